From an optimization exercise on the open Yosys and OpenROAD flow, aimed at small area, a short achievable clock period and few clock cycles; shortcuts taken in it are not production practice. RTL that was checked went through simulation tests only; none was proved equivalent to the original. Runs are listed by start time; runs that overlapped did not see each other's results, and the first one shown may already differ from the original design. Some runs may be left out. An edit can pass the tests and still lose a function that they never use. Only the layout flow was run in runs 2 to 4, 9 to 11, 19 and 20; the RTL was not checked for function there. No activity file was given, so power comes from the tool's default toggle rates.

**design/flow/design.v**
```verilog
`timescale 1ns/100ps
package bitmove_pkg;
    localparam int WORD_W = 32;
    localparam int OFS_W  = 5;
    localparam int LEN_W  = 27;
    localparam int ADDR_W = 27;
    typedef logic [WORD_W-1:0] word_t;
    typedef logic [ADDR_W+OFS_W-1:0] bit_addr_t;
    typedef struct packed {
        word_t      data;
        logic [5:0] nbits;
    } chunk_t;
    typedef logic [1:0] reg_addr_t;
    localparam reg_addr_t REG_SRC  = 2'd0;
    localparam reg_addr_t REG_DST  = 2'd1;
    localparam reg_addr_t REG_LEN  = 2'd2;
    localparam reg_addr_t REG_CTRL = 2'd3;
endpackage
`timescale 1ns/100ps
`timescale 1ns/100ps
`timescale 1ns/100ps
`timescale 1ns/100ps
`timescale 1ns/100ps
`timescale 1ns/100ps
`timescale 1ns/100ps
module bitmove_top #(
    parameter int FIFO_DEPTH = 4
) (
    input  logic                           clk,
    input  logic                           arst_n,
    input  logic                           reg_sel,
    input  logic                           reg_write,
    input  bitmove_pkg::reg_addr_t         reg_addr,
    input  bitmove_pkg::word_t             reg_wdata,
    output bitmove_pkg::word_t             reg_rdata,
    output logic                           done,
    output logic                           mem_req,
    output logic                           mem_we,
    output logic [bitmove_pkg::ADDR_W-1:0] mem_addr,
    output bitmove_pkg::word_t             mem_wdata,
    input  logic                           mem_hold,
    input  bitmove_pkg::word_t             mem_rdata
);
    localparam logic [3:0] S_IDLE = 4'b0000;
    localparam logic [3:0] S_DONE = 4'b0001;
    localparam logic [3:0] S_BUB  = 4'b0010;
    localparam logic [3:0] S_PR   = 4'b1000;   
    localparam logic [3:0] S_R0   = 4'b1001;   
    localparam logic [3:0] S_XR   = 4'b1010;   
    localparam logic [3:0] S_O0   = 4'b1100;   
    localparam logic [3:0] S_XO   = 4'b1101;   
    localparam logic [3:0] S_WR   = 4'b1110;   
    logic [31:0] src_r;
    logic [31:0] dst_r;
    logic [26:0] len_r;
    logic [3:0]  state;
    logic [3:0]  nstate;
    logic [1:0]  at;       
    logic [26:0] sa;
    logic [26:0] da;
    logic [22:0] t;
    logic [31:0] P;
    logic [31:0] W;
    logic        busy;
    logic        wr_en;
    logic        go;
    logic        adv;
    assign busy  = state[3] | state[1];
    assign wr_en = reg_sel & reg_write & ~busy;
    assign go    = wr_en & (reg_addr == 2'd3) & reg_wdata[0];
    assign adv   = ~mem_hold;
    always_ff @(posedge clk) begin
        if (wr_en && reg_addr == 2'd0) src_r <= reg_wdata;
        if (wr_en && reg_addr == 2'd1) dst_r <= reg_wdata;
        if (wr_en && reg_addr == 2'd2) len_r <= reg_wdata[26:0];
    end
    always_comb begin
        case (reg_addr)
            2'd0:    reg_rdata = src_r;
            2'd1:    reg_rdata = dst_r;
            2'd2:    reg_rdata = {5'd0, len_r};
            default: reg_rdata = {31'd0, busy};
        endcase
    end
    logic [4:0]  soff, doff, llo, r, dend;
    logic [5:0]  vd, vs;
    logic [1:0]  cd, cs;
    logic        e, flush, lp;
    logic        last, sec, third;
    logic        thi_z, thi_o;
    logic [1:0]  tlo;
    logic [31:0] fmask, lmask, m;
    assign soff  = src_r[4:0];
    assign doff  = dst_r[4:0];
    assign llo   = len_r[4:0];
    assign r     = soff - doff;
    assign e     = soff < doff;
    assign vd    = {1'b0, llo} + {1'b0, doff};
    assign vs    = {1'b0, llo} + {1'b0, soff};
    assign cd    = {vd > 6'd32, (vd != 6'd0) && (vd <= 6'd32)};
    assign cs    = {vs > 6'd32, (vs != 6'd0) && (vs <= 6'd32)};
    assign flush = (cd == cs + {1'b0, e});
    assign dend  = vd[4:0];
    assign lp    = dend != 5'd0;
    assign thi_z = (t[22:2] == '0);
    assign thi_o = (t[22:2] == '1);
    assign tlo   = t[1:0];
    always_comb begin
        case (cd)
            2'd0: begin
                last  = thi_z & (tlo == 2'd1);
                sec   = thi_z & (tlo == 2'd2);
                third = thi_z & (tlo == 2'd3);
            end
            2'd1: begin
                last  = thi_z & (tlo == 2'd0);
                sec   = thi_z & (tlo == 2'd1);
                third = thi_z & (tlo == 2'd2);
            end
            default: begin
                last  = thi_o & (tlo == 2'd3);
                sec   = thi_z & (tlo == 2'd0);
                third = thi_z & (tlo == 2'd1);
            end
        endcase
    end
    assign fmask = ~((32'd1 << doff) - 32'd1);
    assign lmask = lp ? ((32'd1 << dend) - 32'd1) : '1;
    assign m     = (at == 2'd2 ? fmask : '1) & (last ? lmask : '1);
    logic need_o0;
    logic [3:0] after_start;
    logic [3:0] first_state;
    assign need_o0     = (doff != 5'd0) | (last & (lp | flush));
    assign after_start = (last | (sec & flush)) ? S_BUB : S_XR;
    assign first_state = !e ? S_PR : S_R0;
    always_comb begin
        nstate = state;
        case (state)
            S_IDLE, S_DONE: nstate = go ? first_state : S_IDLE;
            S_PR:  if (adv) nstate = (last & flush) ? S_O0 : S_R0;
            S_R0:  if (adv) nstate = need_o0 ? S_O0 : after_start;
            S_O0:  if (adv) nstate = after_start;
            S_XR:  if (adv) nstate = S_WR;
            S_XO:  if (adv) nstate = S_BUB;
            S_BUB: if (adv) nstate = S_WR;
            S_WR:  if (adv) nstate = last ? S_DONE
                                  : sec ? (lp ? S_XO : S_WR)
                                  : (third & flush) ? S_WR : S_XR;
            default: nstate = S_IDLE;
        endcase
    end
    always_ff @(posedge clk or negedge arst_n) begin
        if (!arst_n) begin
            state <= S_IDLE;
            at    <= 2'd0;
        end else begin
            state <= nstate;
            if (adv) begin
                if (state[3] & ~state[2])                 at <= 2'd1;
                else if (state == S_O0)                   at <= 2'd2;
                else if (state == S_XO)                   at <= 2'd3;
                else                                      at <= 2'd0;
            end
        end
    end
    logic        use_d;
    logic [26:0] inc;
    logic        acc;
    assign use_d    = state[2];
    assign mem_addr = use_d ? da : sa;
    assign inc      = mem_addr + 27'd1;
    assign acc      = state[3] & adv;
    always_ff @(posedge clk) begin
        if (go) begin
            sa <= src_r[31:5];
            da <= dst_r[31:5];
            t  <= {1'b0, len_r[26:5]};
        end else if (acc) begin
            if (!use_d) sa <= inc;
            if (state == S_WR) begin
                da <= inc;
                t  <= t - 23'd1;
            end
        end
    end
    logic        src_arr, old_arr, fe;
    logic [63:0] pair;
    logic [31:0] fun;
    assign src_arr = adv & (at == 2'd1);
    assign old_arr = adv & at[1];
    assign fe      = adv & flush & (((state == S_BUB) & last) | ((state == S_WR) & sec));
    assign pair    = {mem_rdata, P} >> r;
    assign fun     = pair[31:0];
    always_ff @(posedge clk) begin
        if (src_arr) P <= mem_rdata;
        for (int i = 0; i < 32; i++) begin
            if (old_arr & ~m[i])        W[i] <= mem_rdata[i];
            else if (src_arr | fe)      W[i] <= fun[i];
        end
    end
    assign mem_req   = state[3];
    assign mem_we    = state[2] & state[1];
    assign mem_wdata = W;
    assign done      = (state == S_DONE);
endmodule
```
**design/flow/run.sh**
```bash
#!/bin/bash
# synth_recipe.tcl (not shown) runs the flow's synth.tcl, then flattens the netlist and writes it again
# the make line also repeats each setting of config.mk as NAME=value (left out here)
make -C /OpenROAD-flow-scripts/flow DESIGN_CONFIG=/design/flow/config.mk WORK_HOME=/design/flow/orfs CLKGATE_MAP_FILE= SYNTH_SCRIPT=/design/flow/synth_recipe.tcl finish
```
**design/flow/config.mk**
```make
export PLATFORM = sky130hd
export DESIGN_NAME = bitmove_top
export DESIGN_NICKNAME = bitmove_top
export VERILOG_FILES = /design/flow/design.v
export SDC_FILE = /design/flow/constraint.sdc
export NUM_CORES = 4
export LEC_CHECK = 0
export CAP_MARGIN = 20
export CORE_MARGIN = 2
export CORE_UTILIZATION = 40
export SLEW_MARGIN = 20
```
**design/flow/constraint.sdc**
```tcl
create_clock -name core_clock -period 8.0 [get_ports {clk}]
set_input_delay 1.6000 -clock core_clock [delete_from_list [all_inputs] [get_ports {clk}]]
set_output_delay 1.6000 -clock core_clock [all_outputs]
set_load 0.01 [all_outputs]
```
==> results of run 1 <==
## where the power goes
group	internal, W	leakage, nW	switching (W)
combinational	0.000634	4.21	0.000832
sequential	0.00159	2.19	0.000111
clock	0.000645	0.414	0.000537
total	0.00286	6.82	0.00148
## worst max-delay path, delay by kind of cell
family	cells	cell delay, ps
buffers and inverters	3	1650
AND/OR/NAND/NOR	2	370
AO/OA/AOI/OAI	1	90
## layer usage
metal	GRT usage [%]	share of wire, %	vias to the layer above
met5	0	0	-
met4	8.19	3.4	0
met3	3.68	6.8	82
met2	40.1	47	533
met1	32.5	43	6388
li1	-	-	6239
## synth_stat cells (5+ instances only)
cell type / number
or2_2: 9
dfrtp_1: 6
nor2_1: 140
edfxtp_1: 231
a21o_1: 41
o211ai_1: 19
a21boi_0: 5
nand2b_1: 12
o21ai_0: 160
a211oi_1: 9
xor2_1: 18
buf_1: 12
nand3_1: 25
ha_1: 24
o31a_1: 7
a31oi_1: 19
a22oi_1: 7
inv_1: 33
mux2i_1: 124
and2_1: 17
nand2_1: 291
a21oi_1: 84
buf_2: 5
and3_1: 8
clkbuf_1: 85
o221ai_1: 7
mux2_2: 50
mux4_2: 7
nor3_1: 32
xnor2_1: 35
nor4_1: 15
o31ai_1: 5
nand4_1: 11
nor2b_1: 18
## metrics by stage
step	setup slack, ps	area (um^2)	total power [W]	utilization (%)
final	2670	18600	0.00434	48.2
after global routing	2460	18600	0.00457	48.2
after CTS	2630	18600	0.00437	48.2
after detailed placement	2640	17800	0.00318	46.0
after global placement	2700	17800	0.00317	46.0
after floorplan	2210	15600	0.00260	-
## sequential cells by signal, indices dropped and copies added, names as in the netlist
register,flops
P,32
at,2
len_r,27
dst_r,32
src_r,32
t,23
state,4
da,27
W,32
sa,27
## worst min path at each step
stage	end	slack, ps
detailed placement	sa[19]$_DFFE_PP_	530
global route	da[18]$_DFFE_PP_	570
global placement	da[10]$_DFFE_PP_	530
CTS	sa[18]$_DFFE_PP_	550
floorplan	t[22]$_SDFFE_PP0P_	510
finish	sa[22]$_DFFE_PP_	550
## kinds of logic (layout without fill, tap and decap cells)
group,count (synthesis),in the layout
AOI/OAI and AO/OA,405,405
xor gates and xnor gates,53,53
adders and majority gates,27,27
buffers and inverters,143,277
DFF,238,238
muxes,182,182
and+or+nand+nor,600,600
## layout make-up
cell class              count  area, um^2
clock inverters            20         134
fillers                  3638       20000
inverters                  36         135
flip-flops and latches    238        7110
clock buffers              31         712
repair buffers            190        1830
multi-input cells        1267        8050
well taps                 518         648
==> flow_summary_export.csv, run 1 <==
group,metric,value,unit
run_status,outcome,"timing/DRC/antenna clean",
worst_setup_path,reg2reg_depth,16,
die,ios,165,
worst_setup_path,r2r_end,"W[30]$_DFFE_PP_",
clocking,cts_tree,"built",
flow_run,max_cap_violations,0,
synth,synth_area_leaders,"edfxtp_1 44%, mux2i_1 7.9%, nand2_1 7.0%",
synth,synthXorXnorAreaFrac,2.97,%
global_route,grt_pass1_wl,76300,um
synth,yosysUniqueCellTypes,79,
worst_setup_path,path_cells,"clkdlybuf4s50_1, nor2b_2, buf_4, nand2_1, o21ai_0, clkdlybuf4s50_1",
global_route,grt_pass1_vias,12700,
power,ir_drop,0.167,mV
final_layout,nNetsFinal,1859,
timing,fmax,188,MHz
final_layout,area_delta_synth_final,19.1,%
min_path,whs_path_depth,2,
synth,netlist_area,15600,um^2
detailed_routing,wl_per_cell,21.9,um
detailed_routing,post-route-drc-count,0,
worst_setup_path,startpoint,"reg_addr[1]",
synth,yosys_warnings,1,
die,die_y,202,um
clocking,cts_hold_buf,0,
synth,synthSimpleGateAreaFrac,17.0,%
detailed_routing,drt-initial-drc-count,1293,
clocking,cts.htree.levels,1,
detailed_routing,routed_via_density,5.76,
timing,slew_violations,0,
synth,yosys-mux-area-fraction,12.6,%
detailed_routing,ant_nets,0,
synth,async_flop_share,2.52,%
detailed_routing,vias,13200,
worst_setup_path,crit_top_cell,"clkdlybuf4s50_1",
final_layout,final_cells,2300,
synth,avgSynthCellArea,9.48,um^2
synth,synth_area_leader_cell,"edfxtp_1",
placed_design,dp_hpwl,37000,um
synth,ys_ff_latch,238,
worst_setup_path,crit_end,"reg_rdata[17]",
clocking,numCtsBuffers,28,
detailed_routing,routed_wl,50400,um
worst_setup_path,cp.arrival,3730,ps
final_layout,drive_above_1_share,9.15,%
placed_design,routabilityCongestion,0.907,
die,coreArea,38600,um^2
synth,ys_seq_area_share,45.5,%
timing,fin_crit,5330,ps
clocking,cts_resized,0,
timing,finalClockSkew,48.0,ps
final_layout,final_common_cell,"nand2_1",
worst_setup_path,required,6400,ps
global_route,antenna_found_initial,0,
synth,synth_fa_ha_area_share,2.31,%
clocking,cts_setup_buffers,0,
worst_setup_path,cp_slowest_cell,"clkdlybuf4s50_1",
timing,whs,548,ps
synth,synthCells,1648,
global_route,gr-usage-all-layers,24.2,%
synth,synth_top_area_share,44.4,%
synth,synth-compound-area-share,16.0,%
placed_design,place_inst,2249,
worst_setup_path,slowest_delay,750,ps
timing,worstMarginPinSlew,1060,ps
detailed_routing,drt_pass1_iterations,7,
worst_setup_path,worstSetupPathType,"in -> out",
min_path,hold_class,"reg -> reg",
global_route,grt_overflow_total,0,
worst_setup_path,r2r_slack,2960,ps
worst_setup_path,crit_path_start_kind,"input port",
timing,rsz0062_at_grt,"no",
final_layout,antenna_cells,0,
final_layout,most-common-layout-cells,"291 x nand2_1, 231 x edfxtp_1, 163 x clkdlybuf4s50_1",
timing,hold_viol,0,
synth,syn_nets,1746,
clocking,cts-root-buf,"clkbuf_16",
clocking,clk_pin_slew_worst_paths,60,ps
worst_setup_path,crit_fanout,23,
clocking,clk_latency,590,ps
synth,synth_comb_area_leader,"simple AND/OR/NAND/NOR gates",
clocking,cts.path.max_buffers,3,
timing,setup_viol,0,
die,fp-row-count,72,
power,p_leak,6.82,nW
timing,post-route-period-util,66.6,%
die,die_w,202,um
global_route,grt_max_degree,109,
min_path,hold_start,"src_r[27]$_DFFE_PP_",
placed_design,port_buffers,164,
die,initial_core_util,40.4,%
die,die-area,40700,um^2
clocking,cts_num_sinks,238,
worst_setup_path,cp-end-kind,"output port",
timing,setup_tns,0,ps
worst_setup_path,reg2reg_from,"dst_r[2]$_DFFE_PP_",
synth,synth_edf_count,231,
synth,synth-main-ff-cell,"edfxtp_1",
power,power_density,233,nW/um^2
timing,slew_headroom,29.0,%
Testbench counts, summed over its fixed seeds: cycles 9,457.
==> run 2, diff against run 1 <==
--- a/design/flow/design.v
+++ b/design/flow/design.v
@@ -185,13 +185,20 @@
     end
     logic        src_arr, old_arr, fe;
-    logic [63:0] pair;
+    logic [31:0] rot;
+    logic [31:0] hm;
     logic [31:0] fun;
     assign src_arr = adv & (at == 2'd1);
     assign old_arr = adv & at[1];
     assign fe      = adv & flush & (((state == S_BUB) & last) | ((state == S_WR) & sec));
-    assign pair    = {mem_rdata, P} >> r;
-    assign fun     = pair[31:0];
+    always_comb begin
+        rot = mem_rdata;
+        for (int k = 0; k < 5; k++) begin
+            if (r[k]) rot = (rot >> (1 << k)) | (rot << (32 - (1 << k)));
+        end
+    end
+    assign hm      = ~('1 >> r);
+    assign fun     = (hm & rot) | (~hm & P);
     always_ff @(posedge clk) begin
-        if (src_arr) P <= mem_rdata;
+        if (src_arr) P <= rot;
         for (int i = 0; i < 32; i++) begin
             if (old_arr & ~m[i])        W[i] <= mem_rdata[i];
--- a/design/flow/config.mk
+++ b/design/flow/config.mk
@@ -9,3 +9,4 @@
 export CORE_MARGIN = 2
 export CORE_UTILIZATION = 40
+export SETUP_SLACK_MARGIN = 3.0
 export SLEW_MARGIN = 20
==> flow_summary_export.csv, run 2 <==
group,metric,value,unit
run_status,outcome,"timing/DRC/antenna clean",
placed_design,dp_hpwl,35500,um
worst_setup_path,crit_fanout,38,
synth,synth-main-ff-cell,"edfxtp_1",
worst_setup_path,reg2reg_depth,10,
timing,post-route-period-util,61.3,%
global_route,grt_max_degree,54,
timing,worstMarginPinSlew,1090,ps
worst_setup_path,cp_slowest_cell,"clkdlybuf4s50_1",
detailed_routing,ant_nets,0,
die,die-area,39900,um^2
synth,yosys_warnings,1,
global_route,gr-usage-all-layers,23.9,%
synth,synthXorXnorAreaFrac,2.74,%
die,die_w,200,um
synth,synth_edf_count,231,
power,power_density,228,nW/um^2
clocking,cts-root-buf,"clkbuf_16",
die,fp-row-count,71,
worst_setup_path,reg2reg_from,"dst_r[0]$_DFFE_PP_",
synth,yosys-mux-area-fraction,16.0,%
synth,netlist_area,15300,um^2
worst_setup_path,path_cells,"buf_2, buf_6, mux2i_1, o21ai_0, clkdlybuf4s50_1",
timing,whs,514,ps
min_path,hold_class,"reg -> reg",
timing,fmax,204,MHz
die,ios,165,
timing,setup_tns,0,ps
synth,synthSimpleGateAreaFrac,16.1,%
die,initial_core_util,40.6,%
clocking,cts_tree,"built",
global_route,globalRoute.busiestLayer,"met2",
synth,synth_fa_ha_area_share,2.35,%
timing,hold_viol,0,
flow_run,max_cap_violations,0,
min_path,min_to,"t[22]$_SDFFE_PP0P_",
placed_design,post_dp_cell_area,17500,um^2
synth,async_flop_share,2.52,%
worst_setup_path,slowest_delay,510,ps
clocking,cts.htree.levels,1,
synth,ys_ff_latch,238,
worst_setup_path,cp-end-kind,"output port",
detailed_routing,vias,12500,
synth,synth_area_leaders,"edfxtp_1 45%, mux2i_1 7.2%, nand2_1 7.0%",
global_route,antenna_found_initial,2,
final_layout,most-common-layout-cells,"288 x nand2_1, 231 x edfxtp_1, 162 x clkdlybuf4s50_1",
final_layout,final_common_cell,"nand2_1",
synth,synth_top_area_share,45.2,%
synth,synth-compound-area-share,13.2,%
worst_setup_path,r2r_slack,3190,ps
synth,synth_comb_area_leader,"simple AND/OR/NAND/NOR gates",
synth,synthCells,1522,
synth,avgSynthCellArea,10.1,um^2
synth,ys_seq_area_share,46.3,%
worst_setup_path,worstSetupPathType,"in -> out",
global_route,met1_usage,33.5,%
detailed_routing,routed_via_density,5.75,
timing,slew_violations,0,
timing,slew_headroom,27.1,%
timing,rsz0062_at_grt,"no",
global_route,grt_overflow_total,0,
die,coreArea,37800,um^2
worst_setup_path,required,6400,ps
timing,setup_viol,0,
global_route,globalRouteMet3Util,3.76,%
synth,syn_nets,1620,
detailed_routing,drt-initial-drc-count,1210,
clocking,clk_pin_slew_worst_paths,60,ps
placed_design,port_buffers,164,
final_layout,nNetsFinal,1745,
global_route,grtUsageMet2,38.0,%
detailed_routing,routed_wl,48600,um
min_path,hold_start,"t[22]$_SDFFE_PP0P_",
clocking,numCtsBuffers,27,
final_layout,area_delta_synth_final,20.1,%
global_route,grt_pass1_wl,72200,um
detailed_routing,wl_per_cell,22.3,um
timing,fin_crit,4900,ps
worst_setup_path,cp.arrival,3300,ps
final_layout,drive_above_1_share,11.3,%
detailed_routing,post-route-drc-count,0,
timing,worst_slack,3100,ps
min_path,whs_path_depth,2,
worst_setup_path,crit_path_start_kind,"input port",
synth,synth_area_leader_cell,"edfxtp_1",
worst_setup_path,r2r_end,"W[28]$_DFFE_PP_",
clocking,clk_latency,560,ps
synth,yosysUniqueCellTypes,82,
clocking,cts.path.max_buffers,3,
placed_design,routabilityCongestion,0.912,
timing,finalClockSkew,20.5,ps
die,die_y,200,um
synth,synth.most_common_cell,"nand2_1",
final_layout,postLayoutCellArea,18400,um^2
detailed_routing,drt_pass1_iterations,5,
placed_design,pre_cts_slack,2570,ps
power,p_leak,6.77,nW
power,ir_drop,0.155,mV
synth,ys_top_cells_by_count,"288 x nand2_1, 231 x edfxtp_1, 124 x o21ai_0",
clocking,cts_num_sinks,238,
global_route,grt_pass1_vias,11900,
-- run 2: power breakdown --
group | total, W | internal, W | switching (W) | leakage [nW]
sequential | 0.00168 | 0.00161 | 0.0000741 | 2.20
combinational | 0.00133 | 0.000598 | 0.000734 | 4.17
clock | 0.00120 | 0.000685 | 0.000511 | 0.400
-- run 2: layer usage --
| metal | routed length, um | up-vias |
|---|---|---|
| met5 | 0 | - |
| met4 | 1440 | 0 |
| met3 | 3060 | 63 |
| met2 | 22500 | 451 |
| met1 | 21600 | 6131 |
| li1 | - | 5870 |
-- run 2: worst max-delay path by stage --
stage / start / to / cells past startpoint
final: reg_addr[0] / reg_rdata[1] / 5
after floorplan: reg_addr[0] / src_r[0]$_DFFE_PP_ / 3
after global routing: dst_r[0]$_DFFE_PP_ / W[28]$_DFFE_PP_ / 10
after global placement: reg_addr[0] / reg_rdata[20] / 6
after CTS: reg_addr[1] / reg_rdata[1] / 5
after detailed placement: reg_addr[0] / reg_rdata[1] / 6
-- run 2: cells by family after synthesis --
logic type               after synthesis
AND/OR/NAND/NOR                      549
AO/OA/AOI/OAI                        326
flip-flops                           238
multiplexers                         208
buffers and inverters                126
XOR/XNOR                              48
adder cells (fa/ha/maj)               27
-- run 2: worst max-delay path, delay by kind of cell --
| kind | cells | cell delay (ps) |
|---|---|---|
| AO/OA/AOI/OAI | 1 | 160 |
| multiplexers | 1 | 500 |
| buffers and inverters | 3 | 1030 |
-- run 2: final cells by class --
class | instances | area (um^2)
flip-flops and latches | 238 | 7110
repair buffers | 189 | 1880
clock buffers | 35 | 706
well taps | 511 | 639
diodes | 2 | 5.00
multi-input cells | 1159 | 7850
inverters | 32 | 120
clock inverters | 12 | 121
fillers | 3478 | 19300
-- run 2: metrics by stage --
stage               util [%]  instances  total power [W]
finish                  48.8       2178          0.00421
detailed placement      46.4       2125          0.00302
CTS                     48.6       2172          0.00423
global route            48.8       2178          0.00441
floorplan                  -       1522          0.00249
global placement        46.4       2125          0.00300
-- run 2: repair_timing --
action / in CTS / in global routing
hold buffers: 0 / 0
setup buffers: 0 / 2
resized for setup: 2 / 7
gates cloned: 0 / 1
endpoints found under the setup margin: 27 / 31
==> run 3, diff against run 2 <==
--- a/design/flow/config.mk
+++ b/design/flow/config.mk
@@ -9,4 +9,4 @@
 export CORE_MARGIN = 2
 export CORE_UTILIZATION = 40
-export SETUP_SLACK_MARGIN = 3.0
+export SETUP_SLACK_MARGIN = 4.0
 export SLEW_MARGIN = 20
==> flow_summary_export.csv, run 3 <==
group,metric,value,unit
run_status,outcome,"timing/DRC/antenna clean",
timing,slew_violations,0,
detailed_routing,vias,12900,
global_route,antenna_found_initial,2,
clocking,numCtsBuffers,28,
worst_setup_path,worstSetupPathType,"in -> out",
power,pwr-share-clk,28.9,%
placed_design,routabilityCongestion,0.942,
power,p_comb_share,32.7,%
synth,netlist_area,15300,um^2
synth,synth_edf_count,231,
worst_setup_path,path_cells,"buf_12, buf_16, nor2b_4, buf_12, buf_16, buf_6, nand2_4, o21ai_2, buf_2",
final_layout,final_cells,2250,
synth,ys_seq_area_share,46.3,%
worst_setup_path,cp_top_family,"buffers and inverters",
final_layout,multiInputGateArea,8180,um^2
synth,synth.most_common_cell,"nand2_1",
clocking,cts_hold_buf,0,
synth,syn_nets,1620,
global_route,grt_pass1_vias,12400,
detailed_routing,routed_via_density,5.74,
placed_design,place_inst,2125,
worst_setup_path,slowest_delay,210,ps
synth,ys_ff_latch,238,
timing,fmax,232,MHz
die,die_y,200,um
worst_setup_path,startpoint,"reg_addr[0]",
die,ios,165,
timing,hold_viol,0,
timing,fin_crit,4310,ps
detailed_routing,routed_wl,51600,um
worst_setup_path,cp_slowest_cell,"nor2b_4",
global_route,gr-usage-all-layers,25.4,%
synth,synthCells,1522,
clocking,cts.htree.levels,1,
clocking,cts_tree,"built",
power,swShare,31.7,%
final_layout,nNetsFinal,1812,
detailed_routing,drt-initial-drc-count,1173,
detailed_routing,ant_nets,0,
min_path,hold_start,"t[22]$_SDFFE_PP0P_",
global_route,grt_max_degree,105,
power,p_leak,7.36,nW
timing,slew_headroom,31.0,%
timing,post-route-period-util,53.8,%
timing,finalClockSkew,29.9,ps
clocking,clk_latency,570,ps
synth,avgSynthCellArea,10.1,um^2
placed_design,dp_hpwl,35500,um
worst_setup_path,required,6400,ps
worst_setup_path,reg2reg_from,"len_r[0]$_DFFE_PP_",
power,p_sw,0.00140,W
power,intPower,0.00302,W
timing,setup_tns,0,ps
power,p_seq_share,38.4,%
die,die-area,39900,um^2
min_path,min_to,"t[22]$_SDFFE_PP0P_",
clocking,cts-root-buf,"clkbuf_16",
worst_setup_path,r2r_slack,4100,ps
synth,synth_top_area_share,45.2,%
min_path,hold_class,"reg -> reg",
final_layout,drive_above_1_share,20.8,%
worst_setup_path,crit_path_start_kind,"input port",
power,ir_drop,0.168,mV
clocking,clk_pin_slew_worst_paths,60,ps
placed_design,port_buffers,164,
global_route,grt_pass1_wl,75700,um
synth,synth-main-ff-cell,"edfxtp_1",
clocking,cts_num_sinks,238,
synth,synth_area_leaders,"edfxtp_1 45%, mux2i_1 7.2%, nand2_1 7.0%",
synth,synth_area_leader_cell,"edfxtp_1",
die,fp-row-count,71,
die,die_w,200,um
timing,worstMarginPinSlew,1030,ps
synth,async_flop_share,2.52,%
detailed_routing,wl_per_cell,22.9,um
worst_setup_path,cp-end-kind,"output port",
die,coreArea,37800,um^2
detailed_routing,post-route-drc-count,0,
worst_setup_path,r2r_end,"W[1]$_DFFE_PP_",
final_layout,most-common-layout-cells,"264 x nand2_1, 231 x edfxtp_1, 130 x clkdlybuf4s50_1",
global_route,grt_overflow_total,0,
worst_setup_path,cp_num_buf_inv,6,
worst_setup_path,crit_fanout,6,
synth,yosys_warnings,1,
final_layout,n_fill_cell,3369,
min_path,whs_path_depth,2,
final_layout,regArea,7110,um^2
power,power_density,227,nW/um^2
synth,yosysUniqueCellTypes,82,
timing,setup_viol,0,
final_layout,area_delta_synth_final,27.1,%
detailed_routing,drt_pass1_iterations,5,
worst_setup_path,cp.arrival,2710,ps
die,initial_core_util,40.6,%
synth,ys_top_cells_by_count,"288 x nand2_1, 231 x edfxtp_1, 124 x o21ai_0",
timing,rsz0062_at_grt,"yes",
final_layout,final_common_cell,"nand2_1",
worst_setup_path,reg2reg_depth,12,
clocking,cts.path.max_buffers,3,
flow_run,max_cap_violations,0,
## run 3: cell counts after synthesis
No cell type changed its count.
## run 3: area by class of cell
class / instances / share of cell area, %
multi-input combinational: 1158 / 41.9
sequential: 238 / 36.5
timing repair buffer: 256 / 12.9
clock buffer: 31 / 3.65
tap: 511 / 3.28
clock inverter: 21 / 1.03
inverter: 32 / 0.654
antenna: 3 / 0.0385
## run 3: layer usage
metal	wire length [um]	GRT usage [%]	part of all wire (%)	vias up
li1	-	-	-	6021
met1	22600	35.7	44	6351
met2	23900	40.1	46	455
met3	3500	3.85	6.8	90
met4	1610	8.37	3.1	2
met5	13	0	0.025	-
## run 3: stage by stage
| stage | utilization, % | instance area, um^2 | setup WS (ps) | hold slack (ps) | power, W |
|---|---|---|---|---|---|
| 2_1_floorplan | - | 15400 | 3920 | 467 | 0.00249 |
| 3_3_place_gp | 46.4 | 17500 | 2760 | 481 | 0.00301 |
| 3_5_place_dp | 46.4 | 17500 | 2730 | 498 | 0.00303 |
| 4_1_cts | 50.3 | 19000 | 3680 | 513 | 0.00438 |
| 5_1_grt | 51.6 | 19500 | 3660 | 537 | 0.00462 |
| 6_report | 51.7 | 19500 | 3690 | 516 | 0.00442 |
## run 3: kinds of logic after synthesis
group | synth area share [%]
AOI/OAI and AO/OA | 13.2
xor gates and xnor gates | 2.74
adders and majority gates | 2.35
buffers and inverters | 3.32
DFF | 46.3
muxes | 16.0
and+or+nand+nor | 16.1
## run 3: timing repair
action                     4_1_cts  5_1_grt
pin swaps                        4       11
cloned                           5        2
gates resized for setup        201       80
setup endpoints to repair      123       85
setup buffers                   39       24
## run 3: worst max-delay path by stage
| stage | depth (start not counted) | endpoint | slack [ps] |
|---|---|---|---|
| after floorplan | 4 | reg_rdata[11] | 3920 |
| after global placement | 7 | reg_rdata[2] | 2760 |
| after detailed placement | 7 | reg_rdata[2] | 2730 |
| after CTS | 7 | reg_rdata[2] | 3680 |
| after global routing | 9 | reg_rdata[17] | 3660 |
| final | 9 | reg_rdata[12] | 3690 |
## run 3: power by group through the flow
stage,logic [W],registers [W],clock network (W)
2_1_floorplan,0.000802,0.00169,0
3_3_place_gp,0.00127,0.00174,0
3_5_place_dp,0.00128,0.00175,0
4_1_cts,0.00139,0.00170,0.00129
5_1_grt,0.00156,0.00171,0.00135
6_report,0.00145,0.00170,0.00128
## run 3: worst min-delay path: stages (launching register included)
cell	delay [ps]
dfxtp_1	330
o21ai_0	80
a21oi_1	60
==> run 4, diff against run 3 <==
==> design/flow/flow/run.sh (new file) <==
#!/bin/bash
# Standard layout, with the smallest buffer on each port; timing repair
# upsizes the ports that need it.
set -euo pipefail
export BUFFER_PORTS_ARGS="-buffer_cell sky130_fd_sc_hd__buf_1"
bash standard.sh > standard.log 2>&1
==> design/flow/standard.sh (new file) <==
#!/bin/bash
# synth_recipe.tcl (not shown) runs the flow's synth.tcl, then flattens the netlist and writes it again
# the make line also repeats each setting of config.mk as NAME=value (left out here)
make -C /OpenROAD-flow-scripts/flow DESIGN_CONFIG=/design/flow/config.mk WORK_HOME=/design/flow/orfs CLKGATE_MAP_FILE= SYNTH_SCRIPT=/design/flow/synth_recipe.tcl "${@:-finish}"
--- a/design/flow/config.mk
+++ b/design/flow/config.mk
@@ -9,4 +9,4 @@
 export CORE_MARGIN = 2
 export CORE_UTILIZATION = 40
-export SETUP_SLACK_MARGIN = 4.0
+export SETUP_SLACK_MARGIN = 3.0
 export SLEW_MARGIN = 20
removed: design/flow/run.sh
==> flow_summary_export.csv, run 4 <==
group,metric,value,unit
timing,setup_viol,0,
global_route,grt_overflow_total,0,
synth,synth_top_area_share,45.2,%
synth,async_flop_share,2.52,%
die,die_w,200,um
final_layout,n_fill_cell,3517,
synth,synth-main-ff-cell,"edfxtp_1",
clocking,cts.path.max_buffers,3,
die,coreArea,37800,um^2
flow_run,max_cap_violations,0,
final_layout,most-common-layout-cells,"288 x nand2_1, 231 x edfxtp_1, 162 x buf_1",
power,power_density,240,nW/um^2
die,fp-row-count,71,
placed_design,dp_hpwl,34700,um
final_layout,final_common_cell,"nand2_1",
die,initial_core_util,40.6,%
final_layout,nNetsFinal,1742,
global_route,grt_max_degree,67,
global_route,grt_pass1_wl,71900,um
global_route,grt_pass1_vias,11900,
clocking,numCtsBuffers,28,
final_layout,drive_above_1_share,11.5,%
detailed_routing,routed_wl,47700,um
placed_design,routabilityCongestion,0.946,
worst_setup_path,reg2reg_depth,12,
min_path,whs_path_depth,2,
synth,syn_nets,1620,
timing,worstMarginPinSlew,922,ps
clocking,cts_hold_buf,0,
synth,yosysUniqueCellTypes,82,
detailed_routing,vias,12600,
detailed_routing,drt_pass1_iterations,8,
clocking,cts-root-buf,"clkbuf_16",
clocking,cts_setup_buffers,0,
worst_setup_path,cp.arrival,3220,ps
synth,ys_seq_area_share,46.3,%
global_route,antenna_found_initial,2,
synth,synth_area_leader_cell,"edfxtp_1",
run_status,outcome,"timing/DRC/antenna clean",
synth,synth.most_common_cell,"nand2_1",
die,die-area,39900,um^2
synth,netlist_area,15300,um^2
detailed_routing,post-route-drc-count,0,
detailed_routing,routed_via_density,5.79,
synth,synth_edf_count,231,
synth,avgSynthCellArea,10.1,um^2
timing,slew_headroom,38.3,%
synth,ys_top_cells_by_count,"288 x nand2_1, 231 x edfxtp_1, 124 x o21ai_0",
die,ios,165,
synth,synth_area_leaders,"edfxtp_1 45%, mux2i_1 7.2%, nand2_1 7.0%",
synth,synthCells,1522,
global_route,gr-usage-all-layers,23.7,%
worst_setup_path,crit_fanout,37,
clocking,cts_resized,0,
worst_setup_path,cp-end-kind,"output port",
timing,fmax,207,MHz
clocking,cts_num_sinks,238,
worst_setup_path,r2r_slack,3400,ps
min_path,hold_class,"reg -> reg",
worst_setup_path,worstSetupPathType,"in -> out",
timing,fin_crit,4820,ps
worst_setup_path,required,6400,ps
worst_setup_path,crit_path_start_kind,"input port",
clocking,clk_latency,590,ps
clocking,cts_tree,"built",
final_layout,area_delta_synth_final,13.8,%
power,ir_drop,0.169,mV
timing,setup_tns,0,ps
synth,yosys_warnings,1,
timing,rsz0062_at_grt,"no",
timing,whs,509,ps
placed_design,port_buffers,164,
synth,ys_ff_latch,238,
clocking,cts.htree.levels,1,
die,die_y,200,um
timing,slew_violations,0,
power,p_leak,6.36,nW
timing,finalClockSkew,42.0,ps
timing,post-route-period-util,60.3,%
detailed_routing,ant_nets,0,
detailed_routing,drt-initial-drc-count,1115,
clocking,clk_pin_slew_worst_paths,60,ps
timing,hold_viol,0,
detailed_routing,wl_per_cell,21.9,um
-- run 4: worst paths after layout --
check / from / endpoint
min in group asynchronous: arst_n / state[3]$_DFFE_PN0P_
hold / removal: t[22]$_SDFFE_PP0P_ / t[22]$_SDFFE_PP0P_
hold reg to reg: t[22]$_SDFFE_PP0P_ / t[22]$_SDFFE_PP0P_
setup / recovery: reg_addr[1] / reg_rdata[24]
max in group asynchronous: arst_n / state[2]$_DFFE_PN0P_
setup reg to reg: dst_r[2]$_DFFE_PP_ / W[3]$_DFFE_PP_
-- run 4: logic make-up (layout without fill, tap and decap cells) --
logic type | Yosys count | in the layout | synth area share, %
adders and majority gates | 27 | 27 | 2.35
muxes | 208 | 208 | 16.0
buffers and inverters | 126 | 269 | 3.32
xor gates and xnor gates | 48 | 48 | 2.74
AOI/OAI and AO/OA | 326 | 326 | 13.2
and+or+nand+nor | 549 | 549 | 16.1
DFF | 238 | 238 | 46.3
other | 0 | 1 | 0
-- run 4: critical path: stages --
cell and delay [ps]:
clkbuf_2 620, nor2b_2 270, buf_4 320, nand2_1 110
o21ai_0 100, buf_1 180
-- run 4: layout make-up --
type	count	area [um^2]	area share, %
diodes	1	2.50	0.0143
clock buffers	31	712	4.08
clock inverters	20	262	1.50
inverters	32	120	0.688
multi-input cells	1158	7840	44.9
flip-flops and latches	238	7110	40.7
well taps	511	639	3.66
repair buffers	186	783	4.48
-- run 4: stage by stage --
| step | cells | total power (W) | util (%) | area (um^2) | setup slack [ps] |
|---|---|---|---|---|---|
| 6_report | 2177 | 0.00420 | 46.3 | 17500 | 3180 |
| 5_1_grt | 2176 | 0.00440 | 46.3 | 17500 | 3040 |
| 4_1_cts | 2176 | 0.00421 | 46.2 | 17500 | 3170 |
| 3_5_place_dp | 2125 | 0.00286 | 43.6 | 16500 | 3170 |
| 3_3_place_gp | 2125 | 0.00284 | 43.6 | 16500 | 3280 |
| 2_1_floorplan | 1522 | 0.00249 | - | 15400 | 3130 |
-- run 4: layer usage --
| layer | vias to the layer above | wire length (um) | track usage, % |
|---|---|---|---|
| met1 | 6208 | 21100 | 33.2 |
| li1 | 5850 | - | - |
| met4 | 2 | 1520 | 8.15 |
| met2 | 467 | 22200 | 37.6 |
| met5 | - | 13 | 0 |
| met3 | 77 | 2880 | 3.39 |
-- run 4: power by group --
part           internal (W)  total [W]  leakage, nW  switching (W)
clock network      0.000807    0.00135        0.470       0.000541
logic              0.000432    0.00117         3.69       0.000736
registers           0.00161    0.00168         2.20      0.0000731
==> run 5, diff against run 4 <==
--- a/design/flow/design.v
+++ b/design/flow/design.v
@@ -185,4 +185,5 @@
     end
     logic        src_arr, old_arr, fe;
+    logic [4:0]  rr;
     logic [31:0] rot;
     logic [31:0] hm;
@@ -191,17 +192,17 @@
     assign old_arr = adv & at[1];
     assign fe      = adv & flush & (((state == S_BUB) & last) | ((state == S_WR) & sec));
+    assign rr      = at[1] ? 5'd0 : r;
     always_comb begin
         rot = mem_rdata;
         for (int k = 0; k < 5; k++) begin
-            if (r[k]) rot = (rot >> (1 << k)) | (rot << (32 - (1 << k)));
-        end
-    end
-    assign hm      = ~('1 >> r);
+            if (rr[k]) rot = (rot >> (1 << k)) | (rot << (32 - (1 << k)));
+        end
+    end
+    assign hm      = at[1] ? ~m : ~('1 >> r);
     assign fun     = (hm & rot) | (~hm & P);
     always_ff @(posedge clk) begin
         if (src_arr) P <= rot;
         for (int i = 0; i < 32; i++) begin
-            if (old_arr & ~m[i])        W[i] <= mem_rdata[i];
-            else if (src_arr | fe)      W[i] <= fun[i];
+            if ((old_arr & ~m[i]) | src_arr | fe) W[i] <= fun[i];
         end
     end
--- a/design/flow/config.mk
+++ b/design/flow/config.mk
@@ -9,4 +9,4 @@
 export CORE_MARGIN = 2
 export CORE_UTILIZATION = 40
-export SETUP_SLACK_MARGIN = 3.0
+export SETUP_SLACK_MARGIN = 4.5
 export SLEW_MARGIN = 20
==> flow_summary_export.csv, run 5 <==
group,metric,value,unit
synth,ys_seq_area_share,46.7,%
worst_setup_path,crit_path_start_kind,"input port",
detailed_routing,drt-initial-drc-count,1212,
detailed_routing,met3_length,3790,um
global_route,grt_overflow_total,0,
worst_setup_path,worstSetupPathType,"in -> out",
flow_run,max_cap_violations,0,
die,die_y,199,um
timing,hold_viol,0,
final_layout,most-common-layout-cells,"231 x edfxtp_1, 206 x nand2_1, 129 x mux2i_1",
final_layout,drive_above_1_share,30.9,%
detailed_routing,drt_pass1_iterations,5,
synth,synthSimpleGateAreaFrac,15.0,%
synth,synthXorXnorAreaFrac,2.82,%
final_layout,final_core_util,54.1,%
synth,synth_fa_ha_area_share,2.37,%
placed_design,routabilityCongestion,0.922,
worst_setup_path,cp-end-kind,"output port",
final_layout,area_delta_synth_final,33.7,%
synth,synth_comb_area_leader,"compound AO/OA/AOI/OAI gates",
timing,whs,530,ps
die,coreArea,37600,um^2
synth,synth_edf_count,231,
detailed_routing,routed.top_layer,"met5",
placed_design,place_inst,2137,
worst_setup_path,cp_top_family,"buffers and inverters",
synth,avgSynthCellArea,9.89,um^2
global_route,grt_pass1_vias,13000,
synth,yosysUniqueCellTypes,78,
worst_setup_path,cp_slowest_cell,"buf_6",
power,p_leak,7.68,nW
final_layout,nNetsFinal,1908,
synth,async_flop_share,2.52,%
final_layout,final_cells,2342,
worst_setup_path,slowest_delay,160,ps
synth,ys_ff_latch,238,
placed_design,port_buffers,164,
min_path,hold_start,"P[27]$_DFFE_PP_",
global_route,antenna_found_initial,1,
clocking,cts.path.max_buffers,3,
synth,synth.most_common_cell,"nand2_1",
detailed_routing,ant_nets,0,
worst_setup_path,path_cells,"clkbuf_16, buf_12, nor2b_4, buf_6, buf_16, nand2_2, o21ai_2, buf_2",
power,ir_drop,0.218,mV
die,initial_core_util,40.5,%
timing,fmax,239,MHz
clocking,cts-root-buf,"clkbuf_16",
worst_setup_path,reg2reg_from,"len_r[0]$_DFFE_PP_",
worst_setup_path,required,6400,ps
die,die-area,39600,um^2
clocking,cts_num_sinks,238,
worst_setup_path,startpoint,"reg_addr[0]",
detailed_routing,routed_via_density,5.87,
synth,synth-main-ff-cell,"edfxtp_1",
timing,fin_crit,4190,ps
synth,ys_top_cells_by_count,"247 x nand2_1, 231 x edfxtp_1, 142 x mux2i_1",
timing,setup_tns,0,ps
synth,yosys-mux-area-fraction,14.7,%
synth,yosys_warnings,1,
timing,setup_viol,0,
power,power_density,251,nW/um^2
synth,netlist_area,15200,um^2
detailed_routing,wl_per_cell,22.8,um
timing,post-route-period-util,52.3,%
synth,synth-compound-area-share,15.0,%
detailed_routing,wl_met2,25800,um
worst_setup_path,cp_num_buf_inv,5,
synth,syn_nets,1637,
power,power.total,0.00510,W
timing,finalClockSkew,16.1,ps
die,fp-row-count,71,
die,ios,165,
timing,worstMarginPinSlew,1000,ps
detailed_routing,routed_wl,53300,um
placed_design,dp_hpwl,34600,um
global_route,grt_pass1_wl,77600,um
global_route,grt_max_degree,55,
min_path,hold_class,"reg -> reg",
clocking,cts_tree,"built",
worst_setup_path,crit_fanout,6,
synth,synthCells,1539,
synth,synth_top_area_share,45.6,%
clocking,cts_hold_buf,0,
synth,synth_area_leader_cell,"edfxtp_1",
clocking,cts.htree.levels,1,
detailed_routing,vias,13700,
clocking,clk_latency,570,ps
clocking,clk_pin_slew_worst_paths,60,ps
detailed_routing,post-route-drc-count,0,
die,die_w,199,um
final_layout,antenna_cells,0,
worst_setup_path,cp.arrival,2590,ps
timing,slew_headroom,33.1,%
synth,synth_area_leaders,"edfxtp_1 46%, mux2i_1 9.3%, nand2_1 6.1%",
final_layout,final_common_cell,"edfxtp_1",
timing,rsz0062_at_grt,"yes",
clocking,numCtsBuffers,28,
timing,slew_violations,0,
detailed_routing,wl_met1,21800,um
run_status,outcome,"timing/DRC/antenna clean",
global_route,gr-usage-all-layers,25.8,%
==> run 5: final timing paths <==
path / to / slack (ps) / depth (start not counted)
min reg2reg: W[27]$_DFFE_PP_ / 530 / 1
min: W[27]$_DFFE_PP_ / 530 / 1
min in group asynchronous: at[0]$_DFFE_PN0N_ / 950 / 1
max reg2reg: W[6]$_DFFE_PP_ / 4140 / 19
max in group asynchronous: state[2]$_DFFE_PN0P_ / 6670 / 1
max: reg_rdata[23] / 3810 / 8
==> run 5: stage by stage <==
stage          worst slack, ps  instance area (um^2)
6_report                  3810                 20300
3_3_place_gp              3200                 16700
3_5_place_dp              3020                 16700
5_1_grt                   3770                 20300
4_1_cts                   3820                 19400
2_1_floorplan             4100                 15800
==> run 5: cells by family (layout without fill, tap and decap cells) <==
family          Yosys count  in the layout
flops                   238            238
simple gates            514            522
buf+inv                 131            414
xor+xnor                 49             49
fa+ha+maj                27             27
compound gates          366            367
mux                     214            214
==> run 5: power breakdown <==
group          leakage [nW]  switching (W)  internal (W)  total (W)
sequential             2.18       0.000121       0.00166    0.00178
combinational          5.05        0.00119      0.000866    0.00206
clock                 0.445       0.000524      0.000738    0.00126
total                  7.68        0.00184       0.00326    0.00510
==> run 5: area by class of cell <==
cell class	instances	area, um^2
fillers	3254	17200
multi-input cells	1179	9080
flip-flops and latches	238	7120
repair buffers	329	2450
clock buffers	31	712
well taps	511	639
clock inverters	20	196
inverters	34	149
==> run 5: repair_timing <==
item                                    4_1_cts  5_1_grt
endpoints found under the setup margin      291      131
cloned                                       12        5
pin swaps                                    59       56
setup buffers                                94       43
resized for setup                           194      145
==> run 5: per-layer routing <==
metal	vias up	track usage, %
li1	6252	-
met1	6778	33.5
met2	597	43.5
met3	114	3.92
met4	2	9.81
met5	-	0
==> run 5: worst register-to-register path, stage by stage (launching register included) <==
cell and delay (ps):
edfxtp_1 370, buf_4 120, buf_6 100, ha_4 120, inv_2 30, fa_2 380
nand2b_4 170, a21oi_4 230, xnor2_4 170, nand2_4 70, or3_4 340, ha_4 200
buf_12 140, clkinv_8 50, nor2_4 40, a21o_1 170, a221oi_2 330, a21oi_2 100
a21oi_2 160, mux2_4 310
Testbench counts for the RTL of run 5, summed over its fixed seeds: cycles 9,457.
==> run 6, diff against run 5 <==
--- a/design/flow/config.mk
+++ b/design/flow/config.mk
@@ -9,4 +9,4 @@
 export CORE_MARGIN = 2
 export CORE_UTILIZATION = 40
-export SETUP_SLACK_MARGIN = 4.5
+export SETUP_SLACK_MARGIN = 4.0
 export SLEW_MARGIN = 20
==> flow_summary_export.csv, run 6 <==
group,metric,value,unit
detailed_routing,routed_wl,49300,um
timing,fin_crit,4240,ps
worst_setup_path,crit_top_cell,"buf_12",
power,p_leak,6.98,nW
synth,ys_ff_latch,238,
synth,yosys_warnings,1,
power,power_density,259,nW/um^2
clocking,cts.path.max_buffers,3,
clocking,numCtsBuffers,27,
die,die_w,199,um
die,ios,165,
worst_setup_path,cp-end-kind,"output port",
final_layout,n_fill_cell,3527,
timing,slew_violations,0,
synth,synthSimpleGateAreaFrac,15.0,%
synth,synth-compound-area-share,15.0,%
global_route,grt_pass1_vias,12500,
final_layout,most-common-layout-cells,"231 x edfxtp_1, 231 x nand2_1, 136 x mux2i_1",
synth,avgSynthCellArea,9.89,um^2
synth,synth_area_leader_cell,"edfxtp_1",
run_status,outcome,"timing/DRC/antenna clean",
worst_setup_path,slowest_delay,140,ps
synth,syn_nets,1637,
worst_setup_path,r2r_slack,4090,ps
synth,yosysUniqueCellTypes,78,
clocking,cts-root-buf,"clkbuf_16",
synth,async_flop_share,2.52,%
clocking,clk_latency,560,ps
global_route,grt_overflow_total,0,
detailed_routing,drt-initial-drc-count,1116,
worst_setup_path,r2r_end,"W[2]$_DFFE_PP_",
timing,slew_headroom,29.7,%
placed_design,port_buffers,164,
worst_setup_path,cp.depth,9,
power,power.total,0.00482,W
synth,synth_top_area_share,45.6,%
worst_setup_path,cp_top_family,"buffers and inverters",
min_path,whs_path_depth,1,
synth,synth_edf_count,231,
die,die-area,39600,um^2
die,initial_core_util,40.5,%
detailed_routing,routed_via_density,5.73,
worst_setup_path,cp_slowest_cell,"buf_12",
timing,finalClockSkew,13.3,ps
worst_setup_path,crit_end,"reg_rdata[24]",
placed_design,routabilityCongestion,0.908,
clocking,cts_num_sinks,238,
worst_setup_path,reg2reg_depth,12,
clocking,cts.htree.levels,1,
synth,ys_seq_area_share,46.7,%
timing,hold_viol,0,
synth,synth_fa_ha_area_share,2.37,%
synth,synthXorXnorAreaFrac,2.82,%
placed_design,dp_hpwl,33400,um
die,coreArea,37600,um^2
worst_setup_path,startpoint,"reg_addr[1]",
final_layout,nNetsFinal,1820,
synth,netlist_area,15200,um^2
detailed_routing,post-route-drc-count,0,
global_route,gr-usage-all-layers,24.3,%
worst_setup_path,crit_fanout,6,
worst_setup_path,reg2reg_from,"dst_r[1]$_DFFE_PP_",
final_layout,area_delta_synth_final,22.0,%
worst_setup_path,cp_num_buf_inv,6,
timing,post-route-period-util,53.0,%
timing,setup_tns,0,ps
power,ir_drop,0.176,mV
timing,whs,532,ps
detailed_routing,vias,12900,
flow_run,max_cap_violations,0,
synth,synth.most_common_cell,"nand2_1",
global_route,grt_pass1_wl,73600,um
clocking,clk_pin_slew_worst_paths,60,ps
detailed_routing,wl_per_cell,21.9,um
timing,worstMarginPinSlew,1050,ps
global_route,antenna_found_initial,3,
timing,fmax,236,MHz
detailed_routing,ant_nets,0,
min_path,hold_class,"reg -> reg",
worst_setup_path,required,6400,ps
synth,synth_area_leaders,"edfxtp_1 46%, mux2i_1 9.3%, nand2_1 6.1%",
worst_setup_path,cp.arrival,2640,ps
timing,setup_viol,0,
synth,yosys-mux-area-fraction,14.7,%
synth,ys_top_cells_by_count,"247 x nand2_1, 231 x edfxtp_1, 142 x mux2i_1",
worst_setup_path,worstSetupPathType,"in -> out",
synth,synth_comb_area_leader,"compound AO/OA/AOI/OAI gates",
detailed_routing,drt_pass1_iterations,5,
timing,rsz0062_at_grt,"yes",
synth,synthCells,1539,
worst_setup_path,path_cells,"clkbuf_16, buf_12, nor2b_4, buf_12, buf_12, buf_16, nand2_4, o21ai_2, buf_2",
die,die_y,199,um
global_route,grt_max_degree,102,
die,fp-row-count,71,
synth,synth-main-ff-cell,"edfxtp_1",
worst_setup_path,crit_path_start_kind,"input port",
clocking,cts_tree,"built",
final_layout,drive_above_1_share,19.7,%
[run 6: cell counts after synthesis]
Identical to the previous run, type by type.
[run 6: kinds of logic (layout without fill, tap and decap cells)]
| kind of cell | after synthesis | after routing |
|---|---|---|
| AND/OR/NAND/NOR | 514 | 515 |
| AO/OA/AOI/OAI | 366 | 369 |
| flip-flops | 238 | 238 |
| multiplexers | 214 | 214 |
| buffers and inverters | 131 | 331 |
| XOR/XNOR | 49 | 49 |
| adder cells (fa/ha/maj) | 27 | 27 |
| other | 0 | 2 |
[run 6: timing repair]
action,in CTS,in global routing
cloned,8,1
pin swaps,19,17
setup endpoints to repair,106,100
gates resized for setup,116,42
setup buffers,34,20
hold buffers,0,0
[run 6: power by group]
group          total, W  switching [W]  internal (W)
Clock           0.00130       0.000538      0.000761
Combinational   0.00174        0.00106      0.000683
Sequential      0.00177       0.000120       0.00165
Total           0.00482        0.00172       0.00310
[run 6: cell type report]
cell class	count	area, um^2	area share (%)
Tap cell	511	639	3.44
Clock inverter	17	199	1.07
Sequential cell	238	7110	38.3
Multi-Input combinational cell	1174	8140	43.9
Clock buffer	33	738	3.98
Inverter	34	130	0.701
Timing Repair Buffer	247	1600	8.61
Antenna cell	2	5.00	0.0270
[run 6: metal layers]
metal	global-route usage [%]	vias up	wire [um]
met3	4.36	100	3470
met2	40.8	503	23500
met1	31.3	6268	20400
met4	9.07	0	1890
li1	-	6066	-
met5	0	-	0
[run 6: stage by stage]
step | util [%] | setup WS, ps | std cells | area (um^2)
after floorplan | - | 3970 | 1539 | 15400
after detailed placement | 43.7 | 2550 | 2140 | 16400
after global routing | 49.4 | 3730 | 2254 | 18600
after CTS | 48.5 | 3760 | 2232 | 18200
final | 49.4 | 3760 | 2256 | 18600
after global placement | 43.7 | 2730 | 2140 | 16400
[run 6: how the worst min path moves through the flow]
stage / end / startpoint / slack [ps]
floorplan: W[17]$_DFFE_PP_ / P[17]$_DFFE_PP_ / 500
global placement: W[2]$_DFFE_PP_ / P[2]$_DFFE_PP_ / 520
detailed placement: W[2]$_DFFE_PP_ / P[2]$_DFFE_PP_ / 520
CTS: W[4]$_DFFE_PP_ / P[4]$_DFFE_PP_ / 540
global route: W[2]$_DFFE_PP_ / P[2]$_DFFE_PP_ / 550
finish: W[4]$_DFFE_PP_ / P[4]$_DFFE_PP_ / 530
==> run 7, diff against run 6 <==
==> design/flow/flow/run.sh (replaced) <==
#!/bin/bash
# The standard layout with two changes:
#  - synthesis maps logic with an area-oriented ABC script and plain gates
#    for adders (registers are mapped as in the standard synthesis);
#  - each port gets the smallest buffer; timing repair upsizes where needed.
set -euo pipefail
here=$(pwd)
{ head -n 1 synth_recipe.tcl; cat flow/abc_area.tcl; tail -n +2 synth_recipe.tcl; } > own_synth.tcl
sed "s|$here/synth_recipe.tcl|$here/own_synth.tcl|" standard.sh > own_standard.sh
grep -q own_synth.tcl own_standard.sh
export OWN_ABC_SCRIPT='+strash;&get,-n;&st;&syn2;&dch;&nf,-a,-R,1000;&st;&syn2;&dch;&nf,-a,-R,1000;&put;dnsize'
export ADDER_MAP_FILE=
export BUFFER_PORTS_ARGS="-buffer_cell sky130_fd_sc_hd__buf_1"
bash own_standard.sh > standard.log 2>&1
==> design/flow/flow/abc_area.tcl (new file) <==
# Sourced into the synthesis script after its first line: ORFS's abc call is
# redirected to an area-oriented mapping script (flops are mapped before abc,
# so the registers are those of the standard synthesis).
proc abc {args} {
  set i [lsearch -exact $args -script]
  if {$i >= 0} { set args [lreplace $args $i [expr {$i + 1}] -script $::env(OWN_ABC_SCRIPT)] }
  set j [lsearch -exact $args -D]
  if {$j >= 0} { set args [lreplace $args $j [expr {$j + 1}]] }
  yosys abc {*}$args
}
--- a/design/flow/config.mk
+++ b/design/flow/config.mk
@@ -8,5 +8,5 @@
 export CAP_MARGIN = 20
 export CORE_MARGIN = 2
-export CORE_UTILIZATION = 40
+export CORE_UTILIZATION = 60
 export SETUP_SLACK_MARGIN = 4.0
 export SLEW_MARGIN = 20
==> flow_summary_export.csv, run 7 <==
group,metric,value,unit
synth,synth.most_common_cell,"edfxtp_1",
clocking,cts_tree,"built",
worst_setup_path,cp.arrival,2580,ps
clocking,cts-root-buf,"clkbuf_16",
timing,worstMarginPinSlew,1100,ps
synth,syn_nets,1320,
synth,synth-main-ff-cell,"edfxtp_1",
global_route,grtUsageMet2,55.6,%
clocking,cts.path.max_buffers,3,
worst_setup_path,cp-end-kind,"output port",
global_route,met1_usage,41.0,%
synth,ys_seq_area_share,52.4,%
detailed_routing,post-route-drc-count,0,
timing,setup_tns,0,ps
clocking,numCtsBuffers,25,
worst_setup_path,cp_num_buf_inv,5,
clocking,cts_num_sinks,238,
synth,yosys_warnings,1,
worst_setup_path,worstSetupPathType,"in -> out",
timing,fmax,239,MHz
timing,hold_viol,0,
clocking,clk_latency,540,ps
power,p_sw,0.00149,W
detailed_routing,wl_per_cell,22.5,um
timing,slew_headroom,26.5,%
worst_setup_path,cp_slowest_cell,"nor2b_4",
synth,synth_top_area_share,51.2,%
final_layout,antenna_cells,0,
worst_setup_path,cp_top_family,"buffers and inverters",
timing,setup_viol,0,
synth,synthCells,1249,
placed_design,dp_hpwl,25800,um
detailed_routing,routed_wl,41000,um
placed_design,routabilityCongestion,1.06,
power,intPower,0.00294,W
final_layout,final_cells,1824,
die,die_w,154,um
global_route,grt_pass1_wl,59700,um
synth,async_flop_share,2.52,%
die,die_y,154,um
run_status,outcome,"timing/DRC/antenna clean",
worst_setup_path,crit_fanout,7,
global_route,grt_pass1_vias,10900,
die,initial_core_util,60.4,%
flow_run,max_cap_violations,0,
worst_setup_path,crit_top_cell,"buf_12",
global_route,globalRoute.busiestLayer,"met2",
detailed_routing,vias,11600,
worst_setup_path,slowest_delay,150,ps
die,die-area,23800,um^2
global_route,globalRouteMet3Util,4.37,%
final_layout,drive_above_1_share,15.8,%
detailed_routing,drt_pass1_iterations,7,
final_layout,final_common_cell,"edfxtp_1",
timing,fin_crit,4180,ps
synth,synth_edf_count,231,
synth,avgSynthCellArea,10.9,um^2
placed_design,place_inst,1714,
detailed_routing,ant_nets,0,
synth,netlist_area,13600,um^2
worst_setup_path,crit_path_start_kind,"input port",
clocking,cts_hold_buf,0,
worst_setup_path,required,6400,ps
final_layout,nNetsFinal,1591,
worst_setup_path,path_cells,"clkbuf_16, buf_12, nor2b_4, buf_6, buf_12, nand2_1, o21ai_2, buf_2",
timing,post-route-period-util,52.3,%
synth,synth_area_leaders,"edfxtp_1 51%, mux2i_1 11%, mux2_1 5.7%",
synth,yosysUniqueCellTypes,47,
power,p_leak,6.39,nW
timing,whs,531,ps
synth,ys_ff_latch,238,
timing,slew_violations,0,
die,fp-row-count,55,
power,ir_drop,0.239,mV
min_path,hold_class,"reg -> reg",
global_route,antenna_found_initial,0,
global_route,grt_overflow_total,0,
die,coreArea,22400,um^2
global_route,gr-usage-all-layers,32.3,%
clocking,clk_pin_slew_worst_paths,60,ps
power,swShare,33.7,%
final_layout,area_delta_synth_final,23.9,%
global_route,grt_max_degree,66,
power,p_comb_share,34.5,%
die,ios,165,
synth,ys_top_cells_by_count,"231 x edfxtp_1, 148 x mux2i_1, 141 x nor2_1",
power,p_seq_share,39.3,%
final_layout,n_fill_cell,1592,
timing,finalClockSkew,11.6,ps
clocking,cts.htree.levels,1,
timing,rsz0062_at_grt,"yes",
power,power_density,263,nW/um^2
detailed_routing,drt-initial-drc-count,1046,
placed_design,port_buffers,164,
power,pwr-share-clk,26.2,%
final_layout,most-common-layout-cells,"231 x edfxtp_1, 145 x mux2i_1, 133 x buf_1",
synth,synth_area_leader_cell,"edfxtp_1",
detailed_routing,routed_via_density,6.37,
[run 7: logic make-up (layout without fill, tap and decap cells)]
family                   count (synthesis)  count (layout)  synth area share [%]
buffers and inverters                   15             301                 0.415
AND/OR/NAND/NOR                        404             408                  13.3
flip-flops                             238             238                  52.4
multiplexers                           217             217                  16.7
AO/OA/AOI/OAI                          341             341                  15.0
XOR/XNOR                                30              30                  1.94
adder cells (fa/ha/maj)                  4               4                 0.295
[run 7: area by class of cell]
type | count | area [um^2] | area share (%)
flip-flops and latches | 238 | 7110 | 42.3
inverters | 15 | 65.1 | 0.387
clock buffers | 31 | 648 | 3.86
repair buffers | 240 | 1540 | 9.18
clock inverters | 15 | 161 | 0.960
multi-input cells | 1000 | 6920 | 41.2
well taps | 285 | 357 | 2.12
[run 7: stage by stage]
step           power, W  utilization, %  setup slack, ps  area, um^2
5_1_grt         0.00462            74.9             3780       16800
6_report        0.00443            74.9             3820       16800
3_5_place_dp    0.00310            66.0             3020       14800
2_1_floorplan   0.00267               -             3560       13700
4_1_cts         0.00436            72.2             3850       16200
3_3_place_gp    0.00307            66.0             3100       14800
[run 7: path summary, 6_finish.rpt]
check / from / endpoint / slack [ps] / cells after the start
max in group asynchronous: arst_n / state[2]$_DFFE_PN0P_ / 6770 / 1
worst min register to register: P[21]$_DFFE_PP_ / W[21]$_DFFE_PP_ / 530 / 1
worst max register to register: len_r[1]$_DFFE_PP_ / W[16]$_DFFE_PP_ / 4040 / 17
min in group asynchronous: arst_n / state[1]$_DFFE_PN0P_ / 950 / 1
worst max-delay path: reg_addr[0] / reg_rdata[23] / 3820 / 8
worst min-delay path: P[21]$_DFFE_PP_ / W[21]$_DFFE_PP_ / 530 / 1
[run 7: repair_timing]
action / 4_1_cts / 5_1_grt
setup buffers: 19 / 29
endpoints found under the setup margin: 126 / 100
resized for setup: 89 / 80
pin swaps: 8 / 33
gates cloned: 8 / 8
[run 7: layer usage]
layer / share of wire [%] / vias to the layer above / wire length [um]
li1: - / 5339 / -
met1: 38 / 5573 / 15600
met2: 49 / 596 / 20200
met3: 7.7 / 112 / 3180
met4: 5.0 / 0 / 2050
met5: 0 / - / 0
[run 7: power by group through the flow]
stage / logic [W] / registers, W / clock network (W)
global route: 0.00165 / 0.00176 / 0.00121
CTS: 0.00145 / 0.00174 / 0.00117
detailed placement: 0.00134 / 0.00176 / 0
floorplan: 0.000874 / 0.00179 / 0
global placement: 0.00131 / 0.00176 / 0
finish: 0.00153 / 0.00174 / 0.00116
[run 7: worst register-to-register path, cell delays in order, from the launching register on]
cell,delay [ps]
edfxtp_1,510
nand2_2,130
a21oi_4,210
maj3_2,250
o21a_2,190
a21o_4,190
nand2_2,90
or3_4,460
nand2b_4,180
a21oi_4,190
nor3b_1,70
a31oi_1,210
nor2_1,80
nand2_1,80
o21ai_1,100
a21oi_4,350
buf_12,190
a21bo_1,220
==> run 8, diff against run 7 <==
--- a/design/flow/config.mk
+++ b/design/flow/config.mk
@@ -8,5 +8,5 @@
 export CAP_MARGIN = 20
 export CORE_MARGIN = 2
-export CORE_UTILIZATION = 60
+export CORE_UTILIZATION = 40
 export SETUP_SLACK_MARGIN = 4.0
 export SLEW_MARGIN = 20
==> flow_summary_export.csv, run 8 <==
group,metric,value,unit
worst_setup_path,slowest_delay,200,ps
clocking,cts_tree,"built",
worst_setup_path,required,6400,ps
clocking,cts_num_sinks,238,
timing,slew_headroom,29.3,%
timing,post-route-period-util,51.1,%
final_layout,area_delta_synth_final,25.4,%
synth,syn_nets,1320,
die,fp-row-count,67,
clocking,cts.path.max_buffers,3,
synth,synth.most_common_cell,"edfxtp_1",
timing,setup_tns,0,ps
timing,worstMarginPinSlew,1060,ps
min_path,hold_class,"reg -> reg",
synth,yosysUniqueCellTypes,47,
synth,synthCells,1249,
detailed_routing,post-route-drc-count,0,
timing,fin_crit,4080,ps
final_layout,nNetsFinal,1572,
timing,whs,534,ps
die,die_w,188,um
global_route,gr-usage-all-layers,22.9,%
timing,hold_viol,0,
worst_setup_path,cp_slowest_cell,"mux2i_4",
timing,rsz0062_at_grt,"yes",
synth,ys_seq_area_share,52.4,%
die,die_y,188,um
worst_setup_path,cp_top_family,"buffers and inverters",
global_route,grt_pass1_vias,11000,
synth,netlist_area,13600,um^2
global_route,grt_max_degree,66,
placed_design,routabilityCongestion,0.922,
synth,ys_top_cells_by_count,"231 x edfxtp_1, 148 x mux2i_1, 141 x nor2_1",
placed_design,pre_cts_slack,2840,ps
synth,synth_edf_count,231,
timing,slew_violations,0,
clocking,numCtsBuffers,27,
synth,yosys_warnings,1,
final_layout,drive_above_1_share,14.8,%
final_layout,most-common-layout-cells,"231 x edfxtp_1, 132 x buf_1, 130 x nand2_1",
timing,setup_viol,0,
synth,synth_area_leaders,"edfxtp_1 51%, mux2i_1 11%, mux2_1 5.7%",
worst_setup_path,path_cells,"clkbuf_16, buf_16, mux2i_4, o21ai_1, buf_2",
placed_design,dp_hpwl,27200,um
synth,async_flop_share,2.52,%
die,coreArea,33400,um^2
power,p_leak,6.27,nW
synth,avgSynthCellArea,10.9,um^2
die,initial_core_util,40.5,%
final_layout,final_common_cell,"edfxtp_1",
worst_setup_path,cp_num_buf_inv,3,
clocking,cts-root-buf,"clkbuf_16",
detailed_routing,vias,11200,
synth,synth_area_leader_cell,"edfxtp_1",
synth,synth_top_area_share,51.2,%
synth,ys_ff_latch,238,
die,ios,165,
detailed_routing,wl_per_cell,21.3,um
die,die-area,35400,um^2
power,power_density,257,nW/um^2
timing,finalClockSkew,18.3,ps
timing,fmax,245,MHz
timing,worst_slack,3920,ps
worst_setup_path,r2r_slack,4140,ps
run_status,outcome,"timing/DRC/antenna clean",
detailed_routing,routed_via_density,5.69,
detailed_routing,drt-initial-drc-count,941,
detailed_routing,ant_nets,0,
final_layout,final_core_util,50.8,%
detailed_routing,drt_pass1_iterations,5,
worst_setup_path,worstSetupPathType,"in -> out",
global_route,antenna_found_initial,0,
worst_setup_path,crit_fanout,8,
worst_setup_path,cp-end-kind,"output port",
global_route,grt_overflow_total,0,
flow_run,max_cap_violations,0,
global_route,grt_pass1_wl,63200,um
clocking,clk_pin_slew_worst_paths,50,ps
placed_design,post_dp_cell_area,15000,um^2
final_layout,antenna_cells,0,
detailed_routing,routed_wl,41900,um
clocking,cts.htree.levels,1,
power,ir_drop,0.182,mV
worst_setup_path,cp.arrival,2480,ps
final_layout,postLayoutCellArea,17000,um^2
clocking,clk_latency,560,ps
placed_design,port_buffers,164,
synth,synth-main-ff-cell,"edfxtp_1",
worst_setup_path,crit_path_start_kind,"input port",
[run 8: cell counts after synthesis]
Identical to the previous run, type by type.
[run 8: worst paths after layout]
path,end,cells after the start,from
min,W[25]$_DFFE_PP_,1,P[25]$_DFFE_PP_
max in group asynchronous,state[2]$_DFFE_PN0P_,1,arst_n
min in group asynchronous,state[1]$_DFFE_PN0P_,1,arst_n
min reg2reg,W[25]$_DFFE_PP_,1,P[25]$_DFFE_PP_
max,reg_rdata[4],5,reg_addr[0]
max reg2reg,W[1]$_DFFE_PP_,13,dst_r[2]$_DFFE_PP_
[run 8: layer usage]
metal  routed length, um  vias to the layer above  track usage [%]
li1                    -                     5302                -
met2               20600                      370             39.3
met4                1230                        0             7.51
met3                2020                       70             3.03
met5                   0                        -                0
met1               18000                     5450             29.8
[run 8: final cells by class]
class,instances,area [um^2]
Sequential cell,238,7110
Inverter,15,68.8
Fill cell,3051,16400
Clock buffer,35,706
Timing Repair Buffer,221,1420
Tap cell,448,561
Multi-Input combinational cell,998,7060
Clock inverter,11,72.6
[run 8: report_power, final]
part           total (W)  switching (W)  internal, W
Clock            0.00113       0.000505     0.000621
Sequential       0.00174      0.0000858      0.00166
Combinational    0.00150       0.000905     0.000592
[run 8: logic make-up (layout without fill, tap and decap cells)]
family                     after synthesis  in the layout  share of synthesized area (%)
buffers and inverters                   15            282                          0.415
muxes                                  217            217                           16.7
and+or+nand+nor                        404            406                           13.3
adders and majority gates                4              4                          0.295
AOI/OAI and AO/OA                      341            341                           15.0
DFF                                    238            238                           52.4
xor gates and xnor gates                30             30                           1.94
[run 8: repair_timing]
action	4_1_cts	5_1_grt
pin swaps	4	14
setup endpoints to repair	136	88
gates resized for setup	103	89
gates cloned	9	2
setup buffers	11	18
hold buffers	0	0
[run 8: worst register-to-register path, stage by stage, from the launching register on]
cell and delay [ps]:
edfxtp_1 640, maj3_2 450, o21a_1 180, a21o_4 260, nand2_2 150, or3_4 190
nand2_1 140, nor4_4 310, or2_1 260, nand2_1 180, nor3_1 230, nor2_1 110
o32ai_1 180, mux2_1 350
[run 8: per-stage QoR]
step                      total power, W  cells
final                            0.00437   1966
after global routing             0.00458   1966
after CTS                        0.00429   1944
after detailed placement         0.00311   1878
after global placement           0.00308   1878
after floorplan                  0.00267   1249
==> run 9, diff against run 8 <==
--- a/design/flow/design.v
+++ b/design/flow/design.v
@@ -165,21 +165,22 @@
     end
     logic        use_d;
+    logic        sfirst;
+    logic        dfirst;
     logic [26:0] inc;
     logic        acc;
     assign use_d    = state[2];
-    assign mem_addr = use_d ? da : sa;
+    assign sfirst   = (state == S_PR) | ((state == S_R0) & e);
+    assign mem_addr = use_d ? (dfirst ? dst_r[31:5] : da) : (sfirst ? src_r[31:5] : sa);
     assign inc      = mem_addr + 27'd1;
     assign acc      = state[3] & adv;
     always_ff @(posedge clk) begin
+        if (acc & ~use_d) sa <= inc;
+        if (acc & (state == S_WR)) da <= inc;
         if (go) begin
-            sa <= src_r[31:5];
-            da <= dst_r[31:5];
-            t  <= {1'b0, len_r[26:5]};
-        end else if (acc) begin
-            if (!use_d) sa <= inc;
-            if (state == S_WR) begin
-                da <= inc;
-                t  <= t - 23'd1;
-            end
+            t      <= {1'b0, len_r[26:5]};
+            dfirst <= 1'b1;
+        end else if (acc & (state == S_WR)) begin
+            t      <= t - 23'd1;
+            dfirst <= 1'b0;
         end
     end
--- a/design/flow/config.mk
+++ b/design/flow/config.mk
@@ -9,4 +9,7 @@
 export CORE_MARGIN = 2
 export CORE_UTILIZATION = 40
+export CTS_BUF_LIST = sky130_fd_sc_hd__clkbuf_8
+export CTS_CLUSTER_DIAMETER = 60
+export CTS_CLUSTER_SIZE = 16
 export SETUP_SLACK_MARGIN = 4.0
 export SLEW_MARGIN = 20
==> flow_summary_export.csv, run 9 <==
group,metric,value,unit
power,ir_drop,0.235,mV
worst_setup_path,reg2reg_from,"src_r[0]$_DFFE_PP_",
synth,netlist_area,13400,um^2
timing,slew_violations,0,
run_status,outcome,"timing/DRC/antenna clean",
final_layout,n_fill_cell,2893,
min_path,min_to,"W[31]$_DFFE_PP_",
global_route,grt_pass1_wl,65000,um
detailed_routing,wl_per_cell,21.5,um
placed_design,routabilityCongestion,0.903,
clocking,cts.htree.levels,1,
timing,finalClockSkew,37.9,ps
timing,rsz0062_at_grt,"yes",
power,power_density,284,nW/um^2
clocking,cts-root-buf,"clkbuf_8",
detailed_routing,routed_wl,43700,um
synth,ys_top_cells_by_count,"231 x edfxtp_1, 170 x mux2i_1, 153 x nand2_1",
min_path,whs_path_depth,1,
worst_setup_path,crit_path_start_kind,"flop",
global_route,grt_pass1_vias,11200,
die,coreArea,33300,um^2
die,ios,165,
global_route,grt_max_degree,58,
detailed_routing,drt-initial-drc-count,814,
timing,slew_headroom,26.6,%
clocking,cts.path.max_buffers,3,
timing,whs,531,ps
min_path,hold_start,"P[31]$_DFFE_PP_",
die,die_w,187,um
final_layout,area_delta_synth_final,35.1,%
synth,synth_area_leaders,"edfxtp_1 52%, mux2i_1 13%, nand2_1 4.3%",
worst_setup_path,cp.arrival,2910,ps
die,die-area,35100,um^2
die,fp-row-count,67,
synth,syn_nets,1285,
worst_setup_path,reg2reg_depth,31,
detailed_routing,routed_via_density,5.64,
final_layout,final_common_cell,"edfxtp_1",
timing,hold_viol,0,
timing,fmax,222,MHz
final_layout,nNetsFinal,1634,
timing,fin_crit,4510,ps
power,p_leak,6.65,nW
synth,ys_ff_latch,239,
placed_design,dp_hpwl,27600,um
timing,worstMarginPinSlew,1100,ps
synth,ys_seq_area_share,53.0,%
final_layout,most-common-layout-cells,"231 x edfxtp_1, 166 x mux2i_1, 115 x nand2_1",
worst_setup_path,crit_fanout,5,
clocking,cts_tree,"built",
synth,yosys_warnings,1,
synth,yosysUniqueCellTypes,46,
worst_setup_path,worstSetupPathType,"reg -> out",
flow_run,max_cap_violations,0,
global_route,grt_overflow_total,0,
detailed_routing,vias,11400,
synth,synth.most_common_cell,"edfxtp_1",
synth,synth_edf_count,231,
global_route,antenna_found_initial,0,
die,die_y,187,um
worst_setup_path,cp-end-kind,"output port",
timing,post-route-period-util,56.4,%
clocking,numCtsBuffers,25,
final_layout,antenna_cells,0,
final_layout,final_core_util,54.6,%
clocking,cts_num_sinks,239,
min_path,hold_class,"reg -> reg",
timing,setup_tns,0,ps
global_route,gr-usage-all-layers,23.8,%
synth,async_flop_share,2.51,%
placed_design,port_buffers,164,
clocking,clk_latency,600,ps
synth,synth_top_area_share,51.6,%
synth,synthCells,1214,
final_layout,drive_above_1_share,26.7,%
detailed_routing,ant_nets,0,
timing,setup_viol,0,
worst_setup_path,r2r_slack,3610,ps
synth,synth_area_leader_cell,"edfxtp_1",
worst_setup_path,r2r_end,"da[26]$_DFFE_PP_",
synth,synth-main-ff-cell,"edfxtp_1",
clocking,clk_pin_slew_worst_paths,100,ps
detailed_routing,drt_pass1_iterations,5,
worst_setup_path,required,6400,ps
detailed_routing,post-route-drc-count,0,
synth,avgSynthCellArea,11.1,um^2
die,initial_core_util,40.4,%
[run 9: final cells by class]
type                            count  area, um^2  area share (%)
Inverter                           18         110           0.606
Clock inverter                     19         209            1.15
Multi-Input combinational cell    966        7480            41.2
Clock buffer                       25         344            1.90
Timing Repair Buffer              313        2320            12.8
Tap cell                          448         561            3.09
Sequential cell                   239        7130            39.3
[run 9: how the worst max path moves through the flow]
stage | start | to | cells after the start | slack [ps]
CTS | src_r[0]$_DFFE_PP_ | mem_addr[23] | 12 | 3510
global placement | reg_addr[1] | reg_rdata[7] | 7 | 2910
detailed placement | reg_addr[1] | reg_rdata[7] | 7 | 2910
floorplan | dst_r[0]$_DFFE_PP_ | W[0]$_DFFE_PP_ | 13 | 3600
finish | src_r[0]$_DFFE_PP_ | mem_addr[22] | 12 | 3490
global route | src_r[0]$_DFFE_PP_ | mem_addr[22] | 12 | 3400
[run 9: through the flow]
step                std cells  power, W  worst slack (ps)  area, um^2
global placement         1844   0.00344              2910       15000
CTS                      1986   0.00500              3510       17400
detailed placement       1844   0.00345              2910       15000
global route             2028   0.00539              3400       18200
finish                   2028   0.00516              3490       18200
floorplan                1214   0.00291              3600       13700
[run 9: cell families after synthesis]
kind of cell             Yosys count  share of synthesized area, %
XOR/XNOR                          58                          3.78
multiplexers                     218                          16.7
adder cells (fa/ha/maj)            4                         0.298
AND/OR/NAND/NOR                  391                          12.7
AO/OA/AOI/OAI                    286                          13.0
flip-flops                       239                          53.0
buffers and inverters             18                         0.503
[run 9: per-layer routing]
metal | GRT usage [%] | wire length (um) | part of all wire [%]
met1 | 30.8 | 18400 | 42
met2 | 41.6 | 21700 | 50
met3 | 3.49 | 2450 | 5.6
met4 | 6.32 | 1190 | 2.7
met5 | 0 | 0 | 0
[run 9: repair_timing]
item	4_1_cts	5_1_grt
cloned	12	1
resized for setup	249	101
setup buffers	86	41
pin swaps	55	57
endpoints found under the hold margin	0	0
hold buffers	0	0
endpoints found under the setup margin	147	144
[run 9: power by group]
part	internal (W)	switching [W]	leakage, nW
Sequential	0.00170	0.000131	2.20
Clock	0.000384	0.000492	0.286
Combinational	0.00110	0.00134	4.16
[run 9: critical path, stage by stage, from the launching register on]
cell	delay [ps]
edfxtp_1	420
nand2b_4	160
maj3_2	310
a21o_1	170
o21ai_2	60
nand2b_4	150
a31oi_4	100
nand2_4	160
nand2_8	120
buf_12	170
o221ai_4	220
clkinv_2	110
buf_6	140
==> run 10, diff against run 9 <==
--- a/design/flow/config.mk
+++ b/design/flow/config.mk
@@ -9,7 +9,4 @@
 export CORE_MARGIN = 2
 export CORE_UTILIZATION = 40
-export CTS_BUF_LIST = sky130_fd_sc_hd__clkbuf_8
-export CTS_CLUSTER_DIAMETER = 60
-export CTS_CLUSTER_SIZE = 16
 export SETUP_SLACK_MARGIN = 4.0
 export SLEW_MARGIN = 20
==> flow_summary_export.csv, run 10 <==
group,metric,value,unit
run_status,outcome,"timing/DRC/antenna clean",
global_route,grt_pass1_vias,11100,
clocking,cts_tree,"built",
detailed_routing,drt_pass1_iterations,5,
detailed_routing,wl_met2,21700,um
global_route,grt_max_degree,58,
timing,finalClockSkew,38.6,ps
die,die_w,187,um
synth,synth_edf_count,231,
synth,synthCells,1214,
worst_setup_path,r2r_slack,3680,ps
clocking,clk_pin_slew_worst_paths,60,ps
min_path,hold_class,"reg -> reg",
worst_setup_path,cp.arrival,2830,ps
placed_design,post_dp_cell_area,15000,um^2
timing,setup_tns,0,ps
final_layout,drive_above_1_share,24.6,%
power,p_leak,6.66,nW
worst_setup_path,reg2reg_from,"src_r[0]$_DFFE_PP_",
power,p_seq_share,33.3,%
power,swShare,35.7,%
detailed_routing,ant_nets,0,
power,p_comb_share,43.7,%
detailed_routing,vias,11400,
placed_design,port_buffers,164,
synth,synth_area_leaders,"edfxtp_1 52%, mux2i_1 13%, nand2_1 4.3%",
power,pwr-share-clk,23.1,%
min_path,min_to,"W[27]$_DFFE_PP_",
detailed_routing,post-route-drc-count,0,
timing,fmax,226,MHz
clocking,cts-root-buf,"clkbuf_16",
synth,ys_ff_latch,239,
final_layout,regArea,7130,um^2
die,die_y,187,um
die,ios,165,
detailed_routing,routed_via_density,5.67,
timing,hold_viol,0,
worst_setup_path,crit_fanout,5,
synth,async_flop_share,2.51,%
timing,slew_violations,0,
synth,yosysUniqueCellTypes,46,
final_layout,postLayoutCellArea,18200,um^2
final_layout,n_fill_cell,2886,
min_path,hold_start,"P[27]$_DFFE_PP_",
synth,synth_area_leader_cell,"edfxtp_1",
power,ir_drop,0.233,mV
power,intPower,0.00355,W
timing,post-route-period-util,55.4,%
clocking,numCtsBuffers,27,
die,fp-row-count,67,
global_route,grt_pass1_wl,65200,um
final_layout,antenna_cells,0,
worst_setup_path,r2r_end,"sa[26]$_DFFE_PP_",
clocking,cts_hold_buf,0,
placed_design,dp_hpwl,27600,um
timing,setup_viol,0,
min_path,whs_path_depth,1,
final_layout,final_common_cell,"edfxtp_1",
global_route,antenna_found_initial,1,
synth,avgSynthCellArea,11.1,um^2
global_route,grt_overflow_total,0,
worst_setup_path,worstSetupPathType,"reg -> out",
final_layout,nNetsFinal,1619,
final_layout,multiInputGateArea,7390,um^2
detailed_routing,routed.top_layer,"met5",
placed_design,routabilityCongestion,0.903,
timing,fin_crit,4430,ps
timing,slew_headroom,27.1,%
global_route,gr-usage-all-layers,23.8,%
power,p_sw,0.00197,W
timing,worstMarginPinSlew,1090,ps
synth,synth-main-ff-cell,"edfxtp_1",
synth,synth_top_area_share,51.6,%
final_layout,most-common-layout-cells,"231 x edfxtp_1, 166 x mux2i_1, 116 x buf_1",
final_layout,area_delta_synth_final,35.6,%
detailed_routing,wl_met1,18400,um
worst_setup_path,reg2reg_depth,31,
synth,ys_seq_area_share,53.0,%
clocking,cts.htree.levels,1,
die,initial_core_util,40.4,%
worst_setup_path,crit_path_start_kind,"flop",
timing,rsz0062_at_grt,"yes",
worst_setup_path,cp-end-kind,"output port",
synth,ys_top_cells_by_count,"231 x edfxtp_1, 170 x mux2i_1, 153 x nand2_1",
die,die-area,35100,um^2
synth,syn_nets,1285,
detailed_routing,routed_wl,43800,um
detailed_routing,drt-initial-drc-count,834,
power,power_density,303,nW/um^2
clocking,clk_latency,570,ps
synth,yosys_warnings,1,
synth,synth.most_common_cell,"edfxtp_1",
synth,netlist_area,13400,um^2
clocking,cts_num_sinks,239,
flow_run,max_cap_violations,0,
worst_setup_path,required,6400,ps
detailed_routing,met3_length,2510,um
die,coreArea,33300,um^2
clocking,cts.path.max_buffers,3,
detailed_routing,wl_per_cell,21.8,um
[run 10: cell types whose count changed in the layout (fill, tap and decap cells not counted), moves of 4 or more]
cell,change
buf_1,+7
clkbuf_8,-23
clkbuf_1,+6
clkbuf_16,+29
buf_12,-4
buf_4,-14
buf_6,-5
[run 10: through the flow]
step | utilization [%] | power (W) | instances | setup slack, ps | hold WS [ps]
after detailed placement | 45.2 | 0.00345 | 1844 | 2910 | 511
after global placement | 45.2 | 0.00344 | 1844 | 2910 | 504
final | 54.8 | 0.00552 | 2011 | 3570 | 508
after floorplan | - | 0.00291 | 1214 | 3600 | 471
after CTS | 52.9 | 0.00531 | 1981 | 3560 | 510
after global routing | 54.8 | 0.00574 | 2011 | 3470 | 537
[run 10: power by group through the flow]
stage	combinational, W	sequential (W)	clock, W
finish	0.00241	0.00184	0.00127
global route	0.00256	0.00185	0.00133
CTS	0.00219	0.00183	0.00128
detailed placement	0.00160	0.00185	0
global placement	0.00159	0.00185	0
floorplan	0.00107	0.00184	0
[run 10: final cells by class]
| type | instances | area share, % |
|---|---|---|
| well taps | 448 | 3.07 |
| repair buffers | 298 | 11.8 |
| clock buffers | 35 | 3.98 |
| clock inverters | 9 | 0.892 |
| multi-input cells | 964 | 40.6 |
| inverters | 18 | 0.604 |
| flip-flops and latches | 239 | 39.1 |
[run 10: timing repair]
action / in CTS / in global routing
endpoints found under the setup margin: 147 / 135
cloned: 11 / 2
setup buffers: 82 / 28
endpoints found under the hold margin: 0 / 0
gates resized for setup: 231 / 86
pin swaps: 55 / 46
[run 10: per-layer routing]
| metal | GRT usage [%] | vias up |
|---|---|---|
| met1 | 31.2 | 5600 |
| met4 | 6.35 | 2 |
| met2 | 41.7 | 391 |
| met3 | 2.95 | 73 |
| li1 | - | 5338 |
| met5 | 0 | - |
[run 10: cells by family (layout without fill, tap and decap cells)]
family | after synthesis | in the layout | synth area share (%)
adder cells (fa/ha/maj) | 4 | 4 | 0.298
AND/OR/NAND/NOR | 391 | 398 | 12.7
AO/OA/AOI/OAI | 286 | 286 | 13.0
XOR/XNOR | 58 | 58 | 3.78
flip-flops | 239 | 239 | 53.0
buffers and inverters | 18 | 360 | 0.503
multiplexers | 218 | 218 | 16.7
[run 10: how the worst max path moves through the flow]
stage                        from        endpoint  slack, ps  cells past startpoint
5_1_grt        src_r[0]$_DFFE_PP_    mem_addr[22]       3470                     12
2_1_floorplan  dst_r[0]$_DFFE_PP_  W[0]$_DFFE_PP_       3600                     13
4_1_cts        src_r[0]$_DFFE_PP_     mem_addr[2]       3560                     11
6_report       src_r[0]$_DFFE_PP_    mem_addr[22]       3570                     12
3_5_place_dp          reg_addr[1]    reg_rdata[7]       2910                      7
3_3_place_gp          reg_addr[1]    reg_rdata[7]       2910                      7
[run 10: worst max-delay path: stages, from the launching register on]
cell and delay, ps:
edfxtp_1 410, nand2b_4 160, maj3_2 310, a21o_1 160, o21ai_2 60, nand2b_4 150, a31oi_4 100, nand2_4 160
nand2_8 130, buf_4 180, o221ai_4 210, clkinv_2 110, buf_6 140
==> run 11, diff against run 10 <==
--- a/design/flow/config.mk
+++ b/design/flow/config.mk
@@ -6,7 +6,7 @@
 export NUM_CORES = 4
 export LEC_CHECK = 0
-export CAP_MARGIN = 20
+export CAP_MARGIN = 0
 export CORE_MARGIN = 2
 export CORE_UTILIZATION = 40
 export SETUP_SLACK_MARGIN = 4.0
-export SLEW_MARGIN = 20
+export SLEW_MARGIN = 0
==> flow_summary_export.csv, run 11 <==
group,metric,value,unit
run_status,outcome,"timing/DRC/antenna clean",
final_layout,final_common_cell,"edfxtp_1",
synth,ys_ff_latch,239,
clocking,clk_latency,570,ps
detailed_routing,drt_pass1_iterations,5,
synth,async_flop_share,2.51,%
die,die_y,187,um
timing,rsz0062_at_grt,"yes",
synth,syn_nets,1285,
placed_design,post_dp_cell_area,15000,um^2
timing,slew_headroom,23.0,%
timing,setup_tns,0,ps
clocking,cts_tree,"built",
detailed_routing,routed_via_density,5.68,
detailed_routing,wl_per_cell,21.7,um
global_route,antenna_found_initial,1,
worst_setup_path,crit_path_start_kind,"flop",
final_layout,n_fill_cell,2889,
synth,synth_top_area_share,51.6,%
worst_setup_path,cp.arrival,2830,ps
global_route,grt_pass1_vias,11100,
final_layout,postLayoutCellArea,18200,um^2
die,ios,165,
final_layout,nNetsFinal,1619,
placed_design,port_buffers,164,
worst_setup_path,cp-end-kind,"output port",
die,coreArea,33300,um^2
synth,ys_top_cells_by_count,"231 x edfxtp_1, 170 x mux2i_1, 153 x nand2_1",
timing,hold_viol,0,
final_layout,final_core_util,54.8,%
timing,post-route-period-util,55.4,%
final_layout,area_delta_synth_final,35.6,%
final_layout,most-common-layout-cells,"231 x edfxtp_1, 166 x mux2i_1, 116 x buf_1",
die,die-area,35100,um^2
clocking,cts.htree.levels,1,
detailed_routing,vias,11400,
placed_design,routabilityCongestion,0.903,
synth,netlist_area,13400,um^2
final_layout,regArea,7130,um^2
power,swShare,35.7,%
worst_setup_path,worstSetupPathType,"reg -> out",
power,ir_drop,0.233,mV
detailed_routing,drt-initial-drc-count,803,
synth,yosysUniqueCellTypes,46,
timing,fmax,226,MHz
power,p_sw,0.00197,W
power,p_seq_share,33.3,%
min_path,hold_class,"reg -> reg",
global_route,gr-usage-all-layers,23.8,%
die,initial_core_util,40.4,%
timing,worstMarginPinSlew,1150,ps
clocking,clk_pin_slew_worst_paths,60,ps
clocking,cts.path.max_buffers,3,
worst_setup_path,required,6400,ps
synth,synth.most_common_cell,"edfxtp_1",
clocking,numCtsBuffers,27,
flow_run,max_cap_violations,0,
global_route,grt_pass1_wl,65200,um
synth,yosys_warnings,1,
power,power_density,303,nW/um^2
synth,synth_edf_count,231,
clocking,cts_num_sinks,239,
power,intPower,0.00355,W
power,p_leak,6.65,nW
die,die_w,187,um
synth,synthCells,1214,
global_route,grt_overflow_total,0,
synth,ys_seq_area_share,53.0,%
timing,fin_crit,4430,ps
synth,avgSynthCellArea,11.1,um^2
worst_setup_path,crit_fanout,5,
synth,synth_area_leaders,"edfxtp_1 52%, mux2i_1 13%, nand2_1 4.3%",
global_route,grt_max_degree,58,
final_layout,drive_above_1_share,24.6,%
placed_design,dp_hpwl,27600,um
timing,setup_viol,0,
synth,synth-main-ff-cell,"edfxtp_1",
final_layout,antenna_cells,0,
detailed_routing,ant_nets,0,
power,p_comb_share,43.6,%
detailed_routing,post-route-drc-count,0,
synth,synth_area_leader_cell,"edfxtp_1",
detailed_routing,routed_wl,43700,um
die,fp-row-count,67,
power,pwr-share-clk,23.1,%
timing,finalClockSkew,38.3,ps
power,power.total,0.00552,W
timing,slew_violations,0,
final_layout,multiInputGateArea,7390,um^2
clocking,cts-root-buf,"clkbuf_16",
run 11: stage by stage:
stage | hold WS (ps) | instances | setup slack (ps)
floorplan | 471 | 1214 | 3600
global placement | 504 | 1844 | 2910
detailed placement | 511 | 1844 | 2910
CTS | 510 | 1981 | 3560
global route | 537 | 2011 | 3470
finish | 509 | 2011 | 3570
run 11: final cells by class:
cell class                      instances  area share (%)
Multi-Input combinational cell        964            40.5
Sequential cell                       239            39.1
Timing Repair Buffer                  298            11.8
Clock buffer                           35            3.98
Tap cell                              448            3.08
Clock inverter                          9           0.892
Inverter                               18           0.604
run 11: what timing repair did:
item | CTS | global route
endpoints found under the hold margin | 0 | 0
hold buffers | 0 | 0
resized for setup | 231 | 86
setup buffers | 82 | 28
gates cloned | 11 | 2
endpoints found under the setup margin | 147 | 135
pin swaps | 55 | 46
run 11: final timing paths:
kind | startpoint | endpoint | slack, ps | depth (start not counted)
setup / recovery | src_r[0]$_DFFE_PP_ | mem_addr[22] | 3570 | 12
hold / removal | P[27]$_DFFE_PP_ | W[27]$_DFFE_PP_ | 510 | 1
setup reg to reg | src_r[0]$_DFFE_PP_ | sa[26]$_DFFE_PP_ | 3680 | 31
hold reg to reg | P[27]$_DFFE_PP_ | W[27]$_DFFE_PP_ | 510 | 1
max in group asynchronous | arst_n | state[2]$_DFFE_PN0P_ | 6770 | 1
min in group asynchronous | arst_n | at[0]$_DFFE_PN0N_ | 950 | 1
run 11: metal layers:
layer	GRT usage, %	wire (um)	part of all wire, %	vias to the layer above
li1	-	-	-	5345
met1	31.2	18500	42	5595
met2	41.7	21700	50	397
met3	2.95	2360	5.4	78
met4	6.35	1170	2.7	2
met5	0	13	0.030	-
run 11: critical path, stage by stage, from the launching register on:
cell and delay [ps]:
edfxtp_1 410, nand2b_4 160, maj3_2 310, a21o_1 160
o21ai_2 60, nand2b_4 150, a31oi_4 100, nand2_4 160
nand2_8 130, buf_4 180, o221ai_4 210, clkinv_2 110
buf_6 140
run 11: cell families (layout without fill, tap and decap cells):
group / count (synthesis) / count (layout) / share of synthesized area, %
adder cells (fa/ha/maj): 4 / 4 / 0.298
AO/OA/AOI/OAI: 286 / 286 / 13.0
flip-flops: 239 / 239 / 53.0
multiplexers: 218 / 218 / 16.7
XOR/XNOR: 58 / 58 / 3.78
buffers and inverters: 18 / 360 / 0.503
AND/OR/NAND/NOR: 391 / 398 / 12.7
run 11: power groups by stage:
stage	Combinational [W]	Sequential [W]	Clock, W
after floorplan	0.00107	0.00184	0
after global placement	0.00159	0.00185	0
after detailed placement	0.00160	0.00185	0
after CTS	0.00219	0.00183	0.00128
after global routing	0.00256	0.00185	0.00133
final	0.00241	0.00184	0.00127
==> run 12, diff against run 11 <==
--- a/design/flow/design.v
+++ b/design/flow/design.v
@@ -48,4 +48,5 @@
     localparam logic [3:0] S_R0   = 4'b1001;   
     localparam logic [3:0] S_XR   = 4'b1010;   
+    localparam logic [3:0] S_R0F  = 4'b1011;   
     localparam logic [3:0] S_O0   = 4'b1100;   
     localparam logic [3:0] S_XO   = 4'b1101;   
@@ -133,5 +134,5 @@
     assign need_o0     = (doff != 5'd0) | (last & (lp | flush));
     assign after_start = (last | (sec & flush)) ? S_BUB : S_XR;
-    assign first_state = !e ? S_PR : S_R0;
+    assign first_state = !e ? S_PR : S_R0F;
     always_comb begin
         nstate = state;
@@ -139,5 +140,5 @@
             S_IDLE, S_DONE: nstate = go ? first_state : S_IDLE;
             S_PR:  if (adv) nstate = (last & flush) ? S_O0 : S_R0;
-            S_R0:  if (adv) nstate = need_o0 ? S_O0 : after_start;
+            S_R0, S_R0F: if (adv) nstate = need_o0 ? S_O0 : after_start;
             S_O0:  if (adv) nstate = after_start;
             S_XR:  if (adv) nstate = S_WR;
@@ -170,5 +171,5 @@
     logic        acc;
     assign use_d    = state[2];
-    assign sfirst   = (state == S_PR) | ((state == S_R0) & e);
+    assign sfirst   = (state == S_PR) | (state == S_R0F);
     assign mem_addr = use_d ? (dfirst ? dst_r[31:5] : da) : (sfirst ? src_r[31:5] : sa);
     assign inc      = mem_addr + 27'd1;
--- a/design/flow/config.mk
+++ b/design/flow/config.mk
@@ -6,7 +6,7 @@
 export NUM_CORES = 4
 export LEC_CHECK = 0
-export CAP_MARGIN = 0
+export CAP_MARGIN = 20
 export CORE_MARGIN = 2
 export CORE_UTILIZATION = 40
 export SETUP_SLACK_MARGIN = 4.0
-export SLEW_MARGIN = 0
+export SLEW_MARGIN = 20
==> flow_summary_export.csv, run 12 <==
group,metric,value,unit
run_status,outcome,"timing/DRC/antenna clean",
worst_setup_path,cp-end-kind,"output port",
die,fp-row-count,67,
worst_setup_path,required,6400,ps
final_layout,n_fill_cell,3114,
global_route,grt_pass1_vias,11000,
detailed_routing,drt_pass1_iterations,5,
timing,fmax,245,MHz
timing,hold_viol,0,
detailed_routing,routed_via_density,5.63,
placed_design,place_inst,1908,
die,die_w,188,um
final_layout,regArea,7140,um^2
detailed_routing,drt-initial-drc-count,688,
final_layout,drive_above_1_share,15.0,%
power,p_leak,6.04,nW
final_layout,area_delta_synth_final,25.9,%
die,die_y,188,um
die,coreArea,33400,um^2
timing,rsz0062_at_grt,"yes",
synth,ys_seq_area_share,52.8,%
final_layout,multiInputGateArea,6910,um^2
synth,synth.most_common_cell,"edfxtp_1",
synth,synthCells,1281,
global_route,grt_max_degree,57,
final_layout,antenna_cells,0,
power,power.total,0.00487,W
timing,worstMarginPinSlew,1090,ps
synth,yosys_warnings,1,
detailed_routing,vias,11400,
power,power_density,287,nW/um^2
final_layout,final_common_cell,"edfxtp_1",
final_layout,final_core_util,50.9,%
worst_setup_path,crit_path_start_kind,"input port",
final_layout,final_cells,2021,
synth,synth_edf_count,231,
worst_setup_path,worstSetupPathType,"in -> out",
clocking,cts_num_sinks,239,
clocking,clk_latency,570,ps
clocking,clk_pin_slew_worst_paths,50,ps
detailed_routing,post-route-drc-count,0,
timing,setup_tns,0,ps
timing,setup_viol,0,
synth,avgSynthCellArea,10.5,um^2
timing,finalClockSkew,14.8,ps
global_route,antenna_found_initial,2,
final_layout,most-common-layout-cells,"231 x edfxtp_1, 177 x nor2_1, 141 x o21ai_0, 141 x mux2i_1, 135 x buf_1",
detailed_routing,routed_wl,42300,um
timing,post-route-period-util,51.1,%
global_route,gr-usage-all-layers,23.1,%
global_route,grt_pass1_wl,63500,um
final_layout,nNetsFinal,1623,
min_path,hold_class,"reg -> reg",
detailed_routing,ant_nets,0,
synth,synth-main-ff-cell,"edfxtp_1",
synth,syn_nets,1352,
synth,yosysUniqueCellTypes,47,
clocking,cts_hold_buf,0,
placed_design,dp_hpwl,27700,um
timing,worst_slack,3910,ps
power,ir_drop,0.242,mV
placed_design,pre_cts_slack,3090,ps
placed_design,routabilityCongestion,0.959,
clocking,cts_tree,"built",
worst_setup_path,cp.arrival,2490,ps
die,ios,165,
timing,slew_headroom,27.1,%
clocking,cts.path.max_buffers,3,
clocking,cts-root-buf,"clkbuf_16",
die,die-area,35300,um^2
global_route,grt_overflow_total,0,
placed_design,port_buffers,164,
detailed_routing,wl_per_cell,20.9,um
synth,synth_top_area_share,51.4,%
clocking,numCtsBuffers,27,
die,initial_core_util,40.5,%
flow_run,max_cap_violations,0,
clocking,cts.htree.levels,1,
synth,netlist_area,13500,um^2
synth,async_flop_share,2.51,%
synth,ys_top_cells_by_count,"231 x edfxtp_1, 190 x nor2_1, 176 x o21ai_0",
worst_setup_path,crit_fanout,4,
timing,fin_crit,4090,ps
synth,synth_area_leader_cell,"edfxtp_1",
timing,slew_violations,0,
synth,ys_ff_latch,239,
synth,synth_area_leaders,"edfxtp_1 51%, mux2i_1 11%, o21ai_0 6.5%",
[run 12: cell types whose count changed in the layout (fill, tap and decap cells not counted), sizes merged, moves of 8 or more]
cell	before	now
a21oi	86	66
buf	292	229
mux2i	170	146
nand2	158	139
nor2	129	191
nor2b	5	35
o21a	14	4
o21ai	109	176
o221a	24	0
xor2	23	15
[run 12: layout make-up]
type                    instances  share of cell area [%]
well taps                     448                    3.30
inverters                      12                   0.287
flip-flops and latches        239                    42.0
clock inverters                14                   0.780
clock buffers                  36                    4.17
repair buffers                237                    8.86
multi-input cells            1035                    40.6
[run 12: final timing paths]
kind                                          from                   end  slack [ps]  cells past startpoint
min in group asynchronous                   arst_n  state[3]$_DFFE_PN0P_         910                      1
max in group asynchronous                   arst_n  state[2]$_DFFE_PN0P_        6810                      1
worst min-delay path               P[26]$_DFFE_PP_       W[26]$_DFFE_PP_         530                      1
worst min register to register     P[26]$_DFFE_PP_       W[26]$_DFFE_PP_         530                      1
worst max-delay path                   reg_addr[1]          reg_rdata[0]        3910                      7
worst max register to register  dst_r[1]$_DFFE_PP_       W[22]$_DFFE_PP_        4070                     17
[run 12: report_power, final]
group          internal (W)  switching [W]  total (W)
Clock              0.000689       0.000507    0.00120
Sequential          0.00168      0.0000805    0.00176
Combinational      0.000690        0.00123    0.00192
[run 12: logic make-up (layout without fill, tap and decap cells)]
family	after synthesis	after routing	synth area share (%)
compound gates	314	314	13.1
simple gates	464	469	15.2
mux	194	194	14.8
xor+xnor	52	52	3.37
flops	239	239	52.8
fa+ha+maj	6	6	0.445
buf+inv	12	299	0.333
[run 12: critical path, stage by stage]
cell and delay, ps:
clkbuf_16 130, buf_12 120, buf_4 130, buf_12 120, a211oi_4 160, a21oi_2 80, buf_1 140
[run 12: per-layer routing]
layer | up-vias | GRT usage, % | wire (um)
li1 | 5373 | - | -
met1 | 5467 | 29.5 | 17400
met2 | 440 | 39.5 | 20500
met3 | 89 | 4.51 | 2860
met4 | 4 | 7.63 | 1480
met5 | - | 0 | 28
[run 12: through the flow]
stage | hold WS (ps) | area, um^2
final | 527 | 17000
after global routing | 543 | 17000
after CTS | 532 | 16500
after detailed placement | 512 | 14900
after global placement | 505 | 14900
after floorplan | 475 | 13600
[run 12: timing repair]
item / 4_1_cts / 5_1_grt
pin swaps: 3 / 21
setup buffers: 30 / 18
resized for setup: 101 / 88
endpoints found under the setup margin: 149 / 114
endpoints found under the hold margin: 0 / 0
gates cloned: 9 / 3
Testbench counts for the RTL of run 12, summed over its fixed seeds: cycles 9,457.
==> run 13, diff against run 12 <==
--- a/design/flow/config.mk
+++ b/design/flow/config.mk
@@ -9,4 +9,4 @@
 export CORE_MARGIN = 2
 export CORE_UTILIZATION = 40
-export SETUP_SLACK_MARGIN = 4.0
+export SETUP_SLACK_MARGIN = 4.2
 export SLEW_MARGIN = 20
==> flow_summary_export.csv, run 13 <==
group,metric,value,unit
placed_design,port_buffers,164,
detailed_routing,routed_wl,46300,um
detailed_routing,routed_via_density,5.69,
clocking,cts_tree,"built",
synth,synth_area_leader_cell,"edfxtp_1",
worst_setup_path,worstSetupPathType,"in -> out",
global_route,gr-usage-all-layers,24.6,%
global_route,grt_overflow_total,0,
timing,post-route-period-util,51.5,%
detailed_routing,ant_nets,0,
synth,synth_edf_count,231,
clocking,cts-root-buf,"clkbuf_16",
clocking,cts.path.max_buffers,3,
die,ios,165,
timing,worstMarginPinSlew,1110,ps
final_layout,n_fill_cell,2953,
timing,rsz0062_at_grt,"yes",
global_route,grt_pass1_vias,11300,
final_layout,multiInputGateArea,7320,um^2
timing,whs,510,ps
die,die-area,35300,um^2
clocking,cts_num_sinks,239,
worst_setup_path,cp.arrival,2520,ps
final_layout,postLayoutCellArea,18500,um^2
worst_setup_path,startpoint,"reg_addr[1]",
clocking,numCtsBuffers,27,
timing,setup_viol,0,
die,coreArea,33400,um^2
worst_setup_path,crit_fanout,7,
placed_design,routabilityCongestion,0.898,
worst_setup_path,cp-end-kind,"output port",
clocking,cts.htree.levels,1,
final_layout,final_common_cell,"edfxtp_1",
global_route,grt_pass1_wl,66800,um
final_layout,regArea,7140,um^2
detailed_routing,drt-initial-drc-count,815,
global_route,antenna_found_initial,2,
synth,synth.most_common_cell,"edfxtp_1",
timing,hold_viol,0,
synth,synth-main-ff-cell,"edfxtp_1",
flow_run,max_cap_violations,0,
detailed_routing,post-route-drc-count,0,
run_status,outcome,"timing/DRC/antenna clean",
synth,ys_ff_latch,239,
worst_setup_path,reg2reg_from,"len_r[1]$_DFFE_PP_",
timing,setup_tns,0,ps
timing,slew_headroom,26.0,%
min_path,hold_start,"dfirst$_SDFFE_PP1P_",
worst_setup_path,r2r_end,"W[22]$_DFFE_PP_",
power,power_density,300,nW/um^2
die,die_y,188,um
detailed_routing,drt_pass1_iterations,5,
synth,ys_top_cells_by_count,"231 x edfxtp_1, 190 x nor2_1, 176 x o21ai_0",
synth,synth_area_leaders,"edfxtp_1 51%, mux2i_1 11%, o21ai_0 6.5%",
timing,fin_crit,4120,ps
detailed_routing,wl_per_cell,22.1,um
power,power.total,0.00554,W
timing,slew_violations,0,
synth,async_flop_share,2.51,%
clocking,clk_latency,570,ps
worst_setup_path,crit_path_start_kind,"input port",
min_path,hold_class,"reg -> reg",
placed_design,dp_hpwl,27600,um
worst_setup_path,r2r_slack,4200,ps
global_route,grt_max_degree,57,
timing,finalClockSkew,14.3,ps
synth,avgSynthCellArea,10.5,um^2
final_layout,nNetsFinal,1698,
synth,yosys_warnings,1,
min_path,whs_path_depth,2,
final_layout,antenna_cells,0,
synth,ys_seq_area_share,52.8,%
die,die_w,188,um
clocking,cts_hold_buf,0,
clocking,clk_pin_slew_worst_paths,60,ps
synth,synth_top_area_share,51.4,%
synth,syn_nets,1352,
placed_design,post_dp_cell_area,15000,um^2
synth,netlist_area,13500,um^2
final_layout,area_delta_synth_final,36.7,%
final_layout,drive_above_1_share,25.8,%
final_layout,most-common-layout-cells,"231 x edfxtp_1, 160 x nor2_1, 141 x mux2i_1",
power,p_leak,6.79,nW
min_path,min_to,"dfirst$_SDFFE_PP1P_",
detailed_routing,vias,11900,
synth,synthCells,1281,
synth,yosysUniqueCellTypes,47,
die,fp-row-count,67,
power,ir_drop,0.218,mV
timing,fmax,243,MHz
worst_setup_path,reg2reg_depth,18,
die,initial_core_util,40.5,%
worst_setup_path,required,6400,ps
==> run 13: cell counts after synthesis <==
No cell type changed its count.
==> run 13: area by class of cell <==
class	instances	share of cell area (%)
clock inverters	23	1.55
well taps	448	3.04
clock buffers	27	3.66
flip-flops and latches	239	38.6
repair buffers	313	13.2
inverters	12	0.271
multi-input cells	1034	39.7
==> run 13: repair_timing <==
| item | in CTS | in global routing |
|---|---|---|
| gates resized for setup | 175 | 193 |
| gates cloned | 12 | 7 |
| pin swaps | 25 | 41 |
| endpoints found under the setup margin | 167 | 143 |
| setup buffers | 60 | 56 |
==> run 13: logic make-up after synthesis <==
group / after synthesis / share of synthesized area, %
DFF: 239 / 52.8
xor gates and xnor gates: 52 / 3.37
muxes: 194 / 14.8
and+or+nand+nor: 464 / 15.2
adders and majority gates: 6 / 0.445
buffers and inverters: 12 / 0.333
AOI/OAI and AO/OA: 314 / 13.1
==> run 13: where the power goes <==
group	switching [W]	internal, W	total (W)
registers	0.0000826	0.00168	0.00176
logic	0.00142	0.00101	0.00243
clock network	0.000535	0.000813	0.00135
==> run 13: layer usage <==
metal | track usage [%] | routed length, um | vias to the layer above
li1 | - | - | 5527
met1 | 31.4 | 18400 | 5799
met2 | 42.6 | 22700 | 503
met3 | 3.33 | 3230 | 101
met4 | 8.90 | 1950 | 4
met5 | 0 | 27 | -
==> run 13: through the flow <==
step,setup WS [ps],cells,utilization [%]
3_3_place_gp,3180,1908,44.9
4_1_cts,3890,2030,51.6
2_1_floorplan,3800,1281,-
6_report,3880,2096,55.3
3_5_place_dp,3080,1908,44.9
5_1_grt,3830,2096,55.3
==> run 13: worst max-delay path, cell delays in order <==
cell	delay, ps
clkbuf_16	100
buf_12	100
nor2b_4	160
buf_6	110
buf_12	160
nand2_2	60
o21ai_1	80
buf_2	140
==> run 13: how the worst max path moves through the flow <==
stage | endpoint | cells after the start
6_report | reg_rdata[4] | 8
5_1_grt | reg_rdata[7] | 8
3_5_place_dp | reg_rdata[23] | 6
4_1_cts | reg_rdata[23] | 8
2_1_floorplan | W[1]$_DFFE_PP_ | 3
3_3_place_gp | reg_rdata[5] | 6
==> run 14, diff against run 13 <==
--- a/design/flow/config.mk
+++ b/design/flow/config.mk
@@ -9,4 +9,5 @@
 export CORE_MARGIN = 2
 export CORE_UTILIZATION = 40
-export SETUP_SLACK_MARGIN = 4.2
+export GPL_TIMING_DRIVEN = 0
+export SETUP_SLACK_MARGIN = 4.0
 export SLEW_MARGIN = 20
==> flow_summary_export.csv, run 14 <==
group,metric,value,unit
run_status,outcome,"timing/DRC/antenna clean",
die,initial_core_util,40.5,%
timing,setup_tns,0,ps
final_layout,final_common_cell,"edfxtp_1",
timing,finalClockSkew,26.4,ps
worst_setup_path,crit_path_start_kind,"input port",
power,ir_drop,0.210,mV
worst_setup_path,path_cells,"buf_16, buf_16, nor2b_4, buf_12, nand2_4, o21ai_4, buf_6",
global_route,grt_pass1_wl,64500,um
worst_setup_path,cp_num_buf_inv,4,
worst_setup_path,worstSetupPathType,"in -> out",
die,ios,165,
detailed_routing,post-route-drc-count,0,
die,die_w,188,um
die,coreArea,33400,um^2
global_route,globalRouteMet3Util,4.04,%
synth,ys_seq_area_share,52.8,%
placed_design,post_dp_cell_area,15100,um^2
power,swShare,38.0,%
worst_setup_path,cp_slowest_cell,"nor2b_4",
synth,yosysUniqueCellTypes,47,
clocking,cts.htree.levels,1,
power,p_sw,0.00188,W
min_path,hold_class,"reg -> reg",
timing,whs,529,ps
timing,worstMarginPinSlew,1030,ps
clocking,cts_num_sinks,239,
synth,netlist_area,13500,um^2
power,p_leak,6.41,nW
synth,avgSynthCellArea,10.5,um^2
detailed_routing,routed_via_density,5.62,
flow_run,max_cap_violations,0,
global_route,gr-usage-all-layers,23.6,%
die,die-area,35300,um^2
clocking,cts-root-buf,"clkbuf_16",
timing,rsz0062_at_grt,"yes",
worst_setup_path,cp.depth,7,
timing,setup_viol,0,
min_path,whs_path_depth,1,
clocking,cts.path.max_buffers,3,
synth,yosys_warnings,1,
synth,synth_edf_count,231,
die,fp-row-count,67,
final_layout,postLayoutCellArea,17600,um^2
worst_setup_path,cp.arrival,2480,ps
synth,synthCells,1281,
final_layout,area_delta_synth_final,30.4,%
placed_design,dp_hpwl,27600,um
worst_setup_path,crit_top_cell,"buf_16",
worst_setup_path,slowest_delay,210,ps
synth,synth.most_common_cell,"edfxtp_1",
detailed_routing,drt_pass1_iterations,5,
clocking,clk_pin_slew_worst_paths,60,ps
timing,fin_crit,4080,ps
global_route,globalRoute.busiestLayer,"met2",
global_route,grt_max_degree,49,
power,intPower,0.00306,W
clocking,clk_latency,560,ps
timing,fmax,245,MHz
timing,worst_slack,3920,ps
synth,synth-main-ff-cell,"edfxtp_1",
clocking,numCtsBuffers,26,
power,p_comb_share,41.4,%
placed_design,routabilityCongestion,0.876,
worst_setup_path,required,6400,ps
worst_setup_path,reg2reg_depth,17,
final_layout,multiInputGateArea,7170,um^2
worst_setup_path,cp-end-kind,"output port",
final_layout,most-common-layout-cells,"231 x edfxtp_1, 175 x nor2_1, 144 x mux2i_1",
timing,post-route-period-util,51.0,%
placed_design,pre_cts_slack,2850,ps
final_layout,regArea,7140,um^2
synth,synth_top_area_share,51.4,%
final_layout,drive_above_1_share,19.0,%
detailed_routing,ant_nets,0,
global_route,antenna_found_initial,2,
synth,synth_area_leader_cell,"edfxtp_1",
placed_design,port_buffers,164,
global_route,grt_overflow_total,0,
synth,synth_area_leaders,"edfxtp_1 51%, mux2i_1 11%, o21ai_0 6.5%",
power,p_seq_share,36.1,%
synth,async_flop_share,2.51,%
worst_setup_path,cp_top_family,"buffers and inverters",
timing,slew_headroom,31.4,%
global_route,grtUsageMet2,41.2,%
detailed_routing,wl_per_cell,21.1,um
timing,slew_violations,0,
synth,ys_top_cells_by_count,"231 x edfxtp_1, 190 x nor2_1, 176 x o21ai_0",
synth,ys_ff_latch,239,
detailed_routing,drt-initial-drc-count,743,
global_route,grt_pass1_vias,11200,
global_route,met1_usage,30.2,%
die,die_y,188,um
detailed_routing,vias,11500,
final_layout,n_fill_cell,3069,
final_layout,nNetsFinal,1648,
worst_setup_path,r2r_slack,4100,ps
clocking,cts_tree,"built",
worst_setup_path,crit_fanout,7,
timing,hold_viol,0,
final_layout,final_core_util,52.8,%
synth,syn_nets,1352,
detailed_routing,routed_wl,43000,um
power,pwr-share-clk,22.4,%
power,power_density,280,nW/um^2
[run 14: layout make-up]
cell class	count	area share, %
antenna	1	0.0142
clock buffer	34	3.86
clock inverter	11	0.483
inverter	12	0.277
multi-input combinational	1034	40.7
sequential	239	40.5
tap	448	3.18
timing repair buffer	264	10.9
[run 14: power groups by stage]
stage          Sequential [W]  Clock, W  Combinational [W]
2_1_floorplan         0.00182         0            0.00107
3_3_place_gp          0.00187         0            0.00155
3_5_place_dp          0.00187         0            0.00163
4_1_cts               0.00179   0.00113            0.00193
5_1_grt               0.00180   0.00117            0.00222
6_report              0.00179   0.00111            0.00205
[run 14: path summary, 6_finish.rpt]
kind                                    startpoint                   end
min in group asynchronous                   arst_n  state[3]$_DFFE_PN0P_
worst max-delay path                   reg_addr[1]          reg_rdata[3]
worst min register to register     P[18]$_DFFE_PP_       W[18]$_DFFE_PP_
worst max register to register  dst_r[1]$_DFFE_PP_        W[4]$_DFFE_PP_
max in group asynchronous                   arst_n     at[1]$_DFFE_PN0N_
worst min-delay path               P[18]$_DFFE_PP_       W[18]$_DFFE_PP_
[run 14: repair_timing]
| action | 4_1_cts | 5_1_grt |
|---|---|---|
| setup endpoints to repair | 153 | 106 |
| pin swaps | 11 | 38 |
| setup buffers | 44 | 28 |
| gates resized for setup | 136 | 128 |
| cloned | 9 | 2 |
| hold buffers | 0 | 0 |
[run 14: logic make-up (layout without fill, tap and decap cells)]
family	after synthesis	after routing	share of synthesized area, %
AO/OA/AOI/OAI	314	314	13.1
XOR/XNOR	52	52	3.37
adder cells (fa/ha/maj)	6	6	0.445
buffers and inverters	12	321	0.333
flip-flops	239	239	52.8
multiplexers	194	194	14.8
other	0	1	0
AND/OR/NAND/NOR	464	468	15.2
[run 14: worst register-to-register path: cells and delay by family (launching register included)]
| kind | cells | cell delay, ps |
|---|---|---|
| AND/OR/NAND/NOR | 9 | 1680 |
| flip-flops | 1 | 480 |
| AO/OA/AOI/OAI | 4 | 480 |
| adder cells (fa/ha/maj) | 1 | 350 |
| multiplexers | 1 | 350 |
| buffers and inverters | 2 | 300 |
[run 14: per-layer routing]
metal / share of wire (%) / up-vias
met3: 5.9 / 75
li1: - / 5439
met4: 2.7 / 4
met2: 50 / 375
met1: 42 / 5588
met5: 0.063 / -
[run 14: metrics by stage]
| stage | total power [W] | std cells |
|---|---|---|
| floorplan | 0.00289 | 1281 |
| finish | 0.00494 | 2043 |
| global placement | 0.00343 | 1893 |
| global route | 0.00519 | 2042 |
| detailed placement | 0.00350 | 1914 |
| CTS | 0.00484 | 2012 |
==> run 15, diff against run 14 <==
--- a/design/flow/config.mk
+++ b/design/flow/config.mk
@@ -9,5 +9,5 @@
 export CORE_MARGIN = 2
 export CORE_UTILIZATION = 40
-export GPL_TIMING_DRIVEN = 0
 export SETUP_SLACK_MARGIN = 4.0
 export SLEW_MARGIN = 20
+export TNS_END_PERCENT = 10
==> flow_summary_export.csv, run 15 <==
group,metric,value,unit
run_status,outcome,"timing/DRC/antenna clean",
detailed_routing,met3_length,2710,um
detailed_routing,routed_via_density,5.57,
timing,finalClockSkew,34.3,ps
power,p_leak,5.98,nW
synth,synthXorXnorAreaFrac,3.37,%
worst_setup_path,crit_path_start_kind,"input port",
die,coreArea,33400,um^2
die,initial_core_util,40.5,%
final_layout,area_delta_synth_final,23.9,%
detailed_routing,routed.top_layer,"met5",
worst_setup_path,cp-end-kind,"output port",
clocking,clk_pin_slew_worst_paths,60,ps
final_layout,drive_above_1_share,12.8,%
synth,synth_fa_ha_area_share,0.445,%
clocking,numCtsBuffers,26,
clocking,clk_latency,560,ps
die,fp-row-count,67,
worst_setup_path,startpoint,"reg_addr[0]",
detailed_routing,vias,11200,
detailed_routing,drt-initial-drc-count,783,
final_layout,most-common-layout-cells,"231 x edfxtp_1, 178 x nor2_1, 153 x o21ai_0",
global_route,gr-usage-all-layers,22.1,%
synth,synth_comb_area_leader,"simple AND/OR/NAND/NOR gates",
clocking,cts.path.max_buffers,3,
synth,avgSynthCellArea,10.5,um^2
timing,hold_viol,0,
clocking,cts_hold_buf,0,
detailed_routing,wl_met2,19700,um
timing,fin_crit,4260,ps
synth,netlist_area,13500,um^2
timing,post-route-period-util,53.3,%
final_layout,final_common_cell,"edfxtp_1",
synth,yosys-mux-area-fraction,14.8,%
placed_design,routabilityCongestion,0.911,
timing,fmax,235,MHz
clocking,cts.htree.levels,1,
final_layout,n_fill_cell,3158,
global_route,grt_overflow_total,0,
detailed_routing,routed_wl,40600,um
power,p_sw,0.00174,W
power,swShare,36.8,%
synth,synthCells,1281,
detailed_routing,wl_per_cell,20.1,um
clocking,cts_num_sinks,239,
synth,syn_nets,1352,
detailed_routing,post-route-drc-count,0,
power,p_seq_share,37.4,%
power,pwr-share-clk,24.5,%
detailed_routing,drt_pass1_iterations,5,
timing,rsz0062_at_grt,"yes",
global_route,grt_pass1_wl,61200,um
die,die_w,188,um
global_route,antenna_found_initial,3,
global_route,grt_pass1_vias,10800,
synth,synth_top_area_share,51.4,%
min_path,hold_class,"reg -> reg",
power,p_comb_share,38.1,%
synth,synth_edf_count,231,
flow_run,max_cap_violations,0,
worst_setup_path,required,6400,ps
synth,ys_top_cells_by_count,"231 x edfxtp_1, 190 x nor2_1, 176 x o21ai_0",
clocking,cts_tree,"built",
synth,synthSimpleGateAreaFrac,15.2,%
timing,worst_slack,3740,ps
worst_setup_path,r2r_slack,4010,ps
synth,synth.most_common_cell,"edfxtp_1",
synth,ys_ff_latch,239,
timing,whs,525,ps
die,die-area,35300,um^2
global_route,grt_max_degree,57,
die,ios,165,
worst_setup_path,reg2reg_from,"state[0]$_DFFE_PN0P_",
synth,synth_area_leaders,"edfxtp_1 51%, mux2i_1 11%, o21ai_0 6.5%",
placed_design,dp_hpwl,27400,um
worst_setup_path,worstSetupPathType,"in -> out",
timing,slew_violations,0,
placed_design,port_buffers,164,
synth,synth_area_leader_cell,"edfxtp_1",
synth,synth-compound-area-share,13.1,%
final_layout,final_cells,2017,
final_layout,nNetsFinal,1621,
timing,slew_headroom,28.8,%
detailed_routing,wl_met1,17000,um
worst_setup_path,crit_fanout,5,
synth,yosys_warnings,1,
power,power_density,282,nW/um^2
timing,setup_tns,0,ps
power,intPower,0.00298,W
clocking,cts-root-buf,"clkbuf_16",
synth,async_flop_share,2.51,%
timing,worstMarginPinSlew,1060,ps
placed_design,place_inst,1911,
power,ir_drop,0.223,mV
placed_design,pre_cts_slack,2540,ps
min_path,hold_start,"P[10]$_DFFE_PP_",
synth,yosysUniqueCellTypes,47,
detailed_routing,ant_nets,0,
synth,synth-main-ff-cell,"edfxtp_1",
synth,ys_seq_area_share,52.8,%
die,die_y,188,um
timing,setup_viol,0,
worst_setup_path,cp.arrival,2660,ps
-- run 15: power groups by stage --
stage	clock [W]	combinational [W]	sequential, W
after floorplan	0	0.00106	0.00182
after global placement	0	0.00164	0.00179
after detailed placement	0	0.00166	0.00179
after CTS	0.00117	0.00177	0.00177
after global routing	0.00122	0.00198	0.00178
final	0.00116	0.00180	0.00177
-- run 15: logic make-up after synthesis --
group | after synthesis
AND/OR/NAND/NOR | 464
multiplexers | 194
XOR/XNOR | 52
flip-flops | 239
buffers and inverters | 12
adder cells (fa/ha/maj) | 6
AO/OA/AOI/OAI | 314
-- run 15: cell type report --
type / instances / area, um^2 / share of cell area (%)
well taps: 448 / 561 / 3.35
clock buffers: 31 / 669 / 4.00
flip-flops and latches: 239 / 7130 / 42.6
multi-input cells: 1031 / 6690 / 40.0
repair buffers: 240 / 1490 / 8.90
diodes: 1 / 2.50 / 0.0150
clock inverters: 15 / 141 / 0.845
inverters: 12 / 48.8 / 0.292
-- run 15: path summary, 6_finish.rpt --
| kind | cells past startpoint | to |
|---|---|---|
| setup / recovery | 9 | reg_rdata[15] |
| hold / removal | 1 | W[10]$_DFFE_PP_ |
| setup reg to reg | 18 | sa[23]$_DFFE_PP_ |
| hold reg to reg | 1 | W[10]$_DFFE_PP_ |
| max in group asynchronous | 1 | state[2]$_DFFE_PN0P_ |
| min in group asynchronous | 1 | at[1]$_DFFE_PN0N_ |
-- run 15: critical path, stage by stage --
cell	delay (ps)
clkbuf_16	130
buf_16	140
nor2b_4	130
buf_6	120
buf_12	120
buf_16	140
nand2_2	40
o21ai_1	70
buf_2	140
-- run 15: what timing repair did --
item                                    CTS  global route
pin swaps                                 4            13
cloned                                    5             1
setup buffers                            30            20
gates resized for setup                 101            42
endpoints found under the setup margin  154           129
hold endpoints to repair                  0             0
-- run 15: per-layer routing --
metal | track usage [%] | vias to the layer above
met5 | 0.137 | -
met4 | 6.54 | 2
met3 | 3.89 | 68
met2 | 38.1 | 390
met1 | 28.6 | 5416
li1 | - | 5368
-- run 15: stage by stage --
| step | util, % | area, um^2 | total power [W] |
|---|---|---|---|
| after floorplan | - | 13500 | 0.00288 |
| after global placement | 44.7 | 14900 | 0.00343 |
| after detailed placement | 44.7 | 14900 | 0.00345 |
| after CTS | 49.1 | 16400 | 0.00471 |
| after global routing | 50.2 | 16700 | 0.00498 |
| final | 50.2 | 16700 | 0.00472 |
==> run 16, diff against run 15 <==
--- a/design/flow/config.mk
+++ b/design/flow/config.mk
@@ -9,5 +9,4 @@
 export CORE_MARGIN = 2
 export CORE_UTILIZATION = 40
-export SETUP_SLACK_MARGIN = 4.0
+export SETUP_SLACK_MARGIN = 3.9
 export SLEW_MARGIN = 20
-export TNS_END_PERCENT = 10
==> flow_summary_export.csv, run 16 <==
group,metric,value,unit
die,die-area,35300,um^2
synth,synth_edf_count,231,
power,ir_drop,0.265,mV
final_layout,drive_above_1_share,16.0,%
clocking,cts.path.max_buffers,3,
timing,worst_slack,3720,ps
power,p_sw,0.00183,W
final_layout,final_common_cell,"edfxtp_1",
worst_setup_path,r2r_end,"W[22]$_DFFE_PP_",
synth,ys_ff_latch,239,
synth,netlist_area,13500,um^2
flow_run,max_cap_violations,0,
timing,slew_violations,0,
worst_setup_path,r2r_slack,4070,ps
min_path,hold_class,"reg -> reg",
detailed_routing,routed_via_density,5.66,
synth,synthCells,1281,
run_status,outcome,"timing/DRC/antenna clean",
clocking,cts_num_sinks,239,
detailed_routing,ant_nets,0,
power,p_seq_share,36.9,%
worst_setup_path,crit_top_cell,"buf_12",
worst_setup_path,crit_path_start_kind,"input port",
worst_setup_path,slowest_delay,150,ps
synth,synth_fa_ha_area_share,0.445,%
detailed_routing,wl_per_cell,21.2,um
timing,fmax,234,MHz
global_route,gr-usage-all-layers,23.4,%
global_route,grt_pass1_vias,11000,
global_route,grt_max_degree,57,
worst_setup_path,cp.arrival,2680,ps
final_layout,antenna_cells,0,
global_route,grt_overflow_total,0,
min_path,hold_start,"P[28]$_DFFE_PP_",
worst_setup_path,cp_slowest_cell,"nor2b_4",
clocking,clk_pin_slew_worst_paths,60,ps
die,die_y,188,um
synth,synth-compound-area-share,13.1,%
placed_design,port_buffers,164,
detailed_routing,drt_pass1_iterations,5,
synth,syn_nets,1352,
die,initial_core_util,40.5,%
clocking,numCtsBuffers,27,
detailed_routing,routed_wl,42900,um
timing,finalClockSkew,16.3,ps
synth,synth.most_common_cell,"edfxtp_1",
synth,yosys-mux-area-fraction,14.8,%
timing,hold_viol,0,
power,p_comb_share,38.5,%
detailed_routing,post-route-drc-count,0,
synth,async_flop_share,2.51,%
placed_design,routabilityCongestion,0.942,
worst_setup_path,worstSetupPathType,"in -> out",
global_route,antenna_found_initial,2,
timing,setup_viol,0,
global_route,grt_pass1_wl,64100,um
power,power_density,284,nW/um^2
synth,synthSimpleGateAreaFrac,15.2,%
clocking,cts.htree.levels,1,
placed_design,pre_cts_slack,2940,ps
power,p_leak,6.17,nW
timing,post-route-period-util,53.5,%
synth,synth_comb_area_leader,"simple AND/OR/NAND/NOR gates",
worst_setup_path,reg2reg_from,"dst_r[1]$_DFFE_PP_",
power,swShare,37.5,%
final_layout,nNetsFinal,1624,
placed_design,dp_hpwl,27200,um
synth,synth_top_area_share,51.4,%
power,pwr-share-clk,24.5,%
worst_setup_path,cp_num_buf_inv,6,
synth,synth-main-ff-cell,"edfxtp_1",
synth,synth_area_leader_cell,"edfxtp_1",
synth,yosysUniqueCellTypes,47,
clocking,clk_latency,570,ps
worst_setup_path,cp_top_family,"buffers and inverters",
worst_setup_path,crit_fanout,6,
timing,fin_crit,4280,ps
die,fp-row-count,67,
worst_setup_path,required,6400,ps
clocking,cts-root-buf,"clkbuf_16",
final_layout,area_delta_synth_final,27.1,%
worst_setup_path,path_cells,"clkbuf_16, buf_12, nor2b_4, buf_12, buf_12, buf_16, nand2_2, o21ai_1, buf_2",
power,intPower,0.00305,W
min_path,min_to,"W[28]$_DFFE_PP_",
worst_setup_path,cp-end-kind,"output port",
timing,rsz0062_at_grt,"yes",
synth,synth_area_leaders,"edfxtp_1 51%, mux2i_1 11%, o21ai_0 6.5%",
timing,worstMarginPinSlew,1130,ps
timing,setup_tns,0,ps
min_path,whs_path_depth,1,
synth,ys_seq_area_share,52.8,%
synth,avgSynthCellArea,10.5,um^2
die,coreArea,33400,um^2
detailed_routing,vias,11400,
die,die_w,188,um
detailed_routing,drt-initial-drc-count,755,
synth,ys_top_cells_by_count,"231 x edfxtp_1, 190 x nor2_1, 176 x o21ai_0",
clocking,cts_tree,"built",
synth,yosys_warnings,1,
final_layout,most-common-layout-cells,"231 x edfxtp_1, 178 x nor2_1, 140 x mux2i_1",
synth,synthXorXnorAreaFrac,3.37,%
worst_setup_path,reg2reg_depth,17,
timing,slew_headroom,24.5,%
die,ios,165,
-- run 16: cell counts after synthesis --
No cell type changed its count.
-- run 16: cell families (layout without fill, tap and decap cells) --
| family | Yosys count | count (layout) |
|---|---|---|
| xor+xnor | 52 | 52 |
| buf+inv | 12 | 301 |
| simple gates | 464 | 467 |
| mux | 194 | 194 |
| fa+ha+maj | 6 | 6 |
| flops | 239 | 239 |
| compound gates | 314 | 314 |
-- run 16: area by class of cell --
class                      count  area (um^2)
clock buffer                  33          698
clock inverter                16          140
fill                        3104        16200
inverter                      12         48.8
multi-input combinational   1033         7000
sequential                   239         7140
tap                          448          561
timing repair buffer         240         1580
-- run 16: how the worst max path moves through the flow --
stage / from / cells past startpoint / endpoint / slack [ps]
2_1_floorplan: mem_hold / 3 / W[1]$_DFFE_PP_ / 3800
3_3_place_gp: reg_addr[1] / 7 / reg_rdata[7] / 3040
3_5_place_dp: state[0]$_DFFE_PN0P_ / 19 / da[23]$_DFFE_PP_ / 2940
4_1_cts: reg_addr[0] / 9 / reg_rdata[23] / 3750
5_1_grt: reg_addr[0] / 9 / reg_rdata[17] / 3700
6_report: reg_addr[0] / 9 / reg_rdata[12] / 3720
-- run 16: power groups by stage --
| stage | clock network (W) | registers, W | logic [W] |
|---|---|---|---|
| finish | 0.00120 | 0.00180 | 0.00188 |
| global route | 0.00125 | 0.00182 | 0.00206 |
| CTS | 0.00121 | 0.00180 | 0.00180 |
| detailed placement | 0 | 0.00183 | 0.00163 |
| global placement | 0 | 0.00183 | 0.00161 |
| floorplan | 0 | 0.00182 | 0.00106 |
-- run 16: metal layers --
layer | global-route usage (%) | vias to the layer above | wire, um
met3 | 4.30 | 85 | 2440
li1 | - | 5372 | -
met2 | 40.5 | 399 | 21000
met4 | 8.24 | 4 | 1430
met5 | 0 | - | 25
met1 | 29.4 | 5571 | 18000
-- run 16: per-stage QoR --
| step | power [W] | instance area (um^2) | hold WS [ps] | util [%] | std cells |
|---|---|---|---|---|---|
| detailed placement | 0.00346 | 14900 | 513 | 44.7 | 1909 |
| global route | 0.00513 | 17200 | 542 | 51.5 | 2021 |
| floorplan | 0.00288 | 13600 | 475 | - | 1281 |
| finish | 0.00488 | 17200 | 525 | 51.5 | 2021 |
| CTS | 0.00482 | 16600 | 524 | 49.7 | 1997 |
| global placement | 0.00344 | 14900 | 505 | 44.7 | 1909 |
-- run 16: timing repair --
item                                    4_1_cts  5_1_grt
setup buffers                                31       20
endpoints found under the setup margin      147      114
hold buffers                                  0        0
gates cloned                                  8        2
gates resized for setup                     144       84
pin swaps                                    15       16
==> run 17, diff against run 16 <==
--- a/design/flow/config.mk
+++ b/design/flow/config.mk
@@ -9,4 +9,4 @@
 export CORE_MARGIN = 2
 export CORE_UTILIZATION = 40
-export SETUP_SLACK_MARGIN = 3.9
+export SETUP_SLACK_MARGIN = 3.8
 export SLEW_MARGIN = 20
==> flow_summary_export.csv, run 17 <==
group,metric,value,unit
timing,post-route-period-util,52.1,%
die,ios,165,
power,power_density,290,nW/um^2
final_layout,final_common_cell,"edfxtp_1",
timing,rsz0062_at_grt,"yes",
placed_design,dp_hpwl,28000,um
worst_setup_path,cp.arrival,2570,ps
flow_run,max_cap_violations,0,
detailed_routing,ant_nets,0,
run_status,outcome,"timing/DRC/antenna clean",
global_route,grt_pass1_wl,60600,um
clocking,cts_num_sinks,239,
global_route,antenna_found_initial,2,
final_layout,final_cells,2000,
synth,ys_top_cells_by_count,"231 x edfxtp_1, 190 x nor2_1, 176 x o21ai_0",
synth,yosys_warnings,1,
placed_design,port_buffers,164,
synth,synth_area_leaders,"edfxtp_1 51%, mux2i_1 11%, o21ai_0 6.5%",
timing,worstMarginPinSlew,1040,ps
timing,slew_violations,0,
global_route,grt_pass1_vias,10700,
timing,fmax,240,MHz
placed_design,place_inst,1910,
clocking,cts.htree.levels,1,
die,initial_core_util,40.5,%
detailed_routing,routed_via_density,5.55,
final_layout,antenna_cells,0,
detailed_routing,post-route-drc-count,0,
detailed_routing,vias,11100,
min_path,hold_class,"reg -> reg",
power,power.total,0.00476,W
power,p_leak,5.79,nW
worst_setup_path,crit_path_start_kind,"input port",
clocking,cts.path.max_buffers,3,
global_route,grt_overflow_total,0,
synth,syn_nets,1352,
clocking,cts-root-buf,"clkbuf_16",
die,die_w,188,um
clocking,numCtsBuffers,27,
die,die_y,188,um
clocking,clk_latency,560,ps
clocking,cts_hold_buf,0,
synth,synth_top_area_share,51.4,%
global_route,grt_max_degree,57,
worst_setup_path,crit_fanout,37,
worst_setup_path,reg2reg_depth,17,
synth,avgSynthCellArea,10.5,um^2
final_layout,most-common-layout-cells,"231 x edfxtp_1, 179 x nor2_1, 166 x o21ai_0",
final_layout,area_delta_synth_final,21.8,%
final_layout,nNetsFinal,1603,
detailed_routing,wl_per_cell,19.9,um
timing,hold_viol,0,
placed_design,routabilityCongestion,0.920,
power,ir_drop,0.241,mV
synth,yosysUniqueCellTypes,47,
synth,netlist_area,13500,um^2
synth,synth.most_common_cell,"edfxtp_1",
clocking,cts_tree,"built",
clocking,clk_pin_slew_worst_paths,60,ps
final_layout,drive_above_1_share,10.5,%
worst_setup_path,required,6400,ps
die,coreArea,33400,um^2
timing,setup_viol,0,
timing,fin_crit,4170,ps
synth,synth-main-ff-cell,"edfxtp_1",
timing,whs,525,ps
worst_setup_path,cp-end-kind,"output port",
global_route,gr-usage-all-layers,21.9,%
timing,finalClockSkew,9.83,ps
synth,ys_ff_latch,239,
synth,synthCells,1281,
die,fp-row-count,67,
synth,synth_edf_count,231,
min_path,whs_path_depth,1,
synth,synth_area_leader_cell,"edfxtp_1",
worst_setup_path,worstSetupPathType,"in -> out",
detailed_routing,drt_pass1_iterations,5,
timing,slew_headroom,30.3,%
timing,setup_tns,0,ps
synth,async_flop_share,2.51,%
die,die-area,35300,um^2
synth,ys_seq_area_share,52.8,%
detailed_routing,routed_wl,39900,um
detailed_routing,drt-initial-drc-count,782,
final_layout,final_core_util,49.3,%
[run 17: final timing paths]
| path | from | endpoint | slack (ps) |
|---|---|---|---|
| max in group asynchronous | arst_n | state[2]$_DFFE_PN0P_ | 6770 |
| worst max-delay path | reg_addr[1] | reg_rdata[0] | 3830 |
| min in group asynchronous | arst_n | state[2]$_DFFE_PN0P_ | 930 |
| worst min-delay path | P[9]$_DFFE_PP_ | W[9]$_DFFE_PP_ | 530 |
| worst max register to register | len_r[0]$_DFFE_PP_ | W[22]$_DFFE_PP_ | 3930 |
| worst min register to register | P[9]$_DFFE_PP_ | W[9]$_DFFE_PP_ | 530 |
[run 17: metal layers]
| layer | up-vias | part of all wire (%) | GRT usage (%) |
|---|---|---|---|
| met4 | 4 | 2.7 | 6.63 |
| met5 | - | 0.063 | 0 |
| met1 | 5392 | 43 | 28.3 |
| met2 | 309 | 49 | 38.0 |
| li1 | 5329 | - | - |
| met3 | 65 | 5.2 | 3.14 |
[run 17: area by class of cell]
cell class | count | area [um^2]
clock buffer | 34 | 702
clock inverter | 15 | 143
fill | 3216 | 16900
inverter | 12 | 45.0
multi-input combinational | 1031 | 6630
sequential | 239 | 7140
tap | 448 | 561
timing repair buffer | 221 | 1230
[run 17: cells by family after synthesis]
family,count (synthesis),synth area share [%]
adders and majority gates,6,0.445
and+or+nand+nor,464,15.2
muxes,194,14.8
xor gates and xnor gates,52,3.37
AOI/OAI and AO/OA,314,13.1
buffers and inverters,12,0.333
DFF,239,52.8
[run 17: metrics by stage]
step           worst slack [ps]  area (um^2)
3_3_place_gp               2900        14900
4_1_cts                    3770        16100
6_report                   3830        16500
5_1_grt                    3770        16500
3_5_place_dp               2890        14900
2_1_floorplan              3800        13600
[run 17: critical path, cell delays in order]
cell and delay, ps:
clkbuf_2 110, clkbuf_8 320, a211oi_1 110, a21oi_2 220, buf_1 180
[run 17: power breakdown]
part / switching [W] / total, W / leakage (nW) / internal [W]
Clock: 0.000510 / 0.00120 / 0.405 / 0.000687
Combinational: 0.00114 / 0.00178 / 3.19 / 0.000631
Sequential: 0.000108 / 0.00179 / 2.19 / 0.00168
Total: 0.00176 / 0.00476 / 5.79 / 0.00300
[run 17: repair_timing]
| action | CTS | global route |
|---|---|---|
| resized for setup | 65 | 29 |
| endpoints found under the setup margin | 121 | 62 |
| gates cloned | 2 | 0 |
| setup buffers | 11 | 25 |
| pin swaps | 2 | 8 |
==> run 18, diff against run 17 <==
==> design/flow/flow/run.sh (replaced) <==
#!/bin/bash
# The standard layout with two changes:
#  - synthesis maps logic with Yosys's default ABC script and plain gates
#    for adders (registers are mapped as in the standard synthesis);
#  - each port gets the smallest buffer; timing repair upsizes where needed.
set -euo pipefail
here=$(pwd)
{ head -n 1 synth_recipe.tcl; cat flow/abc_area.tcl; tail -n +2 synth_recipe.tcl; } > own_synth.tcl
sed "s|$here/synth_recipe.tcl|$here/own_synth.tcl|" standard.sh > own_standard.sh
grep -q own_synth.tcl own_standard.sh
export ADDER_MAP_FILE=
export BUFFER_PORTS_ARGS="-buffer_cell sky130_fd_sc_hd__buf_1"
bash own_standard.sh > standard.log 2>&1
==> design/flow/flow/abc_area.tcl (replaced) <==
# Sourced into the synthesis script after its first line: ORFS's abc call is
# redirected to Yosys's default ABC mapping script (flops are mapped before abc,
# so the registers are those of the standard synthesis).
proc abc {args} {
  set i [lsearch -exact $args -script]
  if {$i >= 0} { set args [lreplace $args $i [expr {$i + 1}]] }
  set j [lsearch -exact $args -D]
  if {$j >= 0} { set args [lreplace $args $j [expr {$j + 1}]] }
  yosys abc {*}$args
}
==> flow_summary_export.csv, run 18 <==
group,metric,value,unit
synth,synth_edf_count,231,
worst_setup_path,slowest_delay,340,ps
synth,synth-main-ff-cell,"edfxtp_1",
timing,hold_viol,0,
power,p_leak,6.44,nW
clocking,cts.htree.levels,1,
final_layout,final_cells,2059,
global_route,grt_overflow_total,0,
final_layout,most-common-layout-cells,"231 x edfxtp_1, 198 x nand2_1, 146 x buf_1",
die,initial_core_util,40.7,%
detailed_routing,drt_pass1_iterations,6,
synth,yosys_warnings,1,
detailed_routing,routed_via_density,5.80,
synth,synth_area_leaders,"edfxtp_1 48%, mux2i_1 9.3%, nand2_1 5.2%",
placed_design,routabilityCongestion,0.918,
worst_setup_path,path_cells,"buf_12, nor2b_4, buf_6, buf_16, a221o_1, buf_6",
die,fp-row-count,69,
detailed_routing,drt-initial-drc-count,1022,
die,die_w,194,um
detailed_routing,routed_wl,44200,um
timing,slew_headroom,27.5,%
worst_setup_path,r2r_slack,3880,ps
timing,slew_violations,0,
timing,fmax,237,MHz
timing,setup_viol,0,
final_layout,regArea,7130,um^2
die,die_y,194,um
clocking,cts-root-buf,"clkbuf_16",
global_route,globalRoute.busiestLayer,"met2",
timing,rsz0062_at_grt,"yes",
timing,finalClockSkew,20.0,ps
final_layout,n_fill_cell,3268,
worst_setup_path,crit_path_start_kind,"input port",
die,coreArea,35600,um^2
global_route,grt_pass1_wl,66800,um
placed_design,place_inst,1957,
min_path,hold_start,"dfirst$_SDFFE_PP1P_",
timing,fin_crit,4220,ps
synth,synth_top_area_share,47.9,%
worst_setup_path,crit_fanout,8,
global_route,gr-usage-all-layers,22.4,%
synth,synth_area_leader_cell,"edfxtp_1",
final_layout,final_core_util,48.9,%
final_layout,nNetsFinal,1647,
worst_setup_path,cp-end-kind,"output port",
final_layout,multiInputGateArea,7270,um^2
synth,ys_seq_area_share,49.2,%
timing,whs,479,ps
synth,netlist_area,14500,um^2
clocking,clk_latency,580,ps
power,ir_drop,0.225,mV
timing,setup_tns,0,ps
global_route,globalRouteMet3Util,3.88,%
global_route,grt_max_degree,65,
synth,ys_ff_latch,239,
detailed_routing,post-route-drc-count,0,
global_route,antenna_found_initial,1,
synth,avgSynthCellArea,10.4,um^2
clocking,cts_tree,"built",
final_layout,postLayoutCellArea,17400,um^2
flow_run,max_cap_violations,0,
min_path,min_to,"dfirst$_SDFFE_PP1P_",
detailed_routing,wl_per_cell,21.4,um
placed_design,dp_hpwl,30400,um
worst_setup_path,required,6400,ps
worst_setup_path,worstSetupPathType,"in -> out",
clocking,cts_num_sinks,239,
synth,synth.most_common_cell,"edfxtp_1",
placed_design,post_dp_cell_area,15600,um^2
detailed_routing,vias,11900,
synth,syn_nets,1461,
global_route,grtUsageMet2,37.1,%
synth,synthCells,1390,
detailed_routing,ant_nets,0,
worst_setup_path,cp.arrival,2620,ps
worst_setup_path,reg2reg_from,"len_r[1]$_DFFE_PP_",
min_path,whs_path_depth,2,
power,power_density,298,nW/um^2
min_path,hold_class,"reg -> reg",
final_layout,area_delta_synth_final,20.1,%
clocking,cts_hold_buf,0,
final_layout,final_common_cell,"edfxtp_1",
worst_setup_path,reg2reg_depth,13,
die,ios,165,
clocking,numCtsBuffers,27,
timing,worstMarginPinSlew,1080,ps
placed_design,port_buffers,164,
global_route,grt_pass1_vias,11600,
synth,async_flop_share,2.51,%
worst_setup_path,crit_top_cell,"buf_6",
synth,yosysUniqueCellTypes,87,
die,die-area,37700,um^2
worst_setup_path,cp_slowest_cell,"a221o_1",
worst_setup_path,r2r_end,"W[26]$_DFFE_PP_",
clocking,cts.path.max_buffers,3,
global_route,met1_usage,30.2,%
synth,ys_top_cells_by_count,"231 x edfxtp_1, 202 x nand2_1, 135 x mux2i_1",
timing,post-route-period-util,52.7,%
run_status,outcome,"timing/DRC/antenna clean",
final_layout,drive_above_1_share,17.6,%
clocking,clk_pin_slew_worst_paths,60,ps
-- run 18: cell types whose count changed after synthesis, moves of 23 or more --
cell      change
o21ai_0     -101
mux2_1       -43
nand2_1      +63
clkbuf_1     +52
a22oi_1      +23
nor2_1       -73
nor2b_1      -23
mux2_2       +66
inv_1        +23
-- run 18: repair_timing --
item	4_1_cts	5_1_grt
pin swaps	4	14
gates resized for setup	56	59
setup buffers	22	20
setup endpoints to repair	140	104
cloned	6	1
-- run 18: per-stage QoR --
stage / setup slack (ps) / power (W)
after global routing: 3670 / 0.00545
after CTS: 3680 / 0.00507
after detailed placement: 2970 / 0.00374
after floorplan: 3920 / 0.00319
after global placement: 3070 / 0.00371
final: 3780 / 0.00519
-- run 18: worst max-delay path by stage --
stage | from | cells after the start | slack [ps] | end
final | reg_addr[0] | 6 | 3780 | reg_rdata[0]
after global routing | dst_r[1]$_DFFE_PP_ | 13 | 3670 | W[26]$_DFFE_PP_
after CTS | state[1]$_DFFE_PN0P_ | 8 | 3680 | mem_addr[20]
after detailed placement | state[2]$_DFFE_PN0P_ | 13 | 2970 | da[26]$_DFFE_PP_
after floorplan | mem_hold | 4 | 3920 | W[17]$_DFFE_PP_
after global placement | dst_r[1]$_DFFE_PP_ | 14 | 3070 | W[30]$_DFFE_PP_
-- run 18: cell type report --
cell class | count | share of cell area (%)
Clock buffer | 35 | 4.06
Tap cell | 461 | 3.32
Clock inverter | 15 | 0.785
Multi-Input combinational cell | 1050 | 41.8
Antenna cell | 1 | 0.0144
Inverter | 23 | 0.497
Timing Repair Buffer | 235 | 8.49
Sequential cell | 239 | 41.0
-- run 18: cells by family after synthesis --
logic type	count (synthesis)	synth area share [%]
multiplexers	206	14.9
AND/OR/NAND/NOR	467	15.0
buffers and inverters	103	2.99
adder cells (fa/ha/maj)	6	0.449
AO/OA/AOI/OAI	314	14.1
XOR/XNOR	55	3.43
flip-flops	239	49.2
-- run 18: per-layer routing --
metal / vias to the layer above / share of wire [%]
met4: 0 / 2.7
li1: 5593 / -
met2: 441 / 47
met1: 5818 / 43
met5: - / 0
met3: 83 / 6.7
-- run 18: where the power goes --
part	internal, W	switching (W)
Clock	0.000688	0.000515
Combinational	0.000834	0.00133
Sequential	0.00172	0.0000964
Total	0.00324	0.00195
-- run 18: critical path: cells and delay by family --
family | cells | cell delay (ps)
buf+inv | 4 | 530
compound gates | 1 | 340
simple gates | 1 | 130
==> run 19, diff against run 18 <==
--- a/design/flow/design.v
+++ b/design/flow/design.v
@@ -91,5 +91,6 @@
     logic        thi_z, thi_o;
     logic [1:0]  tlo;
-    logic [31:0] fmask, lmask, m;
+    logic [4:0]  tx;
+    logic [31:0] th;
     assign soff  = src_r[4:0];
     assign doff  = dst_r[4:0];
@@ -126,12 +127,11 @@
         endcase
     end
-    assign fmask = ~((32'd1 << doff) - 32'd1);
-    assign lmask = lp ? ((32'd1 << dend) - 32'd1) : '1;
-    assign m     = (at == 2'd2 ? fmask : '1) & (last ? lmask : '1);
+    assign tx = (at == 2'd2) ? doff : (at == 2'd3) ? dend : (5'd0 - r);
+    assign th = (32'd1 << tx) - 32'd1;
     logic need_o0;
     logic [3:0] after_start;
     logic [3:0] first_state;
-    assign need_o0     = (doff != 5'd0) | (last & (lp | flush));
-    assign after_start = (last | (sec & flush)) ? S_BUB : S_XR;
+    assign need_o0     = (doff != 5'd0) | (last & flush & ~lp);
+    assign after_start = last ? (lp ? S_XO : S_BUB) : (sec & flush) ? S_BUB : S_XR;
     assign first_state = !e ? S_PR : S_R0F;
     always_comb begin
@@ -139,5 +139,5 @@
         case (state)
             S_IDLE, S_DONE: nstate = go ? first_state : S_IDLE;
-            S_PR:  if (adv) nstate = (last & flush) ? S_O0 : S_R0;
+            S_PR:  if (adv) nstate = (last & flush) ? (need_o0 ? S_O0 : after_start) : S_R0;
             S_R0, S_R0F: if (adv) nstate = need_o0 ? S_O0 : after_start;
             S_O0:  if (adv) nstate = after_start;
@@ -193,5 +193,5 @@
     assign src_arr = adv & (at == 2'd1);
     assign old_arr = adv & at[1];
-    assign fe      = adv & flush & (((state == S_BUB) & last) | ((state == S_WR) & sec));
+    assign fe      = adv & flush & ((last & at[1] & (~at[0] | ~need_o0)) | ((state == S_WR) & sec));
     assign rr      = at[1] ? 5'd0 : r;
     always_comb begin
@@ -201,10 +201,10 @@
         end
     end
-    assign hm      = at[1] ? ~m : ~('1 >> r);
+    assign hm      = (at == 2'd2) ? th : (~th & {32{at[1] | (r != 5'd0)}});
     assign fun     = (hm & rot) | (~hm & P);
     always_ff @(posedge clk) begin
         if (src_arr) P <= rot;
         for (int i = 0; i < 32; i++) begin
-            if ((old_arr & ~m[i]) | src_arr | fe) W[i] <= fun[i];
+            if ((old_arr & hm[i]) | src_arr | fe) W[i] <= fun[i];
         end
     end
==> design/flow/flow/run.sh (replaced) <==
#!/bin/bash
# The standard layout with two changes:
#  - synthesis maps logic with an area-oriented ABC script and plain gates
#    for adders (registers are mapped as in the standard synthesis);
#  - each port gets the smallest buffer; timing repair upsizes where needed.
set -euo pipefail
here=$(pwd)
{ head -n 1 synth_recipe.tcl; cat flow/abc_area.tcl; tail -n +2 synth_recipe.tcl; } > own_synth.tcl
sed "s|$here/synth_recipe.tcl|$here/own_synth.tcl|" standard.sh > own_standard.sh
grep -q own_synth.tcl own_standard.sh
export OWN_ABC_SCRIPT='+strash;&get,-n;&st;&syn2;&dch;&nf,-a,-R,1000;&st;&syn2;&dch;&nf,-a,-R,1000;&put;dnsize'
export ADDER_MAP_FILE=
export BUFFER_PORTS_ARGS="-buffer_cell sky130_fd_sc_hd__buf_1"
bash own_standard.sh > standard.log 2>&1
==> design/flow/flow/abc_area.tcl (replaced) <==
# Sourced into the synthesis script after its first line: ORFS's abc call is
# redirected to an area-oriented mapping script (flops are mapped before abc,
# so the registers are those of the standard synthesis).
proc abc {args} {
  set i [lsearch -exact $args -script]
  if {$i >= 0} { set args [lreplace $args $i [expr {$i + 1}] -script $::env(OWN_ABC_SCRIPT)] }
  set j [lsearch -exact $args -D]
  if {$j >= 0} { set args [lreplace $args $j [expr {$j + 1}]] }
  yosys abc {*}$args
}
==> flow_summary_export.csv, run 19 <==
group,metric,value,unit
timing,finalClockSkew,12.4,ps
final_layout,area_delta_synth_final,26.9,%
synth,ys_seq_area_share,54.0,%
clocking,cts-root-buf,"clkbuf_16",
detailed_routing,drt-initial-drc-count,728,
final_layout,drive_above_1_share,17.7,%
power,p_sw,0.00206,W
placed_design,port_buffers,164,
global_route,globalRoute.busiestLayer,"met2",
worst_setup_path,cp_top_family,"simple AND/OR/NAND/NOR gates",
synth,async_flop_share,2.51,%
die,coreArea,32500,um^2
power,swShare,38.0,%
clocking,cts_hold_buf,0,
timing,worstMarginPinSlew,1010,ps
synth,netlist_area,13200,um^2
power,p_seq_share,34.7,%
global_route,grtUsageMet2,37.8,%
worst_setup_path,cp_slowest_cell,"dfrtp_2",
final_layout,final_core_util,51.4,%
timing,fmax,238,MHz
synth,synth_area_leaders,"edfxtp_1 53%, mux2i_1 15%, o21ai_0 4.3%",
die,die_y,186,um
timing,fin_crit,4200,ps
synth,synth-main-ff-cell,"edfxtp_1",
min_path,hold_class,"reg -> reg",
synth,synth.most_common_cell,"edfxtp_1",
timing,setup_viol,0,
detailed_routing,routed_wl,38100,um
timing,whs,531,ps
clocking,numCtsBuffers,27,
clocking,cts_num_sinks,239,
worst_setup_path,cp.arrival,2600,ps
synth,synth_edf_count,231,
global_route,grt_overflow_total,0,
detailed_routing,wl_per_cell,19.9,um
placed_design,place_inst,1790,
global_route,grt_pass1_vias,10200,
final_layout,final_cells,1911,
die,initial_core_util,40.5,%
timing,slew_headroom,32.4,%
synth,avgSynthCellArea,11.3,um^2
die,die-area,34400,um^2
final_layout,nNetsFinal,1516,
synth,ys_ff_latch,239,
timing,setup_tns,0,ps
power,intPower,0.00336,W
global_route,grt_max_degree,65,
worst_setup_path,crit_fanout,12,
final_layout,multiInputGateArea,6530,um^2
worst_setup_path,required,6400,ps
detailed_routing,vias,10500,
worst_setup_path,path_cells,"buf_4, nor2b_2, nor2_4, buf_4, nand2_2, o21ai_0, nor2_1, buf_1",
worst_setup_path,slowest_delay,450,ps
detailed_routing,routed_via_density,5.48,
final_layout,n_fill_cell,2944,
worst_setup_path,cp_num_buf_inv,3,
worst_setup_path,r2r_slack,3850,ps
global_route,grt_pass1_wl,57200,um
synth,syn_nets,1237,
final_layout,final_common_cell,"edfxtp_1",
clocking,clk_latency,560,ps
die,ios,165,
worst_setup_path,crit_path_start_kind,"flop",
worst_setup_path,crit_top_cell,"buf_4",
global_route,globalRouteMet3Util,3.33,%
run_status,outcome,"timing/DRC/antenna clean",
die,fp-row-count,66,
synth,ys_top_cells_by_count,"231 x edfxtp_1, 194 x mux2i_1, 139 x nor2_1",
global_route,gr-usage-all-layers,21.6,%
detailed_routing,post-route-drc-count,0,
timing,slew_violations,0,
timing,rsz0062_at_grt,"yes",
flow_run,max_cap_violations,0,
worst_setup_path,worstSetupPathType,"reg -> out",
power,ir_drop,0.210,mV
power,power_density,324,nW/um^2
synth,yosysUniqueCellTypes,41,
detailed_routing,drt_pass1_iterations,8,
power,p_comb_share,41.7,%
power,p_leak,6.02,nW
timing,post-route-period-util,52.6,%
clocking,cts.htree.levels,1,
power,pwr-share-clk,23.6,%
final_layout,most-common-layout-cells,"231 x edfxtp_1, 190 x mux2i_1, 136 x buf_1",
final_layout,regArea,7140,um^2
clocking,cts_tree,"built",
clocking,cts.path.max_buffers,3,
die,die_w,186,um
synth,yosys_warnings,1,
global_route,met1_usage,27.5,%
synth,synth_top_area_share,52.6,%
placed_design,routabilityCongestion,0.832,
synth,synth_area_leader_cell,"edfxtp_1",
placed_design,dp_hpwl,24000,um
synth,synthCells,1166,
clocking,clk_pin_slew_worst_paths,60,ps
detailed_routing,ant_nets,0,
global_route,antenna_found_initial,5,
timing,hold_viol,0,
worst_setup_path,cp-end-kind,"output port",
==> run 19: changes by cell type in the layout (fill, tap and decap cells not counted), moves of 15 or more <==
cell,before,now
nand2_1,198,82
mux2_2,66,0
mux2i_1,135,190
mux2_1,5,46
a22oi_1,32,2
o21ai_1,10,40
inv_1,23,0
nand3_1,28,8
nor3_1,10,30
buf_4,51,67
clkinv_1,5,21
buf_2,10,25
==> run 19: layout make-up <==
class | count | share of cell area, %
Tap cell | 442 | 3.31
Inverter | 16 | 0.366
Clock buffer | 28 | 4.06
Timing Repair Buffer | 247 | 9.15
Sequential cell | 239 | 42.7
Clock inverter | 21 | 1.37
Antenna cell | 4 | 0.0598
Multi-Input combinational cell | 914 | 39.0
==> run 19: per-stage QoR <==
step	setup slack (ps)	power [W]	area, um^2
global route	3650	0.00571	16700
detailed placement	2980	0.00387	14700
finish	3800	0.00541	16700
global placement	3070	0.00384	14700
CTS	3780	0.00532	16300
floorplan	3640	0.00325	13400
==> run 19: worst paths after layout <==
check / cells after the start / start / end
setup / recovery: 8 / state[0]$_DFFE_PN0P_ / mem_addr[25]
hold / removal: 2 / P[7]$_DFFE_PP_ / W[7]$_DFFE_PP_
setup reg to reg: 26 / state[0]$_DFFE_PN0P_ / sa[26]$_DFFE_PP_
hold reg to reg: 2 / P[7]$_DFFE_PP_ / W[7]$_DFFE_PP_
max in group asynchronous: 1 / arst_n / state[2]$_DFFE_PN0P_
min in group asynchronous: 1 / arst_n / at[1]$_DFFE_PN0N_
==> run 19: cells by family after synthesis <==
group / share of synthesized area, %
AOI/OAI and AO/OA: 10.9
xor gates and xnor gates: 3.39
adders and majority gates: 0.228
buffers and inverters: 0.455
DFF: 54.0
muxes: 18.8
and+or+nand+nor: 12.1
==> run 19: worst register-to-register path, delay by kind of cell (launching register included) <==
family                    cells  cell delay, ps
muxes                         2             370
xor gates and xnor gates      1             170
DFF                           1             450
buffers and inverters         1              70
and+or+nand+nor              22            2900
==> run 19: power groups by stage <==
stage / sequential (W) / combinational (W) / clock [W]
2_1_floorplan: 0.00192 / 0.00133 / 0
3_3_place_gp: 0.00191 / 0.00193 / 0
3_5_place_dp: 0.00192 / 0.00195 / 0
4_1_cts: 0.00189 / 0.00214 / 0.00130
5_1_grt: 0.00190 / 0.00246 / 0.00135
6_report: 0.00188 / 0.00226 / 0.00128
==> run 19: metal layers <==
| layer | share of wire, % | wire length (um) | vias to the layer above |
|---|---|---|---|
| met5 | 0.050 | 19 | - |
| met4 | 3.0 | 1130 | 2 |
| met3 | 4.9 | 1880 | 57 |
| met2 | 49 | 18800 | 289 |
| met1 | 43 | 16200 | 5110 |
| li1 | - | - | 5013 |
==> run 19: timing repair <==
item                                    in CTS  in global routing
pin swaps                                   14                 21
endpoints found under the setup margin     100                 81
cloned                                       7                  1
setup buffers                               33                 25
resized for setup                           76                 65
==> run 20, diff against run 19 <==
--- a/design/flow/config.mk
+++ b/design/flow/config.mk
@@ -9,4 +9,4 @@
 export CORE_MARGIN = 2
 export CORE_UTILIZATION = 40
-export SETUP_SLACK_MARGIN = 3.8
+export SETUP_SLACK_MARGIN = 4.0
 export SLEW_MARGIN = 20
==> flow_summary_export.csv, run 20 <==
group,metric,value,unit
global_route,grt_pass1_wl,59100,um
power,pwr-share-clk,23.0,%
power,power_density,324,nW/um^2
global_route,grt_overflow_total,0,
final_layout,drive_above_1_share,21.4,%
synth,synth_top_area_share,52.6,%
synth,ys_top_cells_by_count,"231 x edfxtp_1, 194 x mux2i_1, 139 x nor2_1",
timing,fmax,243,MHz
synth,synth_area_leader_cell,"edfxtp_1",
placed_design,routabilityCongestion,0.805,
detailed_routing,drt_pass1_iterations,5,
die,die-area,34400,um^2
run_status,outcome,"timing/DRC/antenna clean",
final_layout,nNetsFinal,1551,
power,p_leak,6.37,nW
power,p_seq_share,32.9,%
timing,fin_crit,4110,ps
power,p_sw,0.00211,W
synth,avgSynthCellArea,11.3,um^2
synth,netlist_area,13200,um^2
synth,syn_nets,1237,
worst_setup_path,cp_top_family,"buffers and inverters",
min_path,hold_class,"reg -> reg",
synth,async_flop_share,2.51,%
die,coreArea,32500,um^2
worst_setup_path,cp.arrival,2510,ps
worst_setup_path,worstSetupPathType,"in -> out",
timing,setup_viol,0,
timing,post-route-period-util,51.3,%
synth,synth.most_common_cell,"edfxtp_1",
clocking,numCtsBuffers,28,
die,ios,165,
synth,ys_seq_area_share,54.0,%
final_layout,area_delta_synth_final,31.0,%
die,die_w,186,um
global_route,grt_pass1_vias,10400,
die,die_y,186,um
clocking,cts_tree,"built",
final_layout,final_common_cell,"edfxtp_1",
worst_setup_path,cp_num_buf_inv,4,
detailed_routing,routed_wl,39500,um
clocking,cts.htree.levels,1,
power,ir_drop,0.188,mV
power,intPower,0.00349,W
timing,slew_headroom,32.1,%
flow_run,max_cap_violations,0,
detailed_routing,post-route-drc-count,0,
synth,synth-main-ff-cell,"edfxtp_1",
clocking,clk_latency,580,ps
timing,rsz0062_at_grt,"yes",
global_route,antenna_found_initial,5,
detailed_routing,routed_via_density,5.45,
clocking,clk_pin_slew_worst_paths,60,ps
placed_design,port_buffers,164,
clocking,cts-root-buf,"clkbuf_16",
final_layout,most-common-layout-cells,"231 x edfxtp_1, 192 x mux2i_1, 131 x buf_1",
global_route,grt_max_degree,65,
timing,hold_viol,0,
synth,synth_area_leaders,"edfxtp_1 53%, mux2i_1 15%, o21ai_0 4.3%",
detailed_routing,vias,10600,
timing,setup_tns,0,ps
placed_design,place_inst,1791,
synth,synth_edf_count,231,
detailed_routing,wl_per_cell,20.3,um
power,p_comb_share,44.1,%
final_layout,final_core_util,53.1,%
timing,finalClockSkew,47.0,ps
worst_setup_path,cp_slowest_cell,"nor2b_4",
worst_setup_path,path_cells,"clkbuf_16, buf_12, nor2b_4, buf_6, nand2_2, o21ai_2, buf_2",
final_layout,final_cells,1946,
synth,yosysUniqueCellTypes,41,
detailed_routing,ant_nets,0,
detailed_routing,drt-initial-drc-count,661,
worst_setup_path,crit_path_start_kind,"input port",
timing,worstMarginPinSlew,1020,ps
synth,ys_ff_latch,239,
synth,synthCells,1166,
final_layout,n_fill_cell,2881,
power,swShare,37.6,%
timing,slew_violations,0,
clocking,cts_num_sinks,239,
placed_design,dp_hpwl,24300,um
synth,yosys_warnings,1,
worst_setup_path,cp-end-kind,"output port",
power,power.total,0.00560,W
worst_setup_path,crit_fanout,5,
clocking,cts.path.max_buffers,3,
die,fp-row-count,66,
worst_setup_path,required,6400,ps
global_route,gr-usage-all-layers,22.3,%
worst_setup_path,slowest_delay,210,ps
die,initial_core_util,40.5,%
clocking,cts_hold_buf,0,
## run 20: stage by stage
| stage | area [um^2] | hold WS, ps | setup slack, ps |
|---|---|---|---|
| floorplan | 13400 | 483 | 3640 |
| global placement | 14700 | 496 | 3050 |
| detailed placement | 14700 | 500 | 2970 |
| CTS | 16700 | 515 | 3900 |
| global route | 17300 | 550 | 3750 |
| finish | 17300 | 514 | 3890 |
## run 20: logic make-up (layout without fill, tap and decap cells)
logic type / Yosys count / in the layout / share of synthesized area (%)
AO/OA/AOI/OAI: 257 / 257 / 10.9
buffers and inverters: 16 / 348 / 0.455
other: 0 / 3 / 0
flip-flops: 239 / 239 / 54.0
XOR/XNOR: 51 / 51 / 3.39
adder cells (fa/ha/maj): 3 / 3 / 0.228
AND/OR/NAND/NOR: 359 / 362 / 12.1
multiplexers: 241 / 241 / 18.8
## run 20: final cells by class
| type | instances | area [um^2] | area share [%] |
|---|---|---|---|
| diodes | 3 | 7.51 | 0.0435 |
| clock buffers | 35 | 727 | 4.21 |
| clock inverters | 16 | 200 | 1.16 |
| inverters | 16 | 62.6 | 0.362 |
| multi-input cells | 914 | 6690 | 38.7 |
| flip-flops and latches | 239 | 7140 | 41.3 |
| well taps | 442 | 553 | 3.20 |
| repair buffers | 281 | 1900 | 11.0 |
## run 20: worst register-to-register path, delay by kind of cell (launching register included)
kind | cells | cell delay, ps
simple gates | 20 | 2620
buf+inv | 3 | 310
mux | 2 | 350
xor+xnor | 1 | 130
flops | 1 | 440
## run 20: routing by layer
| metal | share of wire, % | vias up | wire, um | track usage [%] |
|---|---|---|---|---|
| met5 | 0.033 | - | 13 | 0 |
| met4 | 3.2 | 2 | 1250 | 7.62 |
| met3 | 5.8 | 77 | 2300 | 3.82 |
| met2 | 50 | 301 | 19900 | 39.7 |
| met1 | 41 | 5162 | 16100 | 27.4 |
| li1 | - | 5069 | - | - |
## run 20: worst paths after layout
| path | start | endpoint | depth (start not counted) | slack [ps] |
|---|---|---|---|---|
| min in group asynchronous | arst_n | state[2]$_DFFE_PN0P_ | 1 | 950 |
| worst max register to register | state[0]$_DFFE_PN0P_ | sa[23]$_DFFE_PP_ | 26 | 3960 |
| worst min register to register | P[7]$_DFFE_PP_ | W[7]$_DFFE_PP_ | 2 | 510 |
| max in group asynchronous | arst_n | state[2]$_DFFE_PN0P_ | 1 | 6750 |
| worst max-delay path | reg_addr[1] | reg_rdata[2] | 7 | 3890 |
| worst min-delay path | P[7]$_DFFE_PP_ | W[7]$_DFFE_PP_ | 2 | 510 |
## run 20: power by group through the flow
| stage | Clock, W | Combinational [W] | Sequential [W] |
|---|---|---|---|
| after floorplan | 0 | 0.00132 | 0.00192 |
| final | 0.00129 | 0.00247 | 0.00184 |
| after global routing | 0.00136 | 0.00269 | 0.00187 |
| after detailed placement | 0 | 0.00199 | 0.00188 |
| after CTS | 0.00131 | 0.00231 | 0.00184 |
| after global placement | 0 | 0.00196 | 0.00188 |
## run 20: what timing repair did
action | 4_1_cts | 5_1_grt
gates cloned | 8 | 3
gates resized for setup | 154 | 73
endpoints found under the setup margin | 123 | 106
pin swaps | 34 | 33
setup buffers | 57 | 31

[what the ideal ports hide]
No port has a modelled driver above. Below, the same layouts with a new extraction and two added sets of constraints.
Step 1 sets driving cells, clkbuf_16 on the clock port and buf_2 on the other inputs (assumed; they add their load-dependent delay and slew).
Step 2 moves the port delays by t, midway between the first and last clock arrival at a register: inputs arrive t later, outputs are due t later. That takes back most of the time a late clock gives input paths.
Slacks: ideal / step 1 / step 2; pairs: ideal / step 1.
| run | t, ns | setup WS [ns] | worst setup path after step 2 | clock arrival spread, ns | cell pins on the clock port's net |
|---|---|---|---|---|---|
| run 1 | 0.619 | 2.671 / 2.648 / 2.648 | input to output | 0.049 / 0.049 | 1 |
| run 2 | 0.609 | 3.098 / 3.075 / 3.075 | input to output | 0.021 / 0.020 | 1 |
| run 3 | 0.605 | 3.694 / 3.631 / 3.444 | input to register | 0.030 / 0.031 | 1 |
| run 4 | 0.625 | 3.179 / 3.155 / 3.155 | input to output | 0.041 / 0.042 | 1 |
| run 5 | 0.623 | 3.814 / 3.770 / 3.770 | input to output | 0.018 / 0.019 | 1 |
| run 6 | 0.616 | 3.763 / 3.721 / 3.596 | input to register | 0.016 / 0.016 | 1 |
| run 7 | 0.587 | 3.816 / 3.706 / 3.706 | input to output | 0.012 / 0.012 | 1 |
| run 8 | 0.605 | 3.915 / 3.809 / 3.761 | input to register | 0.018 / 0.018 | 1 |
| run 9 | 0.625 | 3.492 / 3.444 / 3.608 | register to register | 0.039 / 0.040 | 1 |
| run 10 | 0.605 | 3.571 / 3.519 / 3.683 | register to register | 0.039 / 0.040 | 1 |
| run 11 | 0.607 | 3.569 / 3.516 / 3.683 | register to register | 0.039 / 0.039 | 1 |
| run 12 | 0.613 | 3.911 / 3.790 / 3.790 | input to output | 0.016 / 0.016 | 1 |
| run 13 | 0.617 | 3.877 / 3.720 / 3.720 | input to output | 0.014 / 0.015 | 1 |
| run 14 | 0.601 | 3.922 / 3.756 / 3.756 | input to output | 0.027 / 0.028 | 1 |
| run 15 | 0.599 | 3.736 / 3.691 / 3.691 | input to output | 0.034 / 0.035 | 1 |
| run 16 | 0.613 | 3.723 / 3.675 / 3.675 | input to output | 0.017 / 0.017 | 1 |
| run 17 | 0.610 | 3.834 / 3.803 / 3.803 | input to output | 0.010 / 0.010 | 1 |
| run 18 | 0.622 | 3.783 / 3.737 / 3.737 | input to output | 0.020 / 0.020 | 1 |
| run 19 | 0.607 | 3.795 / 3.742 / 3.770 | input to output | 0.013 / 0.013 | 1 |
| run 20 | 0.605 | 3.893 / 3.795 / 3.795 | input to output | 0.047 / 0.047 | 1 |
After both steps every run listed still meets setup and hold. The setup slack of run 3, which loses most, moves by -0.063 ns with the drivers and by -0.250 ns with both steps.
